From an optimization exercise on the open Yosys and OpenROAD flow, aimed at small area, a short achievable clock period and few clock cycles per item; shortcuts taken in it are not production practice.
Only simulation tests tie the RTL to the original design; equivalence was not proved.
Order is by start time. A run may have started before the one above it ended, and the first run may already hold edits.
Some runs may be left out. An edit can pass the tests and still lose a function that they never use.
Power is estimated from default activity; no workload was simulated.

**design/flow/design.v**
```verilog
package ssrs_pkg;
    localparam int POS_W      = 20;
    localparam int SPEED_W    = 17;
    localparam int STOP_W     = 16;
    localparam int CONFIRM_W  = 8;
    localparam int SEQ_W      = 32;
    localparam int STREAK_O_W = 16;
    localparam int REM_W      = POS_W + 1;
    localparam int IN_DATA_W  = 120;
    localparam int OUT_DATA_W = 48;
    localparam int CFG_IDX_W  = 8;
    localparam int PIPE_W     = 5 + REM_W + POS_W + REM_W + 2 * STREAK_O_W;
    localparam logic [1:0] KIND_EVAL     = 2'd0;
    localparam logic [1:0] KIND_ACTIVATE = 2'd1;
    localparam logic [1:0] KIND_RESET    = 2'd2;
    localparam logic [1:0] CAUSE_NONE          = 2'd0;
    localparam logic [1:0] CAUSE_PASSED        = 2'd1;
    localparam logic [1:0] CAUSE_AVOIDANCE     = 2'd2;
    localparam logic [1:0] CAUSE_STOPPED_CLEAR = 2'd3;
    localparam logic [CFG_IDX_W-1:0] REG_TRACK_LEN    = 8'd0;
    localparam logic [CFG_IDX_W-1:0] REG_PASS_MARGIN  = 8'd1;
    localparam logic [CFG_IDX_W-1:0] REG_STOPPED_SPD  = 8'd2;
    localparam logic [CFG_IDX_W-1:0] REG_CONFIRM      = 8'd3;
    typedef struct packed {
        logic [6:0]              pad;
        logic [POS_W-1:0]        danger_end_mm;
        logic [POS_W-1:0]        activation_position_mm;
        logic [SEQ_W-1:0]        frame_sequence;
        logic                    corridor_clear;
        logic                    obstacles_empty;
        logic                    can_select_avoidance;
        logic                    avoidance_valid;
        logic signed [SPEED_W-1:0] ego_speed_mm_s;
        logic [POS_W-1:0]        ego_position_mm;
    } in_data_t;
    typedef struct packed {
        logic [5:0]              pad;
        logic [STREAK_O_W-1:0]   clear_streak_out;
        logic [STREAK_O_W-1:0]   avoid_streak_out;
        logic                    handoff_allowed;
        logic [1:0]              release_cause;
        logic                    release_ok;
        logic                    cond_c;
        logic                    cond_b;
        logic                    cond_a;
        logic                    vehicle_stopped;
        logic                    obstacle_passed;
        logic                    is_active;
    } out_data_t;
    typedef struct packed {
        logic [POS_W-1:0]     track_len;
        logic [POS_W-1:0]     pass_margin;
        logic [STOP_W-1:0]    stop_speed;
        logic [CONFIRM_W-1:0] confirm;
    } cfg_t;
    typedef struct packed {
        logic                  active;
        logic                  stopped;
        logic                  cond_b;
        logic                  cond_c;
        logic                  neg;
        logic [REM_W-1:0]      rem;
        logic [POS_W-1:0]      dividend;
        logic [REM_W-1:0]      pass_need;
        logic [STREAK_O_W-1:0] avoid_out;
        logic [STREAK_O_W-1:0] clear_out;
    } pipe_t;
endpackage
module ssrs_state #(
    parameter int PW          = 20,
    parameter int STREAK_BITS = 16
) (
    input  logic             clk,
    input  logic             rst_n,
    input  logic             advance,
    input  logic             in_valid,
    input  logic [1:0]       in_kind,
    input  ssrs_pkg::in_data_t in_data,
    input  ssrs_pkg::cfg_t   cfg,
    output logic             out_valid,
    output ssrs_pkg::pipe_t  out_pipe
);
    localparam int SW = STREAK_BITS;
    localparam int CW = (SW > ssrs_pkg::CONFIRM_W) ? SW : ssrs_pkg::CONFIRM_W;
    localparam logic [SW-1:0] STREAK_MAX = {SW{1'b1}};
    logic              latched_reg, latched_next;
    logic [PW-1:0]     start_reg, start_next;
    logic [PW-1:0]     danger_reg, danger_next;
    logic [SW-1:0]     avoid_reg, avoid_next;
    logic [SW-1:0]     clear_reg, clear_next;
    logic [ssrs_pkg::SEQ_W-1:0]  last_frame_reg, last_frame_next;
    logic              valid_reg;
    ssrs_pkg::pipe_t             pipe_reg;
    ssrs_pkg::pipe_t             pipe_next;
    logic [PW-1:0]        pos;
    logic signed [PW:0]   diff;
    logic [PW-1:0]        dist_mag;
    logic [ssrs_pkg::SPEED_W-1:0]   speed_mag;
    logic                 stopped;
    logic [ssrs_pkg::CONFIRM_W-1:0] need;
    always_comb
    begin
        pos       = in_data.ego_position_mm[PW-1:0];
        diff      = $signed({1'b0, pos}) - $signed({1'b0, start_reg});
        dist_mag  = diff[PW] ? PW'(-diff) : diff[PW-1:0];
        speed_mag = in_data.ego_speed_mm_s[ssrs_pkg::SPEED_W-1] ?
                    ssrs_pkg::SPEED_W'(-in_data.ego_speed_mm_s) : ssrs_pkg::SPEED_W'(in_data.ego_speed_mm_s);
        stopped   = speed_mag <= {1'b0, cfg.stop_speed};
        need      = (cfg.confirm == '0) ? ssrs_pkg::CONFIRM_W'(1) : cfg.confirm;
    end
    always_comb
    begin
        latched_next    = latched_reg;
        start_next      = start_reg;
        danger_next     = danger_reg;
        avoid_next      = avoid_reg;
        clear_next      = clear_reg;
        last_frame_next = last_frame_reg;
        case (in_kind)
            ssrs_pkg::KIND_ACTIVATE:
            begin
                latched_next    = 1'b1;
                start_next      = in_data.activation_position_mm[PW-1:0];
                danger_next     = in_data.danger_end_mm[PW-1:0];
                avoid_next      = '0;
                clear_next      = '0;
                last_frame_next = '0;
            end
            ssrs_pkg::KIND_RESET:
            begin
                latched_next    = 1'b0;
                start_next      = '0;
                danger_next     = '0;
                avoid_next      = '0;
                clear_next      = '0;
                last_frame_next = '0;
            end
            ssrs_pkg::KIND_EVAL:
            begin
                if (latched_reg)
                begin
                    if (in_data.avoidance_valid)
                        avoid_next = (avoid_reg == STREAK_MAX) ? avoid_reg : avoid_reg + 1'b1;
                    else
                        avoid_next = '0;
                    if (stopped && !in_data.obstacles_empty && in_data.corridor_clear)
                    begin
                        if (in_data.frame_sequence != last_frame_reg)
                        begin
                            clear_next = (clear_reg == STREAK_MAX) ? clear_reg
                                                                   : clear_reg + 1'b1;
                            last_frame_next = in_data.frame_sequence;
                        end
                    end
                    else
                    begin
                        clear_next      = '0;
                        last_frame_next = '0;
                    end
                end
            end
            default:
            begin
            end
        endcase
    end
    always_comb
    begin
        pipe_next.active    = latched_reg;
        pipe_next.stopped   = stopped;
        pipe_next.cond_b    = (CW'(avoid_next) >= CW'(need)) && in_data.can_select_avoidance;
        pipe_next.cond_c    = CW'(clear_next) >= CW'(need);
        pipe_next.neg       = diff[PW];
        pipe_next.rem       = '0;
        pipe_next.dividend  = ssrs_pkg::POS_W'(dist_mag);
        pipe_next.pass_need = ssrs_pkg::REM_W'(danger_reg) + ssrs_pkg::REM_W'(cfg.pass_margin);
        pipe_next.avoid_out = ssrs_pkg::STREAK_O_W'(avoid_next);
        pipe_next.clear_out = ssrs_pkg::STREAK_O_W'(clear_next);
    end
    always_ff @(posedge clk or negedge rst_n)
    begin
        if (!rst_n)
        begin
            latched_reg    <= 1'b0;
            start_reg      <= '0;
            danger_reg     <= '0;
            avoid_reg      <= '0;
            clear_reg      <= '0;
            last_frame_reg <= '0;
            valid_reg      <= 1'b0;
        end
        else if (advance)
        begin
            valid_reg <= in_valid && (in_kind == ssrs_pkg::KIND_EVAL);
            if (in_valid)
            begin
                latched_reg    <= latched_next;
                start_reg      <= start_next;
                danger_reg     <= danger_next;
                avoid_reg      <= avoid_next;
                clear_reg      <= clear_next;
                last_frame_reg <= last_frame_next;
            end
        end
    end
    always_ff @(posedge clk)
    begin
        if (advance)
            pipe_reg <= pipe_next;
    end
    assign out_valid = valid_reg;
    assign out_pipe  = pipe_reg;
endmodule
module ssrs_mod_step #(
    parameter int PW   = 20,
    parameter int STEP = 0
) (
    input  logic            clk,
    input  logic            rst_n,
    input  logic            advance,
    input  logic [ssrs_pkg::POS_W-1:0] track_len,
    input  logic            in_valid,
    input  ssrs_pkg::pipe_t in_pipe,
    output logic            out_valid,
    output ssrs_pkg::pipe_t out_pipe
);
    localparam int BIT = PW - 1 - STEP;
    logic [ssrs_pkg::REM_W-1:0] trial;
    logic             valid_reg;
    ssrs_pkg::pipe_t            pipe_reg;
    ssrs_pkg::pipe_t            pipe_next;
    always_comb
    begin
        trial     = {in_pipe.rem[ssrs_pkg::REM_W-2:0], in_pipe.dividend[BIT]};
        pipe_next = in_pipe;
        if (trial >= {1'b0, track_len})
            pipe_next.rem = trial - {1'b0, track_len};
        else
            pipe_next.rem = trial;
    end
    always_ff @(posedge clk or negedge rst_n)
    begin
        if (!rst_n)
            valid_reg <= 1'b0;
        else if (advance)
            valid_reg <= in_valid;
    end
    always_ff @(posedge clk)
    begin
        if (advance)
            pipe_reg <= pipe_next;
    end
    assign out_valid = valid_reg;
    assign out_pipe  = pipe_reg;
endmodule
module ssrs_decide (
    input  logic            clk,
    input  logic            rst_n,
    input  logic            advance,
    input  logic [ssrs_pkg::POS_W-1:0] track_len,
    input  logic            in_valid,
    input  ssrs_pkg::pipe_t in_pipe,
    output logic            out_valid,
    output ssrs_pkg::out_data_t out_data
);
    logic             fix_valid_reg;
    ssrs_pkg::pipe_t            fix_reg;
    ssrs_pkg::pipe_t            fix_next;
    logic             out_valid_reg;
    ssrs_pkg::out_data_t        out_reg;
    ssrs_pkg::out_data_t        out_next;
    logic             passed;
    always_comb
    begin
        fix_next = in_pipe;
        if (in_pipe.neg && (in_pipe.rem != '0))
            fix_next.rem = ssrs_pkg::REM_W'(track_len) - in_pipe.rem;
        else
            fix_next.rem = in_pipe.rem;
    end
    always_comb
    begin
        passed = (track_len != '0) &&
                 ({fix_reg.rem[ssrs_pkg::REM_W-2:0], 1'b0} < {1'b0, track_len}) &&
                 (fix_reg.rem >= fix_reg.pass_need);
        out_next = '0;
        if (!fix_reg.active)
        begin
            out_next.handoff_allowed = 1'b1;
        end
        else
        begin
            out_next.is_active        = 1'b1;
            out_next.obstacle_passed  = passed;
            out_next.vehicle_stopped  = fix_reg.stopped;
            out_next.cond_a           = passed;
            out_next.cond_b           = fix_reg.cond_b;
            out_next.cond_c           = fix_reg.cond_c;
            out_next.avoid_streak_out = fix_reg.avoid_out;
            out_next.clear_streak_out = fix_reg.clear_out;
            if (passed)
            begin
                out_next.release_cause   = ssrs_pkg::CAUSE_PASSED;
                out_next.handoff_allowed = 1'b1;
            end
            else if (fix_reg.cond_b)
            begin
                out_next.release_cause = ssrs_pkg::CAUSE_AVOIDANCE;
            end
            else if (fix_reg.cond_c)
            begin
                out_next.release_cause   = ssrs_pkg::CAUSE_STOPPED_CLEAR;
                out_next.handoff_allowed = 1'b1;
            end
            out_next.release_ok = out_next.release_cause != ssrs_pkg::CAUSE_NONE;
        end
    end
    always_ff @(posedge clk or negedge rst_n)
    begin
        if (!rst_n)
        begin
            fix_valid_reg <= 1'b0;
            out_valid_reg <= 1'b0;
        end
        else if (advance)
        begin
            fix_valid_reg <= in_valid;
            out_valid_reg <= fix_valid_reg;
        end
    end
    always_ff @(posedge clk)
    begin
        if (advance)
        begin
            fix_reg <= fix_next;
            out_reg <= out_next;
        end
    end
    assign out_valid = out_valid_reg;
    assign out_data  = out_reg;
endmodule
module safe_stop_release_supervisor_top #(
    parameter int POS_BITS    = 20,
    parameter int STREAK_BITS = 16
) (
    input  logic                                clk,
    input  logic                                rst_n,
    input  logic [1:0]                          s_tuser,
    input  logic [ssrs_pkg::IN_DATA_W-1:0]      s_tdata,
    input  logic                                s_tvalid,
    output logic                                s_tready,
    output logic [ssrs_pkg::OUT_DATA_W-1:0]     m_tdata,
    output logic                                m_tvalid,
    input  logic                                m_tready,
    input  logic                                cfg_valid,
    output logic                                cfg_ready,
    input  logic [ssrs_pkg::CFG_IDX_W-1:0]      cfg_index,
    input  logic [ssrs_pkg::POS_W-1:0]          cfg_data
);
    localparam int PW = (POS_BITS < ssrs_pkg::POS_W) ? POS_BITS : ssrs_pkg::POS_W;
    logic       advance;
    logic       in_valid_reg;
    logic [1:0] in_kind_reg;
    ssrs_pkg::in_data_t   in_data_reg;
    ssrs_pkg::cfg_t       cfg_reg;
    logic       res_valid;
    ssrs_pkg::out_data_t  res_data;
    logic [PW:0] stg_valid;
    logic [PW:0][ssrs_pkg::PIPE_W-1:0] stg_pipe;
    assign advance   = !res_valid || m_tready;
    assign s_tready  = advance;
    assign cfg_ready = 1'b1;
    always_ff @(posedge clk or negedge rst_n)
    begin
        if (!rst_n)
        begin
            cfg_reg.track_len   <= '0;
            cfg_reg.pass_margin <= '0;
            cfg_reg.stop_speed  <= '0;
            cfg_reg.confirm     <= ssrs_pkg::CONFIRM_W'(1);
        end
        else if (cfg_valid)
        begin
            case (cfg_index)
                ssrs_pkg::REG_TRACK_LEN:   cfg_reg.track_len   <= cfg_data;
                ssrs_pkg::REG_PASS_MARGIN: cfg_reg.pass_margin <= cfg_data;
                ssrs_pkg::REG_STOPPED_SPD: cfg_reg.stop_speed  <= cfg_data[ssrs_pkg::STOP_W-1:0];
                ssrs_pkg::REG_CONFIRM:     cfg_reg.confirm     <= cfg_data[ssrs_pkg::CONFIRM_W-1:0];
                default:
                begin
                end
            endcase
        end
    end
    always_ff @(posedge clk or negedge rst_n)
    begin
        if (!rst_n)
            in_valid_reg <= 1'b0;
        else if (advance)
            in_valid_reg <= s_tvalid;
    end
    always_ff @(posedge clk)
    begin
        if (advance)
        begin
            in_kind_reg <= s_tuser;
            in_data_reg <= s_tdata;
        end
    end
    ssrs_state #(
        .PW          (PW),
        .STREAK_BITS (STREAK_BITS)
    ) u_state (
        .clk       (clk),
        .rst_n     (rst_n),
        .advance   (advance),
        .in_valid  (in_valid_reg),
        .in_kind   (in_kind_reg),
        .in_data   (in_data_reg),
        .cfg       (cfg_reg),
        .out_valid (stg_valid[0]),
        .out_pipe  (stg_pipe[0])
    );
    for (genvar i = 0; i < PW; i++)
    begin : g_mod
        ssrs_mod_step #(
            .PW   (PW),
            .STEP (i)
        ) u_step (
            .clk       (clk),
            .rst_n     (rst_n),
            .advance   (advance),
            .track_len (cfg_reg.track_len),
            .in_valid  (stg_valid[i]),
            .in_pipe   (stg_pipe[i]),
            .out_valid (stg_valid[i+1]),
            .out_pipe  (stg_pipe[i+1])
        );
    end
    ssrs_decide u_decide (
        .clk       (clk),
        .rst_n     (rst_n),
        .advance   (advance),
        .track_len (cfg_reg.track_len),
        .in_valid  (stg_valid[PW]),
        .in_pipe   (stg_pipe[PW]),
        .out_valid (res_valid),
        .out_data  (res_data)
    );
    assign m_tvalid = res_valid;
    assign m_tdata  = res_data;
endmodule
```
**design/flow/run.sh**
```bash
#!/bin/bash
# synth_recipe.tcl (not shown) runs the flow's synth.tcl, then flattens the netlist and writes it again
# the make line also repeats each setting of config.mk as NAME=value (left out here)
make -C /OpenROAD-flow-scripts/flow DESIGN_CONFIG=/design/flow/config.mk WORK_HOME=/design/flow/orfs CLKGATE_MAP_FILE= SYNTH_SCRIPT=/design/flow/synth_recipe.tcl finish
```
**design/flow/config.mk**
```make
export PLATFORM = sky130hd
export DESIGN_NAME = safe_stop_release_supervisor_top
export DESIGN_NICKNAME = safe_stop_release_supervisor_top
export VERILOG_FILES = /design/flow/design.v
export SDC_FILE = /design/flow/constraint.sdc
export NUM_CORES = 4
export LEC_CHECK = 0
export CAP_MARGIN = 20
export CORE_MARGIN = 2
export CORE_UTILIZATION = 40
export SLEW_MARGIN = 20
```
**design/flow/constraint.sdc**
```tcl
create_clock -name core_clock -period 8.0 [get_ports {clk}]
set_input_delay 1.6000 -clock core_clock [delete_from_list [all_inputs] [get_ports {clk}]]
set_output_delay 1.6000 -clock core_clock [all_outputs]
set_load 0.01 [all_outputs]
```
==> impl_results.md, run 1 <==
- Area growth syn-to-layout: 14.5%
- Final core occ: 0.461
- Depth of the CTS H-tree: 4
- Compound-Gate Fraction of Synth Area: 0.0926
- Syn Std Cell Area: 99100 sq um
- Net count, final: 8060
- CTS buffer count: 233
- Root Buffer: clkbuf_16
- Post-synthesis adder-cell area fraction: 0.0702
- All-Layer GR Usage: 0.157
- CTS sink count: 2256
- Number of flip-flops in the largest register: 1751
- Routed WL per cell: 18.4 um
- Worst setup SP type: flop
- Fin Clk Skew: 0.0989 ns
- Routed Wire Length: 200000 um
- Critical path's slowest cell: or4_4
- Peak VDD IR: 0.000225 V
- Fraction of synthesized area in multiplexers: 0.0329
- Vias/cell: 5.15
- Simple-gate share of the synthesized area: 0.0819
- Async S/R FF share, synth: 0.0855
- Post-synthesis cell count: 7000
- Final worst-path cycle share: 0.846
- Worst EP arrival: 7.34 ns
- Largest family of logic cells by synthesized area: compound AO/OA/AOI/OAI gates
- Fin crit period: 6.77 ns
- Met2 GRT Util: 0.257
- GRT met3 Usage: 0.0237
- Crit path kind: reg2reg
- CTS tree: built
- Die extent in y: 502 um
- Post-synth cell types: 88
- Slew Viols, Final: 0
- Share of the synthesized area in the top cell type: 0.625
- Max_cap viols: 0
- Die area: 252000 sq um
- Sum of negative setup slack: 0 ns
- Antenna violations before repair: 9
- Post-CTS Setup Repair Bufs: 0
- DP HPWL: 136000 um
- Area leader, netlist: edfxtp_1
- Num ports: 206
- Post-synthesis xor/xnor area fraction: 0.0320
- Syn. warnings: 23
- CP peak stage delay: 0.58 ns
- Worst Path Buf+Inv: 1
- Pre-Repair DR Iteration Count: 5
- Outcome: timing/DRC/antenna clean
- Clock Latency Late Sink: 0.92 ns
- Pwr/cell area: 403 nW/um^2
- Clock slew at reported path FFs: 0.06 ns
- Max-slew headroom: 0.243
- CTS resizes: 0
- Grt met1 use: 0.217
- Crit path max fanout: 21
- Initial core utilization: 0.403
- Unrepaired setup endpoints after global routing: false
- F_max: 0.148 GHz
- Final Cell Area: 113000 sq um
- CP endpoint kind: flop
- CP top delay family: simple AND/OR/NAND/NOR gates
- Post-Syn Area per Cell: 14.2 sq um
- DP Area: 105000 sq um
- Via count: 56000
- FP Rows: 182
- Largest net degree at the start of global routing: 241
- Detail Route Antenna Nets: 0
- Post-Place Setup Slack: 1.30 ns
- CTS Buffer Depth: 3
- Remaining DRCs: 0
- Final setup fails: 0
- GRT overflow: 0
- GPL Wtd Cong: 0.880
- Number of global-route vias before repair: 54800
- Iteration-0 DRC Markers: 3927
- Hold Crit Class: reg2reg
- First-pass GRT wire length: 310000 um
- Synth Flop Type: edfxtp_1
- Layer with the highest usage: met2
- Core area: 246000 sq um
- Port-buffer cells: 191
- LEAKAGE: 45.0 nW
- Hold buffer count at cts: 0
- Number of flops mapped to enable cells by yosys: 2063
- CP required: 8.57 ns
- Worst slew pin tran: 1.14 ns
- Worst setup margin: 1.23 ns
- Fraction of layout cells with a size suffix above 1: 0.103
- Sequential share of the synthesized area: 0.674
- Die width: 502 um
- Final hold vios: 0
- Synth area leaders: edfxtp_1 (63%), ha_1 (6.6%), dfrtp_1 (4.8%)
- #FFs+latches synth: 2256
==> power by group <==
| part | switching, mW | internal (mW) |
|---|---|---|
| Sequential | 2.10 | 20.4 |
| Combinational | 7.05 | 5.04 |
| Clock | 4.60 | 6.50 |
==> synth_stat cells, types with 44 or more instances <==
master    instances
inv_1           270
nand2b_1        102
mux2_2          253
nor2b_1          87
nor2_1          436
xnor2_1         213
nand4_1          69
edfxtp_1       2063
o21a_1          103
nor4_1           44
a211oi_1         57
and2_1           75
nand3_1         114
a31oi_1          57
ha_1            521
or3_1            67
xor2_1          149
a21oi_1         362
nor3_1           93
clkbuf_1        119
o21ai_0         411
a21o_1          148
dfrtp_1         192
nand2_1         447
o211ai_1         49
==> worst paths after layout <==
check                                                      start                                    end  slack, ns  depth (start not counted)
setup reg to reg                       in_data_reg[23]$_DFFE_PN_         u_state.pipe_reg[95]$_DFFE_PN_       1.23                         26
setup / recovery                       in_data_reg[23]$_DFFE_PN_         u_state.pipe_reg[95]$_DFFE_PN_       1.23                         26
min in group asynchronous                                  rst_n      u_state.start_reg[13]$_DFFE_PN0P_       0.62                          1
hold reg to reg            g_mod[3].u_step.pipe_reg[8]$_DFFE_PN_  g_mod[4].u_step.pipe_reg[8]$_DFFE_PN_       0.36                          0
hold / removal             g_mod[3].u_step.pipe_reg[8]$_DFFE_PN_  g_mod[4].u_step.pipe_reg[8]$_DFFE_PN_       0.36                          0
max in group asynchronous                                  rst_n                cfg_reg[45]$_DFFE_PN0P_       6.10                          2
==> metrics by stage <==
stage | power, mW | hold WS (ns) | std cells
after detailed placement | 34.9 | 0.405 | 10400
after global placement | 34.4 | 0.400 | 10400
after CTS | 46.3 | 0.350 | 10900
final | 45.7 | 0.362 | 10900
after global routing | 48.6 | 0.363 | 10900
after floorplan | 31.3 | 0.400 | 7005
==> metal layers <==
metal  share of wire  vias to the layer above
li1                -                    27300
met1            0.46                    27200
met3           0.042                      290
met2            0.47                     1247
met4           0.025                        4
met5         0.00012                        -
==> layout by cell type, fill, tap and decap left out, types with 149 or more instances in the layout <==
cell / instances
a21oi_1: 360
clkbuf_16: 233
clkdlybuf4s50_1: 190
dfrtp_1: 191
edfxtp_1: 2063
ha_1: 521
inv_1: 263
mux2_2: 253
nand2_1: 445
nor2_1: 436
o21ai_0: 411
xnor2_1: 213
xor2_1: 149
==> kinds of logic after synthesis <==
| logic type | after synthesis |
|---|---|
| XOR/XNOR | 362 |
| flip-flops | 2256 |
| buffers and inverters | 416 |
| multiplexers | 294 |
| AO/OA/AOI/OAI | 1459 |
| AND/OR/NAND/NOR | 1668 |
| other | 2 |
| adder cells (fa/ha/maj) | 543 |
==> area by class of cell <==
class                      count  area [sq um]
antenna                        1          2.50
clock inverter               164          2040
tap                         3312          4140
fill                       21500        133000
inverter                     272          1050
multi-input combinational   4333         30800
sequential                  2256         66800
timing repair buffer         266          2640
clock buffer                 276          6000
Testbench counts, summed over its fixed seeds: cycles 24,192, items 23,331.
==> inputs of run 2 (changes only) <==
==> design/flow/design.v (replaced) <==
package ssrs_pkg;
    localparam int POS_W      = 20;
    localparam int SPEED_W    = 17;
    localparam int STOP_W     = 16;
    localparam int CONFIRM_W  = 8;
    localparam int SEQ_W      = 32;
    localparam int STREAK_O_W = 16;
    localparam int IN_DATA_W  = 120;
    localparam int OUT_DATA_W = 48;
    localparam int CFG_IDX_W  = 8;
endpackage
module ssrs_mod_step #(
    parameter int R = 0
) (
    input  logic [19:0] x_i,
    input  logic [19:0] len,
    input  logic        hz,
    input  logic        en,
    output logic [19:0] x_o
);
    logic [R:0]   trial;
    logic [R+1:0] diff;
    logic         ge;
    always_comb
    begin
        trial = x_i[19:19-R];
        diff  = {1'b0, trial} - {1'b0, len[R:0]};
        ge    = en && hz && !diff[R+1];
        x_o   = x_i;
        x_o[19:19-R] = ge ? diff[R:0] : trial;
    end
endmodule
module safe_stop_release_supervisor_top #(
    parameter int POS_BITS    = 20,
    parameter int STREAK_BITS = 16
) (
    input  logic                                clk,
    input  logic                                rst_n,
    input  logic [1:0]                          s_tuser,
    input  logic [ssrs_pkg::IN_DATA_W-1:0]      s_tdata,
    input  logic                                s_tvalid,
    output logic                                s_tready,
    output logic [ssrs_pkg::OUT_DATA_W-1:0]     m_tdata,
    output logic                                m_tvalid,
    input  logic                                m_tready,
    input  logic                                cfg_valid,
    output logic                                cfg_ready,
    input  logic [ssrs_pkg::CFG_IDX_W-1:0]      cfg_index,
    input  logic [ssrs_pkg::POS_W-1:0]          cfg_data
);
    localparam logic [19:0] CUT = 20'b1010_1010_1010_1010_1010;
    localparam int F_V   = 0;    
    localparam int F_EV  = 1;    
    localparam int F_ACT = 2;    
    localparam int F_AV  = 3;    
    localparam int F_CAN = 4;    
    localparam int F_STP = 5;    
    localparam int F_CI  = 6;    
    localparam int F_CH  = 7;    
    localparam int F_NEG = 8;    
    localparam int FW    = 9;
    logic advance;
    logic out_valid;
    assign advance   = !out_valid || m_tready;
    assign s_tready  = advance;
    assign cfg_ready = 1'b1;
    logic [3:0]  cfg_we;
    logic [19:0] cfg_wdata;
    logic [19:0] track_len;
    logic [19:0] pass_margin;
    logic [15:0] stop_speed;
    logic [7:0]  confirm;
    always_ff @(posedge clk or negedge rst_n)
    begin
        if (!rst_n)
            cfg_we <= '0;
        else
            for (int i = 0; i < 4; i++)
                cfg_we[i] <= cfg_valid && (cfg_index == 8'(i));
    end
    always_ff @(posedge clk)
        cfg_wdata <= cfg_data;
    always_ff @(posedge clk or negedge rst_n)
    begin
        if (!rst_n)
        begin
            track_len   <= '0;
            pass_margin <= '0;
            stop_speed  <= '0;
            confirm     <= 8'd1;
        end
        else
        begin
            if (cfg_we[0]) track_len   <= cfg_wdata;
            if (cfg_we[1]) pass_margin <= cfg_wdata;
            if (cfg_we[2]) stop_speed  <= cfg_wdata[15:0];
            if (cfg_we[3]) confirm     <= cfg_wdata[7:0];
        end
    end
    logic        l0_v;
    logic [1:0]  l0_kind;
    logic [19:0] l0_pos;      
    logic [19:0] l0_dng;
    logic [16:0] l0_spd;
    logic [3:0]  l0_flg;      
    logic [31:0] l0_frm;
    always_ff @(posedge clk or negedge rst_n)
    begin
        if (!rst_n)
            l0_v <= 1'b0;
        else if (advance)
            l0_v <= s_tvalid && (s_tuser != 2'd3);
    end
    always_ff @(posedge clk)
    begin
        if (advance)
        begin
            l0_kind <= s_tuser;
            l0_pos  <= s_tuser[0] ? s_tdata[92:73] : s_tdata[19:0];
            l0_dng  <= s_tdata[112:93];
            l0_spd  <= s_tdata[36:20];
            l0_flg  <= s_tdata[40:37];
            l0_frm  <= s_tdata[72:41];
        end
    end
    logic        latched;
    logic [19:0] start;
    logic [31:0] lf_cand;
    logic        lf_zero;      
    logic        s1_ev, s1_act, s1_rst;
    logic [20:0] s1_d;
    logic [19:0] s1_mag;
    logic [17:0] s1_ssum;
    logic        s1_stop;
    logic        s1_cc;
    logic        s1_fdiff;
    logic [19:0] s1_x;
    logic [FW-1:0] s1_f;
    always_comb
    begin
        s1_ev   = l0_v && (l0_kind == 2'd0);
        s1_act  = l0_v && (l0_kind == 2'd1);
        s1_rst  = l0_v && (l0_kind == 2'd2);
        s1_d    = {1'b0, l0_pos} - {1'b0, start};
        s1_mag  = s1_d[19:0] ^ {20{s1_d[20]}};
        s1_ssum = {l0_spd[16], l0_spd} + {2'b00, stop_speed};
        s1_stop = l0_spd[16] ? !s1_ssum[17] : (l0_spd[15:0] <= stop_speed);
        s1_cc   = s1_stop && !l0_flg[2] && l0_flg[3];
        s1_fdiff = lf_zero ? (l0_frm != 32'd0) : (l0_frm != lf_cand);
        if (s1_ev)
            s1_x = s1_mag;
        else if (s1_act)
            s1_x = l0_dng;
        else
            s1_x = '0;
        s1_f        = '0;
        s1_f[F_V]   = l0_v;
        s1_f[F_EV]  = s1_ev;
        s1_f[F_ACT] = latched;
        s1_f[F_AV]  = l0_flg[0];
        s1_f[F_CAN] = l0_flg[1];
        s1_f[F_STP] = s1_stop;
        s1_f[F_CI]  = s1_cc && s1_fdiff;
        s1_f[F_CH]  = s1_cc && !s1_fdiff;
        s1_f[F_NEG] = s1_d[20];
    end
    always_ff @(posedge clk or negedge rst_n)
    begin
        if (!rst_n)
            latched <= 1'b0;
        else if (advance)
        begin
            if (s1_act)
                latched <= 1'b1;
            else if (s1_rst)
                latched <= 1'b0;
        end
    end
    always_ff @(posedge clk)
    begin
        if (advance)
        begin
            if (s1_act)
                start <= l0_pos;
            if (s1_act || s1_rst)
                lf_zero <= 1'b1;
            else if (s1_ev && latched)
                lf_zero <= !s1_cc;
            if (s1_ev && latched)
                lf_cand <= l0_frm;
        end
    end
    logic [19:0] hz;
    always_comb
        for (int r = 0; r < 20; r++)
            hz[r] = (r == 19) ? 1'b1 : ((track_len >> (r + 1)) == 20'd0);
    logic [20:0][19:0]   xi;
    logic [19:0][19:0]   xo;
    logic [20:0][FW-1:0] fi;
    assign xi[0] = s1_x;
    assign fi[0] = s1_f;
    for (genvar r = 0; r < 20; r++)
    begin : g_row
        ssrs_mod_step #(.R(r)) u_step (
            .x_i (xi[r]),
            .len (track_len),
            .hz  (hz[r]),
            .en  (fi[r][F_EV]),
            .x_o (xo[r])
        );
        if (CUT[r])
        begin : g_reg
            logic          v_q;
            logic [FW-1:1] f_q;
            logic [19:0]   x_q;
            always_ff @(posedge clk or negedge rst_n)
            begin
                if (!rst_n)
                    v_q <= 1'b0;
                else if (advance)
                    v_q <= fi[r][F_V];
            end
            always_ff @(posedge clk)
            begin
                if (advance)
                begin
                    f_q <= fi[r][FW-1:1];
                    x_q <= xo[r];
                end
            end
            assign xi[r+1] = x_q;
            assign fi[r+1] = {f_q, v_q};
        end
        else
        begin : g_wire
            assign xi[r+1] = xo[r];
            assign fi[r+1] = fi[r];
        end
    end
    logic [19:0]   e_r;
    logic [FW-1:0] e_f;
    logic          e_load, e_eva;
    logic [19:0]   danger;
    logic [19:0]   danger_next;
    logic [20:0]   pneed;          
    logic [21:0]   lp;             
    logic          c1, c2, c3, c4, passed;
    logic [15:0]   avoid, clear;
    logic [15:0]   avoid_next, clear_next;
    logic [7:0]    need;
    logic          cb, cc;
    assign e_r    = xi[20];
    assign e_f    = fi[20];
    assign e_load = e_f[F_V] && !e_f[F_EV];
    assign e_eva  = e_f[F_V] && e_f[F_EV] && e_f[F_ACT];
    always_comb
    begin
        danger_next = (advance && e_load) ? e_r : danger;
        lp   = {2'b00, track_len} - {1'b0, pneed};
        c1   = {e_r, 1'b0} < {1'b0, track_len};
        c2   = {1'b0, e_r} >= pneed;
        c3   = {e_r, 1'b1} >= {1'b0, track_len};
        c4   = !lp[21] && ({2'b00, e_r} < lp);
        passed = (track_len != 20'd0) && (e_f[F_NEG] ? (c3 && c4) : (c1 && c2));
        if (e_load)
            avoid_next = '0;
        else if (e_eva)
            avoid_next = e_f[F_AV] ? ((avoid == 16'hFFFF) ? avoid : avoid + 16'd1) : 16'd0;
        else
            avoid_next = avoid;
        if (e_load)
            clear_next = '0;
        else if (e_eva)
            clear_next = e_f[F_CI] ? ((clear == 16'hFFFF) ? clear : clear + 16'd1)
                       : (e_f[F_CH] ? clear : 16'd0);
        else
            clear_next = clear;
        need = (confirm == 8'd0) ? 8'd1 : confirm;
        cb   = e_f[F_CAN] && (avoid_next >= {8'd0, need});
        cc   = clear_next >= {8'd0, need};
    end
    always_ff @(posedge clk)
    begin
        danger <= danger_next;
        pneed  <= {1'b0, danger_next} + {1'b0, pass_margin};
    end
    logic       o_act, o_pass, o_stp, o_b, o_c, o_ok, o_ho;
    logic [1:0] o_cause;
    always_ff @(posedge clk or negedge rst_n)
    begin
        if (!rst_n)
        begin
            out_valid <= 1'b0;
            avoid     <= '0;
            clear     <= '0;
        end
        else if (advance)
        begin
            out_valid <= e_f[F_V] && e_f[F_EV];
            avoid     <= avoid_next;
            clear     <= clear_next;
        end
    end
    always_ff @(posedge clk)
    begin
        if (advance)
        begin
            o_act   <= e_eva;
            o_pass  <= e_eva && passed;
            o_stp   <= e_eva && e_f[F_STP];
            o_b     <= e_eva && cb;
            o_c     <= e_eva && cc;
            o_ok    <= e_eva && (passed || cb || cc);
            o_ho    <= !e_eva || passed || (!cb && cc);
            o_cause <= !e_eva ? 2'd0 : passed ? 2'd1 : cb ? 2'd2 : cc ? 2'd3 : 2'd0;
        end
    end
    assign m_tvalid = out_valid;
    assign m_tdata  = {6'd0, clear, avoid, o_ho, o_cause, o_ok, o_c, o_b, o_pass, o_stp, o_pass, o_act};
endmodule
==> impl_results.md, run 2 <==
- Clock Latency Late Sink: 0.62 ns
- Unrepaired setup endpoints after global routing: false
- Clock slew at reported path FFs: 0.06 ns
- CTS Buffer Depth: 3
- Reg2reg setup slack: 1.54 ns
- Synth Flop Type: edfxtp_1
- All-Layer GR Usage: 0.175
- Final worst-path cycle share: 0.808
- Crit path max fanout: 21
- Hold buffer count at cts: 0
- CTS buffer count: 70
- Sequential share of the synthesized area: 0.456
- Filler cells: 8598
- Reg area: 17200 sq um
- Critical path, cell by cell: inv_1, ha_1, a21boi_1, o41ai_1, o31ai_1, o21ai_1, o21ai_2, mux2_2, fa_1, nand2b_1, a21boi_0, o21a_1, o211ai_1, a211o_1, a211o_1, nand3_1, nor2b_1, a221o_1
- N_diodes: 0
- Hold Crit Class: reg2reg
- Post-synth top cells: edfxtp_1 (437), ha_1 (378), nand2_1 (301)
- Placed Cells: 4857
- Pre-Repair DR Iteration Count: 6
- Fin cells: 4984
- Post-Syn Area per Cell: 10.9 sq um
- Largest net degree at the start of global routing: 183
- #FFs+latches synth: 611
- Max_cap viols: 0
- Post-synthesis cell count: 3451
- Root Buffer: clkbuf_16
- Antenna violations before repair: 1
- Most Frequent Cell on Critical Path: a211o_1
- GPL Wtd Cong: 0.844
- Die extent in y: 311 um
- Via count: 25800
- Max-slew headroom: 0.306
- Routed WL per cell: 16.9 um
- Worst setup SP type: flop
- Worst setup margin: 1.54 ns
- CTS tree: built
- Fin crit period: 6.46 ns
- Final core occ: 0.465
- Synth area leaders: edfxtp_1 (35%), ha_1 (13%), dfrtp_1 (7.4%)
- Outcome: timing/DRC/antenna clean
- Async S/R FF share, synth: 0.185
- Fraction of layout cells with a size suffix above 1: 0.109
- Area growth syn-to-layout: 15.3%
- Pwr/cell area: 435 nW/um^2
- GRT overflow: 0
- Iteration-0 DRC Markers: 1289
- Multi-input logic area: 19200 sq um
- Depth of the CTS H-tree: 3
- Fin Clk Skew: 0.0356 ns
- Initial core utilization: 0.403
- Post-synth cell types: 98
- Final hold vios: 0
- FP Rows: 112
- Core area: 93300 sq um
- Worst slew pin tran: 1.04 ns
- Worst Path Buf+Inv: 1
- LEAKAGE: 17.8 nW
- Share of the synthesized area in the top cell type: 0.349
- Post-CTS Setup Repair Bufs: 0
- CP peak stage delay: 0.71 ns
- Slew Viols, Final: 0
- Post-Place Setup Slack: 1.46 ns
- First-pass GRT wire length: 137000 um
- Final setup fails: 0
- CP top delay family: compound AO/OA/AOI/OAI gates
- Num ports: 206
- CP endpoint kind: flop
- Detail Route Antenna Nets: 0
- Number of flops mapped to enable cells by yosys: 437
- Syn Std Cell Area: 37600 sq um
- Sum of negative setup slack: 0 ns
- Number of global-route vias before repair: 25900
- Worst EP arrival: 6.84 ns
- CP required: 8.37 ns
- Port-buffer cells: 191
- CTS resizes: 0
- Vias/cell: 5.18
- F_max: 0.155 GHz
- CTS sink count: 611
- Most common cell after layout, fill and taps aside: edfxtp_1
- Routed Wire Length: 84500 um
- Highest-count cells in the layout ignoring fill and taps: edfxtp_1 (437), ha_1 (378), nand2_1 (301)
- DP HPWL: 62500 um
- Critical path's slowest cell: nand3_1
- Peak VDD IR: 0.000208 V
- Count leader, synth: edfxtp_1
- Syn. warnings: 21
- Number of flip-flops in the largest register: 200
- Net count, final: 4230
- Remaining DRCs: 0
- Crit path kind: reg2reg
- Area leader, netlist: edfxtp_1
- Die width: 311 um
- Die area: 96500 sq um
[run 2: cell count changes in the layout (fill, tap and decap cells not counted), sizes merged, moves of 65 or more]
| cell | previous run | this run |
|---|---|---|
| nor2 | 437 | 201 |
| ha | 521 | 378 |
| a21oi | 365 | 172 |
| edfxtp | 2063 | 437 |
| nand2 | 447 | 301 |
| o21ai | 417 | 211 |
| a21o | 148 | 83 |
| clkinv | 108 | 23 |
| clkbuf | 277 | 86 |
| dfrtp | 192 | 112 |
| xnor2 | 213 | 143 |
[run 2: cells by family (layout without fill, tap and decap cells)]
| kind of cell | count (synthesis) | in the layout | share of synthesized area |
|---|---|---|---|
| AOI/OAI and AO/OA | 738 | 738 | 0.128 |
| xor gates and xnor gates | 240 | 240 | 0.0559 |
| adders and majority gates | 400 | 400 | 0.137 |
| buffers and inverters | 314 | 588 | 0.0338 |
| DFF | 611 | 611 | 0.456 |
| muxes | 257 | 257 | 0.0762 |
| other | 2 | 7 | 0.000200 |
| and+or+nand+nor | 889 | 889 | 0.113 |
[run 2: per-stage QoR]
step / cell area [sq um] / total power [mW] / hold slack [ns]
2_1_floorplan: 37600 / 13.5 / 0.400
3_3_place_gp: 41100 / 15.5 / 0.401
3_5_place_dp: 41100 / 15.7 / 0.405
4_1_cts: 43400 / 19.0 / 0.400
5_1_grt: 43400 / 20.6 / 0.401
6_report: 43400 / 18.9 / 0.400
[run 2: area by class of cell]
type | instances | share of cell area
clock inverters | 41 | 0.0107
flip-flops and latches | 611 | 0.396
well taps | 1254 | 0.0362
clock buffers | 86 | 0.0420
repair buffers | 228 | 0.0511
multi-input cells | 2531 | 0.444
inverters | 233 | 0.0203
[run 2: routing by layer]
| layer | global-route usage | up-vias | share of wire |
|---|---|---|---|
| met2 | 0.299 | 433 | 0.48 |
| met4 | 0.0523 | 2 | 0.026 |
| met5 | 0 | - | 0.00015 |
| met1 | 0.228 | 12200 | 0.46 |
| li1 | - | 13100 | - |
| met3 | 0.0267 | 119 | 0.037 |
[run 2: worst paths after layout]
check	startpoint	end	cells past startpoint
max in group asynchronous	rst_n	pass_margin[15]$_DFFE_PN0P_	2
max reg2reg	track_len[3]$_DFFE_PN0P_	g_row[17].g_reg.x_q[12]$_DFFE_PP_	18
min	g_row[9].g_reg.x_q[7]$_DFFE_PP_	g_row[11].g_reg.x_q[7]$_DFFE_PP_	0
min reg2reg	g_row[9].g_reg.x_q[7]$_DFFE_PP_	g_row[11].g_reg.x_q[7]$_DFFE_PP_	0
max	track_len[3]$_DFFE_PN0P_	g_row[17].g_reg.x_q[12]$_DFFE_PP_	18
min in group asynchronous	rst_n	avoid[7]$_DFFE_PN0P_	1
[run 2: report_power, final]
part | internal (mW) | switching, mW
combinational | 4.82 | 5.33
clock | 1.87 | 1.33
sequential | 4.90 | 0.610
[run 2: worst reg2reg max path: stages, from the launching register on]
cell      delay, ns
dfrtp_1        0.47
inv_1          0.28
ha_1           0.40
a21boi_1       0.30
o41ai_1        0.14
o31ai_1        0.47
o21ai_1        0.23
o21ai_2        0.50
mux2_2         0.44
fa_1           0.43
nand2b_1       0.16
a21boi_0       0.25
o21a_1         0.19
o211ai_1       0.15
a211o_1        0.35
a211o_1        0.27
nand3_1        0.71
nor2b_1        0.11
a221o_1        0.37
Testbench counts for the RTL of run 2, summed over its fixed seeds: cycles 24,096, items 23,331.
==> inputs of run 3 (changes only) <==
--- a/design/flow/config.mk
+++ b/design/flow/config.mk
@@ -5,7 +5,9 @@
 export SDC_FILE = /design/flow/constraint.sdc
 export NUM_CORES = 4
 export LEC_CHECK = 0
+export ABC_CLOCK_PERIOD_IN_PS = 2800
 export CAP_MARGIN = 20
 export CORE_MARGIN = 2
 export CORE_UTILIZATION = 40
+export SETUP_SLACK_MARGIN = 5
 export SLEW_MARGIN = 20
==> impl_results.md, run 3 <==
- All-Layer GR Usage: 0.189
- Count leader, synth: edfxtp_1
- Detail Route Antenna Nets: 0
- Reg2reg setup slack: 2.64 ns
- FP Rows: 112
- Core area: 93300 sq um
- Hold wc startpoint: g_row[3].g_reg.x_q[8]$_DFFE_PP_
- Pre-Repair DR Iteration Count: 5
- Port-buffer cells: 191
- Number of flip-flops in the largest register: 200
- R2R depth: 23
- Fraction of layout cells with a size suffix above 1: 0.263
- Highest-count cells in the layout ignoring fill and taps: edfxtp_1 (437), ha_1 (336), nand2_1 (288)
- Async S/R FF share, synth: 0.185
- Worst r2r dst: g_row[17].g_reg.x_q[10]$_DFFE_PP_
- Routed WL per cell: 17.8 um
- Area leader, netlist: edfxtp_1
- Most common cell after layout, fill and taps aside: edfxtp_1
- Post-Place Setup Slack: 1.44 ns
- Slew Viols, Final: 0
- Clock Latency Late Sink: 0.62 ns
- CP top delay family: compound AO/OA/AOI/OAI gates
- Worst Path Buf+Inv: 5
- F_max: 0.186 GHz
- Remaining DRCs: 0
- Via count: 27500
- Hold Crit Endpoint: g_row[5].g_reg.x_q[8]$_DFFE_PP_
- Final hold vios: 0
- CP required: 8.34 ns
- CTS buffer count: 70
- GPL Wtd Cong: 0.830
- Worst setup margin: 2.64 ns
- Crit path depth: 23
- Sequential share of the synthesized area: 0.456
- Sum of negative setup slack: 0 ns
- Largest net degree at the start of global routing: 85
- Crit path max fanout: 8
- Filler cells: 8311
- Worst EP arrival: 5.70 ns
- Max_cap viols: 0
- Iteration-0 DRC Markers: 1659
- Peak VDD IR: 0.000246 V
- Final Hold Slack: 0.402 ns
- Number of flops mapped to enable cells by yosys: 437
- Final setup fails: 0
- DP HPWL: 62000 um
- Hold Path Depth: 0
- Number of global-route vias before repair: 26900
- Post-synthesis cell count: 3451
- CP endpoint kind: flop
- Unrepaired setup endpoints after global routing: true
- Area growth syn-to-layout: 29.3%
- GRT overflow: 0
- Depth of the CTS H-tree: 3
- Synth Flop Type: edfxtp_1
- Critical path's slowest cell: dfrtp_4
- Antenna violations before repair: 2
- Vias/cell: 5.20
- Clock slew at reported path FFs: 0.06 ns
- Crit path kind: reg2reg
- Fin crit period: 5.36 ns
- #FFs+latches synth: 611
- First-pass GRT wire length: 146000 um
- Fin Clk Skew: 0.0492 ns
- Post-synth top cells: edfxtp_1 (437), ha_1 (378), nand2_1 (301)
- CTS Buffer Depth: 3
- Initial core utilization: 0.403
- Syn Std Cell Area: 37600 sq um
- Syn. warnings: 21
- Root Buffer: clkbuf_16
- Routed Wire Length: 93800 um
- Origin of the critical flop-to-flop path: track_len[1]$_DFFE_PN0P_
- Net count, final: 4522
- CTS sink count: 611
- Post-synth cell types: 98
- Share of the synthesized area in the top cell type: 0.349
- Max-slew headroom: 0.307
- Synth area leaders: edfxtp_1 (35%), ha_1 (13%), dfrtp_1 (7.4%)
- CP peak stage delay: 0.47 ns
- LEAKAGE: 20.3 nW
- Die area: 96500 sq um
- Pwr/cell area: 461 nW/um^2
- Worst setup SP type: flop
- Worst slew pin tran: 1.03 ns
- Hold Crit Class: reg2reg
- Post-Syn Area per Cell: 10.9 sq um
- Final worst-path cycle share: 0.671
- Num ports: 206
- CTS tree: built
- Die width: 311 um
- Die extent in y: 311 um
- Critical path, cell by cell: clkinvlp_4, buf_12, ha_1, nor2b_4, o21ai_2, a21boi_2, o41ai_4, buf_4, o31ai_4, o21ai_2, o21ai_4, buf_12, mux2_4, fa_2, nand2b_4, a21boi_4, o21a_1, o211ai_1, a211o_1, a211o_4, nand3_4, buf_6, mux2_4
- Outcome: timing/DRC/antenna clean
==> run 3: cell counts after synthesis <==
No cell type changed its count.
==> run 3: kinds of logic (layout without fill, tap and decap cells) <==
group / after synthesis / after routing / share of synthesized area
adder cells (fa/ha/maj): 400 / 400 / 0.137
multiplexers: 257 / 257 / 0.0762
AO/OA/AOI/OAI: 738 / 738 / 0.128
AND/OR/NAND/NOR: 889 / 892 / 0.113
other: 2 / 9 / 0.000200
buffers and inverters: 314 / 879 / 0.0338
flip-flops: 611 / 611 / 0.456
XOR/XNOR: 240 / 240 / 0.0559
==> run 3: routing by layer <==
| layer | share of wire | global-route usage | vias to the layer above | routed length (um) |
|---|---|---|---|---|
| li1 | - | - | 13700 | - |
| met1 | 0.46 | 0.257 | 13100 | 43200 |
| met2 | 0.47 | 0.308 | 544 | 43700 |
| met3 | 0.047 | 0.0319 | 132 | 4390 |
| met4 | 0.026 | 0.0553 | 0 | 2440 |
| met5 | 0 | 0 | - | 0 |
==> run 3: how the worst max path moves through the flow <==
stage / startpoint / end
6_report: track_len[1]$_DFFE_PN0P_ / g_row[17].g_reg.x_q[10]$_DFFE_PP_
5_1_grt: track_len[1]$_DFFE_PN0P_ / g_row[17].g_reg.x_q[12]$_DFFE_PP_
4_1_cts: track_len[1]$_DFFE_PN0P_ / g_row[19].g_reg.x_q[8]$_DFFE_PP_
3_5_place_dp: track_len[1]$_DFFE_PN0P_ / g_row[15].g_reg.x_q[6]$_DFFE_PP_
3_3_place_gp: track_len[1]$_DFFE_PN0P_ / g_row[15].g_reg.x_q[6]$_DFFE_PP_
2_1_floorplan: track_len[1]$_DFFE_PN0P_ / g_row[15].g_reg.x_q[12]$_DFFE_PP_
==> run 3: power by group <==
part           switching (mW)  total, mW  internal (mW)
Sequential              0.572       5.47           4.90
Combinational            6.62       13.6           7.01
Clock                    1.39       3.32           1.93
Total                    8.58       22.4           13.8
==> run 3: metrics by stage <==
| stage | std cells | instance area [sq um] | utilization | total power [mW] |
|---|---|---|---|---|
| 6_report | 5280 | 48700 | 0.521 | 22.4 |
| 5_1_grt | 5280 | 48700 | 0.521 | 24.1 |
| 4_1_cts | 5215 | 47300 | 0.507 | 21.5 |
| 3_5_place_dp | 4857 | 41400 | 0.443 | 15.9 |
| 3_3_place_gp | 4857 | 41400 | 0.443 | 15.8 |
| 2_1_floorplan | 3456 | 38100 | - | 13.9 |
==> run 3: area by class of cell <==
class | instances | area [sq um] | area share
Multi-Input combinational cell | 2534 | 21600 | 0.444
Sequential cell | 611 | 17200 | 0.354
Timing Repair Buffer | 516 | 4900 | 0.101
Clock buffer | 94 | 1920 | 0.0395
Tap cell | 1254 | 1570 | 0.0322
Inverter | 233 | 932 | 0.0192
Clock inverter | 35 | 500 | 0.0103
Timing Repair inverter | 1 | 6.26 | 0.000129
Antenna cell | 2 | 5.00 | 0.000103
==> run 3: timing repair <==
action | 4_1_cts | 5_1_grt
resized for setup | 537 | 179
cloned | 15 | 2
pin swaps | 175 | 106
endpoints found under the setup margin | 662 | 301
setup buffers | 214 | 61
hold buffers | 0 | 0
==> inputs of run 4 (changes only) <==
--- a/design/flow/design.v
+++ b/design/flow/design.v
@@ -18,16 +18,57 @@
     input  logic        en,
     output logic [19:0] x_o
 );
-    logic [R:0]   trial;
-    logic [R+1:0] diff;
-    logic         ge;
+    logic [R:0] trial;
+    logic [R:0] diff;
+    logic       nb;
+    logic       ge;
+    assign trial = x_i[19:19-R];
+    ssrs_add #(.N(R + 1)) u_sub (
+        .a  (trial),
+        .b  (~len[R:0]),
+        .ci (1'b1),
+        .s  (diff),
+        .co (nb)
+    );
     always_comb
     begin
-        trial = x_i[19:19-R];
-        diff  = {1'b0, trial} - {1'b0, len[R:0]};
-        ge    = en && hz && !diff[R+1];
-        x_o   = x_i;
-        x_o[19:19-R] = ge ? diff[R:0] : trial;
+        ge  = en && hz && nb;
+        x_o = x_i;
+        x_o[19:19-R] = ge ? diff : trial;
+    end
+endmodule
+module ssrs_add #(
+    parameter int N = 8
+) (
+    input  logic [N-1:0] a,
+    input  logic [N-1:0] b,
+    input  logic         ci,
+    output logic [N-1:0] s,
+    output logic         co
+);
+    logic [N-1:0] g, p, x;
+    logic [N-1:0] gg, pp;
+    logic [N:0]   c;
+    always_comb
+    begin
+        x  = a ^ b;
+        g  = a & b;
+        p  = a | b;
+        g[0] = g[0] | (p[0] & ci);
+        gg = g;
+        pp = p;
+        for (int k = 0; (1 << k) < N; k++)
+            for (int i = 0; i < N; i++)
+                if (((i >> k) & 1) == 1)
+                begin
+                    gg[i] = gg[i] | (pp[i] & gg[((i >> k) << k) - 1]);
+                    pp[i] = pp[i] & pp[((i >> k) << k) - 1];
+                end
+        c[0] = ci;
+        for (int i = 0; i < N; i++)
+            c[i+1] = gg[i];
+        s  = x ^ c[N-1:0];
+        co = c[N];
     end
 endmodule
 module safe_stop_release_supervisor_top #(
@@ -130,21 +171,30 @@
     logic        s1_ev, s1_act, s1_rst;
     logic [20:0] s1_d;
     logic [19:0] s1_mag;
-    logic [17:0] s1_ssum;
     logic        s1_stop;
     logic        s1_cc;
     logic        s1_fdiff;
     logic [19:0] s1_x;
     logic [FW-1:0] s1_f;
+    logic [19:0] s1_dd;
+    logic        s1_ge;
+    logic [16:0] s1_nsum;
+    logic [15:0] s1_psum;
+    logic        s1_nstop, s1_pstop;
+    ssrs_add #(.N(20)) u_dist (
+        .a (l0_pos), .b (~start), .ci (1'b1), .s (s1_dd), .co (s1_ge));
+    ssrs_add #(.N(17)) u_nspd (
+        .a ({1'b0, stop_speed}), .b (l0_spd), .ci (1'b0), .s (s1_nsum), .co (s1_nstop));
+    ssrs_add #(.N(16)) u_pspd (
+        .a (stop_speed), .b (~l0_spd[15:0]), .ci (1'b1), .s (s1_psum), .co (s1_pstop));
     always_comb
     begin
         s1_ev   = l0_v && (l0_kind == 2'd0);
         s1_act  = l0_v && (l0_kind == 2'd1);
         s1_rst  = l0_v && (l0_kind == 2'd2);
-        s1_d    = {1'b0, l0_pos} - {1'b0, start};
+        s1_d    = {!s1_ge, s1_dd};
         s1_mag  = s1_d[19:0] ^ {20{s1_d[20]}};
-        s1_ssum = {l0_spd[16], l0_spd} + {2'b00, stop_speed};
-        s1_stop = l0_spd[16] ? !s1_ssum[17] : (l0_spd[15:0] <= stop_speed);
+        s1_stop = l0_spd[16] ? s1_nstop : s1_pstop;
         s1_cc   = s1_stop && !l0_flg[2] && l0_flg[3];
         s1_fdiff = lf_zero ? (l0_frm != 32'd0) : (l0_frm != lf_cand);
         if (s1_ev)
@@ -243,46 +293,59 @@
     logic [19:0]   danger;
     logic [19:0]   danger_next;
     logic [20:0]   pneed;          
-    logic [21:0]   lp;             
     logic          c1, c2, c3, c4, passed;
     logic [15:0]   avoid, clear;
     logic [15:0]   avoid_next, clear_next;
     logic [7:0]    need;
-    logic          cb, cc;
+    logic          cb, cc, cb_ge, cc_ge;
     assign e_r    = xi[20];
     assign e_f    = fi[20];
     assign e_load = e_f[F_V] && !e_f[F_EV];
     assign e_eva  = e_f[F_V] && e_f[F_EV] && e_f[F_ACT];
+    logic [15:0] avoid_inc, clear_inc, ge_s0, ge_s1;
+    logic        avoid_max, clear_max;
+    logic [20:0] c_s1, c_s2, c_s3, c_s5;
+    logic [20:0] lp_s;
+    logic        ge1, ge_lp, lp_ok;
+    logic [20:0] pneed_s;
+    logic        pneed_c;
+    ssrs_add #(.N(21)) u_c1 (.a ({e_r, 1'b0}), .b (~{1'b0, track_len}), .ci (1'b1), .s (c_s1), .co (ge1));
+    ssrs_add #(.N(21)) u_c2 (.a ({1'b0, e_r}), .b (~pneed), .ci (1'b1), .s (c_s2), .co (c2));
+    ssrs_add #(.N(21)) u_c3 (.a ({e_r, 1'b1}), .b (~{1'b0, track_len}), .ci (1'b1), .s (c_s3), .co (c3));
+    ssrs_add #(.N(21)) u_lp (.a ({1'b0, track_len}), .b (~pneed), .ci (1'b1), .s (lp_s), .co (lp_ok));
+    ssrs_add #(.N(21)) u_c4 (.a ({1'b0, e_r}), .b (~lp_s), .ci (1'b1), .s (c_s5), .co (ge_lp));
+    ssrs_add #(.N(16)) u_ainc (.a (avoid), .b (16'd0), .ci (1'b1), .s (avoid_inc), .co (avoid_max));
+    ssrs_add #(.N(16)) u_cinc (.a (clear), .b (16'd0), .ci (1'b1), .s (clear_inc), .co (clear_max));
+    ssrs_add #(.N(16)) u_cb (.a (avoid_next), .b (~{8'd0, need}), .ci (1'b1), .s (ge_s0), .co (cb_ge));
+    ssrs_add #(.N(16)) u_cc (.a (clear_next), .b (~{8'd0, need}), .ci (1'b1), .s (ge_s1), .co (cc_ge));
+    ssrs_add #(.N(20)) u_pn (.a (danger_next), .b (pass_margin), .ci (1'b0), .s (pneed_s[19:0]), .co (pneed_c));
     always_comb
     begin
         danger_next = (advance && e_load) ? e_r : danger;
-        lp   = {2'b00, track_len} - {1'b0, pneed};
-        c1   = {e_r, 1'b0} < {1'b0, track_len};
-        c2   = {1'b0, e_r} >= pneed;
-        c3   = {e_r, 1'b1} >= {1'b0, track_len};
-        c4   = !lp[21] && ({2'b00, e_r} < lp);
+        c1   = !ge1;
+        c4   = lp_ok && !ge_lp;
         passed = (track_len != 20'd0) && (e_f[F_NEG] ? (c3 && c4) : (c1 && c2));
         if (e_load)
             avoid_next = '0;
         else if (e_eva)
-            avoid_next = e_f[F_AV] ? ((avoid == 16'hFFFF) ? avoid : avoid + 16'd1) : 16'd0;
+            avoid_next = e_f[F_AV] ? (avoid_max ? avoid : avoid_inc) : 16'd0;
         else
             avoid_next = avoid;
         if (e_load)
             clear_next = '0;
         else if (e_eva)
-            clear_next = e_f[F_CI] ? ((clear == 16'hFFFF) ? clear : clear + 16'd1)
+            clear_next = e_f[F_CI] ? (clear_max ? clear : clear_inc)
                        : (e_f[F_CH] ? clear : 16'd0);
         else
             clear_next = clear;
         need = (confirm == 8'd0) ? 8'd1 : confirm;
-        cb   = e_f[F_CAN] && (avoid_next >= {8'd0, need});
-        cc   = clear_next >= {8'd0, need};
+        cb   = e_f[F_CAN] && cb_ge;
+        cc   = cc_ge;
     end
     always_ff @(posedge clk)
     begin
         danger <= danger_next;
-        pneed  <= {1'b0, danger_next} + {1'b0, pass_margin};
+        pneed  <= {pneed_c, pneed_s[19:0]};
     end
     logic       o_act, o_pass, o_stp, o_b, o_c, o_ok, o_ho;
     logic [1:0] o_cause;
--- a/design/flow/config.mk
+++ b/design/flow/config.mk
@@ -5,7 +5,7 @@
 export SDC_FILE = /design/flow/constraint.sdc
 export NUM_CORES = 4
 export LEC_CHECK = 0
-export ABC_CLOCK_PERIOD_IN_PS = 2800
+export ABC_CLOCK_PERIOD_IN_PS = 3000
 export CAP_MARGIN = 20
 export CORE_MARGIN = 2
 export CORE_UTILIZATION = 40
==> impl_results.md, run 4 <==
- Fraction of layout cells with a size suffix above 1: 0.253
- Core area: 96700 sq um
- #FFs+latches synth: 611
- DP Area: 42900 sq um
- Vias/cell: 5.04
- Clock slew at reported path FFs: 0.06 ns
- Final core occ: 0.523
- Final Hold Slack: 0.399 ns
- Iteration-0 DRC Markers: 1567
- Worst slew pin tran: 1.04 ns
- Worst setup margin: 2.06 ns
- Post-Syn Area per Cell: 11.0 sq um
- Remaining DRCs: 0
- Pwr/cell area: 343 nW/um^2
- Num ports: 206
- Slew Viols, Final: 0
- Crit path max fanout: 8
- GPL Wtd Cong: 0.858
- Post-synthesis cell count: 3548
- Final Cell Area: 50600 sq um
- Critical path's slowest cell: a2111o_1
- Most Frequent Cell on Critical Path: a21oi_4
- Area growth syn-to-layout: 29.4%
- Hold wc startpoint: g_row[3].g_reg.x_q[3]$_DFFE_PN_
- Post-synth cell types: 105
- CTS tree: built
- Number of global-route vias before repair: 27000
- Reg2reg setup slack: 2.06 ns
- Area leader, netlist: edfxtp_1
- Share of the synthesized area in the top cell type: 0.336
- Net count, final: 4819
- Cell-internal power: 10.8 mW
- Hold buffer count at cts: 0
- CP endpoint kind: flop
- Sequential share of the synthesized area: 0.440
- Highest-count cells in the layout ignoring fill and taps: ha_1 (445), edfxtp_1 (437), inv_1 (421)
- Max_cap viols: 0
- Routed Wire Length: 94000 um
- Sequential share of power: 0.320
- N_diodes: 0
- Fin crit period: 5.94 ns
- Routed WL per cell: 17.3 um
- Worst EP arrival: 6.28 ns
- Combinational power share: 0.482
- Final worst-path cycle share: 0.743
- Sum of negative setup slack: 0 ns
- Count leader, synth: ha_1
- Most common cell after layout, fill and taps aside: ha_1
- Initial core utilization: 0.404
- Synth Flop Type: edfxtp_1
- CTS buffer count: 73
- Syn. warnings: 42
- Final setup fails: 0
- F_max: 0.168 GHz
- Clk pwr share: 0.197
- Clock Latency Late Sink: 0.66 ns
- Post-synth top cells: ha_1 (473), inv_1 (450), edfxtp_1 (437)
- Placed Cells: 4990
- Worst r2r dst: g_row[19].g_reg.x_q[15]$_DFFE_PN_
- DP HPWL: 61600 um
- Detail Route Antenna Nets: 0
- NetSw: 6.53 mW
- Die area: 100000 sq um
- Hold Crit Endpoint: g_row[5].g_reg.x_q[3]$_DFFE_PN_
- Max-slew headroom: 0.305
- Crit path kind: reg2reg
- LEAKAGE: 21.5 nW
- CTS Buffer Depth: 3
- Antenna violations before repair: 2
- Number of flops mapped to enable cells by yosys: 437
- Fin Clk Skew: 0.0683 ns
- CP startpoint: track_len[0]$_DFFE_PN0P_
- Worst setup SP type: flop
- Via count: 27400
- FP Rows: 114
- Syn Std Cell Area: 39100 sq um
- Origin of the critical flop-to-flop path: track_len[0]$_DFFE_PN0P_
- Number of flip-flops in the largest register: 200
- Peak VDD IR: 0.000197 V
- Hold Path Depth: 0
- Hold Crit Class: reg2reg
- Die extent in y: 316 um
- Die width: 316 um
- CP required: 8.33 ns
- Unrepaired setup endpoints after global routing: true
- Sw Share: 0.377
- Final Total Pwr: 17.3 mW
- First-pass GRT wire length: 146000 um
- Async S/R FF share, synth: 0.185
- Depth of the CTS H-tree: 3
- CTS sink count: 611
- Synth area leaders: edfxtp_1 (34%), ha_1 (15%), dfrtp_1 (7.2%)
- CP peak stage delay: 0.48 ns
- Pre-Repair DR Iteration Count: 5
- All-Layer GR Usage: 0.183
- Port-buffer cells: 191
- Post-Place Setup Slack: 1.09 ns
- Root Buffer: clkbuf_16
- Fin cells: 5444
- Outcome: timing/DRC/antenna clean
- R2R depth: 31
- GRT overflow: 0
- Largest net degree at the start of global routing: 153
- Final hold vios: 0
==> run 4: layer usage <==
layer,GRT usage,vias to the layer above,wire length (um)
met1,0.246,13200,42700
met5,0,-,24
met4,0.0594,4,2480
met3,0.0282,154,4040
li1,-,13500,-
met2,0.304,573,44800
==> run 4: worst max-delay path by stage <==
stage	endpoint	cells after the start
CTS	g_row[19].g_reg.x_q[15]$_DFFE_PN_	30
floorplan	g_row[19].g_reg.x_q[4]$_DFFE_PN_	27
global route	g_row[17].g_reg.x_q[19]$_DFFE_PN_	30
detailed placement	g_row[17].g_reg.x_q[10]$_DFFE_PN_	28
global placement	g_row[17].g_reg.x_q[4]$_DFFE_PN_	28
finish	g_row[19].g_reg.x_q[15]$_DFFE_PN_	31
==> run 4: layout make-up <==
class	instances	area [sq um]
Clock buffer	95	2000
Clock inverter	41	503
Fill cell	8544	46100
Inverter	463	1810
Multi-Input combinational cell	2390	22000
Sequential cell	611	17200
Tap cell	1276	1600
Timing Repair Buffer	564	5410
Timing Repair inverter	4	40.0
==> run 4: what timing repair did <==
action | in CTS | in global routing
pin swaps | 165 | 187
setup buffers | 188 | 111
endpoints found under the setup margin | 565 | 200
resized for setup | 419 | 273
cloned | 14 | 5
==> run 4: power by group through the flow <==
stage	logic (mW)	registers (mW)	clock network [mW]
2_1_floorplan	5.02	5.34	0
3_3_place_gp	6.21	5.59	0
3_5_place_dp	6.37	5.62	0
4_1_cts	7.56	5.55	3.52
5_1_grt	9.24	5.69	3.64
6_report	8.36	5.55	3.42
==> run 4: logic make-up (layout without fill, tap and decap cells) <==
group	after synthesis	count (layout)	synth area share
AND/OR/NAND/NOR	738	738	0.0897
AO/OA/AOI/OAI	642	645	0.110
flip-flops	611	611	0.440
adder cells (fa/ha/maj)	581	581	0.201
buffers and inverters	555	1167	0.0561
XOR/XNOR	211	211	0.0473
multiplexers	208	208	0.0557
other	2	7	0.000192
==> run 4: critical path, delay by kind of cell, from the launching register on <==
kind / cells / cell delay, ns
DFF: 1 / 0.43
and+or+nand+nor: 3 / 0.24
buffers and inverters: 7 / 0.90
AOI/OAI and AO/OA: 17 / 3.14
muxes: 1 / 0.10
adders and majority gates: 3 / 0.78
Testbench counts for the RTL of run 4, summed over its fixed seeds: cycles 24,096, items 23,331.
==> inputs of run 5 (changes only) <==
--- a/design/flow/design.v
+++ b/design/flow/design.v
@@ -89,7 +89,7 @@
     input  logic [ssrs_pkg::CFG_IDX_W-1:0]      cfg_index,
     input  logic [ssrs_pkg::POS_W-1:0]          cfg_data
 );
-    localparam logic [19:0] CUT = 20'b1010_1010_1010_1010_1010;
+    localparam logic [19:0] CUT = 20'b1111_1111_1111_1110_0100;
     localparam int F_V   = 0;    
     localparam int F_EV  = 1;    
     localparam int F_ACT = 2;    
@@ -100,10 +100,12 @@
     localparam int F_CH  = 7;    
     localparam int F_NEG = 8;    
     localparam int FW    = 9;
-    logic advance;
+    logic advance;         
     logic out_valid;
-    assign advance   = !out_valid || m_tready;
-    assign s_tready  = advance;
+    logic skid_valid;
+    logic rdy_q;           
+    assign advance   = !skid_valid;
+    assign s_tready  = rdy_q;
     assign cfg_ready = 1'b1;
     logic [3:0]  cfg_we;
     logic [19:0] cfg_wdata;
@@ -302,80 +304,137 @@
     assign e_f    = fi[20];
     assign e_load = e_f[F_V] && !e_f[F_EV];
     assign e_eva  = e_f[F_V] && e_f[F_EV] && e_f[F_ACT];
-    logic [15:0] avoid_inc, clear_inc, ge_s0, ge_s1;
-    logic        avoid_max, clear_max;
     logic [20:0] c_s1, c_s2, c_s3, c_s5;
     logic [20:0] lp_s;
     logic        ge1, ge_lp, lp_ok;
-    logic [20:0] pneed_s;
+    logic [19:0] pneed_s;
     logic        pneed_c;
     ssrs_add #(.N(21)) u_c1 (.a ({e_r, 1'b0}), .b (~{1'b0, track_len}), .ci (1'b1), .s (c_s1), .co (ge1));
     ssrs_add #(.N(21)) u_c2 (.a ({1'b0, e_r}), .b (~pneed), .ci (1'b1), .s (c_s2), .co (c2));
     ssrs_add #(.N(21)) u_c3 (.a ({e_r, 1'b1}), .b (~{1'b0, track_len}), .ci (1'b1), .s (c_s3), .co (c3));
     ssrs_add #(.N(21)) u_lp (.a ({1'b0, track_len}), .b (~pneed), .ci (1'b1), .s (lp_s), .co (lp_ok));
     ssrs_add #(.N(21)) u_c4 (.a ({1'b0, e_r}), .b (~lp_s), .ci (1'b1), .s (c_s5), .co (ge_lp));
-    ssrs_add #(.N(16)) u_ainc (.a (avoid), .b (16'd0), .ci (1'b1), .s (avoid_inc), .co (avoid_max));
-    ssrs_add #(.N(16)) u_cinc (.a (clear), .b (16'd0), .ci (1'b1), .s (clear_inc), .co (clear_max));
-    ssrs_add #(.N(16)) u_cb (.a (avoid_next), .b (~{8'd0, need}), .ci (1'b1), .s (ge_s0), .co (cb_ge));
-    ssrs_add #(.N(16)) u_cc (.a (clear_next), .b (~{8'd0, need}), .ci (1'b1), .s (ge_s1), .co (cc_ge));
-    ssrs_add #(.N(20)) u_pn (.a (danger_next), .b (pass_margin), .ci (1'b0), .s (pneed_s[19:0]), .co (pneed_c));
+    ssrs_add #(.N(20)) u_pn (.a (danger_next), .b (pass_margin), .ci (1'b0), .s (pneed_s), .co (pneed_c));
     always_comb
     begin
         danger_next = (advance && e_load) ? e_r : danger;
-        c1   = !ge1;
-        c4   = lp_ok && !ge_lp;
+        c1     = !ge1;
+        c4     = lp_ok && !ge_lp;
         passed = (track_len != 20'd0) && (e_f[F_NEG] ? (c3 && c4) : (c1 && c2));
-        if (e_load)
-            avoid_next = '0;
-        else if (e_eva)
-            avoid_next = e_f[F_AV] ? (avoid_max ? avoid : avoid_inc) : 16'd0;
-        else
-            avoid_next = avoid;
-        if (e_load)
-            clear_next = '0;
-        else if (e_eva)
-            clear_next = e_f[F_CI] ? (clear_max ? clear : clear_inc)
-                       : (e_f[F_CH] ? clear : 16'd0);
-        else
-            clear_next = clear;
-        need = (confirm == 8'd0) ? 8'd1 : confirm;
-        cb   = e_f[F_CAN] && cb_ge;
-        cc   = cc_ge;
     end
     always_ff @(posedge clk)
     begin
         danger <= danger_next;
-        pneed  <= {pneed_c, pneed_s[19:0]};
+        pneed  <= {pneed_c, pneed_s};
     end
-    logic       o_act, o_pass, o_stp, o_b, o_c, o_ok, o_ho;
-    logic [1:0] o_cause;
+    localparam int T_ACT = 0;
+    localparam int T_PAS = 1;
+    localparam int T_STP = 2;
+    localparam int T_AV  = 3;
+    localparam int T_CAN = 4;
+    localparam int T_CI  = 5;
+    localparam int T_CH  = 6;
+    localparam int T_ZB  = 7;
+    logic       pz;
+    logic [7:0] tok_p;
+    logic       tok_pv;
+    logic [7:0] skid_tok;
+    logic [7:0] t;
+    logic       or_free, load_or, to_skid;
+    logic [15:0] base_a, base_c;
+    logic [15:0] avoid_inc, clear_inc, ge_s0, ge_s1;
+    logic        avoid_max, clear_max;
+    always_comb
+    begin
+        tok_pv = advance && e_f[F_V] && e_f[F_EV];
+        tok_p  = {pz, e_f[F_CH], e_f[F_CI], e_f[F_CAN], e_f[F_AV], e_f[F_STP], passed, e_f[F_ACT]};
+        or_free = !out_valid || m_tready;
+        to_skid = !or_free && tok_pv;
+        load_or = or_free && (skid_valid || tok_pv);
+        t       = skid_valid ? skid_tok : tok_p;
+        base_a  = t[T_ZB] ? 16'd0 : avoid;
+        base_c  = t[T_ZB] ? 16'd0 : clear;
+    end
+    ssrs_add #(.N(16)) u_ainc (.a (avoid), .b (16'd0), .ci (1'b1), .s (avoid_inc), .co (avoid_max));
+    ssrs_add #(.N(16)) u_cinc (.a (clear), .b (16'd0), .ci (1'b1), .s (clear_inc), .co (clear_max));
+    always_comb
+    begin
+        if (!t[T_ACT])
+            avoid_next = base_a;
+        else if (!t[T_AV])
+            avoid_next = 16'd0;
+        else if (t[T_ZB])
+            avoid_next = 16'd1;
+        else
+            avoid_next = avoid_max ? avoid : avoid_inc;
+        if (!t[T_ACT])
+            clear_next = base_c;
+        else if (t[T_CH])
+            clear_next = base_c;
+        else if (!t[T_CI])
+            clear_next = 16'd0;
+        else if (t[T_ZB])
+            clear_next = 16'd1;
+        else
+            clear_next = clear_max ? clear : clear_inc;
+        need = (confirm == 8'd0) ? 8'd1 : confirm;
+    end
+    ssrs_add #(.N(16)) u_cb (.a (avoid_next), .b (~{8'd0, need}), .ci (1'b1), .s (ge_s0), .co (cb_ge));
+    ssrs_add #(.N(16)) u_cc (.a (clear_next), .b (~{8'd0, need}), .ci (1'b1), .s (ge_s1), .co (cc_ge));
+    assign cb = t[T_ACT] && t[T_CAN] && cb_ge;
+    assign cc = t[T_ACT] && cc_ge;
     always_ff @(posedge clk or negedge rst_n)
     begin
         if (!rst_n)
         begin
-            out_valid <= 1'b0;
-            avoid     <= '0;
-            clear     <= '0;
+            pz         <= 1'b0;
+            skid_valid <= 1'b0;
+            rdy_q      <= 1'b1;
+            out_valid  <= 1'b0;
+            avoid      <= '0;
+            clear      <= '0;
         end
-        else if (advance)
+        else
         begin
-            out_valid <= e_f[F_V] && e_f[F_EV];
-            avoid     <= avoid_next;
-            clear     <= clear_next;
+            if (advance && e_load)
+                pz <= 1'b1;
+            else if (tok_pv)
+                pz <= 1'b0;
+            if (or_free && skid_valid)
+            begin
+                skid_valid <= 1'b0;
+                rdy_q      <= 1'b1;
+            end
+            else if (to_skid)
+            begin
+                skid_valid <= 1'b1;
+                rdy_q      <= 1'b0;
+            end
+            if (or_free)
+                out_valid <= skid_valid || tok_pv;
+            if (load_or)
+            begin
+                avoid <= avoid_next;
+                clear <= clear_next;
+            end
         end
     end
+    logic       o_act, o_pass, o_stp, o_b, o_c, o_ok, o_ho;
+    logic [1:0] o_cause;
     always_ff @(posedge clk)
     begin
-        if (advance)
+        if (to_skid)
+            skid_tok <= tok_p;
+        if (load_or)
         begin
-            o_act   <= e_eva;
-            o_pass  <= e_eva && passed;
-            o_stp   <= e_eva && e_f[F_STP];
-            o_b     <= e_eva && cb;
-            o_c     <= e_eva && cc;
-            o_ok    <= e_eva && (passed || cb || cc);
-            o_ho    <= !e_eva || passed || (!cb && cc);
-            o_cause <= !e_eva ? 2'd0 : passed ? 2'd1 : cb ? 2'd2 : cc ? 2'd3 : 2'd0;
+            o_act   <= t[T_ACT];
+            o_pass  <= t[T_ACT] && t[T_PAS];
+            o_stp   <= t[T_ACT] && t[T_STP];
+            o_b     <= cb;
+            o_c     <= cc;
+            o_ok    <= t[T_ACT] && (t[T_PAS] || cb || cc);
+            o_ho    <= !t[T_ACT] || t[T_PAS] || (!cb && cc);
+            o_cause <= !t[T_ACT] ? 2'd0 : t[T_PAS] ? 2'd1 : cb ? 2'd2 : cc ? 2'd3 : 2'd0;
         end
     end
     assign m_tvalid = out_valid;
--- a/design/flow/config.mk
+++ b/design/flow/config.mk
@@ -5,7 +5,7 @@
 export SDC_FILE = /design/flow/constraint.sdc
 export NUM_CORES = 4
 export LEC_CHECK = 0
-export ABC_CLOCK_PERIOD_IN_PS = 3000
+export ABC_CLOCK_PERIOD_IN_PS = 2000
 export CAP_MARGIN = 20
 export CORE_MARGIN = 2
 export CORE_UTILIZATION = 40
==> impl_results.md, run 5 <==
- Initial core utilization: 0.403
- Worst setup margin: 1.96 ns
- Share of the synthesized area in the top cell type: 0.419
- Worst setup SP type: flop
- Hold Path Depth: 0
- Number of global-route vias before repair: 28800
- Final core occ: 0.515
- Worst slew pin tran: 1.05 ns
- Highest-count cells in the layout ignoring fill and taps: edfxtp_1 (613), ha_1 (447), inv_1 (445)
- Pwr/cell area: 255 nW/um^2
- GPL Wtd Cong: 0.877
- Final Hold Slack: 0.413 ns
- Net count, final: 4918
- Post-Place Setup Slack: 1.08 ns
- Most common cell after layout, fill and taps aside: edfxtp_1
- Post-Syn Area per Cell: 12.1 sq um
- Fin crit period: 6.04 ns
- Synth area leaders: edfxtp_1 (42%), ha_1 (14%), dfrtp_1 (6.8%)
- Reg area: 22700 sq um
- Crit path kind: reg2reg
- Die width: 335 um
- Routed Wire Length: 103000 um
- CTS tree: built
- Worst EP arrival: 6.46 ns
- Area growth syn-to-layout: 27.8%
- Post-synthesis cell count: 3626
- R2R depth: 29
- Port-buffer cells: 191
- Root Buffer: clkbuf_16
- Filler cells: 9288
- Post-synth cell types: 107
- Antenna violations before repair: 11
- Unrepaired setup endpoints after global routing: true
- Most Frequent Cell on Critical Path: nor2_1
- CTS sink count: 796
- Count leader, synth: edfxtp_1
- Die extent in y: 335 um
- DP HPWL: 62600 um
- First-pass GRT wire length: 160000 um
- Final hold vios: 0
- #FFs+latches synth: 796
- Fraction of layout cells with a size suffix above 1: 0.227
- Slew Viols, Final: 0
- Num ports: 206
- Hold buffer count at cts: 0
- CP endpoint kind: flop
- GRT overflow: 0
- Remaining DRCs: 0
- Crit path max fanout: 5
- Core area: 109000 sq um
- Die area: 112000 sq um
- Max-slew headroom: 0.293
- Sum of negative setup slack: 0 ns
- Via count: 28800
- All-Layer GR Usage: 0.181
- CTS Buffer Depth: 3
- CP required: 8.41 ns
- Syn. warnings: 42
- Syn Std Cell Area: 43900 sq um
- Area leader, netlist: edfxtp_1
- Detail Route Antenna Nets: 0
- Clock slew at reported path FFs: 0.06 ns
- CP peak stage delay: 0.58 ns
- Final worst-path cycle share: 0.755
- Post-synth top cells: edfxtp_1 (613), ha_1 (474), inv_1 (451)
- Sequential share of the synthesized area: 0.517
- Iteration-0 DRC Markers: 1721
- FP Rows: 121
- Number of flip-flops in the largest register: 320
- Clock Latency Late Sink: 0.69 ns
- Synth Flop Type: edfxtp_1
- Hold Crit Class: reg2reg
- Largest net degree at the start of global routing: 86
- Peak VDD IR: 0.000177 V
- Multi-input logic area: 21200 sq um
- Routed WL per cell: 18.0 um
- CTS buffer count: 87
- Worst Path Buf+Inv: 0
- Fin Clk Skew: 0.0564 ns
- Crit path depth: 29
- Depth of the CTS H-tree: 3
- Number of flops mapped to enable cells by yosys: 613
- Max_cap viols: 0
- Pre-Repair DR Iteration Count: 7
- Async S/R FF share, synth: 0.153
- Outcome: timing/DRC/antenna clean
- CP top delay family: simple AND/OR/NAND/NOR gates
- Critical path's slowest cell: or4_4
- LEAKAGE: 23.1 nW
- F_max: 0.166 GHz
- Vias/cell: 5.06
- Final setup fails: 0
==> run 5: worst paths after layout <==
| path | start | to | slack (ns) |
|---|---|---|---|
| max | track_len[18]$_DFFE_PN0P_ | g_row[5].g_reg.x_q[17]$_DFFE_PN_ | 1.96 |
| max reg2reg | track_len[18]$_DFFE_PN0P_ | g_row[5].g_reg.x_q[17]$_DFFE_PN_ | 1.96 |
| min reg2reg | g_row[8].g_reg.x_q[6]$_DFFE_PN_ | g_row[9].g_reg.x_q[6]$_DFFE_PN_ | 0.41 |
| max in group asynchronous | rst_n | skid_valid$_DFFE_PN0P_ | 5.58 |
| min | g_row[8].g_reg.x_q[6]$_DFFE_PN_ | g_row[9].g_reg.x_q[6]$_DFFE_PN_ | 0.41 |
| min in group asynchronous | rst_n | clear[6]$_DFFE_PN0P_ | 0.97 |
==> run 5: power breakdown <==
part,switching (mW),total (mW),internal [mW],leakage (nW)
registers,0.451,5.62,5.17,8.97
clock network,1.72,4.07,2.35,1.40
logic,2.35,4.59,2.25,12.7
==> run 5: metal layers <==
layer | vias to the layer above | GRT usage | wire length [um] | part of all wire
li1 | 13900 | - | - | -
met1 | 14100 | 0.247 | 46400 | 0.45
met2 | 627 | 0.293 | 48000 | 0.47
met3 | 164 | 0.0336 | 5440 | 0.053
met4 | 8 | 0.0531 | 2730 | 0.027
met5 | - | 0 | 47 | 0.00046
==> run 5: final cells by class <==
type | count | share of cell area
Timing Repair inverter | 3 | 0.000870
Timing Repair Buffer | 558 | 0.101
Tap cell | 1414 | 0.0315
Clock buffer | 126 | 0.0436
Multi-Input combinational cell | 2309 | 0.378
Sequential cell | 796 | 0.405
Antenna cell | 2 | 0.0000892
Clock inverter | 36 | 0.00823
Inverter | 452 | 0.0308
==> run 5: repair_timing <==
| action | CTS | global route |
|---|---|---|
| gates resized for setup | 499 | 174 |
| setup buffers | 228 | 70 |
| pin swaps | 174 | 125 |
| cloned | 27 | 2 |
| endpoints found under the setup margin | 591 | 334 |
==> run 5: metrics by stage <==
stage	area (sq um)	instances	power (mW)
floorplan	44400	3631	8.27
global placement	48000	5205	9.13
detailed placement	48000	5205	9.23
CTS	54800	5622	14.0
global route	56100	5696	15.2
finish	56100	5696	14.3
==> run 5: cell families (layout without fill, tap and decap cells) <==
family,after synthesis,count (layout),share of synthesized area
fa+ha+maj,583,583,0.179
simple gates,664,668,0.0721
other cells,2,9,0.000171
mux,213,213,0.0508
xor+xnor,205,205,0.0412
compound gates,632,633,0.0932
flops,796,796,0.517
buf+inv,531,1175,0.0472
Testbench counts for the RTL of run 5, summed over its fixed seeds: cycles 24,144, items 23,331.
==> inputs of run 6 (changes only) <==
--- a/design/flow/config.mk
+++ b/design/flow/config.mk
@@ -5,9 +5,9 @@
 export SDC_FILE = /design/flow/constraint.sdc
 export NUM_CORES = 4
 export LEC_CHECK = 0
-export ABC_CLOCK_PERIOD_IN_PS = 2000
+export ABC_CLOCK_PERIOD_IN_PS = 2500
 export CAP_MARGIN = 20
 export CORE_MARGIN = 2
 export CORE_UTILIZATION = 40
-export SETUP_SLACK_MARGIN = 5
+export SETUP_SLACK_MARGIN = 4.5
 export SLEW_MARGIN = 20
==> impl_results.md, run 6 <==
- Outcome: timing/DRC/antenna clean
- Detail Route Antenna Nets: 0
- Die extent in y: 335 um
- Final hold vios: 0
- Most Frequent Cell on Critical Path: nor2_1
- Met2 GRT Util: 0.293
- Post-synth cell types: 107
- Crit path max fanout: 5
- Depth of the CTS H-tree: 3
- Sum of negative setup slack: 0 ns
- Fraction of layout cells with a size suffix above 1: 0.203
- Syn Std Cell Area: 43900 sq um
- CP peak stage delay: 0.57 ns
- Port-buffer cells: 191
- Post-Syn Area per Cell: 12.1 sq um
- Clock slew at reported path FFs: 0.06 ns
- Hold buffer count at cts: 0
- Reg2reg setup slack: 1.84 ns
- Origin of the critical flop-to-flop path: track_len[17]$_DFFE_PN0P_
- Number of flops mapped to enable cells by yosys: 613
- Synth area leaders: edfxtp_1 (42%), ha_1 (14%), dfrtp_1 (6.8%)
- Hold wc startpoint: g_row[14].g_reg.f_q[2]$_DFFE_PN_
- F_max: 0.162 GHz
- #FFs+latches synth: 796
- Pwr/cell area: 256 nW/um^2
- CTS Buffer Depth: 3
- Worst setup SP type: flop
- Async S/R FF share, synth: 0.153
- Share of the synthesized area in the top cell type: 0.419
- Via count: 28500
- Antenna violations before repair: 6
- Largest net degree at the start of global routing: 83
- Fin Clk Skew: 0.0423 ns
- Final worst-path cycle share: 0.769
- Syn. warnings: 42
- First-pass GRT wire length: 159000 um
- Pre-Repair DR Iteration Count: 6
- Layer with the highest usage: met2
- CTS buffer count: 86
- Slew Viols, Final: 0
- Final setup fails: 0
- CTS tree: built
- Grt met1 use: 0.251
- Core area: 109000 sq um
- DP HPWL: 63700 um
- Clock Latency Late Sink: 0.67 ns
- Num ports: 206
- Highest-count cells in the layout ignoring fill and taps: edfxtp_1 (613), ha_1 (448), inv_1 (444)
- Remaining DRCs: 0
- Number of flip-flops in the largest register: 320
- Initial core utilization: 0.403
- Die area: 112000 sq um
- GPL Wtd Cong: 0.859
- Post-synthesis cell count: 3626
- Most common cell after layout, fill and taps aside: edfxtp_1
- FP Rows: 121
- Area growth syn-to-layout: 26.5%
- CTS sink count: 796
- All-Layer GR Usage: 0.179
- GRT met3 Usage: 0.0270
- Hold Crit Class: reg2reg
- Count leader, synth: edfxtp_1
- Worst slew pin tran: 1.09 ns
- Unrepaired setup endpoints after global routing: true
- DP Area: 48100 sq um
- Sequential share of the synthesized area: 0.517
- Net count, final: 4887
- CP endpoint kind: flop
- Max_cap viols: 0
- Synth Flop Type: edfxtp_1
- LEAKAGE: 22.8 nW
- Max-slew headroom: 0.262
- Vias/cell: 5.03
- Multi-input logic area: 20800 sq um
- CP required: 8.41 ns
- Die width: 335 um
- Reg area: 22700 sq um
- Peak VDD IR: 0.000213 V
- Fin crit period: 6.16 ns
- Worst EP arrival: 6.56 ns
- GRT overflow: 0
- Critical path's slowest cell: or4_4
- Final Total Pwr: 14.2 mW
- Iteration-0 DRC Markers: 1704
- Routed WL per cell: 17.8 um
- Final Cell Area: 55500 sq um
- Area leader, netlist: edfxtp_1
- Number of global-route vias before repair: 28600
- Routed Wire Length: 101000 um
- CP startpoint: track_len[17]$_DFFE_PN0P_
- Crit path kind: reg2reg
- Root Buffer: clkbuf_16
- Filler cells: 9369
- Post-synth top cells: edfxtp_1 (613), ha_1 (474), inv_1 (451)
## run 6: changes by cell type in the layout (fill, tap and decap cells not counted), sizes merged, moves of 7 or more
cell           delta
buf              -47
clkdlybuf4s50    +44
clkbuf           -21
clkdlybuf4s15    -16
dlygate4sd2       -8
clkinv            +7
## run 6: cells by family (layout without fill, tap and decap cells)
group | after synthesis | in the layout | synth area share
adders and majority gates | 583 | 583 | 0.179
DFF | 796 | 796 | 0.517
AOI/OAI and AO/OA | 632 | 633 | 0.0932
muxes | 213 | 213 | 0.0508
and+or+nand+nor | 664 | 667 | 0.0721
other | 2 | 11 | 0.000171
xor gates and xnor gates | 205 | 205 | 0.0412
buffers and inverters | 531 | 1144 | 0.0472
## run 6: worst max-delay path: cells and delay by family, from the launching register on
family / cells / cell delay, ns
DFF: 1 / 0.37
and+or+nand+nor: 20 / 3.67
AOI/OAI and AO/OA: 2 / 0.27
adders and majority gates: 3 / 0.91
muxes: 1 / 0.31
buffers and inverters: 3 / 0.38
## run 6: power by group
group	leakage, nW	switching, mW	internal, mW
clock network	1.42	1.73	2.35
logic	12.4	2.28	2.22
registers	8.99	0.484	5.17
total	22.8	4.49	9.73
## run 6: path summary, 6_finish.rpt
path | cells after the start | endpoint
max | 29 | g_row[5].g_reg.x_q[17]$_DFFE_PN_
min | 0 | g_row[15].g_reg.f_q[2]$_DFFE_PN_
max reg2reg | 29 | g_row[5].g_reg.x_q[17]$_DFFE_PN_
min reg2reg | 0 | g_row[15].g_reg.f_q[2]$_DFFE_PN_
max in group asynchronous | 2 | track_len[4]$_DFFE_PN0P_
min in group asynchronous | 1 | clear[12]$_DFFE_PN0P_
## run 6: stage by stage
stage / utilization / setup slack [ns] / std cells / hold WS (ns)
floorplan: - / 2.11 / 3631 / 0.400
finish: 0.510 / 1.84 / 5666 / 0.405
global placement: 0.442 / 1.19 / 5212 / 0.400
global route: 0.510 / 1.48 / 5664 / 0.414
detailed placement: 0.442 / 1.19 / 5212 / 0.405
CTS: 0.502 / 1.81 / 5598 / 0.410
## run 6: layout make-up
type	count	area share
Clock buffer	110	0.0418
Antenna cell	4	0.000180
Timing Repair inverter	2	0.000586
Clock inverter	50	0.0108
Inverter	452	0.0314
Multi-Input combinational cell	2308	0.375
Tap cell	1414	0.0319
Timing Repair Buffer	530	0.0989
Sequential cell	796	0.409
## run 6: routing by layer
metal	vias up	part of all wire
met4	4	0.018
met5	-	0.00024
met2	576	0.47
li1	13900	-
met3	126	0.043
met1	13900	0.47
## run 6: repair_timing
| item | in CTS | in global routing |
|---|---|---|
| cloned | 30 | 0 |
| endpoints found under the setup margin | 351 | 285 |
| pin swaps | 152 | 104 |
| gates resized for setup | 318 | 88 |
| setup buffers | 196 | 64 |
==> inputs of run 7 (changes only) <==
--- a/design/flow/design.v
+++ b/design/flow/design.v
@@ -89,7 +89,7 @@
     input  logic [ssrs_pkg::CFG_IDX_W-1:0]      cfg_index,
     input  logic [ssrs_pkg::POS_W-1:0]          cfg_data
 );
-    localparam logic [19:0] CUT = 20'b1111_1111_1111_1110_0100;
+    localparam logic [19:0] CUT = 20'b1111_1111_1111_1111_1110;
     localparam int F_V   = 0;    
     localparam int F_EV  = 1;    
     localparam int F_ACT = 2;    
@@ -129,24 +129,62 @@
         begin
             track_len   <= '0;
             pass_margin <= '0;
-            stop_speed  <= '0;
             confirm     <= 8'd1;
         end
         else
         begin
             if (cfg_we[0]) track_len   <= cfg_wdata;
             if (cfg_we[1]) pass_margin <= cfg_wdata;
-            if (cfg_we[2]) stop_speed  <= cfg_wdata[15:0];
             if (cfg_we[3]) confirm     <= cfg_wdata[7:0];
         end
     end
+    always_ff @(posedge clk or negedge rst_n)
+    begin
+        if (!rst_n)
+            stop_speed <= '0;
+        else if (cfg_valid && (cfg_index == 8'd2))
+            stop_speed <= cfg_data[15:0];
+    end
+    logic        take;
+    logic        in_ev, in_act, in_rst;
+    logic        latched;
+    logic [19:0] start;
+    logic [31:0] lf_cand;      
+    logic [16:0] in_nsum;
+    logic [15:0] in_psum;
+    logic        in_nstop, in_pstop, in_stop;
+    ssrs_add #(.N(17)) u_nspd (
+        .a ({1'b0, stop_speed}), .b (s_tdata[36:20]), .ci (1'b0), .s (in_nsum), .co (in_nstop));
+    ssrs_add #(.N(16)) u_pspd (
+        .a (stop_speed), .b (~s_tdata[35:20]), .ci (1'b1), .s (in_psum), .co (in_pstop));
+    always_comb
+    begin
+        take    = s_tvalid && advance;
+        in_ev   = take && (s_tuser == 2'd0);
+        in_act  = take && (s_tuser == 2'd1);
+        in_rst  = take && (s_tuser == 2'd2);
+        in_stop = s_tdata[36] ? in_nstop : in_pstop;
+    end
+    always_ff @(posedge clk or negedge rst_n)
+    begin
+        if (!rst_n)
+            latched <= 1'b0;
+        else if (in_act)
+            latched <= 1'b1;
+        else if (in_rst)
+            latched <= 1'b0;
+    end
+    always_ff @(posedge clk)
+    begin
+        if (in_act)
+            start <= s_tdata[92:73];
+        if (in_ev && latched)
+            lf_cand <= s_tdata[72:41];
+    end
     logic        l0_v;
     logic [1:0]  l0_kind;
-    logic [19:0] l0_pos;      
-    logic [19:0] l0_dng;
-    logic [16:0] l0_spd;
-    logic [3:0]  l0_flg;      
-    logic [31:0] l0_frm;
+    logic [19:0] l0_a;        
+    logic        l0_act, l0_av, l0_can, l0_stp, l0_cc, l0_fne, l0_fnz;
     always_ff @(posedge clk or negedge rst_n)
     begin
         if (!rst_n)
@@ -159,93 +197,66 @@
         if (advance)
         begin
             l0_kind <= s_tuser;
-            l0_pos  <= s_tuser[0] ? s_tdata[92:73] : s_tdata[19:0];
-            l0_dng  <= s_tdata[112:93];
-            l0_spd  <= s_tdata[36:20];
-            l0_flg  <= s_tdata[40:37];
-            l0_frm  <= s_tdata[72:41];
+            l0_a    <= s_tuser[0] ? s_tdata[112:93] : s_tdata[19:0];
+            l0_act  <= latched;
+            l0_av   <= s_tdata[37];
+            l0_can  <= s_tdata[38];
+            l0_stp  <= in_stop;
+            l0_cc   <= in_stop && !s_tdata[39] && s_tdata[40];
+            l0_fne  <= s_tdata[72:41] != lf_cand;
+            l0_fnz  <= s_tdata[72:41] != 32'd0;
         end
     end
-    logic        latched;
-    logic [19:0] start;
-    logic [31:0] lf_cand;
     logic        lf_zero;      
-    logic        s1_ev, s1_act, s1_rst;
-    logic [20:0] s1_d;
-    logic [19:0] s1_mag;
-    logic        s1_stop;
-    logic        s1_cc;
+    logic        s1_ev, s1_ld;
+    logic [19:0] s1_dd;
+    logic        s1_ge;
     logic        s1_fdiff;
     logic [19:0] s1_x;
     logic [FW-1:0] s1_f;
-    logic [19:0] s1_dd;
-    logic        s1_ge;
-    logic [16:0] s1_nsum;
-    logic [15:0] s1_psum;
-    logic        s1_nstop, s1_pstop;
     ssrs_add #(.N(20)) u_dist (
-        .a (l0_pos), .b (~start), .ci (1'b1), .s (s1_dd), .co (s1_ge));
-    ssrs_add #(.N(17)) u_nspd (
-        .a ({1'b0, stop_speed}), .b (l0_spd), .ci (1'b0), .s (s1_nsum), .co (s1_nstop));
-    ssrs_add #(.N(16)) u_pspd (
-        .a (stop_speed), .b (~l0_spd[15:0]), .ci (1'b1), .s (s1_psum), .co (s1_pstop));
+        .a (l0_a), .b (~start), .ci (1'b1), .s (s1_dd), .co (s1_ge));
     always_comb
     begin
-        s1_ev   = l0_v && (l0_kind == 2'd0);
-        s1_act  = l0_v && (l0_kind == 2'd1);
-        s1_rst  = l0_v && (l0_kind == 2'd2);
-        s1_d    = {!s1_ge, s1_dd};
-        s1_mag  = s1_d[19:0] ^ {20{s1_d[20]}};
-        s1_stop = l0_spd[16] ? s1_nstop : s1_pstop;
-        s1_cc   = s1_stop && !l0_flg[2] && l0_flg[3];
-        s1_fdiff = lf_zero ? (l0_frm != 32'd0) : (l0_frm != lf_cand);
+        s1_ev    = l0_v && (l0_kind == 2'd0);
+        s1_ld    = l0_v && (l0_kind != 2'd0);
+        s1_fdiff = lf_zero ? l0_fnz : l0_fne;
         if (s1_ev)
-            s1_x = s1_mag;
-        else if (s1_act)
-            s1_x = l0_dng;
+            s1_x = s1_dd ^ {20{!s1_ge}};
+        else if (l0_kind == 2'd1)
+            s1_x = l0_a;
         else
             s1_x = '0;
         s1_f        = '0;
         s1_f[F_V]   = l0_v;
         s1_f[F_EV]  = s1_ev;
-        s1_f[F_ACT] = latched;
-        s1_f[F_AV]  = l0_flg[0];
-        s1_f[F_CAN] = l0_flg[1];
-        s1_f[F_STP] = s1_stop;
-        s1_f[F_CI]  = s1_cc && s1_fdiff;
-        s1_f[F_CH]  = s1_cc && !s1_fdiff;
-        s1_f[F_NEG] = s1_d[20];
-    end
-    always_ff @(posedge clk or negedge rst_n)
-    begin
-        if (!rst_n)
-            latched <= 1'b0;
-        else if (advance)
-        begin
-            if (s1_act)
-                latched <= 1'b1;
-            else if (s1_rst)
-                latched <= 1'b0;
-        end
+        s1_f[F_ACT] = l0_act;
+        s1_f[F_AV]  = l0_av;
+        s1_f[F_CAN] = l0_can;
+        s1_f[F_STP] = l0_stp;
+        s1_f[F_CI]  = l0_cc && s1_fdiff;
+        s1_f[F_CH]  = l0_cc && !s1_fdiff;
+        s1_f[F_NEG] = !s1_ge;
     end
     always_ff @(posedge clk)
     begin
         if (advance)
         begin
-            if (s1_act)
-                start <= l0_pos;
-            if (s1_act || s1_rst)
+            if (s1_ld)
                 lf_zero <= 1'b1;
-            else if (s1_ev && latched)
-                lf_zero <= !s1_cc;
-            if (s1_ev && latched)
-                lf_cand <= l0_frm;
+            else if (s1_ev && l0_act)
+                lf_zero <= !l0_cc;
         end
     end
     logic [19:0] hz;
-    always_comb
-        for (int r = 0; r < 20; r++)
-            hz[r] = (r == 19) ? 1'b1 : ((track_len >> (r + 1)) == 20'd0);
+    always_ff @(posedge clk or negedge rst_n)
+    begin
+        if (!rst_n)
+            hz <= '1;
+        else if (cfg_we[0])
+            for (int r = 0; r < 20; r++)
+                hz[r] <= (r == 19) ? 1'b1 : ((cfg_wdata >> (r + 1)) == 20'd0);
+    end
     logic [20:0][19:0]   xi;
     logic [19:0][19:0]   xo;
     logic [20:0][FW-1:0] fi;
@@ -317,7 +328,7 @@
     ssrs_add #(.N(20)) u_pn (.a (danger_next), .b (pass_margin), .ci (1'b0), .s (pneed_s), .co (pneed_c));
     always_comb
     begin
-        danger_next = (advance && e_load) ? e_r : danger;
+        danger_next = e_load ? e_r : danger;
         c1     = !ge1;
         c4     = lp_ok && !ge_lp;
         passed = (track_len != 20'd0) && (e_f[F_NEG] ? (c3 && c4) : (c1 && c2));
@@ -396,7 +407,7 @@
         end
         else
         begin
-            if (advance && e_load)
+            if (e_load)
                 pz <= 1'b1;
             else if (tok_pv)
                 pz <= 1'b0;
--- a/design/flow/config.mk
+++ b/design/flow/config.mk
@@ -5,9 +5,9 @@
 export SDC_FILE = /design/flow/constraint.sdc
 export NUM_CORES = 4
 export LEC_CHECK = 0
-export ABC_CLOCK_PERIOD_IN_PS = 2500
+export ABC_CLOCK_PERIOD_IN_PS = 2000
 export CAP_MARGIN = 20
 export CORE_MARGIN = 2
 export CORE_UTILIZATION = 40
-export SETUP_SLACK_MARGIN = 4.5
+export SETUP_SLACK_MARGIN = 5
 export SLEW_MARGIN = 20
==> impl_results.md, run 7 <==
- Worst r2r dst: o_pass$_DFFE_PP_
- Die area: 115000 sq um
- Post-synth cell types: 92
- Area leader, netlist: edfxtp_1
- Number of flip-flops in the largest register: 380
- Die extent in y: 340 um
- Routed Wire Length: 105000 um
- Port-buffer cells: 191
- Largest net degree at the start of global routing: 157
- Fraction of layout cells with a size suffix above 1: 0.240
- CP endpoint kind: flop
- Number of flops mapped to enable cells by yosys: 631
- Synth Flop Type: edfxtp_1
- Critical path's slowest cell: dfrtp_4
- Unrepaired setup endpoints after global routing: true
- Post-Place Setup Slack: 2.41 ns
- CP top delay family: compound AO/OA/AOI/OAI gates
- Final Hold Slack: 0.403 ns
- Number of global-route vias before repair: 29100
- Post-synth top cells: edfxtp_1 (631), inv_1 (475), ha_1 (473)
- Highest-count cells in the layout ignoring fill and taps: edfxtp_1 (631), inv_1 (466), ha_1 (448)
- Clock slew at reported path FFs: 0.06 ns
- Core area: 112000 sq um
- Remaining DRCs: 0
- Peak VDD IR: 0.000184 V
- CTS tree: built
- Pwr/cell area: 225 nW/um^2
- Area growth syn-to-layout: 28.7%
- All-Layer GR Usage: 0.175
- F_max: 0.220 GHz
- Worst Path Buf+Inv: 4
- LEAKAGE: 23.9 nW
- Origin of the critical flop-to-flop path: track_len[0]$_DFFE_PN0P_
- Max_cap viols: 0
- Detail Route Antenna Nets: 0
- Die width: 340 um
- Final setup fails: 0
- Worst slew pin tran: 1.09 ns
- Synth area leaders: edfxtp_1 (42%), ha_1 (13%), dfrtp_1 (6.8%)
- Hold Crit Class: reg2reg
- R2R depth: 22
- Syn Std Cell Area: 45000 sq um
- #FFs+latches synth: 835
- Hold buffer count at cts: 0
- Critical path, cell by cell: inv_4, ha_4, inv_2, fa_2, nor2b_4, o211a_1, o211ai_1, buf_4, o2111ai_4, a31oi_4, o21bai_2, fa_2, xnor2_2, maj3_2, o21ai_2, a211oi_2, o211ai_1, o22ai_2, o2111ai_2, o2111ai_2, buf_6, nor2_1
- Max-slew headroom: 0.274
- Worst setup SP type: flop
- Root Buffer: clkbuf_16
- Final worst-path cycle share: 0.568
- Vias/cell: 5.00
- Final Cell Area: 57900 sq um
- Syn. warnings: 42
- Num ports: 206
- Initial core utilization: 0.402
- Clock Latency Late Sink: 0.69 ns
- Hold Crit Endpoint: g_row[13].g_reg.f_q[7]$_DFFE_PN_
- Count leader, synth: edfxtp_1
- Async S/R FF share, synth: 0.171
- Pre-Repair DR Iteration Count: 5
- Hold wc startpoint: g_row[12].g_reg.f_q[7]$_DFFE_PN_
- Sequential share of the synthesized area: 0.528
- Worst setup margin: 3.45 ns
- Net count, final: 5025
- DP HPWL: 63500 um
- GRT overflow: 0
- Outcome: timing/DRC/antenna clean
- DP Area: 49000 sq um
- Antenna violations before repair: 7
- CP required: 8.37 ns
- Hold Path Depth: 0
- Depth of the CTS H-tree: 3
- First-pass GRT wire length: 161000 um
- Slew Viols, Final: 0
- Fin crit period: 4.55 ns
- FP Rows: 123
- Most common cell after layout, fill and taps aside: edfxtp_1
- GPL Wtd Cong: 0.835
- Share of the synthesized area in the top cell type: 0.421
- CP peak stage delay: 0.49 ns
- CTS sink count: 835
- Via count: 29400
- Fin Clk Skew: 0.0305 ns
- Final hold vios: 0
- Reg2reg setup slack: 3.45 ns
- Crit path max fanout: 5
- Worst EP arrival: 4.92 ns
- Iteration-0 DRC Markers: 1799
- Post-synthesis cell count: 3715
- Post-Syn Area per Cell: 12.1 sq um
- Routed WL per cell: 17.8 um
- CTS buffer count: 93
- CTS Buffer Depth: 3
- Crit path kind: reg2reg
==> run 7: cells by family (layout without fill, tap and decap cells) <==
group,count (synthesis),after routing,share of synthesized area
fa+ha+maj,578,578,0.173
buf+inv,569,1237,0.0495
simple gates,677,681,0.0703
mux,196,196,0.0456
flops,835,835,0.528
xor+xnor,208,208,0.0405
other cells,2,9,0.000167
compound gates,650,650,0.0925
==> run 7: worst register-to-register path, stage by stage (launching register included) <==
cell       delay [ns]
dfrtp_4          0.49
inv_4            0.07
ha_4             0.11
inv_2            0.03
fa_2             0.38
nor2b_4          0.15
o211a_1          0.24
o211ai_1         0.16
buf_4            0.17
o2111ai_4        0.15
a31oi_4          0.19
o21bai_2         0.09
fa_2             0.37
xnor2_2          0.19
maj3_2           0.22
o21ai_2          0.06
a211oi_2         0.29
o211ai_1         0.15
o22ai_2          0.25
o2111ai_2        0.15
o2111ai_2        0.13
buf_6            0.16
nor2_1           0.04
==> run 7: final cells by class <==
type                    instances  area [sq um]
repair inverters                1          7.51
clock inverters                59           717
inverters                     475          1810
multi-input cells            2320         21400
repair buffers                587          5880
fillers                      9635         54100
flip-flops and latches        835         23800
clock buffers                 115          2460
diodes                          2          5.00
well taps                    1500          1880
==> run 7: timing repair <==
action / 4_1_cts / 5_1_grt
cloned: 23 / 16
setup endpoints to repair: 353 / 258
setup buffers: 216 / 102
pin swaps: 142 / 210
resized for setup: 498 / 315
hold endpoints to repair: 0 / 0
==> run 7: how the worst max path moves through the flow <==
stage,startpoint,endpoint,slack (ns),cells after the start
6_report,track_len[0]$_DFFE_PN0P_,o_pass$_DFFE_PP_,3.45,22
5_1_grt,track_len[0]$_DFFE_PN0P_,o_cause[0]$_SDFFCE_PN0P_,3.29,22
4_1_cts,track_len[0]$_DFFE_PN0P_,o_cause[1]$_SDFFCE_PP0P_,3.43,22
3_5_place_dp,track_len[0]$_DFFE_PN0P_,o_cause[1]$_SDFFCE_PP0P_,2.41,18
3_3_place_gp,track_len[0]$_DFFE_PN0P_,o_cause[1]$_SDFFCE_PP0P_,2.44,18
2_1_floorplan,skid_valid$_DFFE_PN0P_,o_cause[0]$_SDFFCE_PN0P_,-2.01,5
==> run 7: power breakdown <==
| part | leakage (nW) | switching (mW) | internal [mW] |
|---|---|---|---|
| Clock | 1.55 | 1.82 | 2.59 |
| Combinational | 12.8 | 1.57 | 1.55 |
| Sequential | 9.49 | 0.323 | 5.19 |
| Total | 23.9 | 3.71 | 9.33 |
==> run 7: routing by layer <==
layer,GRT usage,vias to the layer above,share of wire
met1,0.237,14500,0.45
li1,-,14200,-
met2,0.288,622,0.48
met4,0.0433,8,0.021
met5,0,-,0.00048
met3,0.0366,161,0.054
==> run 7: through the flow <==
step	std cells	setup TNS, ns	power [mW]	utilization
2_1_floorplan	3720	-925.91	7.21	-
6_report	5894	0	13.0	0.517
5_1_grt	5893	0	13.7	0.517
4_1_cts	5774	0	12.8	0.498
3_3_place_gp	5361	0	7.86	0.437
3_5_place_dp	5361	0	7.92	0.437
Testbench counts for the RTL of run 7, summed over its fixed seeds: cycles 24,168, items 23,331.
==> inputs of run 8 (changes only) <==
--- a/design/flow/config.mk
+++ b/design/flow/config.mk
@@ -5,9 +5,9 @@
 export SDC_FILE = /design/flow/constraint.sdc
 export NUM_CORES = 4
 export LEC_CHECK = 0
-export ABC_CLOCK_PERIOD_IN_PS = 2000
+export ABC_CLOCK_PERIOD_IN_PS = 3300
 export CAP_MARGIN = 20
 export CORE_MARGIN = 2
 export CORE_UTILIZATION = 40
-export SETUP_SLACK_MARGIN = 5
+export SETUP_SLACK_MARGIN = 3
 export SLEW_MARGIN = 20
==> impl_results.md, run 8 <==
- CTS sink count: 835
- Die extent in y: 340 um
- Worst setup SP type: flop
- LEAKAGE: 21.4 nW
- CP endpoint kind: flop
- Number of flops mapped to enable cells by yosys: 631
- CTS buffer count: 92
- Fin crit period: 4.88 ns
- Initial core utilization: 0.402
- Area leader, netlist: edfxtp_1
- Final hold vios: 0
- DP HPWL: 63400 um
- Iteration-0 DRC Markers: 1661
- Root Buffer: clkbuf_16
- Unrepaired setup endpoints after global routing: true
- Hold Crit Class: reg2reg
- Peak VDD IR: 0.000174 V
- Pre-Repair DR Iteration Count: 6
- Worst setup margin: 3.12 ns
- DP Area: 48800 sq um
- Fraction of layout cells with a size suffix above 1: 0.0918
- Count leader, synth: edfxtp_1
- Placed Cells: 5365
- Post-synthesis cell count: 3715
- Detail Route Antenna Nets: 0
- Vias/cell: 4.95
- Area growth syn-to-layout: 16.3%
- CP peak stage delay: 0.47 ns
- Routed WL per cell: 16.7 um
- Post-Syn Area per Cell: 12.1 sq um
- Final Cell Area: 52400 sq um
- Depth of the CTS H-tree: 3
- Share of the synthesized area in the top cell type: 0.421
- Most common cell after layout, fill and taps aside: edfxtp_1
- Critical path's slowest cell: o211ai_1
- Highest-count cells in the layout ignoring fill and taps: edfxtp_1 (631), ha_1 (472), inv_1 (470)
- Sum of negative setup slack: 0 ns
- Max-slew headroom: 0.205
- Num ports: 206
- Post-synth top cells: edfxtp_1 (631), inv_1 (475), ha_1 (473)
- Outcome: timing/DRC/antenna clean
- GRT overflow: 0
- All-Layer GR Usage: 0.159
- Die area: 115000 sq um
- Worst slew pin tran: 1.19 ns
- Number of flip-flops in the largest register: 380
- F_max: 0.205 GHz
- Final worst-path cycle share: 0.610
- Post-synth cell types: 92
- Syn Std Cell Area: 45000 sq um
- Final Hold Slack: 0.401 ns
- Slew Viols, Final: 0
- Fin Clk Skew: 0.0386 ns
- Die width: 340 um
- Core area: 112000 sq um
- Number of global-route vias before repair: 27200
- Clock slew at reported path FFs: 0.06 ns
- FP Rows: 123
- Sequential share of the synthesized area: 0.528
- First-pass GRT wire length: 147000 um
- Max_cap viols: 0
- Port-buffer cells: 191
- #FFs+latches synth: 835
- CTS tree: built
- Antenna violations before repair: 4
- CP required: 8.43 ns
- Fin cells: 5556
- Final setup fails: 0
- Largest net degree at the start of global routing: 188
- Via count: 27500
- Routed Wire Length: 92600 um
- Net count, final: 4689
- Clock Latency Late Sink: 0.68 ns
- Synth area leaders: edfxtp_1 (42%), ha_1 (13%), dfrtp_1 (6.8%)
- Post-Place Setup Slack: 2.54 ns
- GPL Wtd Cong: 0.851
- Synth Flop Type: edfxtp_1
- CTS Buffer Depth: 3
- Crit path max fanout: 5
- Critical path, cell by cell: inv_2, ha_4, inv_2, fa_2, nor2b_4, o211a_1, o211ai_1, o2111ai_2, a31oi_2, o21bai_2, fa_2, xnor2_2, buf_4, maj3_2, a221oi_2, o22ai_2, o311ai_4, o2111ai_4, o21a_1
- Worst EP arrival: 5.31 ns
- Pwr/cell area: 236 nW/um^2
- Remaining DRCs: 0
- Syn. warnings: 42
- Crit path kind: reg2reg
- Async S/R FF share, synth: 0.171
## run 8: cell counts after synthesis
Identical to the previous run, type by type.
## run 8: final timing paths
kind / from / endpoint / slack (ns) / depth (start not counted)
setup reg to reg: track_len[0]$_DFFE_PN0P_ / o_cause[1]$_SDFFCE_PP0P_ / 3.12 / 19
hold / removal: g_row[6].g_reg.x_q[9]$_DFFE_PN_ / g_row[7].g_reg.x_q[9]$_DFFE_PN_ / 0.40 / 0
max in group asynchronous: rst_n / track_len[2]$_DFFE_PN0P_ / 5.47 / 2
hold reg to reg: g_row[6].g_reg.x_q[9]$_DFFE_PN_ / g_row[7].g_reg.x_q[9]$_DFFE_PN_ / 0.40 / 0
min in group asynchronous: rst_n / clear[15]$_DFFE_PN0P_ / 1.02 / 1
setup / recovery: track_len[0]$_DFFE_PN0P_ / o_cause[1]$_SDFFCE_PP0P_ / 3.12 / 19
## run 8: per-layer routing
metal  vias up  global-route usage  wire, um
li1      13500                   -         -
met1     13300               0.214     42500
met2       544               0.263     43500
met3       125              0.0300      4640
met4         0              0.0445      1960
met5         -                   0         0
## run 8: cells by family (layout without fill, tap and decap cells)
family          count (synthesis)  in the layout  synth area share
xor+xnor                      208            208            0.0405
simple gates                  677            677            0.0703
mux                           196            196            0.0456
buf+inv                       569            903            0.0495
compound gates                650            650            0.0925
flops                         835            835             0.528
other cells                     2              9          0.000167
fa+ha+maj                     578            578             0.173
## run 8: what timing repair did
action	CTS	global route
hold endpoints to repair	0	0
endpoints found under the setup margin	20	45
pin swaps	4	21
gates cloned	0	0
setup buffers	1	17
gates resized for setup	13	31
hold buffers	0	0
## run 8: area by class of cell
type	count	area, sq um
sequential	835	23800
inverter	475	1790
tap	1500	1880
timing repair buffer	257	2450
fill	10200	59700
antenna	2	5.00
clock buffer	110	2410
clock inverter	61	812
multi-input combinational	2316	19200
## run 8: critical path, delay by kind of cell, from the launching register on
| kind | cells | cell delay, ns |
|---|---|---|
| AO/OA/AOI/OAI | 10 | 2.43 |
| adder cells (fa/ha/maj) | 4 | 1.27 |
| flip-flops | 1 | 0.39 |
| buffers and inverters | 3 | 0.25 |
| XOR/XNOR | 1 | 0.15 |
| AND/OR/NAND/NOR | 1 | 0.14 |
## run 8: through the flow
stage / utilization / total power [mW]
finish: 0.467 / 12.4
global route: 0.467 / 13.0
CTS: 0.465 / 12.4
detailed placement: 0.436 / 7.87
global placement: 0.436 / 7.81
floorplan: - / 7.16
## run 8: where the power goes
group	switching (mW)	internal, mW
clock	1.83	2.66
combinational	1.26	1.09
sequential	0.342	5.18
==> inputs of run 9 (changes only) <==
--- a/design/flow/design.v
+++ b/design/flow/design.v
@@ -18,23 +18,28 @@
     input  logic        en,
     output logic [19:0] x_o
 );
-    logic [R:0] trial;
-    logic [R:0] diff;
-    logic       nb;
-    logic       ge;
-    assign trial = x_i[19:19-R];
-    ssrs_add #(.N(R + 1)) u_sub (
-        .a  (trial),
-        .b  (~len[R:0]),
-        .ci (1'b1),
-        .s  (diff),
-        .co (nb)
-    );
+    localparam int N = R + 1;
+    logic [N-1:0] t, l, gt, lt, pgt, plt;
+    logic         ge;
     always_comb
     begin
-        ge  = en && hz && nb;
+        t  = x_i[19:19-R];
+        l  = len[R:0];
+        gt = t & ~l;
+        lt = ~t & l;
+        pgt = gt;
+        plt = lt;
+        for (int k = 0; (1 << k) < N; k++)
+            for (int i = 0; i < N; i++)
+                if (((i >> k) & 1) == 1)
+                begin
+                    {pgt[i], plt[i]} = {pgt[i] | (~plt[i] & pgt[((i >> k) << k) - 1]),
+                                        plt[i] | (~pgt[i] & plt[((i >> k) << k) - 1])};
+                end
+        ge  = en && hz && !plt[N-1];
         x_o = x_i;
-        x_o[19:19-R] = ge ? diff : trial;
+        for (int i = 0; i < N; i++)
+            x_o[19-R+i] = t[i] ^ (ge & (l[i] ^ ((i == 0) ? 1'b0 : plt[(i == 0) ? 0 : i-1])));
     end
 endmodule
 module ssrs_add #(
@@ -71,6 +76,49 @@
         co = c[N];
     end
 endmodule
+module ssrs_sub #(
+    parameter int N = 8
+) (
+    input  logic [N-1:0] a,
+    input  logic [N-1:0] b,
+    output logic [N-1:0] d,
+    output logic         lt
+);
+    logic [N-1:0] pg, pl;
+    always_comb
+    begin
+        pg = a & ~b;
+        pl = ~a & b;
+        for (int k = 0; (1 << k) < N; k++)
+            for (int i = 0; i < N; i++)
+                if (((i >> k) & 1) == 1)
+                    {pg[i], pl[i]} = {pg[i] | (~pl[i] & pg[((i >> k) << k) - 1]),
+                                      pl[i] | (~pg[i] & pl[((i >> k) << k) - 1])};
+        for (int i = 0; i < N; i++)
+            d[i] = a[i] ^ b[i] ^ ((i == 0) ? 1'b0 : pl[(i == 0) ? 0 : i - 1]);
+        lt = pl[N-1];
+    end
+endmodule
+module ssrs_ge #(
+    parameter int N = 8
+) (
+    input  logic [N-1:0] a,
+    input  logic [N-1:0] b,
+    output logic         ge
+);
+    logic [N-1:0] pg, pl;
+    always_comb
+    begin
+        pg = a & ~b;
+        pl = ~a & b;
+        for (int k = 0; (1 << k) < N; k++)
+            for (int i = 0; i < N; i++)
+                if (((i >> k) & 1) == 1)
+                    {pg[i], pl[i]} = {pg[i] | (~pl[i] & pg[((i >> k) << k) - 1]),
+                                      pl[i] | (~pg[i] & pl[((i >> k) << k) - 1])};
+        ge = !pl[N-1];
+    end
+endmodule
 module safe_stop_release_supervisor_top #(
     parameter int POS_BITS    = 20,
     parameter int STREAK_BITS = 16
@@ -108,55 +156,40 @@
     assign s_tready  = rdy_q;
     assign cfg_ready = 1'b1;
     logic [3:0]  cfg_we;
-    logic [19:0] cfg_wdata;
     logic [19:0] track_len;
     logic [19:0] pass_margin;
     logic [15:0] stop_speed;
     logic [7:0]  confirm;
-    always_ff @(posedge clk or negedge rst_n)
-    begin
-        if (!rst_n)
-            cfg_we <= '0;
-        else
-            for (int i = 0; i < 4; i++)
-                cfg_we[i] <= cfg_valid && (cfg_index == 8'(i));
-    end
-    always_ff @(posedge clk)
-        cfg_wdata <= cfg_data;
+    always_comb
+        for (int i = 0; i < 4; i++)
+            cfg_we[i] = cfg_valid && (cfg_index == 8'(i));
     always_ff @(posedge clk or negedge rst_n)
     begin
         if (!rst_n)
         begin
             track_len   <= '0;
             pass_margin <= '0;
+            stop_speed  <= '0;
             confirm     <= 8'd1;
         end
         else
         begin
-            if (cfg_we[0]) track_len   <= cfg_wdata;
-            if (cfg_we[1]) pass_margin <= cfg_wdata;
-            if (cfg_we[3]) confirm     <= cfg_wdata[7:0];
+            if (cfg_we[0]) track_len   <= cfg_data;
+            if (cfg_we[1]) pass_margin <= cfg_data;
+            if (cfg_we[2]) stop_speed  <= cfg_data[15:0];
+            if (cfg_we[3]) confirm     <= cfg_data[7:0];
         end
     end
-    always_ff @(posedge clk or negedge rst_n)
-    begin
-        if (!rst_n)
-            stop_speed <= '0;
-        else if (cfg_valid && (cfg_index == 8'd2))
-            stop_speed <= cfg_data[15:0];
-    end
     logic        take;
     logic        in_ev, in_act, in_rst;
     logic        latched;
     logic [19:0] start;
     logic [31:0] lf_cand;      
-    logic [16:0] in_nsum;
-    logic [15:0] in_psum;
     logic        in_nstop, in_pstop, in_stop;
-    ssrs_add #(.N(17)) u_nspd (
-        .a ({1'b0, stop_speed}), .b (s_tdata[36:20]), .ci (1'b0), .s (in_nsum), .co (in_nstop));
-    ssrs_add #(.N(16)) u_pspd (
-        .a (stop_speed), .b (~s_tdata[35:20]), .ci (1'b1), .s (in_psum), .co (in_pstop));
+    logic in_nle;
+    ssrs_ge #(.N(17)) u_nspd (.a (~{1'b0, stop_speed}), .b (s_tdata[36:20]), .ge (in_nle));
+    ssrs_ge #(.N(16)) u_pspd (.a (stop_speed), .b (s_tdata[35:20]), .ge (in_pstop));
+    assign in_nstop = !in_nle;
     always_comb
     begin
         take    = s_tvalid && advance;
@@ -214,8 +247,9 @@
     logic        s1_fdiff;
     logic [19:0] s1_x;
     logic [FW-1:0] s1_f;
-    ssrs_add #(.N(20)) u_dist (
-        .a (l0_a), .b (~start), .ci (1'b1), .s (s1_dd), .co (s1_ge));
+    logic s1_lt;
+    ssrs_sub #(.N(20)) u_dist (.a (l0_a), .b (start), .d (s1_dd), .lt (s1_lt));
+    assign s1_ge = !s1_lt;
     always_comb
     begin
         s1_ev    = l0_v && (l0_kind == 2'd0);
@@ -255,7 +289,7 @@
             hz <= '1;
         else if (cfg_we[0])
             for (int r = 0; r < 20; r++)
-                hz[r] <= (r == 19) ? 1'b1 : ((cfg_wdata >> (r + 1)) == 20'd0);
+                hz[r] <= (r == 19) ? 1'b1 : ((cfg_data >> (r + 1)) == 20'd0);
     end
     logic [20:0][19:0]   xi;
     logic [19:0][19:0]   xo;
@@ -315,16 +349,17 @@
     assign e_f    = fi[20];
     assign e_load = e_f[F_V] && !e_f[F_EV];
     assign e_eva  = e_f[F_V] && e_f[F_EV] && e_f[F_ACT];
-    logic [20:0] c_s1, c_s2, c_s3, c_s5;
     logic [20:0] lp_s;
     logic        ge1, ge_lp, lp_ok;
     logic [19:0] pneed_s;
     logic        pneed_c;
-    ssrs_add #(.N(21)) u_c1 (.a ({e_r, 1'b0}), .b (~{1'b0, track_len}), .ci (1'b1), .s (c_s1), .co (ge1));
-    ssrs_add #(.N(21)) u_c2 (.a ({1'b0, e_r}), .b (~pneed), .ci (1'b1), .s (c_s2), .co (c2));
-    ssrs_add #(.N(21)) u_c3 (.a ({e_r, 1'b1}), .b (~{1'b0, track_len}), .ci (1'b1), .s (c_s3), .co (c3));
-    ssrs_add #(.N(21)) u_lp (.a ({1'b0, track_len}), .b (~pneed), .ci (1'b1), .s (lp_s), .co (lp_ok));
-    ssrs_add #(.N(21)) u_c4 (.a ({1'b0, e_r}), .b (~lp_s), .ci (1'b1), .s (c_s5), .co (ge_lp));
+    logic lp_lt;
+    ssrs_ge  #(.N(21)) u_c1 (.a ({e_r, 1'b0}), .b ({1'b0, track_len}), .ge (ge1));
+    ssrs_ge  #(.N(21)) u_c2 (.a ({1'b0, e_r}), .b (pneed), .ge (c2));
+    ssrs_ge  #(.N(21)) u_c3 (.a ({e_r, 1'b1}), .b ({1'b0, track_len}), .ge (c3));
+    ssrs_sub #(.N(21)) u_lp (.a ({1'b0, track_len}), .b (pneed), .d (lp_s), .lt (lp_lt));
+    ssrs_ge  #(.N(21)) u_c4 (.a ({1'b0, e_r}), .b (lp_s), .ge (ge_lp));
+    assign lp_ok = !lp_lt;
     ssrs_add #(.N(20)) u_pn (.a (danger_next), .b (pass_margin), .ci (1'b0), .s (pneed_s), .co (pneed_c));
     always_comb
     begin
@@ -353,12 +388,26 @@
     logic [7:0] t;
     logic       or_free, load_or, to_skid;
     logic [15:0] base_a, base_c;
-    logic [15:0] avoid_inc, clear_inc, ge_s0, ge_s1;
+    logic [15:0] avoid_inc, clear_inc;
     logic        avoid_max, clear_max;
+    logic       tk_v;
+    logic [7:0] tk;
+    always_ff @(posedge clk or negedge rst_n)
+    begin
+        if (!rst_n)
+            tk_v <= 1'b0;
+        else if (advance)
+            tk_v <= e_f[F_V] && e_f[F_EV];
+    end
+    always_ff @(posedge clk)
+    begin
+        if (advance)
+            tk <= {pz, e_f[F_CH], e_f[F_CI], e_f[F_CAN], e_f[F_AV], e_f[F_STP], passed, e_f[F_ACT]};
+    end
     always_comb
     begin
-        tok_pv = advance && e_f[F_V] && e_f[F_EV];
-        tok_p  = {pz, e_f[F_CH], e_f[F_CI], e_f[F_CAN], e_f[F_AV], e_f[F_STP], passed, e_f[F_ACT]};
+        tok_pv = advance && tk_v;
+        tok_p  = tk;
         or_free = !out_valid || m_tready;
         to_skid = !or_free && tok_pv;
         load_or = or_free && (skid_valid || tok_pv);
@@ -390,8 +439,8 @@
             clear_next = clear_max ? clear : clear_inc;
         need = (confirm == 8'd0) ? 8'd1 : confirm;
     end
-    ssrs_add #(.N(16)) u_cb (.a (avoid_next), .b (~{8'd0, need}), .ci (1'b1), .s (ge_s0), .co (cb_ge));
-    ssrs_add #(.N(16)) u_cc (.a (clear_next), .b (~{8'd0, need}), .ci (1'b1), .s (ge_s1), .co (cc_ge));
+    ssrs_ge #(.N(16)) u_cb (.a (avoid_next), .b ({8'd0, need}), .ge (cb_ge));
+    ssrs_ge #(.N(16)) u_cc (.a (clear_next), .b ({8'd0, need}), .ge (cc_ge));
     assign cb = t[T_ACT] && t[T_CAN] && cb_ge;
     assign cc = t[T_ACT] && cc_ge;
     always_ff @(posedge clk or negedge rst_n)
@@ -409,7 +458,7 @@
         begin
             if (e_load)
                 pz <= 1'b1;
-            else if (tok_pv)
+            else if (advance && e_f[F_V] && e_f[F_EV])
                 pz <= 1'b0;
             if (or_free && skid_valid)
             begin
--- a/design/flow/config.mk
+++ b/design/flow/config.mk
@@ -5,9 +5,9 @@
 export SDC_FILE = /design/flow/constraint.sdc
 export NUM_CORES = 4
 export LEC_CHECK = 0
-export ABC_CLOCK_PERIOD_IN_PS = 3300
+export ABC_CLOCK_PERIOD_IN_PS = 2000
 export CAP_MARGIN = 20
 export CORE_MARGIN = 2
 export CORE_UTILIZATION = 40
-export SETUP_SLACK_MARGIN = 3
+export SETUP_SLACK_MARGIN = 5
 export SLEW_MARGIN = 20
==> impl_results.md, run 9 <==
- GPL Wtd Cong: 0.842
- Port-buffer cells: 191
- Outcome: timing/DRC/antenna clean
- Share of the synthesized area in the top cell type: 0.453
- CTS buffer count: 89
- DP Area: 46500 sq um
- Worst setup margin: 3.54 ns
- Iteration-0 DRC Markers: 1927
- Post-Place Setup Slack: 2.65 ns
- Area growth syn-to-layout: 29.4%
- Final worst-path cycle share: 0.558
- Count leader, synth: edfxtp_1
- Largest net degree at the start of global routing: 180
- Hold Crit Class: reg2reg
- Sequential share of the synthesized area: 0.557
- Sw Share: 0.267
- Detail Route Antenna Nets: 0
- Peak VDD IR: 0.000190 V
- Routed Wire Length: 101000 um
- Pre-Repair DR Iteration Count: 5
- DP HPWL: 61900 um
- Fin Clk Skew: 0.0396 ns
- CTS Buffer Depth: 3
- LEAKAGE: 21.6 nW
- Max-slew headroom: 0.174
- Hold wc startpoint: g_row[5].g_reg.f_q[6]$_DFFE_PN_
- Remaining DRCs: 0
- Fin crit period: 4.46 ns
- Reg2reg setup slack: 3.54 ns
- Post-synth top cells: edfxtp_1 (639), xnor2_1 (347), nand2_1 (269)
- Fraction of layout cells with a size suffix above 1: 0.262
- Die extent in y: 329 um
- Num ports: 206
- Depth of the CTS H-tree: 3
- Highest-count cells in the layout ignoring fill and taps: edfxtp_1 (639), xnor2_1 (301), nand2_1 (254)
- Final hold vios: 0
- Worst EP arrival: 4.83 ns
- Worst Path Buf+Inv: 10
- Post-synthesis cell count: 3642
- Final core occ: 0.521
- Unrepaired setup endpoints after global routing: true
- Worst r2r dst: g_row[17].g_reg.x_q[18]$_DFFE_PN_
- CP top delay family: compound AO/OA/AOI/OAI gates
- Hold buffer count at cts: 0
- NetSw: 3.10 mW
- FP Rows: 119
- All-Layer GR Usage: 0.181
- Critical path, cell by cell: buf_6, buf_12, buf_6, buf_6, buf_6, buf_8, and2b_2, o211ai_1, buf_4, buf_6, a31oi_4, a2111oi_4, buf_4, a2111oi_4, o32ai_2, a31oi_2, o221a_2, o21ai_4, a31oi_4, buf_8, o21ai_4, o41ai_2
- R2R depth: 22
- Vias/cell: 5.21
- Async S/R FF share, synth: 0.172
- Worst setup SP type: flop
- Area leader, netlist: edfxtp_1
- Clk pwr share: 0.370
- CTS sink count: 821
- Sequential share of power: 0.462
- Net count, final: 4392
- Number of flip-flops in the largest register: 380
- Die area: 108000 sq um
- Post-synth cell types: 93
- Worst slew pin tran: 1.24 ns
- Clock slew at reported path FFs: 0.06 ns
- Origin of the critical flop-to-flop path: track_len[0]$_DFFE_PN0P_
- Final setup fails: 0
- Synth Flop Type: edfxtp_1
- Initial core utilization: 0.403
- F_max: 0.224 GHz
- Number of global-route vias before repair: 28200
- Hold Crit Endpoint: g_row[6].g_reg.f_q[6]$_DFFE_PN_
- Routed WL per cell: 18.1 um
- Reg area: 23600 sq um
- Sum of negative setup slack: 0 ns
- Core area: 105000 sq um
- CP endpoint kind: flop
- #FFs+latches synth: 821
- Filler cells: 8966
- Crit path max fanout: 5
- Multi-input logic area: 20400 sq um
- CP peak stage delay: 0.56 ns
- Root Buffer: clkbuf_16
- Pwr/cell area: 213 nW/um^2
- Crit path kind: reg2reg
- Most common cell after layout, fill and taps aside: edfxtp_1
- Syn Std Cell Area: 42300 sq um
- Cell-internal power: 8.54 mW
- Most Frequent Cell on Critical Path: buf_6
- Slew Viols, Final: 0
- Combinational power share: 0.169
- Final Cell Area: 54800 sq um
- Antenna violations before repair: 1
- Post-Syn Area per Cell: 11.6 sq um
- GRT overflow: 0
- Synth area leaders: edfxtp_1 (45%), xnor2_1 (7.2%), dfrtp_1 (7.1%)
- Syn. warnings: 28
- Max_cap viols: 0
- First-pass GRT wire length: 156000 um
- Hold Path Depth: 0
- Number of flops mapped to enable cells by yosys: 639
- Clock Latency Late Sink: 0.67 ns
- Final Hold Slack: 0.397 ns
- Die width: 329 um
- Critical path's slowest cell: dfrtp_4
- Via count: 29000
- CTS tree: built
- CP required: 8.36 ns
-- run 9: changes by cell type in the layout (fill, tap and decap cells not counted), moves of 73 or more --
cell     delta
buf_4     +135
buf_6      +84
fa_1       -73
ha_1      -360
inv_1     -230
mux2i_1   -101
o21ai_0   -105
xnor2_1   +179
-- run 9: how the worst max path moves through the flow --
stage / startpoint / end / slack, ns / depth (start not counted)
3_5_place_dp: s_tdata[20] / l0_cc$_DFFE_PN_ / 2.65 / 13
4_1_cts: s_tdata[20] / l0_cc$_DFFE_PN_ / 3.60 / 13
2_1_floorplan: skid_valid$_DFFE_PN0P_ / g_row[10].g_reg.f_q[1]$_DFFE_PN_ / -1.60 / 3
6_report: track_len[0]$_DFFE_PN0P_ / g_row[17].g_reg.x_q[18]$_DFFE_PN_ / 3.54 / 22
5_1_grt: track_len[0]$_DFFE_PN0P_ / g_row[17].g_reg.x_q[18]$_DFFE_PN_ / 3.39 / 22
3_3_place_gp: s_tdata[20] / l0_cc$_DFFE_PN_ / 2.68 / 13
-- run 9: worst register-to-register path, stage by stage (launching register included) --
cell       delay [ns]
dfrtp_4          0.56
buf_6            0.16
buf_12           0.13
buf_6            0.11
buf_6            0.10
buf_6            0.11
buf_8            0.11
and2b_2          0.21
o211ai_1         0.20
buf_4            0.15
buf_6            0.09
a31oi_4          0.08
a2111oi_4        0.34
buf_4            0.19
a2111oi_4        0.04
o32ai_2          0.37
a31oi_2          0.18
o221a_2          0.18
o21ai_4          0.16
a31oi_4          0.21
buf_8            0.22
o21ai_4          0.16
o41ai_2          0.09
-- run 9: what timing repair did --
action                     4_1_cts  5_1_grt
cloned                          14        2
setup endpoints to repair      717      331
resized for setup              584      224
pin swaps                      222      226
setup buffers                  174       78
-- run 9: area by class of cell --
type,count,area share
clock inverter,62,0.0137
inverter,261,0.0190
tap,1391,0.0318
multi-input combinational,2431,0.373
clock buffer,101,0.0422
sequential,821,0.431
antenna,3,0.000137
timing repair buffer,499,0.0893
-- run 9: cells by family after synthesis --
family | share of synthesized area
multiplexers | 0.0288
AND/OR/NAND/NOR | 0.106
flip-flops | 0.557
XOR/XNOR | 0.0910
adder cells (fa/ha/maj) | 0.0802
other | 0.000177
AO/OA/AOI/OAI | 0.0993
buffers and inverters | 0.0376
-- run 9: metal layers --
metal  GRT usage  wire length (um)  vias up
met2       0.299             48100      635
li1            -                 -    14000
met1       0.246             45300    14200
met3      0.0284              4870      145
met5           0                 0        -
met4      0.0575              2450        0
-- run 9: metrics by stage --
stage / std cells / total power, mW
2_1_floorplan: 3647 / 6.51
3_3_place_gp: 5134 / 6.95
3_5_place_dp: 5134 / 6.99
4_1_cts: 5485 / 11.6
5_1_grt: 5566 / 12.1
6_report: 5569 / 11.6
-- run 9: power groups by stage --
stage               Combinational [mW]  Sequential, mW  Clock [mW]
floorplan                         1.18            5.34           0
global placement                  1.52            5.44           0
detailed placement                1.54            5.45           0
CTS                               1.80            5.37        4.42
global route                      2.14            5.43        4.58
finish                            1.96            5.38        4.30
Testbench counts for the RTL of run 9, summed over its fixed seeds: cycles 24,176, items 23,331.
==> inputs of run 10 (changes only) <==
--- a/design/flow/config.mk
+++ b/design/flow/config.mk
@@ -5,9 +5,9 @@
 export SDC_FILE = /design/flow/constraint.sdc
 export NUM_CORES = 4
 export LEC_CHECK = 0
-export ABC_CLOCK_PERIOD_IN_PS = 2000
+export ABC_CLOCK_PERIOD_IN_PS = 3000
 export CAP_MARGIN = 20
 export CORE_MARGIN = 2
 export CORE_UTILIZATION = 40
-export SETUP_SLACK_MARGIN = 5
+export SETUP_SLACK_MARGIN = 2
 export SLEW_MARGIN = 20
==> impl_results.md, run 10 <==
- Depth of the CTS H-tree: 3
- CTS Buffer Depth: 3
- Worst Path Buf+Inv: 2
- GRT overflow: 0
- CP required: 8.40 ns
- Fin Clk Skew: 0.0256 ns
- Num ports: 206
- Most common cell after layout, fill and taps aside: edfxtp_1
- Post-Syn Area per Cell: 11.6 sq um
- Detail Route Antenna Nets: 0
- Via count: 27300
- CP top delay family: compound AO/OA/AOI/OAI gates
- Net count, final: 4122
- Fraction of layout cells with a size suffix above 1: 0.0881
- Die area: 108000 sq um
- Worst setup SP type: flop
- Clock Latency Late Sink: 0.66 ns
- Antenna violations before repair: 1
- Syn. warnings: 28
- Iteration-0 DRC Markers: 1758
- DP HPWL: 61800 um
- FP Rows: 119
- Max_cap viols: 0
- Vias/cell: 5.16
- Final Cell Area: 48700 sq um
- Max-slew headroom: 0.263
- #FFs+latches synth: 821
- Post-CTS Setup Repair Bufs: 0
- Worst slew pin tran: 1.08 ns
- Die width: 329 um
- Sequential share of the synthesized area: 0.557
- Crit path max fanout: 31
- CTS buffer count: 87
- Hold buffer count at cts: 0
- Die extent in y: 329 um
- Number of flops mapped to enable cells by yosys: 639
- Count leader, synth: edfxtp_1
- Number of flip-flops in the largest register: 380
- Hold Crit Class: reg2reg
- CP endpoint kind: flop
- Final worst-path cycle share: 0.664
- Outcome: timing/DRC/antenna clean
- Slew Viols, Final: 0
- Synth Flop Type: edfxtp_1
- Post-synth cell types: 93
- Routed Wire Length: 90200 um
- Final core occ: 0.463
- F_max: 0.188 GHz
- Post-synth top cells: edfxtp_1 (639), xnor2_1 (347), nand2_1 (269)
- Pre-Repair DR Iteration Count: 8
- First-pass GRT wire length: 144000 um
- Core area: 105000 sq um
- Fin crit period: 5.31 ns
- CTS sink count: 821
- Port-buffer cells: 191
- Peak VDD IR: 0.000191 V
- Worst EP arrival: 5.71 ns
- Multi-input logic area: 17200 sq um
- Critical path, cell by cell: buf_4, clkinv_1, ha_1, or3_1, a2111oi_0, nor2_1, fa_1, o21ai_0, a21oi_1, o221ai_1, o21ai_0, a2111oi_0, or3_1, a22oi_1, o2111ai_1, nand4_1, o21ai_1
- All-Layer GR Usage: 0.166
- Sum of negative setup slack: 0 ns
- Initial core utilization: 0.403
- N_diodes: 0
- Number of global-route vias before repair: 26400
- Clock slew at reported path FFs: 0.06 ns
- Routed WL per cell: 17.0 um
- CP peak stage delay: 0.76 ns
- DP Area: 45800 sq um
- CTS resizes: 0
- Highest-count cells in the layout ignoring fill and taps: edfxtp_1 (639), xnor2_1 (347), nand2_1 (269)
- CTS tree: built
- Syn Std Cell Area: 42300 sq um
- Area leader, netlist: edfxtp_1
- Final hold vios: 0
- Area growth syn-to-layout: 15.1%
- Async S/R FF share, synth: 0.172
- Pwr/cell area: 226 nW/um^2
- Crit path kind: reg2reg
- Filler cells: 9598
- Remaining DRCs: 0
- Post-synthesis cell count: 3642
- Reg area: 23600 sq um
- Critical path's slowest cell: a2111oi_0
- Share of the synthesized area in the top cell type: 0.453
- Synth area leaders: edfxtp_1 (45%), xnor2_1 (7.2%), dfrtp_1 (7.1%)
- LEAKAGE: 18.8 nW
- GPL Wtd Cong: 0.855
- Root Buffer: clkbuf_16
- Unrepaired setup endpoints after global routing: false
- Final setup fails: 0
- Largest net degree at the start of global routing: 128
[run 10: final cells by class]
cell class	instances	share of cell area
inverter	261	0.0202
sequential	821	0.484
tap	1391	0.0357
clock inverter	42	0.0113
timing repair buffer	239	0.0472
multi-input combinational	2423	0.353
clock buffer	118	0.0490
[run 10: logic make-up after synthesis]
group / count (synthesis) / share of synthesized area
flops: 821 / 0.557
fa+ha+maj: 291 / 0.0802
compound gates: 650 / 0.0993
other cells: 2 / 0.000177
simple gates: 926 / 0.106
buf+inv: 403 / 0.0376
mux: 111 / 0.0288
xor+xnor: 438 / 0.0910
[run 10: through the flow]
stage	hold slack [ns]	worst slack, ns	instances	total power [mW]
after detailed placement	0.405	2.37	5135	6.92
final	0.411	2.69	5295	11.0
after global routing	0.414	2.16	5295	11.5
after CTS	0.412	2.75	5295	11.1
after global placement	0.400	2.39	5135	6.88
after floorplan	0.400	-1.60	3647	6.42
[run 10: worst reg2reg max path: stages (launching register included)]
cell	delay (ns)
dfrtp_1	0.32
buf_4	0.42
clkinv_1	0.19
ha_1	0.26
or3_1	0.38
a2111oi_0	0.76
nor2_1	0.20
fa_1	0.63
o21ai_0	0.12
a21oi_1	0.16
o221ai_1	0.12
o21ai_0	0.36
a2111oi_0	0.11
or3_1	0.37
a22oi_1	0.31
o2111ai_1	0.16
nand4_1	0.13
o21ai_1	0.07
[run 10: per-layer routing]
layer | track usage | up-vias | part of all wire
met5 | 0 | - | 0.000078
met4 | 0.0464 | 2 | 0.023
met3 | 0.0261 | 139 | 0.038
met2 | 0.278 | 448 | 0.47
met1 | 0.223 | 13300 | 0.46
li1 | - | 13500 | -
[run 10: worst paths after layout]
| kind | start | to | slack [ns] | depth (start not counted) |
|---|---|---|---|---|
| min in group asynchronous | rst_n | avoid[15]$_DFFE_PN0P_ | 1.06 | 1 |
| max reg2reg | track_len[6]$_DFFE_PN0P_ | tk[1]$_DFFE_PN_ | 2.69 | 17 |
| max in group asynchronous | rst_n | clear[15]$_DFFE_PN0P_ | 5.67 | 2 |
| max | track_len[6]$_DFFE_PN0P_ | tk[1]$_DFFE_PN_ | 2.69 | 17 |
| min | g_row[11].g_reg.f_q[8]$_DFFE_PN_ | g_row[12].g_reg.f_q[8]$_DFFE_PN_ | 0.41 | 0 |
| min reg2reg | g_row[11].g_reg.f_q[8]$_DFFE_PN_ | g_row[12].g_reg.f_q[8]$_DFFE_PN_ | 0.41 | 0 |
[run 10: where the power goes]
group / internal (mW) / switching [mW] / total [mW]
registers: 5.07 / 0.300 / 5.37
logic: 0.666 / 0.798 / 1.46
clock network: 2.46 / 1.70 / 4.16
==> inputs of run 11 (changes only) <==
--- a/design/flow/design.v
+++ b/design/flow/design.v
@@ -138,16 +138,13 @@
     input  logic [ssrs_pkg::POS_W-1:0]          cfg_data
 );
     localparam logic [19:0] CUT = 20'b1111_1111_1111_1111_1110;
-    localparam int F_V   = 0;    
-    localparam int F_EV  = 1;    
-    localparam int F_ACT = 2;    
-    localparam int F_AV  = 3;    
-    localparam int F_CAN = 4;    
-    localparam int F_STP = 5;    
-    localparam int F_CI  = 6;    
-    localparam int F_CH  = 7;    
-    localparam int F_NEG = 8;    
-    localparam int FW    = 9;
+    localparam int F_X   = 0;
+    localparam int F_EV  = 1;
+    localparam int F_AV  = 2;    
+    localparam int F_CAN = 3;    
+    localparam int F_CS  = 4;    
+    localparam int F_NEG = 6;    
+    localparam int FW    = 7;
     logic advance;         
     logic out_valid;
     logic skid_valid;
@@ -185,18 +182,12 @@
     logic        latched;
     logic [19:0] start;
     logic [31:0] lf_cand;      
-    logic        in_nstop, in_pstop, in_stop;
-    logic in_nle;
-    ssrs_ge #(.N(17)) u_nspd (.a (~{1'b0, stop_speed}), .b (s_tdata[36:20]), .ge (in_nle));
-    ssrs_ge #(.N(16)) u_pspd (.a (stop_speed), .b (s_tdata[35:20]), .ge (in_pstop));
-    assign in_nstop = !in_nle;
     always_comb
     begin
         take    = s_tvalid && advance;
         in_ev   = take && (s_tuser == 2'd0);
         in_act  = take && (s_tuser == 2'd1);
         in_rst  = take && (s_tuser == 2'd2);
-        in_stop = s_tdata[36] ? in_nstop : in_pstop;
     end
     always_ff @(posedge clk or negedge rst_n)
     begin
@@ -217,7 +208,8 @@
     logic        l0_v;
     logic [1:0]  l0_kind;
     logic [19:0] l0_a;        
-    logic        l0_act, l0_av, l0_can, l0_stp, l0_cc, l0_fne, l0_fnz;
+    logic        l0_act, l0_av, l0_can, l0_emp, l0_clr, l0_fne, l0_fnz;
+    logic [16:0] l0_spd;
     always_ff @(posedge clk or negedge rst_n)
     begin
         if (!rst_n)
@@ -234,8 +226,9 @@
             l0_act  <= latched;
             l0_av   <= s_tdata[37];
             l0_can  <= s_tdata[38];
-            l0_stp  <= in_stop;
-            l0_cc   <= in_stop && !s_tdata[39] && s_tdata[40];
+            l0_spd  <= s_tdata[36:20];
+            l0_emp  <= s_tdata[39];
+            l0_clr  <= s_tdata[40];
             l0_fne  <= s_tdata[72:41] != lf_cand;
             l0_fnz  <= s_tdata[72:41] != 32'd0;
         end
@@ -247,6 +240,11 @@
     logic        s1_fdiff;
     logic [19:0] s1_x;
     logic [FW-1:0] s1_f;
+    logic l0_nle, l0_pstop, l0_stp, l0_cc;
+    ssrs_ge #(.N(17)) u_nspd (.a (~{1'b0, stop_speed}), .b (l0_spd), .ge (l0_nle));
+    ssrs_ge #(.N(16)) u_pspd (.a (stop_speed), .b (l0_spd[15:0]), .ge (l0_pstop));
+    assign l0_stp = l0_spd[16] ? !l0_nle : l0_pstop;
+    assign l0_cc  = l0_stp && !l0_emp && l0_clr;
     logic s1_lt;
     ssrs_sub #(.N(20)) u_dist (.a (l0_a), .b (start), .d (s1_dd), .lt (s1_lt));
     assign s1_ge = !s1_lt;
@@ -262,14 +260,11 @@
         else
             s1_x = '0;
         s1_f        = '0;
-        s1_f[F_V]   = l0_v;
+        s1_f[F_X]   = s1_ld || (s1_ev && l0_act);
         s1_f[F_EV]  = s1_ev;
-        s1_f[F_ACT] = l0_act;
         s1_f[F_AV]  = l0_av;
         s1_f[F_CAN] = l0_can;
-        s1_f[F_STP] = l0_stp;
-        s1_f[F_CI]  = l0_cc && s1_fdiff;
-        s1_f[F_CH]  = l0_cc && !s1_fdiff;
+        s1_f[F_CS+1:F_CS] = !l0_stp ? 2'd0 : !l0_cc ? 2'd1 : s1_fdiff ? 2'd2 : 2'd3;
         s1_f[F_NEG] = !s1_ge;
     end
     always_ff @(posedge clk)
@@ -282,15 +277,32 @@
                 lf_zero <= !l0_cc;
         end
     end
-    logic [19:0] hz;
-    always_ff @(posedge clk or negedge rst_n)
+    logic [19:0] hz, hz_q;
+    always_ff @(posedge clk)
+        for (int r = 0; r < 20; r++)
+            hz_q[r] <= (r == 19) ? 1'b1 : ((track_len >> (r + 1)) == 20'd0);
+    always_comb
     begin
-        if (!rst_n)
-            hz <= '1;
-        else if (cfg_we[0])
-            for (int r = 0; r < 20; r++)
-                hz[r] <= (r == 19) ? 1'b1 : ((cfg_data >> (r + 1)) == 20'd0);
+        hz = hz_q;
+        hz[0] = (track_len[19:1] == 19'd0);
+        hz[1] = (track_len[19:2] == 18'd0);
+    end
+    logic [19:0] len_a, len_b_n, len_c, len_d_n;
+    logic [3:0][19:0] len_g;
+    always_ff @(posedge clk)
+    begin
+        if (cfg_we[0])
+        begin
+            len_a   <= cfg_data;
+            len_b_n <= ~cfg_data;
+            len_c   <= cfg_data;
+            len_d_n <= ~cfg_data;
+        end
     end
+    assign len_g[0] = len_a;
+    assign len_g[1] = ~len_b_n;
+    assign len_g[2] = len_c;
+    assign len_g[3] = ~len_d_n;
     logic [20:0][19:0]   xi;
     logic [19:0][19:0]   xo;
     logic [20:0][FW-1:0] fi;
@@ -300,28 +312,28 @@
     begin : g_row
         ssrs_mod_step #(.R(r)) u_step (
             .x_i (xi[r]),
-            .len (track_len),
+            .len (len_g[r / 5]),
             .hz  (hz[r]),
             .en  (fi[r][F_EV]),
             .x_o (xo[r])
         );
         if (CUT[r])
         begin : g_reg
-            logic          v_q;
-            logic [FW-1:1] f_q;
+            logic [1:0]    v_q;
+            logic [FW-1:2] f_q;
             logic [19:0]   x_q;
             always_ff @(posedge clk or negedge rst_n)
             begin
                 if (!rst_n)
-                    v_q <= 1'b0;
+                    v_q <= 2'b00;
                 else if (advance)
-                    v_q <= fi[r][F_V];
+                    v_q <= fi[r][1:0];
             end
             always_ff @(posedge clk)
             begin
                 if (advance)
                 begin
-                    f_q <= fi[r][FW-1:1];
+                    f_q <= fi[r][FW-1:2];
                     x_q <= xo[r];
                 end
             end
@@ -347,19 +359,25 @@
     logic          cb, cc, cb_ge, cc_ge;
     assign e_r    = xi[20];
     assign e_f    = fi[20];
-    assign e_load = e_f[F_V] && !e_f[F_EV];
-    assign e_eva  = e_f[F_V] && e_f[F_EV] && e_f[F_ACT];
-    logic [20:0] lp_s;
+    assign e_load = e_f[F_X] && !e_f[F_EV];
+    assign e_eva  = e_f[F_X] && e_f[F_EV];
     logic        ge1, ge_lp, lp_ok;
     logic [19:0] pneed_s;
     logic        pneed_c;
-    logic lp_lt;
     ssrs_ge  #(.N(21)) u_c1 (.a ({e_r, 1'b0}), .b ({1'b0, track_len}), .ge (ge1));
     ssrs_ge  #(.N(21)) u_c2 (.a ({1'b0, e_r}), .b (pneed), .ge (c2));
     ssrs_ge  #(.N(21)) u_c3 (.a ({e_r, 1'b1}), .b ({1'b0, track_len}), .ge (c3));
-    ssrs_sub #(.N(21)) u_lp (.a ({1'b0, track_len}), .b (pneed), .d (lp_s), .lt (lp_lt));
-    ssrs_ge  #(.N(21)) u_c4 (.a ({1'b0, e_r}), .b (lp_s), .ge (ge_lp));
-    assign lp_ok = !lp_lt;
+    logic [21:0] lm, lm_s, lp, lp_n;
+    logic        lm_lt, lpn_lt;
+    ssrs_sub #(.N(22)) u_lm (.a ({2'b00, track_len}), .b ({2'b00, pass_margin}), .d (lm_s), .lt (lm_lt));
+    ssrs_sub #(.N(22)) u_lp (.a (lm), .b ({2'b00, danger_next}), .d (lp_n), .lt (lpn_lt));
+    ssrs_ge  #(.N(21)) u_c4 (.a ({1'b0, e_r}), .b (lp[20:0]), .ge (ge_lp));
+    assign lp_ok = !lp[21];
+    always_ff @(posedge clk)
+    begin
+        lm <= lm_s;
+        lp <= lp_n;
+    end
     ssrs_add #(.N(20)) u_pn (.a (danger_next), .b (pass_margin), .ci (1'b0), .s (pneed_s), .co (pneed_c));
     always_comb
     begin
@@ -397,12 +415,13 @@
         if (!rst_n)
             tk_v <= 1'b0;
         else if (advance)
-            tk_v <= e_f[F_V] && e_f[F_EV];
+            tk_v <= e_f[F_EV];
     end
     always_ff @(posedge clk)
     begin
         if (advance)
-            tk <= {pz, e_f[F_CH], e_f[F_CI], e_f[F_CAN], e_f[F_AV], e_f[F_STP], passed, e_f[F_ACT]};
+            tk <= {pz, e_f[F_CS+1:F_CS] == 2'd3, e_f[F_CS+1:F_CS] == 2'd2, e_f[F_CAN], e_f[F_AV],
+                  e_f[F_CS+1:F_CS] != 2'd0, passed, e_f[F_X]};
     end
     always_comb
     begin
@@ -458,7 +477,7 @@
         begin
             if (e_load)
                 pz <= 1'b1;
-            else if (advance && e_f[F_V] && e_f[F_EV])
+            else if (advance && e_f[F_EV])
                 pz <= 1'b0;
             if (or_free && skid_valid)
             begin
--- a/design/flow/config.mk
+++ b/design/flow/config.mk
@@ -5,9 +5,9 @@
 export SDC_FILE = /design/flow/constraint.sdc
 export NUM_CORES = 4
 export LEC_CHECK = 0
-export ABC_CLOCK_PERIOD_IN_PS = 3000
+export ABC_CLOCK_PERIOD_IN_PS = 2000
 export CAP_MARGIN = 20
 export CORE_MARGIN = 2
 export CORE_UTILIZATION = 40
-export SETUP_SLACK_MARGIN = 2
+export SETUP_SLACK_MARGIN = 5
 export SLEW_MARGIN = 20
==> impl_results.md, run 11 <==
- Outcome: timing/DRC/antenna clean
- Fin crit period: 4.00 ns
- Die extent in y: 335 um
- Sequential share of the synthesized area: 0.560
- Filler cells: 9169
- Unrepaired setup endpoints after global routing: true
- Hold buffer count at cts: 0
- Port-buffer cells: 191
- Count leader, synth: edfxtp_1
- Compound-Gate Fraction of Synth Area: 0.0995
- FP Rows: 121
- Net count, final: 4685
- Largest net degree at the start of global routing: 174
- Slew Viols, Final: 0
- Post-synth top cells: edfxtp_1 (634), nand2_1 (355), xnor2_1 (349)
- Fraction of layout cells with a size suffix above 1: 0.278
- Detail Route Antenna Nets: 0
- GPL Wtd Cong: 0.832
- Pwr/cell area: 232 nW/um^2
- Antenna violations before repair: 6
- Clk pwr share: 0.327
- Most common cell after layout, fill and taps aside: edfxtp_1
- Number of flops mapped to enable cells by yosys: 634
- LEAKAGE: 23.3 nW
- Synth Flop Type: edfxtp_1
- Clock Latency Late Sink: 0.69 ns
- CTS Buffer Depth: 3
- Core area: 109000 sq um
- Simple-gate share of the synthesized area: 0.0966
- Post-synthesis adder-cell area fraction: 0.0931
- CTS tree: built
- Hold Crit Class: reg2reg
- Vias/cell: 5.17
- CP endpoint kind: flop
- Share of the synthesized area in the top cell type: 0.433
- Syn Std Cell Area: 43900 sq um
- Combinational power share: 0.213
- F_max: 0.250 GHz
- Routed Wire Length: 110000 um
- Fin cells: 5851
- Post-synthesis cell count: 3802
- Die area: 113000 sq um
- CTS sink count: 876
- Number of global-route vias before repair: 29400
- Post-Syn Area per Cell: 11.6 sq um
- Placed Cells: 5318
- Sw Share: 0.285
- Peak VDD IR: 0.000182 V
- Area growth syn-to-layout: 31.3%
- Highest-count cells in the layout ignoring fill and taps: edfxtp_1 (634), xnor2_1 (305), nand2_1 (286)
- Iteration-0 DRC Markers: 2004
- Area leader, netlist: edfxtp_1
- Max_cap viols: 0
- Worst EP arrival: 4.42 ns
- Max-slew headroom: 0.284
- Num ports: 206
- Depth of the CTS H-tree: 3
- Synth area leaders: edfxtp_1 (43%), dfrtp_1 (7.9%), xnor2_1 (7.0%)
- CTS buffer count: 97
- #FFs+latches synth: 876
- Async S/R FF share, synth: 0.161
- Final hold vios: 0
- Final setup fails: 0
- Fin Clk Skew: 0.0286 ns
- Crit path kind: reg2reg
- Number of flip-flops in the largest register: 380
- Fraction of synthesized area in multiplexers: 0.0220
- Root Buffer: clkbuf_16
- Sequential share of power: 0.459
- Cell-internal power: 9.58 mW
- Die width: 335 um
- Via count: 30200
- Initial core utilization: 0.404
- Final Cell Area: 57700 sq um
- Crit path max fanout: 6
- GRT overflow: 0
- Post-synthesis xor/xnor area fraction: 0.0907
- Routed WL per cell: 18.7 um
- Largest family of logic cells by synthesized area: compound AO/OA/AOI/OAI gates
- First-pass GRT wire length: 165000 um
- DP HPWL: 67800 um
- CP required: 8.42 ns
- Clock slew at reported path FFs: 0.06 ns
- NetSw: 3.81 mW
- Post-synth cell types: 86
- Final worst-path cycle share: 0.501
- Worst slew pin tran: 1.07 ns
- Pre-Repair DR Iteration Count: 5
- All-Layer GR Usage: 0.188
- Worst setup SP type: flop
- Remaining DRCs: 0
- Syn. warnings: 28
- DP Area: 48000 sq um
## run 11: changes by cell type after synthesis, moves of 20 or more
cell	before	now
nand2_1	269	355
dfxtp_1	41	101
inv_1	249	288
ha_1	119	156
o21ai_0	179	214
nand4_1	45	13
maj3_1	131	158
mux2_2	87	62
nor2_1	226	203
nor2b_1	59	39
## run 11: kinds of logic after synthesis
kind of cell	Yosys count
compound gates	686
xor+xnor	455
fa+ha+maj	348
buf+inv	427
flops	876
mux	89
other cells	2
simple gates	919
## run 11: final cells by class
type / instances / area, sq um / share of cell area
well taps: 1414 / 1770 / 0.0307
repair buffers: 568 / 5780 / 0.100
flip-flops and latches: 876 / 24600 / 0.427
diodes: 1 / 2.50 / 0.0000434
multi-input cells: 2507 / 21200 / 0.368
inverters: 303 / 1180 / 0.0204
repair inverters: 1 / 5.00 / 0.0000867
clock inverters: 44 / 397 / 0.00687
clock buffers: 137 / 2720 / 0.0471
## run 11: repair_timing
action                     CTS  global route
setup buffers              234            91
cloned                      20             5
pin swaps                  221           163
setup endpoints to repair  974           584
resized for setup          626           289
## run 11: worst max-delay path: stages (launching register included)
cell and delay [ns]:
edfxtp_1 0.49, buf_6 0.17, buf_6 0.11, a221oi_4 0.41
o21ai_4 0.13, a311o_1 0.41, o211a_1 0.20, o32ai_4 0.26
a32oi_2 0.18, maj3_2 0.36, maj3_2 0.34, o21bai_4 0.22
buf_8 0.18, o211ai_1 0.10, xnor2_1 0.17
## run 11: path summary, 6_finish.rpt
check | endpoint | slack [ns] | startpoint | cells after the start
worst max-delay path | g_row[13].g_reg.x_q[9]$_DFFE_PN_ | 4.00 | len_a[2]$_DFFE_PP_ | 14
worst min-delay path | g_row[17].g_reg.f_q[2]$_DFFE_PN_ | 0.40 | g_row[16].g_reg.f_q[2]$_DFFE_PN_ | 0
worst max register to register | g_row[13].g_reg.x_q[9]$_DFFE_PN_ | 4.00 | len_a[2]$_DFFE_PP_ | 14
worst min register to register | g_row[17].g_reg.f_q[2]$_DFFE_PN_ | 0.40 | g_row[16].g_reg.f_q[2]$_DFFE_PN_ | 0
max in group asynchronous | clear[3]$_DFFE_PN0P_ | 5.80 | rst_n | 2
min in group asynchronous | clear[5]$_DFFE_PN0P_ | 0.96 | rst_n | 1
## run 11: power groups by stage
stage	combinational (mW)	clock (mW)	sequential (mW)
global route	3.13	4.67	6.24
CTS	2.59	4.49	6.14
global placement	2.09	0	6.19
finish	2.86	4.39	6.15
floorplan	1.64	0	6.06
detailed placement	2.13	0	6.21
## run 11: routing by layer
| layer | share of wire | GRT usage |
|---|---|---|
| met1 | 0.43 | 0.243 |
| met2 | 0.49 | 0.317 |
| met3 | 0.050 | 0.0336 |
| met4 | 0.030 | 0.0655 |
| met5 | 0.000091 | 0 |
## run 11: per-stage QoR
step	hold slack, ns	power [mW]	setup WS, ns	TNS, ns	util
detailed placement	0.405	8.34	3.26	0	0.441
finish	0.398	13.4	4.00	0	0.530
CTS	0.408	13.2	4.02	0	0.511
global placement	0.400	8.27	3.06	0	0.441
global route	0.413	14.0	3.87	0	0.530
floorplan	0.400	7.70	-0.972	-516.92	-
Testbench counts for the RTL of run 11, summed over its fixed seeds: cycles 24,176, items 23,331.
==> inputs of run 12 (changes only) <==
--- a/design/flow/config.mk
+++ b/design/flow/config.mk
@@ -5,7 +5,7 @@
 export SDC_FILE = /design/flow/constraint.sdc
 export NUM_CORES = 4
 export LEC_CHECK = 0
-export ABC_CLOCK_PERIOD_IN_PS = 2000
+export ABC_CLOCK_PERIOD_IN_PS = 3500
 export CAP_MARGIN = 20
 export CORE_MARGIN = 2
 export CORE_UTILIZATION = 40
==> impl_results.md, run 12 <==
- Final hold vios: 0
- Number of flip-flops in the largest register: 380
- Net count, final: 4685
- Depth of the CTS H-tree: 3
- Pwr/cell area: 232 nW/um^2
- Worst setup SP type: flop
- Multi-input logic area: 21200 sq um
- Reg area: 24600 sq um
- Iteration-0 DRC Markers: 2004
- Hold Crit Class: reg2reg
- Via count: 30200
- Clock slew at reported path FFs: 0.06 ns
- Die width: 335 um
- Final worst-path cycle share: 0.501
- Num ports: 206
- First-pass GRT wire length: 165000 um
- Routed Wire Length: 110000 um
- Area leader, netlist: edfxtp_1
- R2R depth: 14
- Origin of the critical flop-to-flop path: len_a[2]$_DFFE_PP_
- CP endpoint kind: flop
- Crit path kind: reg2reg
- Filler cells: 9169
- Unrepaired setup endpoints after global routing: true
- Final setup fails: 0
- Number of global-route vias before repair: 29400
- Worst slew pin tran: 1.07 ns
- Outcome: timing/DRC/antenna clean
- Post-Syn Area per Cell: 11.6 sq um
- Remaining DRCs: 0
- Core area: 109000 sq um
- Most common cell after layout, fill and taps aside: edfxtp_1
- Hold wc startpoint: g_row[16].g_reg.f_q[2]$_DFFE_PN_
- Port-buffer cells: 191
- Fin Clk Skew: 0.0286 ns
- Peak VDD IR: 0.000182 V
- #FFs+latches synth: 876
- Count leader, synth: edfxtp_1
- CP required: 8.42 ns
- Syn Std Cell Area: 43900 sq um
- CTS sink count: 876
- Post-synth top cells: edfxtp_1 (634), nand2_1 (355), xnor2_1 (349)
- Final Total Pwr: 13.4 mW
- DP Area: 48000 sq um
- Die extent in y: 335 um
- Pre-Repair DR Iteration Count: 5
- Synth Flop Type: edfxtp_1
- F_max: 0.250 GHz
- Hold Crit Endpoint: g_row[17].g_reg.f_q[2]$_DFFE_PN_
- Synth area leaders: edfxtp_1 (43%), dfrtp_1 (7.9%), xnor2_1 (7.0%)
- Fin crit period: 4.00 ns
- Detail Route Antenna Nets: 0
- DP HPWL: 67800 um
- CTS tree: built
- Vias/cell: 5.17
- Root Buffer: clkbuf_16
- Async S/R FF share, synth: 0.161
- Hold Path Depth: 0
- Slew Viols, Final: 0
- Post-synth cell types: 86
- Share of the synthesized area in the top cell type: 0.433
- Worst EP arrival: 4.42 ns
- Syn. warnings: 28
- Number of flops mapped to enable cells by yosys: 634
- Highest-count cells in the layout ignoring fill and taps: edfxtp_1 (634), xnor2_1 (305), nand2_1 (286)
- Initial core utilization: 0.404
- Max_cap viols: 0
- Antenna violations before repair: 6
- CTS Buffer Depth: 3
- FP Rows: 121
- Final Cell Area: 57700 sq um
- Worst r2r dst: g_row[13].g_reg.x_q[9]$_DFFE_PN_
- Largest net degree at the start of global routing: 174
- Post-synthesis cell count: 3802
- Max-slew headroom: 0.284
- LEAKAGE: 23.3 nW
- Crit path max fanout: 6
- All-Layer GR Usage: 0.188
- Reg2reg setup slack: 4.00 ns
- Die area: 113000 sq um
- GRT overflow: 0
- Hold buffer count at cts: 0
- Area growth syn-to-layout: 31.3%
- Sequential share of the synthesized area: 0.560
- Fraction of layout cells with a size suffix above 1: 0.278
- Routed WL per cell: 18.7 um
- GPL Wtd Cong: 0.832
- Clock Latency Late Sink: 0.69 ns
- Final core occ: 0.530
- CTS buffer count: 97
-- run 12: repair_timing --
item,CTS,global route
gates resized for setup,626,289
pin swaps,221,163
gates cloned,20,5
setup buffers,234,91
endpoints found under the setup margin,974,584
-- run 12: how the worst max path moves through the flow --
stage,depth (start not counted),from,end
after floorplan,3,skid_valid$_DFFE_PN0P_,g_row[10].g_reg.f_q[2]$_DFFE_PN_
after global placement,12,len_a[1]$_DFFE_PP_,g_row[14].g_reg.x_q[14]$_DFFE_PN_
after detailed placement,13,skid_valid$_DFFE_PN0P_,o_cause[0]$_SDFFCE_PN0P_
after CTS,14,len_a[2]$_DFFE_PP_,g_row[13].g_reg.x_q[9]$_DFFE_PN_
after global routing,14,len_a[1]$_DFFE_PP_,g_row[13].g_reg.x_q[9]$_DFFE_PN_
final,14,len_a[2]$_DFFE_PP_,g_row[13].g_reg.x_q[9]$_DFFE_PN_
-- run 12: through the flow --
step | cells | hold WS (ns) | setup TNS (ns) | worst slack [ns]
6_report | 5851 | 0.398 | 0 | 4.00
5_1_grt | 5850 | 0.413 | 0 | 3.87
4_1_cts | 5753 | 0.408 | 0 | 4.02
3_5_place_dp | 5318 | 0.405 | 0 | 3.26
3_3_place_gp | 5318 | 0.400 | 0 | 3.06
2_1_floorplan | 3807 | 0.400 | -516.92 | -0.972
-- run 12: kinds of logic after synthesis --
family / after synthesis / share of synthesized area
compound gates: 686 / 0.0995
xor+xnor: 455 / 0.0907
fa+ha+maj: 348 / 0.0931
buf+inv: 427 / 0.0382
flops: 876 / 0.560
mux: 89 / 0.0220
other cells: 2 / 0.000171
simple gates: 919 / 0.0966
-- run 12: report_power, final --
part / leakage [nW] / switching, mW / internal [mW]
clock: 1.52 / 1.88 / 2.51
combinational: 12.2 / 1.44 / 1.42
sequential: 9.64 / 0.498 / 5.66
-- run 12: per-layer routing --
layer	wire (um)	global-route usage	vias up
li1	-	-	14600
met1	47500	0.243	14800
met2	53400	0.317	683
met3	5440	0.0336	187
met4	3330	0.0655	2
met5	10	0	-
-- run 12: critical path: stages, from the launching register on --
cell and delay, ns:
edfxtp_1 0.49, buf_6 0.17, buf_6 0.11, a221oi_4 0.41, o21ai_4 0.13, a311o_1 0.41, o211a_1 0.20, o32ai_4 0.26
a32oi_2 0.18, maj3_2 0.36, maj3_2 0.34, o21bai_4 0.22, buf_8 0.18, o211ai_1 0.10, xnor2_1 0.17
-- run 12: final cells by class --
cell class / instances / area share
Antenna cell: 1 / 0.0000434
Clock buffer: 137 / 0.0471
Clock inverter: 44 / 0.00687
Inverter: 303 / 0.0204
Multi-Input combinational cell: 2507 / 0.368
Sequential cell: 876 / 0.427
Tap cell: 1414 / 0.0307
Timing Repair Buffer: 568 / 0.100
Timing Repair inverter: 1 / 0.0000867
==> inputs of run 13 (changes only) <==
--- a/design/flow/design.v
+++ b/design/flow/design.v
@@ -295,6 +295,17 @@
         begin
             len_a   <= cfg_data;
             len_b_n <= ~cfg_data;
+        end
+    end
+    always_ff @(posedge clk or negedge rst_n)
+    begin
+        if (!rst_n)
+        begin
+            len_c   <= '1;
+            len_d_n <= '0;
+        end
+        else if (cfg_we[0])
+        begin
             len_c   <= cfg_data;
             len_d_n <= ~cfg_data;
         end
--- a/design/flow/config.mk
+++ b/design/flow/config.mk
@@ -5,7 +5,7 @@
 export SDC_FILE = /design/flow/constraint.sdc
 export NUM_CORES = 4
 export LEC_CHECK = 0
-export ABC_CLOCK_PERIOD_IN_PS = 3500
+export ABC_CLOCK_PERIOD_IN_PS = 2000
 export CAP_MARGIN = 20
 export CORE_MARGIN = 2
 export CORE_UTILIZATION = 40
==> impl_results.md, run 13 <==
- Outcome: timing/DRC/antenna clean
- Sum of negative setup slack: 0 ns
- FP Rows: 122
- Syn Std Cell Area: 44400 sq um
- Final Hold Slack: 0.405 ns
- R2R depth: 14
- Sequential share of the synthesized area: 0.561
- #FFs+latches synth: 891
- LEAKAGE: 23.8 nW
- Fin cells: 5993
- Async S/R FF share, synth: 0.198
- Clock slew at reported path FFs: 0.06 ns
- Area growth syn-to-layout: 30.9%
- Syn. warnings: 28
- Filler cells: 9398
- Depth of the CTS H-tree: 3
- Worst EP arrival: 4.40 ns
- GPL Wtd Cong: 0.858
- Number of global-route vias before repair: 29900
- Synth area leaders: edfxtp_1 (42%), dfrtp_1 (9.0%), xnor2_1 (6.2%)
- Antenna violations before repair: 7
- Core area: 110000 sq um
- Post-Place Setup Slack: 2.64 ns
- Iteration-0 DRC Markers: 2035
- CP endpoint kind: flop
- Die width: 337 um
- Final setup fails: 0
- First-pass GRT wire length: 171000 um
- Fin Clk Skew: 0.0243 ns
- Slew Viols, Final: 0
- Routed Wire Length: 113000 um
- Post-synth top cells: edfxtp_1 (614), nand2_1 (324), xnor2_1 (315)
- Clock Latency Late Sink: 0.69 ns
- Peak VDD IR: 0.000162 V
- Crit path kind: reg2reg
- Fin crit period: 3.98 ns
- Most common cell after layout, fill and taps aside: edfxtp_1
- Fraction of layout cells with a size suffix above 1: 0.281
- Worst slew pin tran: 1.21 ns
- Post-synthesis cell count: 3839
- Largest net degree at the start of global routing: 83
- Root Buffer: clkbuf_16
- Via count: 30800
- Critical path's slowest cell: dfstp_2
- Multi-input logic area: 21200 sq um
- Pre-Repair DR Iteration Count: 5
- Die area: 114000 sq um
- Initial core utilization: 0.402
- CTS sink count: 891
- Worst setup margin: 4.02 ns
- Crit path max fanout: 5
- CP Capture Point: g_row[10].g_reg.x_q[11]$_DFFE_PN_
- All-Layer GR Usage: 0.194
- Worst r2r dst: g_row[10].g_reg.x_q[11]$_DFFE_PN_
- Vias/cell: 5.14
- Number of flip-flops in the largest register: 380
- Die extent in y: 337 um
- Reg area: 24900 sq um
- Post-Syn Area per Cell: 11.6 sq um
- Net count, final: 4747
- Max-slew headroom: 0.188
- Final core occ: 0.526
- Origin of the critical flop-to-flop path: len_c[1]$_DFFE_PN1P_
- Critical path, cell by cell: inv_4, maj3_2, maj3_2, maj3_2, maj3_2, maj3_2, maj3_2, o221ai_4, nand3_2, a221oi_4, buf_4, buf_12, nor4_2, xor2_1
- Num ports: 206
- CP required: 8.42 ns
- Area leader, netlist: edfxtp_1
- Reg2reg setup slack: 4.02 ns
- Placed Cells: 5411
- Hold Crit Class: reg2reg
- Pwr/cell area: 229 nW/um^2
- Final hold vios: 0
- F_max: 0.252 GHz
- Max_cap viols: 0
- DP HPWL: 71800 um
- Share of the synthesized area in the top cell type: 0.415
- CTS tree: built
- GRT overflow: 0
- Detail Route Antenna Nets: 0
- CTS Buffer Depth: 3
- Most Frequent Cell on Critical Path: maj3_2
- Port-buffer cells: 191
- Remaining DRCs: 0
- CP startpoint: len_c[1]$_DFFE_PN1P_
- Post-synth cell types: 89
- Synth Flop Type: edfxtp_1
- Highest-count cells in the layout ignoring fill and taps: edfxtp_1 (614), nand2_1 (281), buf_4 (280)
- Routed WL per cell: 18.9 um
- CTS buffer count: 99
- DP Area: 48400 sq um
- Final Cell Area: 58100 sq um
- Number of flops mapped to enable cells by yosys: 614
- Count leader, synth: edfxtp_1
- Unrepaired setup endpoints after global routing: true
- CP peak stage delay: 0.58 ns
- Worst setup SP type: flop
- Final Total Pwr: 13.3 mW
- Final worst-path cycle share: 0.497
## run 13: worst max-delay path: cells and delay by family, from the launching register on
family | cells | cell delay [ns]
AND/OR/NAND/NOR | 2 | 0.19
buffers and inverters | 3 | 0.33
flip-flops | 1 | 0.58
XOR/XNOR | 1 | 0.16
AO/OA/AOI/OAI | 2 | 0.47
adder cells (fa/ha/maj) | 6 | 1.99
## run 13: worst min path at each step
stage                                     start  slack (ns)                                to  cells after the start
2_1_floorplan   g_row[9].g_reg.f_q[2]$_DFFE_PN_        0.40  g_row[10].g_reg.f_q[2]$_DFFE_PN_                      0
6_report        g_row[7].g_reg.x_q[6]$_DFFE_PN_        0.40   g_row[8].g_reg.x_q[6]$_DFFE_PN_                      0
3_3_place_gp    g_row[4].g_reg.x_q[8]$_DFFE_PN_        0.40   g_row[5].g_reg.x_q[8]$_DFFE_PN_                      0
3_5_place_dp   g_row[12].g_reg.x_q[3]$_DFFE_PN_        0.40  g_row[13].g_reg.x_q[3]$_DFFE_PN_                      0
5_1_grt         g_row[7].g_reg.x_q[6]$_DFFE_PN_        0.40   g_row[8].g_reg.x_q[6]$_DFFE_PN_                      0
4_1_cts        g_row[4].g_reg.x_q[13]$_DFFE_PN_        0.40  g_row[5].g_reg.x_q[13]$_DFFE_PN_                      0
## run 13: kinds of logic (layout without fill, tap and decap cells)
group / after synthesis / count (layout) / share of synthesized area
other: 2 / 9 / 0.000169
buffers and inverters: 428 / 1080 / 0.0380
adder cells (fa/ha/maj): 339 / 342 / 0.0903
XOR/XNOR: 457 / 457 / 0.0902
AND/OR/NAND/NOR: 925 / 929 / 0.0963
AO/OA/AOI/OAI: 687 / 687 / 0.0973
flip-flops: 891 / 891 / 0.561
multiplexers: 110 / 110 / 0.0270
## run 13: final cells by class
type                       instances  share of cell area
timing repair buffer             597              0.0980
tap                             1488              0.0321
multi-input combinational       2532               0.365
clock buffer                     141              0.0481
timing repair inverter             3            0.000302
antenna                            2           0.0000862
clock inverter                    47             0.00771
sequential                       891               0.429
inverter                         292              0.0194
## run 13: power by group
part | switching (mW) | internal, mW
Clock | 1.93 | 2.61
Sequential | 0.550 | 5.73
Combinational | 1.29 | 1.20
Total | 3.77 | 9.54
## run 13: layer usage
layer	part of all wire	GRT usage
met5	0	0
met4	0.027	0.0557
met3	0.043	0.0276
met2	0.48	0.327
met1	0.45	0.260
## run 13: repair_timing
item	CTS	global route
hold buffers	0	0
pin swaps	246	209
gates cloned	14	3
setup buffers	278	96
gates resized for setup	642	249
endpoints found under the setup margin	659	438
Testbench counts for the RTL of run 13, summed over its fixed seeds: cycles 24,176, items 23,331.
==> inputs of run 14 (changes only) <==
--- a/design/flow/config.mk
+++ b/design/flow/config.mk
@@ -8,6 +8,6 @@
 export ABC_CLOCK_PERIOD_IN_PS = 2000
 export CAP_MARGIN = 20
 export CORE_MARGIN = 2
-export CORE_UTILIZATION = 40
+export CORE_UTILIZATION = 60
 export SETUP_SLACK_MARGIN = 5
 export SLEW_MARGIN = 20
==> impl_results.md, run 14 <==
- Outcome: timing/DRC/antenna clean
- Worst setup SP type: flop
- Hold buffer count at cts: 0
- Hold Crit Class: reg2reg
- Worst slew pin tran: 1.34 ns
- NetSw: 3.83 mW
- Sw Share: 0.288
- Iteration-0 DRC Markers: 2574
- Final worst-path cycle share: 0.519
- Sequential share of power: 0.474
- Crit path max fanout: 4
- Reg2reg setup slack: 3.85 ns
- CP required: 8.38 ns
- Pre-Repair DR Iteration Count: 16
- GRT overflow: 0
- DP Area: 47800 sq um
- Cell-internal power: 9.49 mW
- Net count, final: 4729
- CTS buffer count: 92
- Final Total Pwr: 13.3 mW
- Detail Route Antenna Nets: 0
- Final setup fails: 0
- Peak VDD IR: 0.000233 V
- Synth Flop Type: edfxtp_1
- Number of flops mapped to enable cells by yosys: 614
- Final core occ: 0.788
- F_max: 0.241 GHz
- Syn Std Cell Area: 44400 sq um
- Routed Wire Length: 118000 um
- Largest net degree at the start of global routing: 194
- Combinational power share: 0.191
- Crit path kind: reg2reg
- Sequential share of the synthesized area: 0.561
- Initial core utilization: 0.607
- Syn. warnings: 28
- Post-Syn Area per Cell: 11.6 sq um
- Final Cell Area: 57600 sq um
- FP Rows: 99
- Count leader, synth: edfxtp_1
- Via count: 32000
- LEAKAGE: 23.7 nW
- Clk pwr share: 0.335
- Most common cell after layout, fill and taps aside: edfxtp_1
- Port-buffer cells: 191
- Final hold vios: 0
- Fin Clk Skew: 0.0437 ns
- Area leader, netlist: edfxtp_1
- First-pass GRT wire length: 174000 um
- Worst EP arrival: 4.53 ns
- Clock slew at reported path FFs: 0.07 ns
- Root Buffer: clkbuf_16
- Die extent in y: 276 um
- Max-slew headroom: 0.108
- #FFs+latches synth: 891
- Clock Latency Late Sink: 0.68 ns
- Post-synthesis cell count: 3839
- DP HPWL: 69700 um
- Post-synth top cells: edfxtp_1 (614), nand2_1 (324), xnor2_1 (315)
- GPL Wtd Cong: 0.870
- Die width: 276 um
- Share of the synthesized area in the top cell type: 0.415
- All-Layer GR Usage: 0.292
- Remaining DRCs: 0
- Depth of the CTS H-tree: 3
- Area growth syn-to-layout: 29.7%
- Pwr/cell area: 231 nW/um^2
- Number of global-route vias before repair: 31700
- Routed WL per cell: 21.7 um
- Number of flip-flops in the largest register: 380
- Unrepaired setup endpoints after global routing: true
- Highest-count cells in the layout ignoring fill and taps: edfxtp_1 (614), nand2_1 (296), buf_4 (289)
- Synth area leaders: edfxtp_1 (42%), dfrtp_1 (9.0%), xnor2_1 (6.2%)
- Max_cap viols: 0
- CTS sink count: 891
- CTS tree: built
- Fin crit period: 4.15 ns
- Sum of negative setup slack: 0 ns
- Core area: 73100 sq um
- Num ports: 206
- CP endpoint kind: flop
- Async S/R FF share, synth: 0.198
- Fraction of layout cells with a size suffix above 1: 0.278
- Antenna violations before repair: 1
- Die area: 76200 sq um
- Slew Viols, Final: 0
- CTS Buffer Depth: 3
- Post-synth cell types: 89
- Vias/cell: 5.88
[run 14: repair_timing]
action / 4_1_cts / 5_1_grt
pin swaps: 260 / 208
resized for setup: 567 / 281
endpoints found under the setup margin: 593 / 434
gates cloned: 17 / 3
setup buffers: 246 / 115
[run 14: worst paths after layout]
path / from / endpoint / cells past startpoint
max in group asynchronous: rst_n / len_d_n[3]$_DFFE_PN0P_ / 2
worst min-delay path: g_row[12].g_reg.x_q[5]$_DFFE_PN_ / g_row[13].g_reg.x_q[5]$_DFFE_PN_ / 0
worst min register to register: g_row[12].g_reg.x_q[5]$_DFFE_PN_ / g_row[13].g_reg.x_q[5]$_DFFE_PN_ / 0
worst max register to register: len_c[0]$_DFFE_PN1P_ / g_row[10].g_reg.x_q[17]$_DFFE_PN_ / 14
min in group asynchronous: rst_n / clear[8]$_DFFE_PN0P_ / 1
worst max-delay path: len_c[0]$_DFFE_PN1P_ / g_row[10].g_reg.x_q[17]$_DFFE_PN_ / 14
[run 14: kinds of logic after synthesis]
logic type / synth area share
and+or+nand+nor: 0.0963
DFF: 0.561
AOI/OAI and AO/OA: 0.0973
xor gates and xnor gates: 0.0902
buffers and inverters: 0.0380
adders and majority gates: 0.0903
muxes: 0.0270
other: 0.000169
[run 14: stage by stage]
step	hold WS, ns	worst slack [ns]	std cells
5_1_grt	0.400	3.75	5435
2_1_floorplan	0.400	-3.09	3844
6_report	0.404	3.85	5436
3_5_place_dp	0.405	3.19	4881
3_3_place_gp	0.400	3.32	4881
4_1_cts	0.391	3.97	5316
[run 14: area by class of cell]
| type | count | area (sq um) |
|---|---|---|
| multi-input combinational | 2531 | 21400 |
| clock inverter | 52 | 674 |
| tap | 959 | 1200 |
| clock buffer | 120 | 2510 |
| antenna | 1 | 2.50 |
| timing repair inverter | 2 | 12.5 |
| sequential | 891 | 24900 |
| timing repair buffer | 588 | 5660 |
| inverter | 292 | 1130 |
| fill | 4286 | 15500 |
[run 14: power by group through the flow]
stage	sequential (mW)	clock [mW]	combinational (mW)
finish	6.31	4.46	2.54
global route	6.38	4.71	2.74
CTS	6.28	4.52	2.27
detailed placement	6.33	0	1.90
global placement	6.29	0	1.82
floorplan	6.14	0	1.45
[run 14: critical path: stages, from the launching register on]
cell      delay [ns]
dfstp_2         0.57
nand2b_4        0.07
maj3_2          0.33
maj3_2          0.33
maj3_2          0.33
maj3_2          0.34
maj3_2          0.34
maj3_2          0.37
o221ai_4        0.21
nand3_2         0.13
a221oi_4        0.28
buf_6           0.16
buf_16          0.13
nor3_4          0.05
xor2_1          0.20
[run 14: metal layers]
layer | track usage | up-vias | wire, um
met3 | 0.0378 | 215 | 6900
met2 | 0.501 | 1133 | 59300
met1 | 0.389 | 15900 | 48000
li1 | - | 14700 | -
met4 | 0.0893 | 0 | 3570
met5 | 0 | - | 0
==> inputs of run 15 (changes only) <==
--- a/design/flow/config.mk
+++ b/design/flow/config.mk
@@ -8,6 +8,6 @@
 export ABC_CLOCK_PERIOD_IN_PS = 2000
 export CAP_MARGIN = 20
 export CORE_MARGIN = 2
-export CORE_UTILIZATION = 60
-export SETUP_SLACK_MARGIN = 5
+export CORE_UTILIZATION = 40
+export SETUP_SLACK_MARGIN = 4.2
 export SLEW_MARGIN = 20
==> impl_results.md, run 15 <==
- Worst EP arrival: 4.45 ns
- Fraction of layout cells with a size suffix above 1: 0.166
- Grt met1 use: 0.239
- Count leader, synth: edfxtp_1
- Worst setup margin: 3.97 ns
- Die extent in y: 337 um
- Syn. warnings: 28
- CTS Buffer Depth: 3
- F_max: 0.248 GHz
- Core area: 110000 sq um
- Max-slew headroom: 0.306
- Post-Syn Area per Cell: 11.6 sq um
- Num ports: 206
- Number of global-route vias before repair: 28500
- Post-synth cell types: 89
- GRT overflow: 0
- All-Layer GR Usage: 0.178
- CTS tree: built
- Worst setup SP type: flop
- DP HPWL: 69600 um
- Area leader, netlist: edfxtp_1
- Reg2reg setup slack: 3.97 ns
- Hold buffer count at cts: 0
- Final Hold Slack: 0.401 ns
- Fin Clk Skew: 0.0322 ns
- Crit path max fanout: 5
- Depth of the CTS H-tree: 3
- #FFs+latches synth: 891
- GRT met3 Usage: 0.0268
- FP Rows: 122
- Detail Route Antenna Nets: 0
- Remaining DRCs: 0
- Syn Std Cell Area: 44400 sq um
- Outcome: timing/DRC/antenna clean
- Final setup fails: 0
- Unrepaired setup endpoints after global routing: true
- Highest-count cells in the layout ignoring fill and taps: edfxtp_1 (614), nand2_1 (318), xnor2_1 (314)
- Final hold vios: 0
- Clock slew at reported path FFs: 0.06 ns
- Synth Flop Type: edfxtp_1
- Met2 GRT Util: 0.300
- Peak VDD IR: 0.000188 V
- CP required: 8.41 ns
- Pre-Repair DR Iteration Count: 5
- Number of flops mapped to enable cells by yosys: 614
- First-pass GRT wire length: 158000 um
- Share of the synthesized area in the top cell type: 0.415
- Largest net degree at the start of global routing: 189
- Die width: 337 um
- GPL Wtd Cong: 0.847
- Final Cell Area: 54000 sq um
- Crit path kind: reg2reg
- Post-synth top cells: edfxtp_1 (614), nand2_1 (324), xnor2_1 (315)
- Placed Cells: 5418
- Routed Wire Length: 102000 um
- Routed WL per cell: 17.8 um
- Die area: 114000 sq um
- Hold Crit Class: reg2reg
- Area growth syn-to-layout: 21.6%
- Sum of negative setup slack: 0 ns
- Iteration-0 DRC Markers: 1780
- Post-Place Setup Slack: 2.83 ns
- Vias/cell: 5.09
- Multi-input logic area: 19300 sq um
- Net count, final: 4503
- Initial core utilization: 0.402
- CTS buffer count: 99
- Final worst-path cycle share: 0.504
- Fin cells: 5748
- Filler cells: 9759
- Final core occ: 0.489
- Root Buffer: clkbuf_16
- CP endpoint kind: flop
- Fin crit period: 4.03 ns
- LEAKAGE: 21.5 nW
- Layer with the highest usage: met2
- Most common cell after layout, fill and taps aside: edfxtp_1
- Number of flip-flops in the largest register: 380
- Async S/R FF share, synth: 0.198
- CTS sink count: 891
- Clock Latency Late Sink: 0.70 ns
- Final Total Pwr: 13.1 mW
- Antenna violations before repair: 10
- Worst slew pin tran: 1.04 ns
- Reg area: 24900 sq um
- Slew Viols, Final: 0
- Sequential share of the synthesized area: 0.561
- Via count: 29300
- Pwr/cell area: 243 nW/um^2
- Post-synthesis cell count: 3839
- Synth area leaders: edfxtp_1 (42%), dfrtp_1 (9.0%), xnor2_1 (6.2%)
- Port-buffer cells: 191
- Max_cap viols: 0
- DP Area: 47900 sq um
-- run 15: cell counts after synthesis --
Identical to the previous run, type by type.
-- run 15: worst paths after layout --
kind	start	to	cells after the start
setup / recovery	len_c[1]$_DFFE_PN1P_	g_row[10].g_reg.x_q[17]$_DFFE_PN_	14
hold / removal	g_row[1].g_reg.f_q[6]$_DFFE_PN_	g_row[2].g_reg.f_q[6]$_DFFE_PN_	0
setup reg to reg	len_c[1]$_DFFE_PN1P_	g_row[10].g_reg.x_q[17]$_DFFE_PN_	14
hold reg to reg	g_row[1].g_reg.f_q[6]$_DFFE_PN_	g_row[2].g_reg.f_q[6]$_DFFE_PN_	0
max in group asynchronous	rst_n	len_d_n[7]$_DFFE_PN0P_	2
min in group asynchronous	rst_n	g_row[1].g_reg.v_q[0]$_DFFE_PN0N_	1
-- run 15: final cells by class --
class / instances / area share
Antenna cell: 1 / 0.0000464
Inverter: 292 / 0.0207
Clock buffer: 145 / 0.0532
Clock inverter: 43 / 0.0108
Timing Repair Buffer: 356 / 0.0616
Tap cell: 1488 / 0.0345
Multi-Input combinational cell: 2532 / 0.357
Sequential cell: 891 / 0.462
-- run 15: what timing repair did --
item                                    CTS  global route
pin swaps                                74           121
gates cloned                              6             3
setup buffers                            73            59
endpoints found under the setup margin  298           287
resized for setup                       194           152
-- run 15: logic make-up (layout without fill, tap and decap cells) --
family	Yosys count	after routing	synth area share
simple gates	925	929	0.0963
buf+inv	428	836	0.0380
mux	110	110	0.0270
xor+xnor	457	457	0.0902
compound gates	687	687	0.0973
flops	891	891	0.561
fa+ha+maj	339	342	0.0903
other cells	2	8	0.000169
-- run 15: metal layers --
metal,share of wire,up-vias
li1,-,14300
met1,0.44,14300
met2,0.48,622
met3,0.047,145
met4,0.024,4
met5,0.00026,-
-- run 15: critical path: stages (launching register included) --
cell      delay (ns)
dfstp_2         0.59
inv_4           0.06
maj3_2          0.32
maj3_2          0.33
maj3_2          0.33
maj3_2          0.32
maj3_2          0.33
maj3_2          0.35
o221ai_4        0.20
nand3_4         0.12
a221oi_4        0.31
buf_4           0.18
buf_12          0.11
nor3_2          0.04
xor2_1          0.16
-- run 15: power by group --
group	internal [mW]	switching (mW)
Combinational	0.991	1.12
Clock	2.81	1.93
Sequential	5.73	0.535
==> inputs of run 16 (changes only) <==
--- a/design/flow/config.mk
+++ b/design/flow/config.mk
@@ -9,5 +9,5 @@
 export CAP_MARGIN = 20
 export CORE_MARGIN = 2
 export CORE_UTILIZATION = 40
-export SETUP_SLACK_MARGIN = 4.2
+export SETUP_SLACK_MARGIN = 3.9
 export SLEW_MARGIN = 20
==> impl_results.md, run 16 <==
- Outcome: timing/DRC/antenna clean
- F_max: 0.245 GHz
- Max_cap viols: 0
- Routed Wire Length: 97800 um
- Fin crit period: 4.08 ns
- #FFs+latches synth: 891
- Final Cell Area: 52100 sq um
- Clock Latency Late Sink: 0.69 ns
- CTS sink count: 891
- GRT overflow: 0
- FP Rows: 122
- Pwr/cell area: 246 nW/um^2
- Final setup fails: 0
- CTS tree: built
- Most Frequent Cell on Critical Path: maj3_2
- Synth Flop Type: edfxtp_1
- Filler cells: 9864
- Die extent in y: 337 um
- Critical path's slowest cell: dfstp_2
- Post-Syn Area per Cell: 11.6 sq um
- DP HPWL: 69800 um
- Post-synth top cells: edfxtp_1 (614), nand2_1 (324), xnor2_1 (315)
- Final Total Pwr: 12.8 mW
- CTS Buffer Depth: 3
- Number of flops mapped to enable cells by yosys: 614
- Hold Crit Class: reg2reg
- Via count: 28600
- First-pass GRT wire length: 154000 um
- Peak VDD IR: 0.000159 V
- Max-slew headroom: 0.308
- Core area: 110000 sq um
- Number of global-route vias before repair: 28000
- Final worst-path cycle share: 0.510
- Syn Std Cell Area: 44400 sq um
- Fraction of layout cells with a size suffix above 1: 0.112
- Post-synthesis cell count: 3839
- R2R depth: 13
- Critical path, cell by cell: nand2b_1, maj3_2, maj3_2, maj3_2, maj3_2, maj3_2, maj3_2, o221ai_4, nand3_4, a221oi_4, buf_12, nor3_1, xor2_1
- Synth area leaders: edfxtp_1 (42%), dfrtp_1 (9.0%), xnor2_1 (6.2%)
- CP required: 8.39 ns
- Post-synth cell types: 89
- Pre-Repair DR Iteration Count: 5
- Final core occ: 0.472
- Worst slew pin tran: 1.04 ns
- Worst setup SP type: flop
- Initial core utilization: 0.402
- Root Buffer: clkbuf_16
- CP endpoint kind: flop
- All-Layer GR Usage: 0.172
- Async S/R FF share, synth: 0.198
- Depth of the CTS H-tree: 3
- Highest-count cells in the layout ignoring fill and taps: edfxtp_1 (614), nand2_1 (323), xnor2_1 (315)
- Net count, final: 4397
- Fin Clk Skew: 0.0320 ns
- Final hold vios: 0
- Share of the synthesized area in the top cell type: 0.415
- Antenna violations before repair: 4
- Routed WL per cell: 17.3 um
- Clock slew at reported path FFs: 0.06 ns
- Sequential share of the synthesized area: 0.561
- Area growth syn-to-layout: 17.4%
- LEAKAGE: 20.7 nW
- GPL Wtd Cong: 0.850
- Die width: 337 um
- Slew Viols, Final: 0
- Remaining DRCs: 0
- Hold buffer count at cts: 0
- Final Hold Slack: 0.403 ns
- Iteration-0 DRC Markers: 1728
- CTS buffer count: 99
- Syn. warnings: 28
- Vias/cell: 5.07
- Area leader, netlist: edfxtp_1
- Hold Path Depth: 0
- Die area: 114000 sq um
- Unrepaired setup endpoints after global routing: true
- Detail Route Antenna Nets: 0
- DP Area: 47900 sq um
- Largest net degree at the start of global routing: 143
- Crit path kind: reg2reg
- Number of flip-flops in the largest register: 380
- CP peak stage delay: 0.58 ns
- Worst EP arrival: 4.47 ns
- Port-buffer cells: 191
- Most common cell after layout, fill and taps aside: edfxtp_1
- Crit path max fanout: 9
- Num ports: 206
- Count leader, synth: edfxtp_1
## run 16: cell types whose count changed in the layout (fill, tap and decap cells not counted), sizes merged, moves of 3 or more
cell	change
buf	-101
clkbuf	-9
inv	+4
clkinv	+3
maj3	-3
## run 16: final timing paths
kind | end | slack (ns) | start
worst max register to register | g_row[10].g_reg.x_q[17]$_DFFE_PN_ | 3.92 | len_c[0]$_DFFE_PN1P_
worst min-delay path | g_row[2].g_reg.x_q[15]$_DFFE_PN_ | 0.40 | g_row[1].g_reg.x_q[15]$_DFFE_PN_
max in group asynchronous | len_d_n[6]$_DFFE_PN0P_ | 5.89 | rst_n
worst min register to register | g_row[2].g_reg.x_q[15]$_DFFE_PN_ | 0.40 | g_row[1].g_reg.x_q[15]$_DFFE_PN_
worst max-delay path | g_row[10].g_reg.x_q[17]$_DFFE_PN_ | 3.92 | len_c[0]$_DFFE_PN1P_
min in group asynchronous | l0_v$_DFFE_PN0N_ | 0.84 | rst_n
## run 16: logic make-up (layout without fill, tap and decap cells)
family          Yosys count  after routing  share of synthesized area
simple gates            925            927                     0.0963
compound gates          687            687                     0.0973
flops                   891            891                      0.561
xor+xnor                457            457                     0.0902
other cells               2              8                   0.000169
mux                     110            110                     0.0270
fa+ha+maj               339            339                     0.0903
buf+inv                 428            733                     0.0380
## run 16: routing by layer
layer  vias up  GRT usage  part of all wire
li1      14000          -                 -
met1     13800      0.231              0.46
met2       600      0.292              0.48
met3       132     0.0241             0.043
met4         0     0.0466             0.020
met5         -          0                 0
## run 16: final cells by class
| cell class | instances | area, sq um | share of cell area |
|---|---|---|---|
| Sequential cell | 891 | 24900 | 0.478 |
| Antenna cell | 1 | 2.50 | 0.0000480 |
| Clock buffer | 137 | 2840 | 0.0546 |
| Timing Repair Buffer | 254 | 2480 | 0.0476 |
| Multi-Input combinational cell | 2527 | 18300 | 0.352 |
| Clock inverter | 49 | 544 | 0.0104 |
| Tap cell | 1488 | 1860 | 0.0357 |
| Timing Repair inverter | 1 | 5.00 | 0.0000961 |
| Inverter | 292 | 1110 | 0.0214 |
## run 16: power by group
group | internal (mW) | leakage, nW | switching (mW)
sequential | 5.73 | 9.89 | 0.511
clock | 2.76 | 1.67 | 1.91
combinational | 0.884 | 9.15 | 1.02
## run 16: critical path, delay by kind of cell (launching register included)
| kind | cells | cell delay (ns) |
|---|---|---|
| XOR/XNOR | 1 | 0.17 |
| adder cells (fa/ha/maj) | 6 | 2.07 |
| AO/OA/AOI/OAI | 2 | 0.49 |
| buffers and inverters | 1 | 0.16 |
| flip-flops | 1 | 0.58 |
| AND/OR/NAND/NOR | 3 | 0.30 |
## run 16: metrics by stage
stage | cells | setup TNS (ns) | setup slack [ns]
2_1_floorplan | 3844 | -484.83 | -3.09
3_3_place_gp | 5416 | 0 | 3.03
3_5_place_dp | 5416 | 0 | 2.91
4_1_cts | 5618 | 0 | 3.87
5_1_grt | 5639 | 0 | 3.79
6_report | 5640 | 0 | 3.92
## run 16: timing repair
action | 4_1_cts | 5_1_grt
cloned | 3 | 1
setup buffers | 13 | 20
endpoints found under the setup margin | 386 | 188
resized for setup | 59 | 68
pin swaps | 8 | 21
==> inputs of run 17 (changes only) <==
--- a/design/flow/config.mk
+++ b/design/flow/config.mk
@@ -9,5 +9,5 @@
 export CAP_MARGIN = 20
 export CORE_MARGIN = 2
 export CORE_UTILIZATION = 40
-export SETUP_SLACK_MARGIN = 3.9
+export SETUP_SLACK_MARGIN = 3.5
 export SLEW_MARGIN = 20
==> impl_results.md, run 17 <==
- Net count, final: 4369
- Largest net degree at the start of global routing: 183
- Synth area leaders: edfxtp_1 (42%), dfrtp_1 (9.0%), xnor2_1 (6.2%)
- Clock slew at reported path FFs: 0.06 ns
- Routed Wire Length: 97300 um
- Sum of negative setup slack: 0 ns
- Filler cells: 9970
- Max-slew headroom: 0.291
- Die area: 114000 sq um
- Post-synthesis cell count: 3839
- #FFs+latches synth: 891
- Worst EP arrival: 4.69 ns
- Final Cell Area: 51600 sq um
- Highest-count cells in the layout ignoring fill and taps: edfxtp_1 (614), nand2_1 (323), xnor2_1 (315)
- Syn Std Cell Area: 44400 sq um
- DP Area: 47900 sq um
- Remaining DRCs: 0
- Syn. warnings: 28
- Hold Crit Class: reg2reg
- Post-synth top cells: edfxtp_1 (614), nand2_1 (324), xnor2_1 (315)
- Slew Viols, Final: 0
- CTS tree: built
- CP endpoint kind: flop
- Crit path max fanout: 15
- Detail Route Antenna Nets: 0
- Antenna violations before repair: 4
- Final core occ: 0.467
- CP required: 8.39 ns
- Worst slew pin tran: 1.06 ns
- LEAKAGE: 20.6 nW
- Reg area: 24900 sq um
- Synth Flop Type: edfxtp_1
- Multi-input logic area: 18000 sq um
- Clock Latency Late Sink: 0.71 ns
- Routed WL per cell: 17.3 um
- Port-buffer cells: 191
- Max_cap viols: 0
- Most common cell after layout, fill and taps aside: edfxtp_1
- Fin Clk Skew: 0.0697 ns
- Pre-Repair DR Iteration Count: 7
- Post-Syn Area per Cell: 11.6 sq um
- Core area: 110000 sq um
- DP HPWL: 69900 um
- CTS sink count: 891
- Detail Route met3 WL: 4770 um
- Post-Place Setup Slack: 3.02 ns
- Via count: 28400
- F_max: 0.232 GHz
- M1 WL: 43900 um
- Area leader, netlist: edfxtp_1
- FP Rows: 122
- Async S/R FF share, synth: 0.198
- Pwr/cell area: 249 nW/um^2
- CTS buffer count: 101
- Die extent in y: 337 um
- Peak VDD IR: 0.000197 V
- Count leader, synth: edfxtp_1
- Worst setup margin: 3.70 ns
- Num ports: 206
- Fin crit period: 4.30 ns
- All-Layer GR Usage: 0.172
- Final worst-path cycle share: 0.538
- Sequential share of the synthesized area: 0.561
- Hold buffer count at cts: 0
- Area growth syn-to-layout: 16.2%
- Unrepaired setup endpoints after global routing: true
- First-pass GRT wire length: 152000 um
- Depth of the CTS H-tree: 3
- Die width: 337 um
- Worst setup SP type: flop
- Crit path kind: reg2reg
- Final setup fails: 0
- Iteration-0 DRC Markers: 1837
- Outcome: timing/DRC/antenna clean
- Met2 Wirelength: 45500 um
- Number of flops mapped to enable cells by yosys: 614
- GPL Wtd Cong: 0.844
- Number of flip-flops in the largest register: 380
- CTS Buffer Depth: 3
- Share of the synthesized area in the top cell type: 0.415
- Vias/cell: 5.05
- DR top layer: met4
- GRT overflow: 0
- Root Buffer: clkbuf_16
- Post-synth cell types: 89
- Initial core utilization: 0.402
- Number of global-route vias before repair: 28000
- Final hold vios: 0
- Fraction of layout cells with a size suffix above 1: 0.0921
## run 17: cell counts after synthesis
Identical to the previous run, type by type.
## run 17: layout make-up
cell class / instances / area share
clock inverter: 55 / 0.0138
timing repair buffer: 226 / 0.0430
tap: 1488 / 0.0361
clock buffer: 137 / 0.0541
inverter: 292 / 0.0214
antenna: 1 / 0.0000485
multi-input combinational: 2526 / 0.349
sequential: 891 / 0.483
## run 17: worst paths after layout
check,end,startpoint,cells past startpoint,slack [ns]
setup reg to reg,g_row[15].g_reg.x_q[7]$_DFFE_PN_,len_d_n[1]$_DFFE_PN0P_,12,3.70
hold / removal,g_row[16].g_reg.f_q[6]$_DFFE_PN_,g_row[15].g_reg.f_q[6]$_DFFE_PN_,0,0.35
setup / recovery,g_row[15].g_reg.x_q[7]$_DFFE_PN_,len_d_n[1]$_DFFE_PN0P_,12,3.70
min in group asynchronous,clear[11]$_DFFE_PN0P_,rst_n,1,0.94
hold reg to reg,g_row[16].g_reg.f_q[6]$_DFFE_PN_,g_row[15].g_reg.f_q[6]$_DFFE_PN_,0,0.35
max in group asynchronous,len_d_n[6]$_DFFE_PN0P_,rst_n,2,5.56
## run 17: kinds of logic (layout without fill, tap and decap cells)
group / after synthesis / in the layout / synth area share
simple gates: 925 / 926 / 0.0963
flops: 891 / 891 / 0.561
compound gates: 687 / 687 / 0.0973
xor+xnor: 457 / 457 / 0.0902
buf+inv: 428 / 710 / 0.0380
fa+ha+maj: 339 / 339 / 0.0903
mux: 110 / 110 / 0.0270
other cells: 2 / 8 / 0.000169
## run 17: stage by stage
| step | hold slack (ns) | instances | total power, mW |
|---|---|---|---|
| after floorplan | 0.400 | 3844 | 7.51 |
| after global placement | 0.401 | 5419 | 8.08 |
| after detailed placement | 0.405 | 5419 | 8.15 |
| after CTS | 0.342 | 5611 | 13.0 |
| after global routing | 0.349 | 5615 | 13.5 |
| final | 0.354 | 5616 | 12.9 |
## run 17: metal layers
metal,up-vias,GRT usage
li1,14000,-
met3,147,0.0343
met4,0,0.0633
met1,13700,0.225
met2,565,0.282
met5,-,0
## run 17: where the power goes
part | leakage (nW) | switching (mW) | internal (mW) | total [mW]
registers | 9.90 | 0.499 | 5.73 | 6.23
logic | 8.94 | 1.00 | 0.844 | 1.85
clock network | 1.72 | 1.96 | 2.83 | 4.79
## run 17: worst max-delay path, cell delays in order, from the launching register on
cell,delay (ns)
dfrtp_2,0.53
o31ai_1,0.52
a32oi_1,0.23
o311ai_1,0.44
a211oi_1,0.19
o31ai_1,0.37
o21ai_1,0.18
maj3_1,0.43
o21a_1,0.24
maj3_1,0.37
nand3_2,0.25
nor2_1,0.10
xor2_1,0.15
## run 17: repair_timing
item                                    CTS  global route
hold endpoints to repair                  0             0
gates resized for setup                  14            26
pin swaps                                 0             5
endpoints found under the setup margin   92           101
setup buffers                             0             3
cloned                                    0             1
==> inputs of run 18 (changes only) <==
--- a/design/flow/config.mk
+++ b/design/flow/config.mk
@@ -9,5 +9,5 @@
 export CAP_MARGIN = 20
 export CORE_MARGIN = 2
 export CORE_UTILIZATION = 40
-export SETUP_SLACK_MARGIN = 3.5
+export SETUP_SLACK_MARGIN = 4.0
 export SLEW_MARGIN = 20
==> impl_results.md, run 18 <==
- Unrepaired setup endpoints after global routing: true
- CP startpoint: len_c[0]$_DFFE_PN1P_
- CP required: 8.43 ns
- Fin Clk Skew: 0.0372 ns
- Max-slew headroom: 0.280
- Simple-gate share of the synthesized area: 0.0963
- Hold buffer count at cts: 0
- Vias/cell: 5.07
- Die width: 337 um
- Iteration-0 DRC Markers: 1716
- Compound-Gate Fraction of Synth Area: 0.0973
- Routed Wire Length: 98200 um
- Final hold vios: 0
- Largest family of logic cells by synthesized area: compound AO/OA/AOI/OAI gates
- Post-synth top cells: edfxtp_1 (614), nand2_1 (324), xnor2_1 (315)
- Number of flip-flops in the largest register: 380
- CTS Buffer Depth: 3
- Synth Flop Type: edfxtp_1
- Net count, final: 4423
- #FFs+latches synth: 891
- Post-synthesis cell count: 3839
- DP Area: 47900 sq um
- NetSw: 3.49 mW
- Hold wc startpoint: g_row[3].g_reg.x_q[7]$_DFFE_PN_
- Final worst-path cycle share: 0.517
- Highest-count cells in the layout ignoring fill and taps: edfxtp_1 (614), nand2_1 (321), xnor2_1 (312)
- Worst slew pin tran: 1.08 ns
- Post-synthesis adder-cell area fraction: 0.0903
- Peak VDD IR: 0.000161 V
- Die extent in y: 337 um
- Fin crit period: 4.14 ns
- Synth area leaders: edfxtp_1 (42%), dfrtp_1 (9.0%), xnor2_1 (6.2%)
- Num ports: 206
- Syn Std Cell Area: 44400 sq um
- Die area: 114000 sq um
- Slew Viols, Final: 0
- Clock slew at reported path FFs: 0.06 ns
- Final Hold Slack: 0.397 ns
- Async S/R FF share, synth: 0.198
- All-Layer GR Usage: 0.172
- Sequential share of the synthesized area: 0.561
- Number of flops mapped to enable cells by yosys: 614
- Sw Share: 0.270
- Port-buffer cells: 191
- Max_cap viols: 0
- Cell-internal power: 9.43 mW
- Antenna violations before repair: 4
- Clock Latency Late Sink: 0.70 ns
- Crit path kind: reg2reg
- Hold Crit Class: reg2reg
- Post-synth cell types: 89
- F_max: 0.242 GHz
- Syn. warnings: 28
- Depth of the CTS H-tree: 3
- First-pass GRT wire length: 153000 um
- Clk pwr share: 0.366
- Number of global-route vias before repair: 27900
- Core area: 110000 sq um
- Detail Route Antenna Nets: 0
- Remaining DRCs: 0
- CTS buffer count: 99
- GPL Wtd Cong: 0.856
- CTS tree: built
- Routed WL per cell: 17.3 um
- Crit path max fanout: 5
- Pre-Repair DR Iteration Count: 5
- Outcome: timing/DRC/antenna clean
- Final setup fails: 0
- Sum of negative setup slack: 0 ns
- Fraction of synthesized area in multiplexers: 0.0270
- Root Buffer: clkbuf_16
- Final Cell Area: 52600 sq um
- Post-synthesis xor/xnor area fraction: 0.0902
- Largest net degree at the start of global routing: 199
- Area leader, netlist: edfxtp_1
- Share of the synthesized area in the top cell type: 0.415
- Sequential share of power: 0.483
- Origin of the critical flop-to-flop path: len_c[0]$_DFFE_PN1P_
- CP endpoint kind: flop
- FP Rows: 122
- DP HPWL: 68700 um
- Worst EP arrival: 4.56 ns
- LEAKAGE: 20.9 nW
- CTS sink count: 891
- Area growth syn-to-layout: 18.6%
- Fraction of layout cells with a size suffix above 1: 0.124
- Initial core utilization: 0.402
- Combinational power share: 0.151
- Pwr/cell area: 246 nW/um^2
- GRT overflow: 0
- Count leader, synth: edfxtp_1
- Post-Syn Area per Cell: 11.6 sq um
- Worst setup SP type: flop
- Most common cell after layout, fill and taps aside: edfxtp_1
- Via count: 28700
[run 18: cell counts after synthesis]
No cell type changed its count.
[run 18: metal layers]
metal	wire [um]	vias up	track usage
li1	-	14100	-
met1	44300	13900	0.227
met2	46800	600	0.286
met3	4490	134	0.0280
met4	2620	2	0.0613
met5	13	-	0
[run 18: layout make-up]
type                            instances  area, sq um
Fill cell                            9845        57700
Sequential cell                       891        24900
Multi-Input combinational cell       2527        18600
Timing Repair Buffer                  280         2740
Clock buffer                          131         2700
Tap cell                             1488         1860
Inverter                              292         1110
Clock inverter                         56          719
Timing Repair inverter                  1         5.00
Antenna cell                            1         2.50
[run 18: critical path, stage by stage, from the launching register on]
cell and delay (ns):
dfstp_2 0.59, nand2b_4 0.07, maj3_2 0.32, maj3_2 0.32, maj3_2 0.33, maj3_2 0.33, maj3_2 0.33, maj3_2 0.36
o221ai_4 0.18, nand3_2 0.15, a221oi_4 0.41, clkbuf_16 0.25, nor3_4 0.05, xor2_1 0.16
[run 18: metrics by stage]
| stage | power, mW | utilization | instances | setup slack [ns] |
|---|---|---|---|---|
| after floorplan | 7.51 | - | 3844 | -3.09 |
| after global placement | 8.09 | 0.434 | 5412 | 2.93 |
| after detailed placement | 8.14 | 0.434 | 5412 | 2.93 |
| after CTS | 13.0 | 0.470 | 5629 | 3.90 |
| after global routing | 13.6 | 0.477 | 5666 | 3.69 |
| final | 12.9 | 0.477 | 5667 | 3.86 |
[run 18: logic make-up (layout without fill, tap and decap cells)]
| family | Yosys count | count (layout) |
|---|---|---|
| simple gates | 925 | 927 |
| flops | 891 | 891 |
| compound gates | 687 | 687 |
| xor+xnor | 457 | 457 |
| buf+inv | 428 | 760 |
| fa+ha+maj | 339 | 339 |
| mux | 110 | 110 |
| other cells | 2 | 8 |
[run 18: power groups by stage]
stage	clock network (mW)	registers [mW]	logic [mW]
3_5_place_dp	0	6.32	1.82
6_report	4.73	6.25	1.95
3_3_place_gp	0	6.30	1.79
4_1_cts	4.86	6.24	1.89
2_1_floorplan	0	6.13	1.39
5_1_grt	5.04	6.34	2.19
[run 18: repair_timing]
item                       CTS  global route
setup buffers               26            36
cloned                       4             1
setup endpoints to repair  202           205
pin swaps                   15            40
resized for setup           79           112
[run 18: worst paths after layout]
check	slack, ns	to	depth (start not counted)
setup / recovery	3.86	g_row[10].g_reg.x_q[17]$_DFFE_PN_	13
max in group asynchronous	5.86	len_d_n[0]$_DFFE_PN0P_	2
min in group asynchronous	0.83	g_row[1].g_reg.v_q[0]$_DFFE_PN0N_	1
hold / removal	0.40	g_row[4].g_reg.x_q[7]$_DFFE_PN_	0
hold reg to reg	0.40	g_row[4].g_reg.x_q[7]$_DFFE_PN_	0
setup reg to reg	3.86	g_row[10].g_reg.x_q[17]$_DFFE_PN_	13
==> inputs of run 19 (changes only) <==
--- a/design/flow/config.mk
+++ b/design/flow/config.mk
@@ -8,6 +8,6 @@
 export ABC_CLOCK_PERIOD_IN_PS = 2000
 export CAP_MARGIN = 20
 export CORE_MARGIN = 2
-export CORE_UTILIZATION = 40
-export SETUP_SLACK_MARGIN = 4.0
+export CORE_UTILIZATION = 32
+export SETUP_SLACK_MARGIN = 3.9
 export SLEW_MARGIN = 20
==> impl_results.md, run 19 <==
- Net count, final: 4403
- Sequential share of the synthesized area: 0.561
- Area growth syn-to-layout: 18.1%
- CTS buffer count: 96
- Final worst-path cycle share: 0.511
- Vias/cell: 4.82
- Crit path max fanout: 7
- Die area: 142000 sq um
- Post-Syn Area per Cell: 11.6 sq um
- FP Rows: 136
- Largest net degree at the start of global routing: 186
- Worst setup margin: 3.92 ns
- Routed WL per cell: 16.8 um
- CP endpoint kind: flop
- Unrepaired setup endpoints after global routing: true
- Share of the synthesized area in the top cell type: 0.415
- Via count: 28700
- Syn Std Cell Area: 44400 sq um
- Outcome: timing/DRC/antenna clean
- Hold Crit Class: reg2reg
- Iteration-0 DRC Markers: 1851
- Final Cell Area: 52400 sq um
- LEAKAGE: 20.7 nW
- Slew Viols, Final: 0
- F_max: 0.245 GHz
- Number of flops mapped to enable cells by yosys: 614
- Port-buffer cells: 191
- Placed Cells: 5716
- Number of global-route vias before repair: 28100
- Synth Flop Type: edfxtp_1
- Post-synth top cells: edfxtp_1 (614), nand2_1 (324), xnor2_1 (315)
- Fin crit period: 4.08 ns
- Fraction of layout cells with a size suffix above 1: 0.115
- Area leader, netlist: edfxtp_1
- Worst EP arrival: 4.54 ns
- Final hold vios: 0
- Final Hold Slack: 0.375 ns
- Crit path kind: reg2reg
- Clock Latency Late Sink: 0.72 ns
- Fin cells: 5950
- Synth area leaders: edfxtp_1 (42%), dfrtp_1 (9.0%), xnor2_1 (6.2%)
- All-Layer GR Usage: 0.139
- Post-synth cell types: 89
- N_diodes: 0
- Number of flip-flops in the largest register: 380
- Sum of negative setup slack: 0 ns
- Fin Clk Skew: 0.0831 ns
- Num ports: 206
- First-pass GRT wire length: 155000 um
- Worst setup SP type: flop
- CP required: 8.45 ns
- Root Buffer: clkbuf_16
- Clock slew at reported path FFs: 0.06 ns
- GPL Wtd Cong: 0.827
- Highest-count cells in the layout ignoring fill and taps: edfxtp_1 (614), nand2_1 (323), xnor2_1 (315)
- Worst slew pin tran: 1.17 ns
- Remaining DRCs: 0
- Core area: 137000 sq um
- Peak VDD IR: 0.000164 V
- Initial core utilization: 0.323
- GRT overflow: 0
- CTS Buffer Depth: 3
- Pwr/cell area: 240 nW/um^2
- Count leader, synth: edfxtp_1
- Die width: 376 um
- CTS sink count: 891
- Max_cap viols: 0
- Pre-Repair DR Iteration Count: 6
- Die extent in y: 376 um
- Antenna violations before repair: 8
- Post-synthesis cell count: 3839
- CTS tree: built
- Post-Place Setup Slack: 2.93 ns
- Routed Wire Length: 100000 um
- Max-slew headroom: 0.217
- Syn. warnings: 28
- DP HPWL: 70000 um
- #FFs+latches synth: 891
- Async S/R FF share, synth: 0.198
- Depth of the CTS H-tree: 3
- Detail Route Antenna Nets: 0
- Final setup fails: 0
- Reg2reg setup slack: 3.92 ns
- DP Area: 48200 sq um
- Most common cell after layout, fill and taps aside: edfxtp_1
run 19: cell families after synthesis:
family	share of synthesized area
simple gates	0.0963
flops	0.561
compound gates	0.0973
xor+xnor	0.0902
buf+inv	0.0380
fa+ha+maj	0.0903
mux	0.0270
other cells	0.000169
run 19: per-stage QoR:
step / utilization / power, mW
global placement: 0.351 / 8.08
global route: 0.381 / 13.2
finish: 0.381 / 12.6
detailed placement: 0.351 / 8.14
floorplan: - / 7.51
CTS: 0.376 / 12.7
run 19: power breakdown:
part / switching, mW / internal [mW] / leakage [nW]
Clock: 1.92 / 2.49 / 1.53
Combinational: 1.03 / 0.888 / 9.26
Sequential: 0.519 / 5.73 / 9.89
Total: 3.47 / 9.11 / 20.7
run 19: worst paths after layout:
check | from | endpoint | cells past startpoint
worst max-delay path | len_c[1]$_DFFE_PN1P_ | g_row[10].g_reg.x_q[16]$_DFFE_PN_ | 13
worst min-delay path | g_row[8].g_reg.x_q[1]$_DFFE_PN_ | g_row[9].g_reg.x_q[1]$_DFFE_PN_ | 0
worst max register to register | len_c[1]$_DFFE_PN1P_ | g_row[10].g_reg.x_q[16]$_DFFE_PN_ | 13
worst min register to register | g_row[8].g_reg.x_q[1]$_DFFE_PN_ | g_row[9].g_reg.x_q[1]$_DFFE_PN_ | 0
max in group asynchronous | rst_n | skid_valid$_DFFE_PN0P_ | 2
min in group asynchronous | rst_n | g_row[17].g_reg.v_q[1]$_DFFE_PN0N_ | 1
run 19: metal layers:
layer	wire length [um]	GRT usage	share of wire
met1	44900	0.179	0.45
met2	49100	0.239	0.49
met3	3980	0.0231	0.040
met4	2070	0.0383	0.021
met5	0	0	0
run 19: layout make-up:
type,instances,area (sq um)
Clock buffer,126,2620
Clock inverter,56,529
Fill cell,13200,85100
Inverter,292,1110
Multi-Input combinational cell,2529,18400
Sequential cell,891,24900
Tap cell,1794,2240
Timing Repair Buffer,262,2600
run 19: repair_timing:
action / 4_1_cts / 5_1_grt
endpoints found under the setup margin: 257 / 250
gates resized for setup: 60 / 95
setup buffers: 11 / 35
pin swaps: 6 / 27
cloned: 3 / 3
hold buffers: 0 / 0
run 19: critical path, cell delays in order (launching register included):
cell and delay, ns:
dfstp_2 0.63, inv_4 0.07, maj3_2 0.33, maj3_2 0.33, maj3_2 0.34, maj3_2 0.33, maj3_2 0.33, maj3_2 0.35
o221ai_4 0.20, nand3_4 0.11, a221oi_4 0.38, clkbuf_16 0.22, nor3_1 0.06, xor2_1 0.16
==> inputs of run 20 (changes only) <==
--- a/design/flow/config.mk
+++ b/design/flow/config.mk
@@ -8,6 +8,6 @@
 export ABC_CLOCK_PERIOD_IN_PS = 2000
 export CAP_MARGIN = 20
 export CORE_MARGIN = 2
-export CORE_UTILIZATION = 32
-export SETUP_SLACK_MARGIN = 3.9
+export CORE_UTILIZATION = 35
+export SETUP_SLACK_MARGIN = 3.8
 export SLEW_MARGIN = 20
==> impl_results.md, run 20 <==
- Detail Route Antenna Nets: 0
- Max_cap viols: 0
- Outcome: timing/DRC/antenna clean
- Async S/R FF share, synth: 0.198
- Post-Place Setup Slack: 3.02 ns
- Antenna violations before repair: 8
- Fraction of layout cells with a size suffix above 1: 0.106
- Share of the synthesized area in the top cell type: 0.415
- Unrepaired setup endpoints after global routing: true
- Final setup fails: 0
- Post-Syn Area per Cell: 11.6 sq um
- Hold Crit Endpoint: g_row[6].g_reg.x_q[6]$_DFFE_PN_
- Most common cell after layout, fill and taps aside: edfxtp_1
- Via count: 28600
- FP Rows: 130
- Vias/cell: 4.94
- Number of flops mapped to enable cells by yosys: 614
- Synth area leaders: edfxtp_1 (42%), dfrtp_1 (9.0%), xnor2_1 (6.2%)
- Port-buffer cells: 191
- Core area: 126000 sq um
- Fin crit period: 4.11 ns
- GPL Wtd Cong: 0.832
- DP HPWL: 70000 um
- CP required: 8.40 ns
- R2R depth: 13
- CTS Buffer Depth: 3
- Worst setup margin: 3.89 ns
- CTS tree: built
- Number of flip-flops in the largest register: 380
- Final Hold Slack: 0.413 ns
- Hold Crit Class: reg2reg
- Final Total Pwr: 12.9 mW
- Iteration-0 DRC Markers: 1725
- DP Area: 48000 sq um
- LEAKAGE: 20.6 nW
- Post-synth cell types: 89
- Clock Latency Late Sink: 0.67 ns
- Placed Cells: 5572
- Combinational power share: 0.147
- Pre-Repair DR Iteration Count: 5
- Clock slew at reported path FFs: 0.06 ns
- Final worst-path cycle share: 0.513
- Worst setup SP type: flop
- Count leader, synth: edfxtp_1
- Num ports: 206
- Crit path max fanout: 9
- Net count, final: 4387
- CTS buffer count: 98
- Post-synthesis cell count: 3839
- Sequential share of power: 0.485
- #FFs+latches synth: 891
- First-pass GRT wire length: 156000 um
- Sw Share: 0.269
- Routed Wire Length: 99700 um
- CTS sink count: 891
- Remaining DRCs: 0
- Sum of negative setup slack: 0 ns
- Die width: 360 um
- Area growth syn-to-layout: 17.5%
- Crit path kind: reg2reg
- Final Cell Area: 52200 sq um
- Slew Viols, Final: 0
- Final core occ: 0.415
- Highest-count cells in the layout ignoring fill and taps: edfxtp_1 (614), nand2_1 (322), xnor2_1 (315)
- Clk pwr share: 0.368
- Worst EP arrival: 4.51 ns
- Worst slew pin tran: 1.08 ns
- Area leader, netlist: edfxtp_1
- Largest net degree at the start of global routing: 172
- Final hold vios: 0
- Depth of the CTS H-tree: 3
- Die extent in y: 360 um
- Sequential share of the synthesized area: 0.561
- Initial core utilization: 0.353
- Fin cells: 5795
- Origin of the critical flop-to-flop path: len_c[1]$_DFFE_PN1P_
- Worst r2r dst: g_row[10].g_reg.x_q[10]$_DFFE_PN_
- Filler cells: 11700
- Root Buffer: clkbuf_16
- GRT overflow: 0
- Syn Std Cell Area: 44400 sq um
- Max-slew headroom: 0.280
- NetSw: 3.46 mW
- Pwr/cell area: 247 nW/um^2
- Routed WL per cell: 17.2 um
- All-Layer GR Usage: 0.151
- Reg2reg setup slack: 3.89 ns
- Synth Flop Type: edfxtp_1
- Hold wc startpoint: g_row[5].g_reg.x_q[6]$_DFFE_PN_
- Hold Path Depth: 0
- CP endpoint kind: flop
- F_max: 0.244 GHz
- Peak VDD IR: 0.000182 V
- Post-synth top cells: edfxtp_1 (614), nand2_1 (324), xnor2_1 (315)
- Number of global-route vias before repair: 28200
- Die area: 130000 sq um
- Fin Clk Skew: 0.0204 ns
- Syn. warnings: 28
- Cell-internal power: 9.41 mW
-- run 20: cell type report --
class	count	area [sq um]	area share
clock inverter	61	676	0.0130
tap	1650	2060	0.0396
multi-input combinational	2525	18200	0.350
timing repair inverter	1	5.00	0.0000959
sequential	891	24900	0.477
clock buffer	125	2720	0.0521
inverter	292	1110	0.0212
antenna	3	7.51	0.000144
timing repair buffer	247	2450	0.0470
-- run 20: routing by layer --
layer  GRT usage  share of wire  wire length, um  up-vias
met5           0              0                0        -
met4      0.0447          0.022             2170        0
met3      0.0251          0.044             4350      149
met2       0.255           0.48            47700      543
met1       0.199           0.46            45600    13900
li1            -              -                -    14000
-- run 20: timing repair --
action | in CTS | in global routing
setup buffers | 9 | 23
cloned | 2 | 0
pin swaps | 2 | 12
gates resized for setup | 49 | 52
setup endpoints to repair | 148 | 174
hold buffers | 0 | 0
-- run 20: power groups by stage --
stage          logic [mW]  registers [mW]  clock network, mW
5_1_grt              2.12            6.33               5.03
3_5_place_dp         1.83            6.32                  0
4_1_cts              1.88            6.23               4.86
2_1_floorplan        1.39            6.13                  0
6_report             1.89            6.24               4.74
3_3_place_gp         1.78            6.29                  0
-- run 20: kinds of logic after synthesis --
| kind of cell | after synthesis | synth area share |
|---|---|---|
| fa+ha+maj | 339 | 0.0903 |
| buf+inv | 428 | 0.0380 |
| simple gates | 925 | 0.0963 |
| other cells | 2 | 0.000169 |
| compound gates | 687 | 0.0973 |
| mux | 110 | 0.0270 |
| xor+xnor | 457 | 0.0902 |
| flops | 891 | 0.561 |
-- run 20: critical path, cell delays in order (launching register included) --
cell and delay (ns):
dfstp_2 0.63, inv_2 0.12, maj3_2 0.34, maj3_2 0.34, maj3_2 0.34, maj3_2 0.34, maj3_2 0.34, maj3_2 0.36
o221ai_4 0.21, nand3_4 0.13, a221oi_4 0.31, buf_12 0.17, nor3_1 0.06, xor2_1 0.16
-- run 20: worst max-delay path by stage --
stage,depth (start not counted),from,slack (ns),to
after floorplan,12,skid_valid$_DFFE_PN0P_,-3.09,o_cause[1]$_SDFFCE_PP0P_
after global placement,18,g_row[19].g_reg.v_q[1]$_DFFE_PN0N_,2.93,lp[20]$_DFF_P_
after detailed placement,12,len_d_n[6]$_DFFE_PN0P_,3.02,g_row[19].g_reg.x_q[3]$_DFFE_PN_
after CTS,12,len_d_n[1]$_DFFE_PN0P_,3.81,g_row[15].g_reg.x_q[5]$_DFFE_PN_
after global routing,13,len_c[1]$_DFFE_PN1P_,3.75,g_row[10].g_reg.x_q[16]$_DFFE_PN_
final,13,len_c[1]$_DFFE_PN1P_,3.89,g_row[10].g_reg.x_q[10]$_DFFE_PN_

separate check: timing with driven ports:
The results above use ideal ports. As a check the final layouts listed here were re-extracted and re-timed, cells and wires unchanged. Step 1, drivers: a clkbuf_16 drives clk and a buf_2 each remaining input, both assumed. Step 2 also shifts input and output timing later by t, the mid clock arrival at the registers, as if the neighbouring blocks saw the same clock. Slacks: no drivers / after step 1 / after step 2; pairs: no drivers / after step 1.
| run | t (ns) | setup WS [ns] | worst setup path at the end |
|---|---|---|---|
| run 1 | 0.950 | 1.234 / 1.234 / 1.234 | register to register |
| run 2 | 0.675 | 1.537 / 1.537 / 1.537 | register to register |
| run 3 | 0.681 | 2.635 / 2.635 / 2.635 | register to register |
| run 4 | 0.691 | 2.056 / 2.056 / 2.056 | register to register |
| run 5 | 0.728 | 1.959 / 1.959 / 1.959 | register to register |
| run 6 | 0.718 | 1.845 / 1.845 / 1.845 | register to register |
| run 7 | 0.738 | 3.453 / 3.453 / 3.453 | register to register |
| run 8 | 0.730 | 3.122 / 3.122 / 2.689 | input to register |
| run 9 | 0.719 | 3.536 / 3.536 / 3.020 | input to register |
| run 10 | 0.713 | 2.688 / 2.688 / 2.404 | input to register |
| run 11 | 0.744 | 3.995 / 3.995 / 3.995 | register to register |
| run 12 | 0.744 | 3.995 / 3.995 / 3.995 | register to register |
| run 13 | 0.746 | 4.024 / 4.024 / 4.024 | register to register |
| run 14 | 0.728 | 3.851 / 3.851 / 3.851 | register to register |
| run 15 | 0.750 | 3.966 / 3.966 / 3.773 | input to register |
| run 16 | 0.741 | 3.923 / 3.923 / 3.829 | input to register |
| run 17 | 0.748 | 3.697 / 3.697 / 3.697 | register to register |
| run 18 | 0.756 | 3.863 / 3.863 / 3.830 | input to register |
| run 19 | 0.761 | 3.915 / 3.915 / 3.700 | input to register |
| run 20 | 0.734 | 3.894 / 3.894 / 3.778 | input to register |
After both steps setup and hold are still met in every run listed. For run 9, which loses most, drivers alone change the setup slack by 0.000 ns; drivers and shift together by -0.516 ns.
